This is an optimization exercise on Yosys and OpenROAD, whose aim is small area and a short achievable clock period, not a production implementation.
Only simulation tests tie the RTL to the original design; equivalence was not proved.
Runs are listed by start time; runs that overlapped did not see each other's results, and the first one shown may already differ from the original design.
Not every run is shown, and edits may drop behaviour that the tests do not exercise.
Power figures rest on the tool's default switching activity, not on a simulated workload. The clock port is modelled as an ideal driver; clocking choices that lean on that would not hold on a real chip.

`flow/run.sh`:
```
#!/bin/bash
# synth_recipe.tcl (not shown) runs the flow's synth.tcl, then flattens the netlist and writes it again
# the make line also repeats each setting of config.mk as NAME=value (left out here)
make -C /OpenROAD-flow-scripts/flow DESIGN_CONFIG=/design/flow/config.mk WORK_HOME=/design/flow/orfs CLKGATE_MAP_FILE= SYNTH_SCRIPT=/design/flow/synth_recipe.tcl finish
```
`flow/config.mk`:
```
export PLATFORM = sky130hd
export DESIGN_NAME = commit_trace_buffer
export DESIGN_NICKNAME = commit_trace_buffer
export VERILOG_FILES = /design/flow/design.v
export SDC_FILE = /design/flow/constraint.sdc
export NUM_CORES = 4
export LEC_CHECK = 0
export CAP_MARGIN = 20
export CORE_MARGIN = 2
export CORE_UTILIZATION = 40
export SLEW_MARGIN = 20
```
`flow/constraint.sdc`:
```
create_clock -name core_clock -period 7.0 [get_ports {clk}]
set_input_delay 1.4000 -clock core_clock [delete_from_list [all_inputs] [get_ports {clk}]]
set_output_delay 1.4000 -clock core_clock [all_outputs]
set_load 0.01 [all_outputs]
```
`flow/design.v`:
```
package mips_trace_pkg;
    localparam int TRACE_W = 167;
    typedef struct packed {
        logic [31:0] pc;
        logic [31:0] instr;
        logic        rf_we;
        logic [4:0]  rf_wa;
        logic [31:0] rf_wd;
        logic        memwrite;
        logic [31:0] dataadr;
        logic [31:0] writedata;
    } trace_entry_t;
    typedef enum logic [1:0] {
        TRIG_PC     = 2'd0,
        TRIG_MEMADR = 2'd1,
        TRIG_MANUAL = 2'd2,
        TRIG_RSVD   = 2'd3
    } trig_mode_e;
    typedef enum logic [1:0] {
        ST_IDLE  = 2'd0,
        ST_ARMED = 2'd1,
        ST_POST  = 2'd2,
        ST_DONE  = 2'd3
    } trace_state_e;
endpackage
module trace_ram
#(
    parameter  int DEPTH = 16,
    localparam int AW    = $clog2(DEPTH)
) (
    input  logic         clk,
    input  logic         i_we,
    input  logic [AW-1:0] i_waddr,
    input  mips_trace_pkg::trace_entry_t i_wdata,
    input  logic [AW-1:0] i_raddr,
    output mips_trace_pkg::trace_entry_t o_rdata
);
    logic [mips_trace_pkg::TRACE_W-1:0] r_mem [0:DEPTH-1];
    always_ff @(posedge clk) begin
        if (i_we) r_mem[i_waddr] <= i_wdata;
    end
    assign o_rdata = r_mem[i_raddr];
endmodule
module commit_trace_buffer
#(
    parameter  int DEPTH = 16,
    parameter  int POST  = 8,
    parameter  int CNT_W = 32,
    localparam int AW    = $clog2(DEPTH)
) (
    input  logic             clk,
    input  logic             reset,
    input  logic             arm,
    input  logic             abort,
    input  logic [1:0]       trig_mode,
    input  logic [31:0]      trig_val,
    input  logic             trig_now,
    input  logic             cap_valid,
    input  logic [31:0]      pc,
    input  logic [31:0]      instr,
    input  logic             rf_we,
    input  logic [4:0]       rf_wa,
    input  logic [31:0]      rf_wd,
    input  logic             memwrite,
    input  logic [31:0]      dataadr,
    input  logic [31:0]      writedata,
    output logic             busy,
    output logic             triggered,
    output logic             done,
    output logic [AW:0]      count,
    output logic [AW-1:0]    trig_index,
    output logic [CNT_W-1:0] trig_cycles,
    output logic             rd_valid,
    input  logic             rd_ready,
    output mips_trace_pkg::trace_entry_t     rd_data,
    output logic             rd_last
);
    localparam logic [AW:0] FULL = (AW+1)'(DEPTH);
    mips_trace_pkg::trace_state_e r_state, w_state_nxt;
    logic [AW-1:0]    r_wr_ptr, r_trig_slot, r_post_cnt;
    logic [AW:0]      r_count, r_rd_idx;
    logic             r_triggered;
    logic [CNT_W-1:0] r_trig_cycles;
    mips_trace_pkg::trig_mode_e   w_mode;
    mips_trace_pkg::trace_entry_t w_entry, w_rd_entry;
    logic [AW-1:0] w_oldest, w_rd_addr;
    logic w_hit, w_arm_ok, w_capture, w_fire, w_beat;
    assign w_mode  = mips_trace_pkg::trig_mode_e'(trig_mode);
    assign w_entry = {pc, instr, rf_we, rf_wa, rf_wd, memwrite, dataadr,
                      writedata};
    always_comb begin
        w_hit = 1'b0;
        unique case (w_mode)
            mips_trace_pkg::TRIG_PC:     w_hit = (pc == trig_val);
            mips_trace_pkg::TRIG_MEMADR: w_hit = memwrite && (dataadr == trig_val);
            mips_trace_pkg::TRIG_MANUAL: w_hit = trig_now;
            default:     w_hit = 1'b0;
        endcase
    end
    always_comb begin
        w_state_nxt = r_state;
        w_arm_ok    = 1'b0;
        w_capture   = 1'b0;
        w_fire      = 1'b0;
        if (abort) begin
            w_state_nxt = mips_trace_pkg::ST_IDLE;
        end else begin
            unique case (r_state)
                mips_trace_pkg::ST_IDLE: begin
                    if (arm) begin
                        w_arm_ok    = 1'b1;
                        w_state_nxt = mips_trace_pkg::ST_ARMED;
                    end
                end
                mips_trace_pkg::ST_ARMED: begin
                    w_capture = cap_valid;
                    if (cap_valid && w_hit) begin
                        w_fire      = 1'b1;
                        w_state_nxt = (POST == 0) ? mips_trace_pkg::ST_DONE : mips_trace_pkg::ST_POST;
                    end
                end
                mips_trace_pkg::ST_POST: begin
                    w_capture = cap_valid;
                    if (cap_valid && r_post_cnt == AW'(1)) w_state_nxt = mips_trace_pkg::ST_DONE;
                end
                mips_trace_pkg::ST_DONE: begin
                    if (arm) begin
                        w_arm_ok    = 1'b1;
                        w_state_nxt = mips_trace_pkg::ST_ARMED;
                    end else if (w_beat && rd_last) begin
                        w_state_nxt = mips_trace_pkg::ST_IDLE;
                    end
                end
                default: w_state_nxt = mips_trace_pkg::ST_IDLE;
            endcase
        end
    end
    always_ff @(posedge clk or negedge reset) begin
        if (!reset) r_state <= mips_trace_pkg::ST_IDLE;
        else        r_state <= w_state_nxt;
    end
    always_ff @(posedge clk or negedge reset) begin
        if (!reset) begin
            r_wr_ptr      <= '0;
            r_count       <= '0;
            r_triggered   <= 1'b0;
            r_trig_cycles <= '0;
            r_trig_slot   <= '0;
            r_post_cnt    <= '0;
            r_rd_idx      <= '0;
        end else if (w_arm_ok) begin
            r_wr_ptr      <= '0;
            r_count       <= '0;
            r_triggered   <= 1'b0;
            r_trig_cycles <= '0;
            r_trig_slot   <= '0;
            r_post_cnt    <= '0;
            r_rd_idx      <= '0;
        end else begin
            if (r_state == mips_trace_pkg::ST_ARMED && !abort && r_trig_cycles != '1)
                r_trig_cycles <= r_trig_cycles + CNT_W'(1);
            if (w_capture) begin
                r_wr_ptr <= r_wr_ptr + AW'(1);
                if (r_count != FULL) r_count <= r_count + (AW+1)'(1);
            end
            if (w_fire) begin
                r_triggered <= 1'b1;
                r_trig_slot <= r_wr_ptr;
                r_post_cnt  <= AW'(POST);
            end else if (w_capture && r_state == mips_trace_pkg::ST_POST) begin
                r_post_cnt <= r_post_cnt - AW'(1);
            end
            if (w_beat) r_rd_idx <= r_rd_idx + (AW+1)'(1);
        end
    end
    assign w_oldest  = (r_count == FULL) ? r_wr_ptr : '0;
    assign w_rd_addr = w_oldest + r_rd_idx[AW-1:0];
    trace_ram #(.DEPTH(DEPTH)) u_ram (
        .clk     (clk),
        .i_we    (w_capture),
        .i_waddr (r_wr_ptr),
        .i_wdata (w_entry),
        .i_raddr (w_rd_addr),
        .o_rdata (w_rd_entry)
    );
    assign busy        = (r_state == mips_trace_pkg::ST_ARMED) || (r_state == mips_trace_pkg::ST_POST);
    assign done        = (r_state == mips_trace_pkg::ST_DONE);
    assign triggered   = r_triggered;
    assign count       = r_count;
    assign trig_cycles = r_trig_cycles;
    assign trig_index  = r_trig_slot - w_oldest;
    assign rd_valid    = done && (r_rd_idx < r_count);
    assign rd_last     = rd_valid && (r_rd_idx == r_count - (AW+1)'(1));
    assign rd_data     = rd_valid ? w_rd_entry : '0;
    assign w_beat      = rd_valid && rd_ready;
endmodule
```
==> flow_summary.ini, run 1 <==
[status]
status = complete, no violations

[floorplanning]
die_h_um = 519
die_area_um2 = 270000
core_um2 = 265000
start_util_pct = 40.1
die_w_um = 519
num_rows = 189
ios = 421

[final_layout]
nets = 5648
layout-drive-gt1-share_pct = 23.9
fillers = 21553
layout_common_cells = edfxtp_1 (2672), mux4_2 (668), clkdlybuf4s50_1 (416), a211oi_1 (300), clkbuf_16 (293)
final_common_cell = edfxtp_1
stdcell_count = 9183
syn_to_final_growth_pct = 18.3

[clock_network]
cts.sinks = 2729
cts.path.max_buffers = 4
ctsHoldBuffers = 0
cts_buffers = 289
path_clk_slew_ns = 0.06
cts_tree = done
cts_root_buffer = clkbuf_16
htreeDepth = 5
clkLatencyLatePin_ns = 0.92

[drt]
routed_wl_um = 278000
wl_per_cell_um = 30.3
vias_per_cell = 5.61
drc = 0
first_pass_iters = 5
via_count = 51535
final_antenna_net_count = 0
drtIter0Drc = 4949

[yosys]
synth_ff_type = edfxtp_1
syn-mean-instance-area_um2 = 22.4
synth_top_area_share_pct = 75.6
ys_seq_elements = 2729
ys_seq_area_share_pct = 76.9
synth_cells = 4742
ys_types = 57
yosysWarnings = 2
yosysTopAreaCell = edfxtp_1
synth_edf_count = 2672
synthArstFlopShare_pct = 2.09
synth_area_leaders = edfxtp_1 (76%), mux4_2 (14%), a211oi_1 (2.3%)
synthesis.nets = 4978
syn_area_um2 = 106000

[placement]
portBuffers = 420
dp.cells = 8646
finalWeightedCongestion = 0.818
dp_slack_ns = 0.696
hpwl_um = 156000

[sta]
fmax_mhz = 146
setup_ws_ns = 0.169
period_minus_slack_ns = 6.83
min_period_over_period_pct = 97.6
setup_viol = 0
finalHoldViolations = 0
final-max-slew-violation-count = 0
timing.hold.ws_ns = 0.511
max_slew.worst_pin.slew_ns = 1.05
relSlewSlack_pct = 29.7
rsz0062_at_grt = true
skew_ns = 0.0444

[grt]
grt_antenna_before_repair = 68
grt_pass1_vias = 53039
grt_pass1_wl_um = 393000
overflow = 0
grt_use_total_pct = 20.3
grt_max_degree = 79

[hold_path]
holdCritPathClass = flip-flop to flip-flop
holdCritStartpoint = r_trig_slot[2]$_DFFE_PN0P_

[critical_path]
worst-path-max-fanout = 17
crit_start = r_count[0]$_DFFE_PN0P_
slowest_delay_ns = 0.90
path_class = flip-flop to primary output
cp-end-kind = primary output
slowest_stage = fa_4
worst_ep_arrival_time_ns = 5.43
worstPathRequired_ns = 5.60
path_buf_inv = 6
path_delay_family = buffers and inverters
rr_startpoint = r_state[0]$_DFFE_PN0P_
crit_chain = inv_1 > ha_1 > and4bb_4 > and2_1 > ha_4 > inv_1 > fa_4 > buf_12 > buf_12 > buf_4 > mux4_2 > mux2i_1 > a211oi_1 > clkdlybuf4s50_1
critical_path.startpoint_type = flip-flop

[job]
maxCapViolations = 0

[power_and_ir_drop]
peakVddDrop_uv = 222
leakagePower_nw = 39.0
p_per_area_nw_per_um2 = 288
-- registers in the layout, summed over array words and instances, names as in the netlist --
name and cells:
r_triggered 1, r_trig_slot 4, r_state 2, u_ram.r_mem 2672, r_trig_cycles 32, r_rd_idx 5, r_post_cnt 4, r_count 5
r_wr_ptr 4
-- through the flow --
step | total power (W) | instance area (µm²) | setup TNS (ns) | util, %
after floorplan | 0.0208 | 106000 | 0 | -
after global placement | 0.0219 | 116000 | 0 | 43.9
final | 0.0362 | 126000 | 0 | 47.5
after CTS | 0.0366 | 125000 | 0 | 47.4
after detailed placement | 0.0219 | 116000 | 0 | 43.9
after global routing | 0.0373 | 126000 | -0.0289 | 47.5
-- final timing paths --
path	end	slack (ns)	cells after the start
min in group asynchronous	r_trig_cycles[11]$_DFFE_PN0P_	0.67	2
min	r_trig_slot[2]$_DFFE_PN0P_	0.51	1
min reg2reg	r_trig_slot[2]$_DFFE_PN0P_	0.51	1
max in group asynchronous	r_count[2]$_DFFE_PN0P_	5.76	2
max reg2reg	u_ram.r_mem[8][71]$_DFFE_PP_	3.42	6
max	rd_data[76]	0.17	14
-- cells by family (layout without fill, tap and decap cells) --
kind of cell	after synthesis	after routing	share of synthesized area, %
flip-flops	2729	2729	76.9
AO/OA/AOI/OAI	368	368	2.65
other	0	25	0
buffers and inverters	291	1174	1.31
multiplexers	837	837	15.8
XOR/XNOR	120	120	1.04
AND/OR/NAND/NOR	369	369	2.00
adder cells (fa/ha/maj)	28	28	0.344
-- synth_stat cells, drive strengths merged (2+ instances only) --
| cell | number |
|---|---|
| xor2 | 89 |
| nand2 | 23 |
| mux2i | 169 |
| nand3 | 26 |
| buf | 121 |
| and3 | 13 |
| edfxtp | 2672 |
| nor3 | 12 |
| inv | 26 |
| dfrtp | 57 |
| clkbuf | 144 |
| nor2b | 172 |
| and2 | 20 |
| o21ai | 2 |
| xnor2 | 31 |
| and4 | 2 |
| mux4 | 668 |
| a32o | 2 |
| fa | 2 |
| a211oi | 335 |
| nor2 | 59 |
| a21oi | 12 |
| a21o | 3 |
| o31ai | 2 |
| nor4 | 18 |
| ha | 26 |
| nand4 | 15 |
| a22o | 4 |
-- layout make-up --
type,count,area (µm²),share of cell area (%)
clock buffer,349,7520,5.99
inverter,26,97.6,0.0777
timing repair buffer,644,7080,5.63
tap,3533,4420,3.52
clock inverter,155,1460,1.16
sequential,2729,81700,65.0
multi-input combinational,1722,23300,18.6
antenna,25,62.6,0.0498
-- per-layer routing --
layer	GRT usage, %	vias up	share of wire, %
li1	-	21436	-
met1	27.0	27904	41
met2	33.6	1627	49
met3	3.51	516	6.3
met4	7.24	52	3.5
met5	0	-	0.12
-- repair_timing --
action                     in CTS  in global routing
cloned                          0                  1
gates resized for setup         3                 34
setup endpoints to repair     138                 42
setup buffers                   4                  2
pin swaps                       1                  1
-- where the power goes --
group | switching [W] | leakage [nW] | internal (W) | total [W]
registers | 0.0000900 | 24.8 | 0.0182 | 0.0183
clock network | 0.00634 | 4.38 | 0.00833 | 0.0147
logic | 0.00161 | 9.86 | 0.00157 | 0.00318
total | 0.00803 | 39.0 | 0.0281 | 0.0362
==> inputs of run 2 (changes only) <==
==> flow/design.v (replaced) <==
package mips_trace_pkg;
    localparam int TRACE_W = 167;
    typedef struct packed {
        logic [31:0] pc;
        logic [31:0] instr;
        logic        rf_we;
        logic [4:0]  rf_wa;
        logic [31:0] rf_wd;
        logic        memwrite;
        logic [31:0] dataadr;
        logic [31:0] writedata;
    } trace_entry_t;
    typedef enum logic [1:0] {
        TRIG_PC     = 2'd0,
        TRIG_MEMADR = 2'd1,
        TRIG_MANUAL = 2'd2,
        TRIG_RSVD   = 2'd3
    } trig_mode_e;
    typedef enum logic [1:0] {
        ST_IDLE  = 2'd0,
        ST_ARMED = 2'd1,
        ST_POST  = 2'd2,
        ST_DONE  = 2'd3
    } trace_state_e;
endpackage
module trace_ram
#(
    parameter  int DEPTH = 16
) (
    input  logic         clk,
    input  logic         i_ph,      
    input  logic         i_sh,      
    input  mips_trace_pkg::trace_entry_t i_wdata,
    input  logic [8:0]   i_rsel,    
    input  logic         i_rph,     
    output mips_trace_pkg::trace_entry_t o_rdata
);
    localparam int W = mips_trace_pkg::TRACE_W;
    logic [W-1:0] r_mem [0:DEPTH-1];
    logic [W-1:0] r_rd;
    logic [W-1:0] w_in, w_pick;
    assign w_in = i_wdata ^ {W{i_ph}};
    logic w_shn;
    assign w_shn = ~i_sh;
    for (genvar i = 0; i < DEPTH; i++) begin : g_slot
        trace_slot u_slot (
            .clk   (clk),
            .i_sh  (i_sh),
            .i_shn (w_shn),
            .i_d   ((i == 0) ? w_in : r_mem[(i == 0) ? 0 : i-1]),
            .o_q   (r_mem[i])
        );
    end
    always_comb begin
        w_pick = '0;
        for (int j = 0; j < 9; j++)
            w_pick = w_pick | (r_mem[DEPTH-9+j] & {W{i_rsel[j]}});
    end
    always_ff @(posedge clk) begin
        r_rd <= w_pick ^ {W{i_rph}};
    end
    assign o_rdata = r_rd;
endmodule
module trace_slot (
    input  logic         clk,
    input  logic         i_sh,
    input  logic         i_shn,
    input  logic [mips_trace_pkg::TRACE_W-1:0] i_d,
    output logic [mips_trace_pkg::TRACE_W-1:0] o_q
);
    localparam int W = mips_trace_pkg::TRACE_W;
    always_ff @(posedge clk)
        o_q <= ~((o_q | {W{i_sh}}) & (i_d | {W{i_shn}}));
endmodule
module commit_trace_buffer
#(
    parameter  int DEPTH = 16,
    parameter  int POST  = 8,
    parameter  int CNT_W = 32,
    localparam int AW    = $clog2(DEPTH)
) (
    input  logic             clk,
    input  logic             reset,
    input  logic             arm,
    input  logic             abort,
    input  logic [1:0]       trig_mode,
    input  logic [31:0]      trig_val,
    input  logic             trig_now,
    input  logic             cap_valid,
    input  logic [31:0]      pc,
    input  logic [31:0]      instr,
    input  logic             rf_we,
    input  logic [4:0]       rf_wa,
    input  logic [31:0]      rf_wd,
    input  logic             memwrite,
    input  logic [31:0]      dataadr,
    input  logic [31:0]      writedata,
    output logic             busy,
    output logic             triggered,
    output logic             done,
    output logic [AW:0]      count,
    output logic [AW-1:0]    trig_index,
    output logic [CNT_W-1:0] trig_cycles,
    output logic             rd_valid,
    input  logic             rd_ready,
    output mips_trace_pkg::trace_entry_t     rd_data,
    output logic             rd_last
);
    localparam logic [AW:0] FULL = (AW+1)'(DEPTH);
    logic             r_busy, r_post, r_done, r_ph;
    logic             w_busy_nxt, w_post_nxt, w_done_nxt;
    logic [AW-1:0]    r_wr_ptr, r_trig_slot, r_post_cnt, r_trig_index;
    logic [AW-1:0]    w_wr_ptr_nxt, w_trig_slot_nxt, w_post_cnt_nxt;
    logic [AW:0]      r_count, r_rd_idx, w_count_nxt, w_rd_idx_nxt;
    logic             r_triggered, w_triggered_nxt;
    logic [CNT_W-1:0] r_trig_cycles, w_trig_cycles_nxt;
    logic             r_rd_valid, r_rd_last, w_rd_valid_nxt, w_rd_last_nxt;
    mips_trace_pkg::trig_mode_e   w_mode;
    mips_trace_pkg::trace_entry_t w_entry;
    logic w_hit, w_armed, w_arm_ok, w_capture, w_fire, w_beat, w_last_cap;
    logic w_sh;
    logic [AW:0] w_src;
    logic [8:0]  w_rsel;
    assign w_mode  = mips_trace_pkg::trig_mode_e'(trig_mode);
    assign w_entry = {pc, instr, rf_we, rf_wa, rf_wd, memwrite, dataadr,
                      writedata};
    always_comb begin
        w_hit = 1'b0;
        unique case (w_mode)
            mips_trace_pkg::TRIG_PC:     w_hit = (pc == trig_val);
            mips_trace_pkg::TRIG_MEMADR: w_hit = memwrite && (dataadr == trig_val);
            mips_trace_pkg::TRIG_MANUAL: w_hit = trig_now;
            default:     w_hit = 1'b0;
        endcase
    end
    assign w_armed    = r_busy && !r_post;
    assign w_beat     = r_rd_valid && rd_ready;
    assign w_arm_ok   = !abort && !r_busy && arm;
    assign w_capture  = !abort && r_busy && cap_valid;
    assign w_fire     = w_capture && w_armed && w_hit;
    assign w_last_cap = w_capture && r_post && r_post_cnt == AW'(1);
    always_comb begin
        w_busy_nxt = r_busy;
        w_post_nxt = r_post;
        w_done_nxt = r_done;
        if (abort) begin
            w_busy_nxt = 1'b0;
            w_post_nxt = 1'b0;
            w_done_nxt = 1'b0;
        end else if (w_arm_ok) begin
            w_busy_nxt = 1'b1;
            w_post_nxt = 1'b0;
            w_done_nxt = 1'b0;
        end else if (w_fire) begin
            w_post_nxt = 1'b1;
        end else if (w_last_cap) begin
            w_busy_nxt = 1'b0;
            w_post_nxt = 1'b0;
            w_done_nxt = 1'b1;
        end else if (r_done && w_beat && r_rd_last) begin
            w_done_nxt = 1'b0;
        end
    end
    always_comb begin
        w_wr_ptr_nxt      = r_wr_ptr;
        w_count_nxt       = r_count;
        w_triggered_nxt   = r_triggered;
        w_trig_cycles_nxt = r_trig_cycles;
        w_trig_slot_nxt   = r_trig_slot;
        w_post_cnt_nxt    = r_post_cnt;
        w_rd_idx_nxt      = r_rd_idx;
        if (w_arm_ok) begin
            w_wr_ptr_nxt      = '0;
            w_count_nxt       = '0;
            w_triggered_nxt   = 1'b0;
            w_trig_cycles_nxt = '0;
            w_trig_slot_nxt   = '0;
            w_post_cnt_nxt    = '0;
            w_rd_idx_nxt      = '0;
        end else begin
            if (w_armed && !abort && r_trig_cycles != '1)
                w_trig_cycles_nxt = r_trig_cycles + CNT_W'(1);
            if (w_capture) begin
                w_wr_ptr_nxt = r_wr_ptr + AW'(1);
                if (r_count != FULL) w_count_nxt = r_count + (AW+1)'(1);
            end
            if (w_fire) begin
                w_triggered_nxt = 1'b1;
                w_trig_slot_nxt = r_wr_ptr;
                w_post_cnt_nxt  = AW'(POST);
            end else if (w_capture && r_post) begin
                w_post_cnt_nxt = r_post_cnt - AW'(1);
            end
            if (w_beat) w_rd_idx_nxt = r_rd_idx + (AW+1)'(1);
        end
    end
    assign w_rd_valid_nxt = w_done_nxt && (w_rd_idx_nxt < w_count_nxt);
    assign w_rd_last_nxt  = w_rd_valid_nxt && (w_rd_idx_nxt == w_count_nxt - (AW+1)'(1));
    always_ff @(posedge clk or negedge reset) begin
        if (!reset) begin
            r_busy        <= 1'b0;
            r_post        <= 1'b0;
            r_done        <= 1'b0;
            r_ph          <= 1'b0;
            r_wr_ptr      <= '0;
            r_count       <= '0;
            r_triggered   <= 1'b0;
            r_trig_cycles <= '0;
            r_trig_slot   <= '0;
            r_post_cnt    <= '0;
            r_rd_idx      <= '0;
            r_trig_index  <= '0;
            r_rd_valid    <= 1'b0;
            r_rd_last     <= 1'b0;
        end else begin
            r_busy        <= w_busy_nxt;
            r_post        <= w_post_nxt;
            r_done        <= w_done_nxt;
            r_ph          <= !r_ph;
            r_wr_ptr      <= w_wr_ptr_nxt;
            r_count       <= w_count_nxt;
            r_triggered   <= w_triggered_nxt;
            r_trig_cycles <= w_trig_cycles_nxt;
            r_trig_slot   <= w_trig_slot_nxt;
            r_post_cnt    <= w_post_cnt_nxt;
            r_rd_idx      <= w_rd_idx_nxt;
            r_trig_index  <= w_trig_slot_nxt -
                             ((w_count_nxt == FULL) ? w_wr_ptr_nxt : '0);
            r_rd_valid    <= w_rd_valid_nxt;
            r_rd_last     <= w_rd_last_nxt;
        end
    end
    assign w_sh  = w_capture || w_beat;
    assign w_src = w_count_nxt - (AW+1)'(1) - (AW+1)'(w_sh);
    always_comb begin
        for (int j = 0; j < 9; j++)
            w_rsel[j] = w_rd_valid_nxt && (w_src == (AW+1)'(DEPTH-9+j));
    end
    trace_ram #(.DEPTH(DEPTH)) u_ram (
        .clk     (clk),
        .i_ph    (r_ph),
        .i_sh    (w_sh),
        .i_wdata (w_entry),
        .i_rsel  (w_rsel),
        .i_rph   (r_ph && w_rd_valid_nxt),
        .o_rdata (rd_data)
    );
    assign busy        = r_busy;
    assign done        = r_done;
    assign triggered   = r_triggered;
    assign count       = r_count;
    assign trig_cycles = r_trig_cycles;
    assign trig_index  = r_trig_index;
    assign rd_valid    = r_rd_valid;
    assign rd_last     = r_rd_last;
endmodule
--- a/flow/config.mk
+++ b/flow/config.mk
@@ -9,3 +9,5 @@
 export CORE_MARGIN = 2
 export CORE_UTILIZATION = 40
 export SLEW_MARGIN = 20
+export SYNTH_HIERARCHICAL = 1
+export SYNTH_MINIMUM_KEEP_SIZE = 0
==> run 2 against run 1 <==
Total power grew 29%. Flip-flop and latch count rose by 175. Non-clock buffer count fell by 70. Register-to-register slack worse by 1.5 ns. Global-route usage down 1.1 points. Critical endpoint is now u_ram.r_rd[12]$_DFF_P_. Largest power group unchanged. Highest routed layer unchanged.
==> flow_summary.ini, run 2 <==
[status]
status = complete, no violations

[clock_network]
cts_tree = done
postCtsSetupBuffers = 0
htreeDepth = 5
cts.sinks = 2904
cts_resized = 0
cts_root_buffer = clkbuf_16
cts.path.max_buffers = 4
clkLatencyLatePin_ns = 0.93
path_clk_slew_ns = 0.06
cts_buffers = 312
ctsHoldBuffers = 0

[grt]
grt_pass1_vias = 63016
grt_max_degree = 255
grt_antenna_before_repair = 13
grt_pass1_wl_um = 383000
grt_use_total_pct = 19.2
overflow = 0

[yosys]
yosys.area_share.adder_pct = 0.265
ys_types = 68
synth.most_common_cell = dfxtp_1
syn-mean-instance-area_um2 = 12.2
synth_ff_type = dfxtp_1
synth-xor-area-share_pct = 4.05
syn_area_um2 = 97400
synthesis.nets = 8227
synth_top_area_share_pct = 58.3
synth_compound_area_share_pct = 26.2
synthSimpleGateAreaFrac_pct = 2.04
ys_seq_elements = 2904
yosysWarnings = 10
synthMuxAreaShare_pct = 0.112
synth_comb_area_leader = compound AO/OA/AOI/OAI gates
yosysTopAreaCell = dfxtp_1
ys_seq_area_share_pct = 60.0
synth_edf_count = 0
synthTopCellsByCount = dfxtp_1 (2839), o22ai_1 (2352), buf_6 (461), a22oi_1 (334), o22ai_2 (320)
synthArstFlopShare_pct = 2.24
synth_area_leaders = dfxtp_1 (58%), o22ai_1 (15%), buf_6 (5.3%)
synth_cells = 7999

[hold_path]
holdCritStartpoint = u_ram.g_slot[4].u_slot.o_q[58]$_DFF_P_
holdCritPathClass = flip-flop to flip-flop
hold_end = u_ram.g_slot[5].u_slot.o_q[58]$_DFF_P_
min_path_cells = 1

[drt]
wl_per_cell_um = 21.9
via_count = 66728
drc = 0
routed_wl_um = 251000
first_pass_iters = 9
final_antenna_net_count = 0
vias_per_cell = 5.82
drtIter0Drc = 6140

[sta]
fmax_mhz = 181
final-max-slew-violation-count = 0
period_minus_slack_ns = 5.54
max_slew.worst_pin.slew_ns = 1.13
min_period_over_period_pct = 79.1
finalHoldViolations = 0
tns_ns = 0
setup_viol = 0
relSlewSlack_pct = 24.9
skew_ns = 0.0713
rsz0062_at_grt = false
setup_ws_ns = 1.46

[final_layout]
stdcell_count = 11472
nets = 8282
fillers = 22080
layout-drive-gt1-share_pct = 13.6
largest_register = u_ram.g_slot.u_slot.o_q
largest_register_ffs = 2672
layout_common_cells = dfxtp_1 (2839), o22ai_1 (2352), clkdlybuf4s50_1 (419), a22oi_1 (334)
final_common_cell = dfxtp_1
syn_to_final_growth_pct = 13.9
largestRegisters = u_ram.g_slot.u_slot.o_q (2672), u_ram.r_rd (167), r_trig_cycles (32)

[critical_path]
r2r_setup_slack_ns = 1.97
worstPathRequired_ns = 7.74
path_class = primary input to flip-flop
worst_ep_arrival_time_ns = 6.28
r2r_cells = 16
rr_startpoint = r_busy$_DFFE_PN0P_
reg2reg_to = u_ram.r_rd[12]$_DFF_P_
cp-end-kind = flip-flop
worst-path-max-fanout = 27
critical_path.startpoint_type = primary input

[job]
maxCapViolations = 0

[power_and_ir_drop]
peakVddDrop_uv = 288
leakagePower_nw = 40.1
p_per_area_nw_per_um2 = 420
power_w = 0.0466

[placement]
dp.cells = 10942
finalWeightedCongestion = 0.904
dp_slack_ns = 0.586
portBuffers = 420
hpwl_um = 152000

[floorplanning]
die_w_um = 498
core_um2 = 243000
ios = 421
start_util_pct = 40.1
die_area_um2 = 248000
die_h_um = 498
num_rows = 181
## run 2: cell types whose count changed after synthesis, moves of 171 or more
cell | before | now
o22ai_2 | 0 | 320
nor2b_1 | 172 | 1
xnor2_1 | 29 | 249
a22oi_1 | 0 | 334
mux4_2 | 668 | 0
buf_6 | 20 | 461
o22ai_1 | 0 | 2352
a211oi_1 | 325 | 4
dfxtp_1 | 0 | 2839
edfxtp_1 | 2672 | 0
## run 2: layout make-up
type / count / area, µm² / share of cell area (%)
clock inverters: 85 / 982 / 0.885
flip-flops and latches: 2904 / 58500 / 52.7
repair buffers: 574 / 6290 / 5.67
diodes: 3 / 7.51 / 0.00677
clock buffers: 442 / 9210 / 8.30
well taps: 3202 / 4010 / 3.61
multi-input cells: 4235 / 31900 / 28.7
inverters: 27 / 116 / 0.105
## run 2: per-stage QoR
| step | util [%] | area [µm²] | hold WS [ns] |
|---|---|---|---|
| 2_1_floorplan | - | 97400 | 0.406 |
| 3_3_place_gp | 41.5 | 101000 | 0.430 |
| 3_5_place_dp | 41.5 | 101000 | 0.433 |
| 4_1_cts | 45.7 | 111000 | 0.415 |
| 5_1_grt | 45.7 | 111000 | 0.429 |
| 6_report | 45.7 | 111000 | 0.410 |
## run 2: per-layer routing
metal / share of wire, % / global-route usage, % / up-vias
met5: 0.044 / 0 / -
met4: 3.1 / 6.64 / 16
met3: 6.4 / 4.03 / 451
met2: 42 / 28.0 / 2048
met1: 48 / 28.0 / 32585
li1: - / - / 31628
## run 2: worst max path at each step
stage,start,to,slack [ns],depth (start not counted)
after detailed placement,abort,u_ram.r_rd[19]$_DFF_P_,0.59,18
final,abort,u_ram.r_rd[12]$_DFF_P_,1.46,17
after CTS,abort,u_ram.r_rd[19]$_DFF_P_,1.56,18
after global placement,abort,u_ram.r_rd[14]$_DFF_P_,0.70,17
after floorplan,abort,u_ram.r_rd[33]$_DFF_P_,1.97,17
after global routing,abort,u_ram.r_rd[14]$_DFF_P_,1.30,17
## run 2: where the power goes
group	switching (W)	internal, W
Combinational	0.00157	0.00291
Clock	0.00643	0.00982
Sequential	0.00408	0.0218
## run 2: cells by family (layout without fill, tap and decap cells)
group / count (synthesis) / after routing
AO/OA/AOI/OAI: 3381 / 3381
flip-flops: 2904 / 2904
buffers and inverters: 860 / 1128
XOR/XNOR: 446 / 446
AND/OR/NAND/NOR: 379 / 379
adder cells (fa/ha/maj): 20 / 20
multiplexers: 9 / 9
other: 0 / 3
## run 2: per-module statistics from Yosys (local to each module, per instance), excerpt
module,cells inside,flip-flops and latches,cell area [µm²],times used
trace_slot,372,167,4880,16
commit_trace_buffer,501,65,4590,1
## run 2: worst max-delay path: stages
cell             delay (ns)
clkdlybuf4s50_1        0.57
nand3b_1               0.30
nor2_1                 0.35
mux2i_1                0.12
or2_2                  0.33
ha_1                   0.35
and2_1                 0.22
or4_1                  0.42
a31oi_1                0.15
o2111ai_1              0.46
a211oi_4               0.39
buf_12                 0.28
buf_4                  0.45
a222oi_1               0.13
nand3_1                0.10
a221oi_1               0.06
xnor2_1                0.16
==> inputs of run 3 (changes only) <==
--- a/flow/config.mk
+++ b/flow/config.mk
@@ -7,7 +7,7 @@
 export LEC_CHECK = 0
 export CAP_MARGIN = 20
 export CORE_MARGIN = 2
-export CORE_UTILIZATION = 40
+export CORE_UTILIZATION = 60
 export SLEW_MARGIN = 20
 export SYNTH_HIERARCHICAL = 1
 export SYNTH_MINIMUM_KEEP_SIZE = 0
==> run 3 against run 2 <==
First-iteration DRC count rose by 9.1%. Clock-buffer cell count fell by 15. Largest power group unchanged. Non-clock buffer count fell by 1. Routed wire length fell by 2.8%. Critical endpoint is now u_ram.r_rd[69]$_DFF_P_. Still clean on timing, DRC and antenna. Clock skew fell by 0.033 ns. Sequential power barely moved. Fmax rose by 1.0%.
==> flow_summary.ini, run 3 <==
[grt]
overflow = 0
grt_max_degree = 233
grt_pass1_vias = 64132
grt_pass1_wl_um = 373000
grt_use_total_pct = 28.4
grt_antenna_before_repair = 5

[final_layout]
layout-drive-gt1-share_pct = 13.1
stdcell_count = 10400
finish.utilization_pct = 67.6
largestRegisters = u_ram.g_slot.u_slot.o_q (2672), u_ram.r_rd (167), r_trig_cycles (32)
largest_register = u_ram.g_slot.u_slot.o_q
nets = 8269
layout_common_cells = dfxtp_1 (2839), o22ai_1 (2352), clkdlybuf4s50_1 (419), a22oi_1 (334), o22ai_2 (320)
syn_to_final_growth_pct = 11.7
largest_register_ffs = 2672
final_common_cell = dfxtp_1

[floorplanning]
die_area_um2 = 166000
start_util_pct = 60.5
die_h_um = 407
core_um2 = 161000
num_rows = 147
die_w_um = 407
ios = 421

[sta]
setup_ws_ns = 1.52
setup_viol = 0
tns_ns = 0
fmax_mhz = 182
min_period_over_period_pct = 78.3
timing.hold.ws_ns = 0.420
skew_ns = 0.0388
period_minus_slack_ns = 5.48
relSlewSlack_pct = 22.2
finalHoldViolations = 0
max_slew.worst_pin.slew_ns = 1.17
final-max-slew-violation-count = 0
rsz0062_at_grt = false

[critical_path]
slowest_stage = clkdlybuf4s50_1
cp-end-kind = flip-flop
timing.critical_path.mode_cell = buf_4
path_buf_inv = 4
path_class = primary input to flip-flop
worst_ep_arrival_time_ns = 6.26
slowest_delay_ns = 0.57
critical_path.startpoint_type = primary input
crit_chain = clkdlybuf4s50_1 > nand3b_1 > nor2_1 > mux2i_1 > or2_2 > ha_1 > nor2b_1 > o21a_1 > o21ai_0 > nand2b_1 > a211oi_1 > o21ai_1 > buf_4 > nor4_2 > buf_12 > buf_4 > a222oi_1 > nand3_1 > a221oi_2 > xnor2_1
worst-path-max-fanout = 30
path_delay_family = simple AND/OR/NAND/NOR gates
worstPathRequired_ns = 7.78

[clock_network]
cts.sinks = 2904
cts_resized = 0
ctsHoldBuffers = 0
cts_tree = done
postCtsSetupBuffers = 0
cts_buffers = 300
path_clk_slew_ns = 0.06
cts.path.max_buffers = 4
clkLatencyLatePin_ns = 0.93
htreeDepth = 5
cts_root_buffer = clkbuf_16

[status]
status = complete, no violations

[yosys]
yosysTopAreaCell = dfxtp_1
synthTopCellsByCount = dfxtp_1 (2839), o22ai_1 (2352), buf_6 (461), a22oi_1 (334), o22ai_2 (320)
syn_area_um2 = 97400
syn-mean-instance-area_um2 = 12.2
synth_ff_type = dfxtp_1
synthArstFlopShare_pct = 2.24
synth_edf_count = 0
synth.most_common_cell = dfxtp_1
synthesis.nets = 8227
synth_cells = 7999
synth_top_area_share_pct = 58.3
ys_seq_area_share_pct = 60.0
yosysWarnings = 10
ys_types = 68
synth_area_leaders = dfxtp_1 (58%), o22ai_1 (15%), buf_6 (5.3%)
ys_seq_elements = 2904

[drt]
final_antenna_net_count = 0
drtIter0Drc = 6700
via_count = 66929
drc = 0
first_pass_iters = 8
routed_wl_um = 244000
vias_per_cell = 6.44
wl_per_cell_um = 23.5

[placement]
dp.cells = 9899
hpwl_um = 146000
finalWeightedCongestion = 0.877
portBuffers = 420
dp_slack_ns = 0.639

[power_and_ir_drop]
leakagePower_nw = 39.7
peakVddDrop_uv = 328
p_per_area_nw_per_um2 = 422

[hold_path]
holdCritPathClass = flip-flop to flip-flop

[job]
maxCapViolations = 0
==> run 3: cell types whose count changed in the layout (fill, tap and decap cells not counted), moves of 2 or more <==
cell	before	now
diode_2	3	5
clkbuf_8	74	54
inv_6	9	2
buf_4	79	92
clkinv_4	5	1
buf_12	75	61
inv_4	3	1
clkinvlp_4	6	3
clkbuf_1	48	65
clkbuf_16	320	308
==> run 3: final cells by class <==
class                   count  area (µm²)
diodes                      5        12.5
multi-input cells        4235       31900
repair buffers            573        6110
clock buffers             427        8690
fillers                 12125       52100
clock inverters            69         826
well taps                2160        2700
inverters                  27         111
flip-flops and latches   2904       58500
==> run 3: cell families (layout without fill, tap and decap cells) <==
| family | after synthesis | in the layout | share of synthesized area (%) |
|---|---|---|---|
| muxes | 9 | 9 | 0.112 |
| other | 0 | 5 | 0 |
| and+or+nand+nor | 379 | 379 | 2.04 |
| buffers and inverters | 860 | 1096 | 7.37 |
| DFF | 2904 | 2904 | 60.0 |
| adders and majority gates | 20 | 20 | 0.265 |
| xor gates and xnor gates | 446 | 446 | 4.05 |
| AOI/OAI and AO/OA | 3381 | 3381 | 26.2 |
==> run 3: report_power, final <==
group          internal, W  switching [W]
combinational      0.00292        0.00158
sequential          0.0218        0.00412
clock              0.00925        0.00622
==> run 3: modules after synthesis, one instance, submodules excluded, excerpt <==
module	area (µm²)	cells
trace_slot	4880	372
commit_trace_buffer	4590	501
==> run 3: per-layer routing <==
metal | global-route usage, % | up-vias | routed length [µm]
met3 | 4.35 | 466 | 12300
met2 | 45.8 | 1905 | 115000
met5 | 0 | - | 0
met1 | 38.2 | 32969 | 108000
li1 | - | 31589 | -
met4 | 11.2 | 0 | 8550
==> run 3: per-stage QoR <==
step	total power (W)	area (µm²)
after floorplan	0.0288	97400
after global placement	0.0303	99300
after detailed placement	0.0306	99300
after CTS	0.0461	109000
after global routing	0.0479	109000
final	0.0459	109000
==> run 3: worst paths after layout <==
| check | from | end | slack, ns | depth (start not counted) |
|---|---|---|---|---|
| max in group asynchronous | reset | r_ph$_DFF_PN0_ | 5.62 | 2 |
| min in group asynchronous | reset | r_trig_cycles[0]$_DFFE_PN0P_ | 0.70 | 2 |
| worst max register to register | r_count[0]$_DFF_PN0_ | u_ram.r_rd[69]$_DFF_P_ | 2.03 | 21 |
| worst min-delay path | u_ram.g_slot[0].u_slot.o_q[4]$_DFF_P_ | u_ram.g_slot[1].u_slot.o_q[4]$_DFF_P_ | 0.42 | 1 |
| worst max-delay path | abort | u_ram.r_rd[69]$_DFF_P_ | 1.52 | 20 |
| worst min register to register | u_ram.g_slot[0].u_slot.o_q[4]$_DFF_P_ | u_ram.g_slot[1].u_slot.o_q[4]$_DFF_P_ | 0.42 | 1 |
==> inputs of run 4 (changes only) <==
--- a/flow/design.v
+++ b/flow/design.v
@@ -110,7 +110,7 @@
     logic             r_busy, r_post, r_done, r_ph;
     logic             w_busy_nxt, w_post_nxt, w_done_nxt;
     logic [AW-1:0]    r_wr_ptr, r_trig_slot, r_post_cnt, r_trig_index;
-    logic [AW-1:0]    w_wr_ptr_nxt, w_trig_slot_nxt, w_post_cnt_nxt;
+    logic [AW-1:0]    w_wr_ptr_nxt, w_trig_slot_nxt, w_post_cnt_nxt, w_trig_index_nxt;
     logic [AW:0]      r_count, r_rd_idx, w_count_nxt, w_rd_idx_nxt;
     logic             r_triggered, w_triggered_nxt;
     logic [CNT_W-1:0] r_trig_cycles, w_trig_cycles_nxt;
@@ -118,9 +118,9 @@
     mips_trace_pkg::trig_mode_e   w_mode;
     mips_trace_pkg::trace_entry_t w_entry;
     logic w_hit, w_armed, w_arm_ok, w_capture, w_fire, w_beat, w_last_cap;
-    logic w_sh;
-    logic [AW:0] w_src;
-    logic [8:0]  w_rsel;
+    logic w_sh, w_full_nxt, w_ld_first, w_ld_next, w_ld_same;
+    logic [AW-1:0] w_ti_fire, w_ti_cap;
+    logic [8:0]  w_rsel, w_sel_first, w_sel_next, w_sel_same;
     assign w_mode  = mips_trace_pkg::trig_mode_e'(trig_mode);
     assign w_entry = {pc, instr, rf_we, rf_wa, rf_wd, memwrite, dataadr,
                       writedata};
@@ -194,8 +194,32 @@
             if (w_beat) w_rd_idx_nxt = r_rd_idx + (AW+1)'(1);
         end
     end
-    assign w_rd_valid_nxt = w_done_nxt && (w_rd_idx_nxt < w_count_nxt);
-    assign w_rd_last_nxt  = w_rd_valid_nxt && (w_rd_idx_nxt == w_count_nxt - (AW+1)'(1));
+    assign w_full_nxt = r_count >= (AW+1)'(DEPTH-1);
+    assign w_ti_fire  = w_full_nxt ? AW'(DEPTH-1) : r_wr_ptr;
+    assign w_ti_cap   = r_trig_slot - (w_full_nxt ? r_wr_ptr + AW'(1) : '0);
+    always_comb begin
+        if (w_arm_ok)       w_trig_index_nxt = '0;
+        else if (w_fire)    w_trig_index_nxt = w_ti_fire;
+        else if (w_capture) w_trig_index_nxt = w_ti_cap;
+        else                w_trig_index_nxt = r_trig_index;
+    end
+    assign w_ld_first = w_last_cap;
+    assign w_ld_next  = w_beat && !r_rd_last && !abort && !arm;
+    assign w_ld_same  = r_rd_valid && !rd_ready && !abort && !arm;
+    assign w_rd_valid_nxt = w_ld_first || w_ld_next || w_ld_same;
+    assign w_rd_last_nxt  = (w_ld_next && (r_rd_idx + (AW+1)'(2) == r_count)) ||
+                            (w_ld_same && r_rd_last);
+    always_comb begin
+        for (int j = 0; j < 9; j++) begin
+            w_sel_first[j] = (r_count == FULL) ? (j == 7)
+                                               : (r_count == (AW+1)'(DEPTH-8+j));
+            w_sel_next[j]  = r_count == (AW+1)'(DEPTH-7+j);
+            w_sel_same[j]  = r_count == (AW+1)'(DEPTH-8+j);
+            w_rsel[j]      = (w_ld_first && w_sel_first[j]) ||
+                             (w_ld_next  && w_sel_next[j])  ||
+                             (w_ld_same  && w_sel_same[j]);
+        end
+    end
     always_ff @(posedge clk or negedge reset) begin
         if (!reset) begin
             r_busy        <= 1'b0;
@@ -224,18 +248,12 @@
             r_trig_slot   <= w_trig_slot_nxt;
             r_post_cnt    <= w_post_cnt_nxt;
             r_rd_idx      <= w_rd_idx_nxt;
-            r_trig_index  <= w_trig_slot_nxt -
-                             ((w_count_nxt == FULL) ? w_wr_ptr_nxt : '0);
+            r_trig_index  <= w_trig_index_nxt;
             r_rd_valid    <= w_rd_valid_nxt;
             r_rd_last     <= w_rd_last_nxt;
         end
     end
-    assign w_sh  = w_capture || w_beat;
-    assign w_src = w_count_nxt - (AW+1)'(1) - (AW+1)'(w_sh);
-    always_comb begin
-        for (int j = 0; j < 9; j++)
-            w_rsel[j] = w_rd_valid_nxt && (w_src == (AW+1)'(DEPTH-9+j));
-    end
+    assign w_sh = w_capture || w_beat;
     trace_ram #(.DEPTH(DEPTH)) u_ram (
         .clk     (clk),
         .i_ph    (r_ph),
--- a/flow/config.mk
+++ b/flow/config.mk
@@ -8,6 +8,7 @@
 export CAP_MARGIN = 20
 export CORE_MARGIN = 2
 export CORE_UTILIZATION = 60
+export SETUP_SLACK_MARGIN = 3.8
 export SLEW_MARGIN = 20
 export SYNTH_HIERARCHICAL = 1
 export SYNTH_MINIMUM_KEEP_SIZE = 0
==> run 4 against run 3 <==
Still clean. Final cell count is 0.64% higher. Sequential share of layout area down 0.70 points. Die area decreased by 0.22%. Register-to-register slack improved by 1.9 ns. Worst setup slack gained 2.2 ns. Core utilization is 1.1 points higher. Area after synthesis decreased by 0.22%. Critical path depth is 5 lower. Critical endpoint is now u_ram.r_rd[36]$_DFF_P_.
==> flow_summary.ini, run 4 <==
[status]
status = complete, no violations

[final_layout]
layout_common_cells = dfxtp_1 (2795), o22ai_1 (2353), a22oi_1 (336), o22ai_2 (320), clkbuf_16 (316)
nets = 8325
largest_register = u_ram.g_slot.u_slot.o_q
largest_register_ffs = 2672
largestRegisters = u_ram.g_slot.u_slot.o_q (2672), u_ram.r_rd (167), r_trig_cycles (32)
syn_to_final_growth_pct = 13.6
final_common_cell = dfxtp_1
fillers = 12183
layout-drive-gt1-share_pct = 15.1

[clock_network]
cts_buffers = 296
path_clk_slew_ns = 0.06
htreeDepth = 5
cts.sinks = 2904
cts.path.max_buffers = 4
cts_root_buffer = clkbuf_16
ctsHoldBuffers = 0
cts_tree = done
clkLatencyLatePin_ns = 0.91

[critical_path]
worst-path-max-fanout = 9
rr_startpoint = r_count[0]$_DFFE_PN0P_
cp-endpoint = u_ram.r_rd[36]$_DFF_P_
r2r_cells = 12
crit_chain = buf_12 > buf_4 > nor4b_2 > buf_4 > or2_4 > buf_6 > a22oi_2 > nor3_4 > buf_12 > buf_16 > a222oi_1 > nand3_1 > a221oi_2 > xnor2_1 > buf_4
critical_path.startpoint_type = primary input
cp-end-kind = flip-flop
r2r_setup_slack_ns = 3.91
slowest_delay_ns = 0.34
crit_start = abort
path_delay_family = buffers and inverters
crit_cells = 15
slowest_stage = nor4b_2
path_class = primary input to flip-flop
worstPathRequired_ns = 7.81
worst_ep_arrival_time_ns = 4.05
path_buf_inv = 7
reg2reg_to = u_ram.r_rd[36]$_DFF_P_
timing.critical_path.mode_cell = buf_4

[sta]
tns_ns = 0
period_minus_slack_ns = 3.24
max_slew.worst_pin.slew_ns = 1.16
skew_ns = 0.0334
finalHoldViolations = 0
setup_viol = 0
min_period_over_period_pct = 46.3
relSlewSlack_pct = 22.7
final-max-slew-violation-count = 0
fmax_mhz = 309
rsz0062_at_grt = true

[power_and_ir_drop]
peakVddDrop_uv = 348
p_int_w = 0.0369
clkPwrFrac_pct = 30.5
p_comb_share_pct = 11.8
netSwitchingFraction_pct = 27.0
power_w = 0.0506
switchingPower_w = 0.0137
power_frac_seq_pct = 57.7
p_per_area_nw_per_um2 = 458
leakagePower_nw = 41.6

[yosys]
syn_area_um2 = 97200
synthArstFlopShare_pct = 2.24
synth_area_leaders = dfxtp_1 (58%), o22ai_1 (15%), buf_6 (5.3%)
synthesis.nets = 8207
synth.most_common_cell = dfxtp_1
ys_types = 61
synth_cells = 7984
ys_seq_area_share_pct = 60.1
yosysTopAreaCell = dfxtp_1
syn-mean-instance-area_um2 = 12.2
yosysWarnings = 10
ys_seq_elements = 2904
synth_top_area_share_pct = 58.5
synth_edf_count = 0
synthTopCellsByCount = dfxtp_1 (2839), o22ai_1 (2353), buf_6 (461), a22oi_1 (338), o22ai_2 (320)
synth_ff_type = dfxtp_1

[grt]
grt_pass1_vias = 63174
grt_use_total_pct = 28.5
grt.met2_usage_pct = 44.1
grt_max_degree = 236
grtUsageMet3_pct = 5.01
top_usage_layer = met2
overflow = 0
grt_pass1_wl_um = 373000
grt_antenna_before_repair = 16
use_met1_pct = 39.7

[placement]
portBuffers = 420
hpwl_um = 136000
finalWeightedCongestion = 0.849

[floorplanning]
ios = 421
die_w_um = 407
die_h_um = 407
core_um2 = 161000
start_util_pct = 60.5
num_rows = 147
die_area_um2 = 165000

[job]
maxCapViolations = 0

[drt]
drc = 0
routed_wl_um = 248000
vias_per_cell = 6.45
drtIter0Drc = 7165
first_pass_iters = 6
via_count = 67471
wl_per_cell_um = 23.7
final_antenna_net_count = 0

[hold_path]
holdCritPathClass = flip-flop to flip-flop
-- run 4: Yosys stat by module, one instance, submodules excluded, a selection --
| module | flip-flops and latches | times used |
|---|---|---|
| trace_slot | 167 | 16 |
| commit_trace_buffer | 65 | 1 |
-- run 4: how the worst min path moves through the flow --
stage | endpoint | depth (start not counted) | start
5_1_grt | u_ram.g_slot[5].u_slot.o_q[150]$_DFF_P_ | 1 | u_ram.g_slot[4].u_slot.o_q[150]$_DFF_P_
6_report | u_ram.g_slot[7].u_slot.o_q[137]$_DFF_P_ | 1 | u_ram.g_slot[6].u_slot.o_q[137]$_DFF_P_
4_1_cts | u_ram.g_slot[7].u_slot.o_q[64]$_DFF_P_ | 1 | u_ram.g_slot[6].u_slot.o_q[64]$_DFF_P_
3_3_place_gp | u_ram.g_slot[15].u_slot.o_q[104]$_DFF_P_ | 1 | u_ram.g_slot[15].u_slot.o_q[104]$_DFF_P_
3_5_place_dp | u_ram.g_slot[2].u_slot.o_q[10]$_DFF_P_ | 1 | u_ram.g_slot[1].u_slot.o_q[10]$_DFF_P_
2_1_floorplan | r_ph$_DFF_PN0_ | 1 | r_ph$_DFF_PN0_
-- run 4: per-layer routing --
layer	vias up	share of wire, %	wire length (µm)
met1	33126	45	111000
met5	-	0.012	30
met3	486	6.1	15200
met2	2117	45	112000
met4	4	3.5	8780
li1	31738	-	-
-- run 4: layout make-up --
class	count	area [µm²]	area share [%]
sequential	2904	58500	53.0
multi-input combinational	4227	32100	29.0
clock buffer	432	8780	7.95
timing repair buffer	648	7470	6.76
tap	2160	2700	2.45
clock inverter	63	726	0.657
inverter	25	101	0.0918
antenna	8	20.0	0.0181
-- run 4: logic make-up (layout without fill, tap and decap cells) --
logic type                 Yosys count  count (layout)  share of synthesized area, %
buffers and inverters              856            1168                          7.37
AOI/OAI and AO/OA                 3401            3404                          26.4
other                                0               8                             0
adders and majority gates           15              15                         0.201
DFF                               2904            2904                          60.1
and+or+nand+nor                    365             365                          1.94
muxes                                2               2                        0.0219
xor gates and xnor gates           441             441                          3.97
-- run 4: repair_timing --
action | 4_1_cts | 5_1_grt
pin swaps | 22 | 61
endpoints found under the setup margin | 2746 | 746
setup buffers | 66 | 7
resized for setup | 328 | 44
cloned | 16 | 9
-- run 4: power by group through the flow --
stage | Clock, W | Sequential, W | Combinational, W
final | 0.0154 | 0.0292 | 0.00596
after global placement | 0 | 0.0292 | 0.00558
after CTS | 0.0157 | 0.0291 | 0.00594
after detailed placement | 0 | 0.0293 | 0.00591
after global routing | 0.0163 | 0.0300 | 0.00661
after floorplan | 0 | 0.0278 | 0.00527
-- run 4: stage by stage --
step	setup WS [ns]	cell area [µm²]	hold slack (ns)	util, %	std cells
3_5_place_dp	1.48	99300	0.433	61.8	9866
2_1_floorplan	3.56	97700	0.406	-	7984
6_report	3.76	110000	0.429	68.7	10467
5_1_grt	3.64	110000	0.444	68.7	10465
4_1_cts	3.80	110000	0.430	68.4	10443
3_3_place_gp	1.57	99300	0.430	61.8	9866
==> inputs of run 5 (changes only) <==
--- a/flow/config.mk
+++ b/flow/config.mk
@@ -7,8 +7,9 @@
 export LEC_CHECK = 0
 export CAP_MARGIN = 20
 export CORE_MARGIN = 2
-export CORE_UTILIZATION = 60
-export SETUP_SLACK_MARGIN = 3.8
+export CORE_UTILIZATION = 65
+export CTS_BUF_LIST = sky130_fd_sc_hd__clkbuf_8
+export CTS_CLUSTER_SIZE = 30
 export SLEW_MARGIN = 20
 export SYNTH_HIERARCHICAL = 1
 export SYNTH_MINIMUM_KEEP_SIZE = 0
==> run 5 against run 4 <==
Clock power fell by 12%. Cell area fell by 2.6%. Still clean on timing, DRC and antenna. Clock-buffer cell count increased by 133. Die area decreased by 7.6%. Via count up 0.36%. Area after synthesis is the same. Synthesized cell count stayed put. Sequential power about the same. Final cell count is 0.45% lower.
==> flow_summary.ini, run 5 <==
[drt]
via_count = 67716
wl_per_cell_um = 22.1
routed_wl_um = 230000
drtIter0Drc = 5913
first_pass_iters = 9
drc = 0
final_antenna_net_count = 0
vias_per_cell = 6.50

[final_layout]
fillers = 10563
final_common_cell = dfxtp_1
largest_register_ffs = 2672
syn_to_final_growth_pct = 10.6
layout_common_cells = dfxtp_1 (2839), o22ai_1 (2353), clkbuf_8 (565), clkdlybuf4s50_1 (419), a22oi_1 (338)
fin_area_um2 = 108000
seqCellArea_um2 = 58500
multi_input_area_um2 = 31700
largest_register = u_ram.g_slot.u_slot.o_q
largestRegisters = u_ram.g_slot.u_slot.o_q (2672), u_ram.r_rd (167), r_trig_cycles (32)
layout-drive-gt1-share_pct = 14.5
nets = 8380

[sta]
min_period_over_period_pct = 66.2
relSlewSlack_pct = 19.3
timing.hold.ws_ns = 0.414
period_minus_slack_ns = 4.64
tns_ns = 0
max_slew.worst_pin.slew_ns = 1.21
finalHoldViolations = 0
rsz0062_at_grt = false
setup_viol = 0
setup_ws_ns = 2.36
skew_ns = 0.0521
fmax_mhz = 216
final-max-slew-violation-count = 0

[clock_network]
htreeDepth = 5
path_clk_slew_ns = 0.06
cts_tree = done
cts_resized = 0
postCtsSetupBuffers = 0
ctsHoldBuffers = 0
cts.sinks = 2904
cts_root_buffer = clkbuf_8
cts.path.max_buffers = 4
cts_buffers = 441
clkLatencyLatePin_ns = 1.03

[grt]
grt_antenna_before_repair = 24
grt_max_degree = 262
grt_pass1_vias = 63792
overflow = 0
grt_pass1_wl_um = 358000
grt_use_total_pct = 28.9

[power_and_ir_drop]
clkPwrFrac_pct = 27.8
power_frac_seq_pct = 60.0
p_comb_share_pct = 12.1
p_int_w = 0.0351
leakagePower_nw = 40.0
power_w = 0.0486
netSwitchingFraction_pct = 27.8
switchingPower_w = 0.0135
p_per_area_nw_per_um2 = 452
peakVddDrop_uv = 334

[yosys]
yosys.area_share.adder_pct = 0.201
syn_area_um2 = 97200
synth_edf_count = 0
synth-xor-area-share_pct = 3.97
yosysTopAreaCell = dfxtp_1
synth_cells = 7984
synth_compound_area_share_pct = 26.4
synthesis.nets = 8207
syn-mean-instance-area_um2 = 12.2
synth_area_leaders = dfxtp_1 (58%), o22ai_1 (15%), buf_6 (5.3%)
synth_comb_area_leader = compound AO/OA/AOI/OAI gates
ys_seq_elements = 2904
synthSimpleGateAreaFrac_pct = 1.94
yosysWarnings = 10
synthMuxAreaShare_pct = 0.0219
ys_types = 61
ys_seq_area_share_pct = 60.1
synthTopCellsByCount = dfxtp_1 (2839), o22ai_1 (2353), buf_6 (461), a22oi_1 (338), o22ai_2 (320)
synth_top_area_share_pct = 58.5
synthArstFlopShare_pct = 2.24
synth.most_common_cell = dfxtp_1
synth_ff_type = dfxtp_1

[floorplanning]
core_um2 = 148000
start_util_pct = 65.6
die_h_um = 391
die_area_um2 = 153000
num_rows = 141
die_w_um = 391
ios = 421

[critical_path]
path_class = primary input to flip-flop
critical_path.startpoint_type = primary input
slowest_delay_ns = 0.57
worst_ep_arrival_time_ns = 5.47
crit_chain = clkdlybuf4s50_1 > nand2b_1 > nor2_1 > nand2_1 > nor4b_2 > buf_4 > or2_2 > a22oi_1 > nor2_4 > buf_12 > a222oi_1 > nand3_1 > a221oi_2 > xnor2_1
r2r_setup_slack_ns = 3.01
cp-end-kind = flip-flop
slowest_stage = nor2_1
worstPathRequired_ns = 7.84
worst-path-max-fanout = 64

[placement]
finalWeightedCongestion = 0.881
dp_slack_ns = 1.48
post_dp_cell_area_um2 = 98700
hpwl_um = 134000
portBuffers = 420

[job]
maxCapViolations = 0

[status]
status = complete, no violations

[hold_path]
holdCritPathClass = flip-flop to flip-flop
[run 5: path summary, 6_finish.rpt]
check	start	end	cells past startpoint
setup / recovery	abort	u_ram.r_rd[27]$_DFF_P_	14
hold / removal	u_ram.g_slot[0].u_slot.o_q[63]$_DFF_P_	u_ram.g_slot[1].u_slot.o_q[63]$_DFF_P_	1
setup reg to reg	r_busy$_DFFE_PN0P_	u_ram.r_rd[27]$_DFF_P_	13
hold reg to reg	u_ram.g_slot[0].u_slot.o_q[63]$_DFF_P_	u_ram.g_slot[1].u_slot.o_q[63]$_DFF_P_	1
max in group asynchronous	reset	r_ph$_DFF_PN0_	2
min in group asynchronous	reset	r_trig_cycles[20]$_DFFE_PN0P_	2
[run 5: power by group through the flow]
stage / logic [W] / registers [W] / clock network [W]
global route: 0.00654 / 0.0300 / 0.0145
CTS: 0.00590 / 0.0290 / 0.0138
global placement: 0.00554 / 0.0291 / 0
floorplan: 0.00527 / 0.0278 / 0
finish: 0.00589 / 0.0292 / 0.0135
detailed placement: 0.00590 / 0.0293 / 0
[run 5: worst max-delay path, delay by kind of cell]
kind	cells	cell delay (ns)
simple gates	7	2.24
buf+inv	3	1.15
compound gates	3	0.38
xor+xnor	1	0.16
[run 5: metal layers]
layer | GRT usage [%] | share of wire [%] | vias up
li1 | - | - | 31870
met1 | 39.6 | 44 | 33097
met2 | 45.1 | 46 | 2228
met3 | 4.98 | 6.3 | 513
met4 | 12.2 | 3.5 | 8
met5 | 0 | 0.023 | -
[run 5: kinds of logic (layout without fill, tap and decap cells)]
family	count (synthesis)	count (layout)
compound gates	3401	3401
xor+xnor	441	441
simple gates	365	365
other cells	0	14
fa+ha+maj	15	15
buf+inv	856	1348
mux	2	2
flops	2904	2904
[run 5: metrics by stage]
stage / cells / utilization [%]
5_1_grt: 10417 / 72.5
2_1_floorplan: 7984 / -
3_5_place_dp: 9643 / 66.6
4_1_cts: 10405 / 72.5
3_3_place_gp: 9643 / 66.6
6_report: 10420 / 72.5
[run 5: modules after synthesis (local to each module, per instance), excerpt]
| module | copies in the design | cells inside | area, µm² | flops+latches |
|---|---|---|---|---|
| trace_slot | 16 | 372 | 4880 | 167 |
| commit_trace_buffer | 1 | 486 | 4370 | 65 |
[run 5: area by class of cell]
type / count / share of cell area, %
clock inverter: 197 / 0.886
multi-input combinational: 4224 / 29.5
tap: 1930 / 2.25
inverter: 25 / 0.0943
clock buffer: 565 / 7.23
timing repair buffer: 561 / 5.65
sequential: 2904 / 54.4
antenna: 14 / 0.0326
==> inputs of run 6 (changes only) <==
--- a/flow/design.v
+++ b/flow/design.v
@@ -31,8 +31,9 @@
     input  logic         i_ph,      
     input  logic         i_sh,      
     input  mips_trace_pkg::trace_entry_t i_wdata,
-    input  logic [8:0]   i_rsel,    
-    input  logic         i_rph,     
+    input  logic [7:0]   i_rsel,    
+    input  logic         i_ld,      
+    input  logic         i_hold,    
     output mips_trace_pkg::trace_entry_t o_rdata
 );
     localparam int W = mips_trace_pkg::TRACE_W;
@@ -53,11 +54,11 @@
     end
     always_comb begin
         w_pick = '0;
-        for (int j = 0; j < 9; j++)
+        for (int j = 0; j < 8; j++)
             w_pick = w_pick | (r_mem[DEPTH-9+j] & {W{i_rsel[j]}});
     end
     always_ff @(posedge clk) begin
-        r_rd <= w_pick ^ {W{i_rph}};
+        r_rd <= ({W{i_ld}} & (w_pick ^ {W{i_ph}})) | ({W{i_hold}} & r_rd);
     end
     assign o_rdata = r_rd;
 endmodule
@@ -120,7 +121,7 @@
     logic w_hit, w_armed, w_arm_ok, w_capture, w_fire, w_beat, w_last_cap;
     logic w_sh, w_full_nxt, w_ld_first, w_ld_next, w_ld_same;
     logic [AW-1:0] w_ti_fire, w_ti_cap;
-    logic [8:0]  w_rsel, w_sel_first, w_sel_next, w_sel_same;
+    logic [7:0]  w_rsel;
     assign w_mode  = mips_trace_pkg::trig_mode_e'(trig_mode);
     assign w_entry = {pc, instr, rf_we, rf_wa, rf_wd, memwrite, dataadr,
                       writedata};
@@ -210,15 +211,9 @@
     assign w_rd_last_nxt  = (w_ld_next && (r_rd_idx + (AW+1)'(2) == r_count)) ||
                             (w_ld_same && r_rd_last);
     always_comb begin
-        for (int j = 0; j < 9; j++) begin
-            w_sel_first[j] = (r_count == FULL) ? (j == 7)
-                                               : (r_count == (AW+1)'(DEPTH-8+j));
-            w_sel_next[j]  = r_count == (AW+1)'(DEPTH-7+j);
-            w_sel_same[j]  = r_count == (AW+1)'(DEPTH-8+j);
-            w_rsel[j]      = (w_ld_first && w_sel_first[j]) ||
-                             (w_ld_next  && w_sel_next[j])  ||
-                             (w_ld_same  && w_sel_same[j]);
-        end
+        for (int j = 0; j < 8; j++)
+            w_rsel[j] = (r_post && r_count != FULL) ? (r_count == (AW+1)'(DEPTH-8+j))
+                                                    : (r_count == (AW+1)'(DEPTH-7+j));
     end
     always_ff @(posedge clk or negedge reset) begin
         if (!reset) begin
@@ -260,7 +255,8 @@
         .i_sh    (w_sh),
         .i_wdata (w_entry),
         .i_rsel  (w_rsel),
-        .i_rph   (r_ph && w_rd_valid_nxt),
+        .i_ld    (w_ld_first || w_ld_next),
+        .i_hold  (w_ld_same),
         .o_rdata (rd_data)
     );
     assign busy        = r_busy;
--- a/flow/config.mk
+++ b/flow/config.mk
@@ -7,9 +7,8 @@
 export LEC_CHECK = 0
 export CAP_MARGIN = 20
 export CORE_MARGIN = 2
-export CORE_UTILIZATION = 65
-export CTS_BUF_LIST = sky130_fd_sc_hd__clkbuf_8
-export CTS_CLUSTER_SIZE = 30
+export CORE_UTILIZATION = 60
+export SETUP_SLACK_MARGIN = 4.0
 export SLEW_MARGIN = 20
 export SYNTH_HIERARCHICAL = 1
 export SYNTH_MINIMUM_KEEP_SIZE = 0
==> run 6 against run 5 <==
Routed wire length grew 13%. Critical path depth decreased by 9. Final cell count down 0.83%. Non-clock buffer count grew 83. Highest routed layer unchanged.
==> flow_summary.ini, run 6 <==
[sta]
finalHoldViolations = 0
relSlewSlack_pct = 20.5
max_slew.worst_pin.slew_ns = 1.19
setup_viol = 0
skew_ns = 0.0341
min_period_over_period_pct = 44.4
tns_ns = 0
fmax_mhz = 322
final-max-slew-violation-count = 0
period_minus_slack_ns = 3.11
rsz0062_at_grt = true

[floorplanning]
die_h_um = 398
die_w_um = 398
die_area_um2 = 158000
core_um2 = 154000
num_rows = 144
ios = 421
start_util_pct = 60.4

[critical_path]
path_class = primary input to flip-flop
crit_chain = clkdlybuf4s50_1 > nor4b_2 > buf_12 > nand2_1 > o211ai_1
crit_cells = 5
path_buf_inv = 2
cp-end-kind = flip-flop
r2r_cells = 14
worstPathRequired_ns = 7.79
slowest_stage = nor4b_2
reg2reg_to = r_trig_index[3]$_DFFE_PN0P_
slowest_delay_ns = 0.94
worst_ep_arrival_time_ns = 3.89
r2r_setup_slack_ns = 3.93
rr_startpoint = r_count[1]$_DFFE_PN0P_
critical_path.startpoint_type = primary input
worst-path-max-fanout = 81
path_delay_family = simple AND/OR/NAND/NOR gates

[grt]
grt_pass1_wl_um = 375000
overflow = 0
grt_max_degree = 250
grt_antenna_before_repair = 19
grt_use_total_pct = 29.9
grt_pass1_vias = 63103

[yosys]
synthArstFlopShare_pct = 2.37
synth_edf_count = 0
syn-mean-instance-area_um2 = 11.7
yosysTopAreaCell = dfxtp_1
ys_seq_area_share_pct = 59.2
ys_seq_elements = 2737
synth_cells = 7958
syn_area_um2 = 93100
synth_top_area_share_pct = 57.5
synthTopCellsByCount = dfxtp_1 (2672), o22ai_1 (2206), a22oi_1 (664), buf_6 (405), o22ai_2 (300)
synth.most_common_cell = dfxtp_1
yosysWarnings = 10
synth_area_leaders = dfxtp_1 (57%), o22ai_1 (15%), a22oi_1 (5.4%)
ys_types = 65
synth_ff_type = dfxtp_1
synthesis.nets = 8181

[placement]
finalWeightedCongestion = 0.929
post_dp_cell_area_um2 = 94600
hpwl_um = 134000
portBuffers = 420

[drt]
via_count = 68511
drc = 0
final_antenna_net_count = 0
wl_per_cell_um = 25.2
first_pass_iters = 6
routed_wl_um = 260000
vias_per_cell = 6.63
drtIter0Drc = 6148

[final_layout]
layout_common_cells = dfxtp_1 (2626), o22ai_1 (2205), a22oi_1 (464), clkbuf_16 (313), o22ai_2 (301)
syn_to_final_growth_pct = 15.3
fin_area_um2 = 107000
largestRegisters = u_ram.g_slot.u_slot.o_q (2505), u_ram.r_rd (167), r_trig_cycles (32)
nets = 8312
layout-drive-gt1-share_pct = 15.9
largest_register_ffs = 2505
finish.utilization_pct = 69.6
final_common_cell = dfxtp_1
largest_register = u_ram.g_slot.u_slot.o_q

[clock_network]
cts_tree = done
cts_root_buffer = clkbuf_16
path_clk_slew_ns = 0.06
htreeDepth = 5
cts.sinks = 2737
cts.path.max_buffers = 4
clkLatencyLatePin_ns = 0.89
ctsHoldBuffers = 0
cts_buffers = 285

[power_and_ir_drop]
peakVddDrop_uv = 293
p_per_area_nw_per_um2 = 450
leakagePower_nw = 39.4

[status]
status = complete, no violations

[hold_path]
holdCritPathClass = flip-flop to flip-flop
min_path_cells = 1
holdCritStartpoint = u_ram.g_slot[3].u_slot.o_q[85]$_DFF_P_
hold_end = u_ram.g_slot[4].u_slot.o_q[85]$_DFF_P_

[job]
maxCapViolations = 0
[run 6: changes by cell type after synthesis, moves of 167 or more]
| cell | change |
|---|---|
| nand2_1 | +168 |
| xnor2_1 | -182 |
| dfxtp_1 | -167 |
| a22oi_1 | +326 |
| nand4_1 | +168 |
| nand3_1 | -169 |
[run 6: per-module statistics from Yosys, one instance, submodules excluded, a selection]
module               flops+latches  times used  cell area, µm²
commit_trace_buffer             65           1            4340
trace_slot                     167          15            4880
[run 6: cell type report]
type                    count  area [µm²]
flip-flops and latches   2737       55200
fillers                 11447       46800
multi-input cells        4394       32700
clock buffers             421        8420
repair buffers            644        7630
well taps                2044        2560
clock inverters            52         624
inverters                  25         123
diodes                     15        37.5
repair inverters            2        17.5
[run 6: what timing repair did]
item / CTS / global route
gates cloned: 27 / 30
setup buffers: 60 / 21
setup endpoints to repair: 2918 / 925
resized for setup: 509 / 273
pin swaps: 17 / 17
[run 6: worst max-delay path by stage]
stage | start | endpoint | slack (ns)
detailed placement | abort | u_ram.r_rd[65]$_DFF_P_ | 1.92
floorplan | abort | u_ram.r_rd[101]$_DFF_P_ | 3.80
global placement | abort | u_ram.r_rd[70]$_DFF_P_ | 1.94
CTS | r_count[0]$_DFFE_PN0P_ | u_ram.r_rd[95]$_DFF_P_ | 3.93
finish | arm | u_ram.r_rd[7]$_DFF_P_ | 3.89
global route | rd_ready | u_ram.g_slot[14].u_slot.o_q[100]$_DFF_P_ | 3.87
[run 6: logic make-up (layout without fill, tap and decap cells)]
family,count (synthesis),after routing,synth area share (%)
compound gates,3556,3556,27.8
flops,2737,2737,59.2
buf+inv,836,1144,7.25
simple gates,532,541,2.90
xor+xnor,276,276,2.60
fa+ha+maj,15,15,0.210
mux,6,6,0.0659
other cells,0,15,0
[run 6: routing by layer]
metal | global-route usage (%) | routed length [µm]
met1 | 41.5 | 114000
met2 | 47.7 | 122000
met3 | 4.26 | 15100
met4 | 11.1 | 9200
met5 | 0 | 15
[run 6: power by group]
part | total (W) | internal (W) | switching (W)
logic | 0.00617 | 0.00388 | 0.00229
registers | 0.0274 | 0.0223 | 0.00504
clock network | 0.0147 | 0.00879 | 0.00589
[run 6: per-stage QoR]
stage | hold WS, ns | setup slack (ns) | cells | power, W
3_5_place_dp | 0.435 | 1.92 | 9708 | 0.0333
4_1_cts | 0.420 | 3.93 | 10268 | 0.0480
5_1_grt | 0.426 | 3.87 | 10331 | 0.0504
6_report | 0.417 | 3.89 | 10334 | 0.0482
2_1_floorplan | 0.395 | 3.80 | 7958 | 0.0312
3_3_place_gp | 0.430 | 1.94 | 9708 | 0.0328
==> inputs of run 7 (changes only) <==
==> flow/flow/run.sh (new file) <==
#!/bin/bash
# Standard layout, with plain buffers (not delay cells) on the ports.
set -euo pipefail
export BUFFER_PORTS_ARGS="-buffer_cell sky130_fd_sc_hd__buf_2"
bash standard.sh > standard.log 2>&1
==> flow/standard.sh (new file) <==
#!/bin/bash
# synth_recipe.tcl (not shown) runs the flow's synth.tcl, then flattens the netlist and writes it again
# the make line also repeats each setting of config.mk as NAME=value (left out here)
make -C /OpenROAD-flow-scripts/flow DESIGN_CONFIG=/design/flow/config.mk WORK_HOME=/design/flow/orfs CLKGATE_MAP_FILE= SYNTH_SCRIPT=/design/flow/synth_recipe.tcl "${@:-finish}"
removed: flow/run.sh
==> run 7 against run 6 <==
Still clean on timing, DRC and antenna. Sequential share of layout area is 2.0 points higher. Cell area is 3.9% lower. Routed wire length is 3.1% lower. Area after synthesis stayed put. Non-clock buffer count is 63 lower. Sequential power hardly changed. Total power is 0.58% lower. Synthesized cell count stayed put. Final cell count is 0.74% lower. Hold slack better by 0.0080 ns. Clock power hardly changed. Die area stayed put.
==> flow_summary.ini, run 7 <==
[sta]
setup_viol = 0
fmax_mhz = 328
rsz0062_at_grt = true
max_slew.worst_pin.slew_ns = 1.15
final-max-slew-violation-count = 0
period_minus_slack_ns = 3.04
min_period_over_period_pct = 43.5
relSlewSlack_pct = 23.3
skew_ns = 0.0392
tns_ns = 0
finalHoldViolations = 0

[yosys]
synth_cells = 7958
syn-mean-instance-area_um2 = 11.7
synthArstFlopShare_pct = 2.37
synth_top_area_share_pct = 57.5
syn_area_um2 = 93100
synth_compound_area_share_pct = 27.8
synth_edf_count = 0
synthSimpleGateAreaFrac_pct = 2.90
synthesis.nets = 8181
synthTopCellsByCount = dfxtp_1 (2672), o22ai_1 (2206), a22oi_1 (664), buf_6 (405), o22ai_2 (300)
yosysTopAreaCell = dfxtp_1
ys_seq_area_share_pct = 59.2
ys_seq_elements = 2737
synthMuxAreaShare_pct = 0.0659
synth.most_common_cell = dfxtp_1
ys_types = 65
synth-xor-area-share_pct = 2.60
synth_comb_area_leader = compound AO/OA/AOI/OAI gates
synth_ff_type = dfxtp_1
yosysWarnings = 10
synth_area_leaders = dfxtp_1 (57%), o22ai_1 (15%), a22oi_1 (5.4%)
yosys.area_share.adder_pct = 0.210

[final_layout]
largest_register = u_ram.g_slot.u_slot.o_q
layout_common_cells = dfxtp_1 (2669), o22ai_1 (2205), a22oi_1 (634), buf_2 (418), o22ai_2 (301)
largestRegisters = u_ram.g_slot.u_slot.o_q (2505), u_ram.r_rd (167), r_trig_cycles (32)
final_common_cell = dfxtp_1
largest_register_ffs = 2505
syn_to_final_growth_pct = 10.8
layout-drive-gt1-share_pct = 17.0
nets = 8245

[floorplanning]
die_h_um = 398
die_w_um = 398
ios = 421
die_area_um2 = 158000
num_rows = 144
core_um2 = 154000
start_util_pct = 60.4

[drt]
routed_wl_um = 252000
final_antenna_net_count = 0
via_count = 67719
drc = 0
wl_per_cell_um = 24.6
first_pass_iters = 6
drtIter0Drc = 5771
vias_per_cell = 6.60

[hold_path]
holdCritStartpoint = u_ram.g_slot[0].u_slot.o_q[60]$_DFF_P_
holdCritPathClass = flip-flop to flip-flop
hold_end = u_ram.g_slot[1].u_slot.o_q[60]$_DFF_P_
min_path_cells = 1

[clock_network]
cts.path.max_buffers = 4
cts_root_buffer = clkbuf_16
cts_tree = done
path_clk_slew_ns = 0.06
cts_buffers = 283
cts.sinks = 2737
clkLatencyLatePin_ns = 0.91
htreeDepth = 5

[critical_path]
worstPathRequired_ns = 7.83
r2r_cells = 6
worst-path-max-fanout = 21
reg2reg_to = u_ram.r_rd[52]$_DFF_P_
path_class = flip-flop to flip-flop
cp-end-kind = flip-flop
r2r_setup_slack_ns = 3.96
critical_path.startpoint_type = flip-flop
rr_startpoint = r_post$_DFFE_PN0P_
worst_ep_arrival_time_ns = 3.88

[placement]
hpwl_um = 134000
finalWeightedCongestion = 0.883
portBuffers = 420

[grt]
grt_pass1_wl_um = 374000
grt_antenna_before_repair = 13
grt_use_total_pct = 29.9
grt_max_degree = 249
overflow = 0
grt_pass1_vias = 61990

[power_and_ir_drop]
p_per_area_nw_per_um2 = 465
leakagePower_nw = 38.2
power_w = 0.0480
peakVddDrop_uv = 362

[job]
maxCapViolations = 0

[status]
status = complete, no violations
==> run 7: cell count changes in the layout (fill, tap and decap cells not counted), moves of 25 or more <==
cell	change
clkdlybuf4s15_1	-35
buf_2	+410
clkdlybuf4s50_1	-182
dlygate4sd2_1	-141
buf_4	-25
dfxtp_2	-41
a22oi_2	-170
a22oi_1	+170
dfxtp_1	+43
clkdlybuf4s15_2	-37
==> run 7: worst max-delay path, cell delays in order, from the launching register on <==
cell	delay (ns)
dfrtp_2	0.73
nand2_1	0.13
o22ai_2	0.56
and2_2	0.98
a22oi_1	0.24
a41o_1	0.25
o211ai_1	0.08
==> run 7: layout make-up <==
| class | count | area, µm² |
|---|---|---|
| Inverter | 25 | 133 |
| Clock buffer | 413 | 8350 |
| Timing Repair Buffer | 581 | 4540 |
| Tap cell | 2044 | 2560 |
| Fill cell | 11866 | 51000 |
| Sequential cell | 2737 | 55100 |
| Clock inverter | 57 | 646 |
| Antenna cell | 7 | 17.5 |
| Multi-Input combinational cell | 4394 | 31700 |
==> run 7: what timing repair did <==
action | in CTS | in global routing
setup endpoints to repair | 2683 | 720
pin swaps | 12 | 12
gates resized for setup | 68 | 65
gates cloned | 19 | 9
setup buffers | 37 | 7
hold buffers | 0 | 0
==> run 7: worst max-delay path by stage <==
stage | depth (start not counted) | startpoint | slack, ns | endpoint
2_1_floorplan | 11 | abort | 3.80 | u_ram.r_rd[101]$_DFF_P_
3_3_place_gp | 7 | abort | 2.29 | u_ram.g_slot[4].u_slot.o_q[159]$_DFF_P_
3_5_place_dp | 6 | abort | 2.22 | u_ram.g_slot[7].u_slot.o_q[103]$_DFF_P_
4_1_cts | 2 | r_count[0]$_DFFE_PN0P_ | 3.91 | count[0]
5_1_grt | 12 | r_count[0]$_DFFE_PN0P_ | 3.97 | r_trig_index[3]$_DFFE_PN0P_
6_report | 6 | r_post$_DFFE_PN0P_ | 3.96 | u_ram.r_rd[52]$_DFF_P_
==> run 7: logic make-up after synthesis <==
| group | after synthesis |
|---|---|
| simple gates | 532 |
| compound gates | 3556 |
| fa+ha+maj | 15 |
| xor+xnor | 276 |
| mux | 6 |
| buf+inv | 836 |
| flops | 2737 |
==> run 7: per-module statistics from Yosys, one instance, submodules excluded, excerpt <==
| module | cells | flops+latches | area [µm²] | times used |
|---|---|---|---|---|
| trace_slot | 372 | 167 | 4880 | 15 |
| commit_trace_buffer | 478 | 65 | 4340 | 1 |
==> run 7: power by group <==
group / switching, W / internal [W]
clock network: 0.00589 / 0.00874
logic: 0.00224 / 0.00378
registers: 0.00497 / 0.0223
==> run 7: stage by stage <==
stage          hold WS, ns  instance area, µm²  setup slack [ns]  utilization, %  cells
4_1_cts              0.414              103000              3.91            66.6  10235
6_report             0.425              103000              3.96            66.9  10258
2_1_floorplan        0.395               93300              3.80               -   7958
3_5_place_dp         0.435               92500              2.22            60.0   9709
5_1_grt              0.428              103000              3.97            66.9  10258
3_3_place_gp         0.430               92500              2.29            60.0   9709
==> run 7: layer usage <==
layer / vias up / wire length, µm / global-route usage (%)
met3: 443 / 14000 / 4.27
met2: 2043 / 117000 / 47.9
met5: - / 49 / 0
li1: 31706 / - / -
met1: 33521 / 112000 / 41.5
met4: 6 / 8680 / 10.5
==> inputs of run 8 (changes only) <==
--- a/flow/design.v
+++ b/flow/design.v
@@ -69,9 +69,25 @@
     input  logic [mips_trace_pkg::TRACE_W-1:0] i_d,
     output logic [mips_trace_pkg::TRACE_W-1:0] o_q
 );
-    localparam int W = mips_trace_pkg::TRACE_W;
+    for (genvar b = 0; b < mips_trace_pkg::TRACE_W; b++) begin : g_bit
+        trace_bit u_bit (
+            .clk   (clk),
+            .i_sh  (i_sh),
+            .i_shn (i_shn),
+            .i_d   (i_d[b]),
+            .o_q   (o_q[b])
+        );
+    end
+endmodule
+module trace_bit (
+    input  logic clk,
+    input  logic i_sh,
+    input  logic i_shn,
+    input  logic i_d,
+    output logic o_q
+);
     always_ff @(posedge clk)
-        o_q <= ~((o_q | {W{i_sh}}) & (i_d | {W{i_shn}}));
+        o_q <= ~((o_q | i_sh) & (i_d | i_shn));
 endmodule
 module commit_trace_buffer
 #(
==> flow/flow/run.sh (replaced) <==
#!/bin/bash
# Standard layout, with plain buffers (not delay cells) on the ports and a
# clock tree of fewer, larger leaf clusters without dummy loads.
set -euo pipefail
export BUFFER_PORTS_ARGS="-buffer_cell sky130_fd_sc_hd__buf_2"
export CTS_ARGS="-sink_clustering_enable -repair_clock_nets -dont_use_dummy_load -buf_list sky130_fd_sc_hd__clkbuf_16 -sink_clustering_size 25 -sink_clustering_max_diameter 70"
bash standard.sh > standard.log 2>&1
==> run 8 against run 7 <==
Clock skew rose by 0.011 ns. Die area is 7.8% lower. Critical path type is now primary input to flip-flop. Highest routed layer unchanged. Non-clock buffer count decreased by 34. Total power down 16%. Hold slack got worse by 0.024 ns. Global-route usage is 0.66 points lower. Cell area decreased by 7.5%. Combinational power down 7.0%. Still clean on timing, DRC and antenna. Sequential power shrank 3%. Routed wire length is 8.9% lower. Sequential share of layout area up 4.4 points. Flip-flop and latch count unchanged.
==> flow_summary.ini, run 8 <==
[hold_path]
holdCritPathClass = flip-flop to flip-flop

[yosys]
syn_area_um2 = 85800
synthArstFlopShare_pct = 2.37
ys_seq_area_share_pct = 64.3
syn-mean-instance-area_um2 = 11.6
ys_types = 62
synthesis.nets = 7625
synthTopCellsByCount = dfxtp_1 (2672), o22ai_1 (2506), a22oi_1 (664), xor2_1 (237), nand2_1 (214)
synth_top_area_share_pct = 62.4
ys_seq_elements = 2737
synth_area_leaders = dfxtp_1 (62%), o22ai_1 (18%), a22oi_1 (5.8%)
synth.most_common_cell = dfxtp_1
synth_edf_count = 0
yosysTopAreaCell = dfxtp_1
yosysWarnings = 10
synth_cells = 7402
synth_ff_type = dfxtp_1

[final_layout]
largest_register = u_ram.g_slot.u_slot.g_bit.u_bit.o_q
nets = 8082
layout_common_cells = dfxtp_1 (2671), o22ai_1 (2505), a22oi_1 (664), buf_2 (420), xor2_1 (237)
largest_register_ffs = 2505
final_common_cell = dfxtp_1
syn_to_final_growth_pct = 11.2
stdcell_count = 9748
largestRegisters = u_ram.g_slot.u_slot.g_bit.u_bit.o_q (2505), u_ram.r_rd (167), r_trig_cycles (32)
layout-drive-gt1-share_pct = 9.67

[sta]
final-max-slew-violation-count = 0
relSlewSlack_pct = 28.9
min_period_over_period_pct = 42.5
timing.hold.ws_ns = 0.402
max_slew.worst_pin.slew_ns = 1.07
setup_viol = 0
fmax_mhz = 336
tns_ns = 0
finalHoldViolations = 0
rsz0062_at_grt = true
period_minus_slack_ns = 2.97
skew_ns = 0.0499

[floorplanning]
die_h_um = 382
core_um2 = 142000
ios = 421
num_rows = 138
die_area_um2 = 146000
die_w_um = 382
start_util_pct = 60.5

[power_and_ir_drop]
power_w = 0.0405
peakVddDrop_uv = 308
p_per_area_nw_per_um2 = 425
leakagePower_nw = 34.9

[critical_path]
worstPathRequired_ns = 7.65
path_class = primary input to flip-flop
worst_ep_arrival_time_ns = 3.62
critical_path.startpoint_type = primary input
cp-end-kind = flip-flop
worst-path-max-fanout = 31

[placement]
dp.cells = 9535
portBuffers = 420
hpwl_um = 115000
finalWeightedCongestion = 0.878

[drt]
first_pass_iters = 6
drtIter0Drc = 5782
vias_per_cell = 6.78
routed_wl_um = 230000
via_count = 66087
wl_per_cell_um = 23.6
final_antenna_net_count = 0
drc = 0

[clock_network]
path_clk_slew_ns = 0.08
cts_root_buffer = clkbuf_16
cts_buffers = 141
ctsHoldBuffers = 0
htreeDepth = 4
cts.path.max_buffers = 3
cts_tree = done
clkLatencyLatePin_ns = 0.77
cts.sinks = 2737

[job]
maxCapViolations = 0

[grt]
grt_pass1_wl_um = 345000
grt_pass1_vias = 60878
overflow = 0
grt_use_total_pct = 29.3
grt_max_degree = 235
grt_antenna_before_repair = 8

[status]
status = complete, no violations
run 8: cell count changes after synthesis, sizes merged, moves of 8 or more:
cell,delta
buf,-569
xor2,-24
xnor2,+19
nand2,+10
and3,-9
nor2,-8
run 8: power breakdown:
| group | switching, W | total, W | internal (W) | leakage (nW) |
|---|---|---|---|---|
| Combinational | 0.00221 | 0.00560 | 0.00339 | 9.75 |
| Clock | 0.00467 | 0.00827 | 0.00360 | 1.74 |
| Sequential | 0.00437 | 0.0266 | 0.0223 | 23.4 |
run 8: cell families after synthesis:
group	count (synthesis)	synth area share, %
buf+inv	263	1.40
flops	2737	64.3
simple gates	546	3.31
compound gates	3562	27.9
xor+xnor	271	2.77
mux	8	0.0948
fa+ha+maj	15	0.228
run 8: path summary, 6_finish.rpt:
| check | start | endpoint | slack, ns | cells past startpoint |
|---|---|---|---|---|
| max | abort | u_ram.r_rd[58]$_DFF_P_ | 4.03 | 12 |
| min | u_ram.g_slot[0].u_slot.g_bit[117].u_bit.o_q$_DFF_P_ | u_ram.g_slot[1].u_slot.g_bit[117].u_bit.o_q$_DFF_P_ | 0.40 | 1 |
| max reg2reg | r_count[0]$_DFFE_PN0P_ | u_ram.r_rd[44]$_DFF_P_ | 4.03 | 11 |
| min reg2reg | u_ram.g_slot[0].u_slot.g_bit[117].u_bit.o_q$_DFF_P_ | u_ram.g_slot[1].u_slot.g_bit[117].u_bit.o_q$_DFF_P_ | 0.40 | 1 |
| max in group asynchronous | reset | r_post$_DFFE_PN0P_ | 5.55 | 2 |
| min in group asynchronous | reset | r_trig_cycles[25]$_DFFE_PN0P_ | 0.82 | 2 |
run 8: area by class of cell:
class	instances	area, µm²
Multi-Input combinational cell	4411	29800
Sequential cell	2737	55100
Tap cell	1890	2360
Inverter	20	104
Clock buffer	141	3530
Timing Repair Buffer	547	4400
Fill cell	11050	46400
Antenna cell	1	2.50
Timing Repair inverter	1	11.3
run 8: per-stage QoR:
step           util [%]  instance area [µm²]  setup WS, ns
2_1_floorplan         -                85800        -82.33
6_report           67.2                95300          4.03
4_1_cts            66.8                94700          3.86
5_1_grt            67.2                95300          3.95
3_3_place_gp       63.6                90200          2.50
3_5_place_dp       63.6                90200          2.41
run 8: layer usage:
layer	GRT usage, %	up-vias	part of all wire (%)
met1	42.3	32630	46
met3	4.48	345	6.5
li1	-	31217	-
met4	7.67	6	2.5
met2	46.0	1889	45
met5	0	-	0.015
run 8: modules after synthesis, one instance, submodules excluded, excerpt:
module	times used	flip-flops and latches
commit_trace_buffer	1	65
trace_bit	2505	1
run 8: critical path, stage by stage:
cell and delay [ns]:
buf_2 0.16, inv_4 0.09, and3_4 0.19, nand2_2 0.08, or4b_4 0.57, o41ai_2 0.08, buf_6 0.21, nand2b_4 0.06
buf_12 0.16, buf_16 0.25, a41o_1 0.24, o211ai_1 0.08
run 8: timing repair:
item,4_1_cts,5_1_grt
endpoints found under the setup margin,2145,2291
pin swaps,5,10
gates resized for setup,60,44
cloned,22,14
setup buffers,18,17
==> inputs of run 9 (changes only) <==
--- a/flow/design.v
+++ b/flow/design.v
@@ -132,6 +132,7 @@
     logic             r_triggered, w_triggered_nxt;
     logic [CNT_W-1:0] r_trig_cycles, w_trig_cycles_nxt;
     logic             r_rd_valid, r_rd_last, w_rd_valid_nxt, w_rd_last_nxt;
+    logic             r_post_last, r_rd_more;
     mips_trace_pkg::trig_mode_e   w_mode;
     mips_trace_pkg::trace_entry_t w_entry;
     logic w_hit, w_armed, w_arm_ok, w_capture, w_fire, w_beat, w_last_cap;
@@ -155,7 +156,7 @@
     assign w_arm_ok   = !abort && !r_busy && arm;
     assign w_capture  = !abort && r_busy && cap_valid;
     assign w_fire     = w_capture && w_armed && w_hit;
-    assign w_last_cap = w_capture && r_post && r_post_cnt == AW'(1);
+    assign w_last_cap = !abort && cap_valid && r_post_last;
     always_comb begin
         w_busy_nxt = r_busy;
         w_post_nxt = r_post;
@@ -221,7 +222,7 @@
         else                w_trig_index_nxt = r_trig_index;
     end
     assign w_ld_first = w_last_cap;
-    assign w_ld_next  = w_beat && !r_rd_last && !abort && !arm;
+    assign w_ld_next  = r_rd_more && rd_ready && !abort && !arm;
     assign w_ld_same  = r_rd_valid && !rd_ready && !abort && !arm;
     assign w_rd_valid_nxt = w_ld_first || w_ld_next || w_ld_same;
     assign w_rd_last_nxt  = (w_ld_next && (r_rd_idx + (AW+1)'(2) == r_count)) ||
@@ -247,6 +248,8 @@
             r_trig_index  <= '0;
             r_rd_valid    <= 1'b0;
             r_rd_last     <= 1'b0;
+            r_post_last   <= 1'b0;
+            r_rd_more     <= 1'b0;
         end else begin
             r_busy        <= w_busy_nxt;
             r_post        <= w_post_nxt;
@@ -262,6 +265,8 @@
             r_trig_index  <= w_trig_index_nxt;
             r_rd_valid    <= w_rd_valid_nxt;
             r_rd_last     <= w_rd_last_nxt;
+            r_post_last   <= w_post_nxt && w_post_cnt_nxt == AW'(1);
+            r_rd_more     <= w_rd_valid_nxt && !w_rd_last_nxt;
         end
     end
     assign w_sh = w_capture || w_beat;
==> run 9 against run 8 <==
Cell area shrank 0.19%. Synthesized cell count is essentially flat. Hold slack gained 0.012 ns. Largest cell class unchanged. Still clean on timing, DRC and antenna.
==> flow_summary.ini, run 9 <==
[status]
status = complete, no violations

[sta]
min_period_over_period_pct = 44.2
rsz0062_at_grt = true
skew_ns = 0.0386
finalHoldViolations = 0
final-max-slew-violation-count = 0
tns_ns = 0
max_slew.worst_pin.slew_ns = 1.01
setup_viol = 0
period_minus_slack_ns = 3.10
relSlewSlack_pct = 32.5
setup_ws_ns = 3.90
fmax_mhz = 323

[final_layout]
layout_common_cells = dfxtp_1 (2672), o22ai_1 (2507), a22oi_1 (607), buf_2 (420), xor2_1 (242)
largest_register = u_ram.g_slot.u_slot.g_bit.u_bit.o_q
final_common_cell = dfxtp_1
seqCellArea_um2 = 55200
nets = 8075
multi_input_area_um2 = 29900
layout-drive-gt1-share_pct = 10.3
largestRegisters = u_ram.g_slot.u_slot.g_bit.u_bit.o_q (2505), u_ram.r_rd (167), r_trig_cycles (32)
fillers = 11060
diodes = 0
syn_to_final_growth_pct = 11.0
largest_register_ffs = 2505

[hold_path]
holdCritStartpoint = u_ram.g_slot[5].u_slot.g_bit[49].u_bit.o_q$_DFF_P_
hold_end = u_ram.g_slot[6].u_slot.g_bit[49].u_bit.o_q$_DFF_P_
min_path_cells = 1
holdCritPathClass = flip-flop to flip-flop

[drt]
route.met3.wl_um = 12700
first_pass_iters = 6
drtIter0Drc = 5380
vias_per_cell = 6.70
via_count = 65239
highest-signal-layer = met4
drc = 0
met2_length_um = 98400
final_antenna_net_count = 0
routed_wl_um = 217000
m1WireLength_um = 101000
wl_per_cell_um = 22.3

[yosys]
yosysWarnings = 10
syn_area_um2 = 85700
synthTopCellsByCount = dfxtp_1 (2672), o22ai_1 (2507), a22oi_1 (664), xor2_1 (242), nand2_1 (201)
ys_seq_area_share_pct = 64.4
synth_ff_type = dfxtp_1
ys_seq_elements = 2739
yosysTopAreaCell = dfxtp_1
synthesis.nets = 7617
syn-mean-instance-area_um2 = 11.6
synth_area_leaders = dfxtp_1 (62%), o22ai_1 (18%), a22oi_1 (5.8%)
synth.most_common_cell = dfxtp_1
synth_top_area_share_pct = 62.4
synthArstFlopShare_pct = 2.45
ys_types = 62
synth_cells = 7395
synth_edf_count = 0

[critical_path]
worstPathRequired_ns = 7.66
r2r_cells = 10
worst_ep_arrival_time_ns = 3.76
path_class = flip-flop to flip-flop
slowest_stage = dfrtp_2
reg2reg_to = u_ram.r_rd[165]$_DFF_P_
cp-end-kind = flip-flop
crit_chain = inv_1 > ha_2 > nor4b_4 > nand2b_4 > mux2i_2 > nor2_4 > buf_12 > a22o_1 > o41a_1 > a221o_1
worst-path-max-fanout = 96
rr_startpoint = r_count[0]$_DFFE_PN0P_
critical_path.startpoint_type = flip-flop
slowest_delay_ns = 0.44
r2r_setup_slack_ns = 3.90

[floorplanning]
core_um2 = 142000
num_rows = 138
start_util_pct = 60.5
ios = 421
die_h_um = 382
die_area_um2 = 146000
die_w_um = 382

[grt]
grt_use_total_pct = 28.2
grt_pass1_vias = 59824
grt_max_degree = 216
grt_antenna_before_repair = 6
grt_pass1_wl_um = 334000
overflow = 0

[power_and_ir_drop]
p_per_area_nw_per_um2 = 426
peakVddDrop_uv = 274
leakagePower_nw = 34.8

[placement]
dp_slack_ns = 2.45
portBuffers = 420
finalWeightedCongestion = 0.886
hpwl_um = 117000

[job]
maxCapViolations = 0

[clock_network]
cts_buffers = 140
path_clk_slew_ns = 0.10
cts_root_buffer = clkbuf_16
cts.sinks = 2739
htreeDepth = 4
ctsHoldBuffers = 0
cts_tree = done
cts.path.max_buffers = 3
clkLatencyLatePin_ns = 0.77
==> run 9: cell count changes after synthesis, moves of 6 or more <==
cell | previous run | this run
or3_1 | 8 | 2
nand3_1 | 25 | 35
and3_1 | 5 | 15
nand2_1 | 214 | 201
nor3_1 | 13 | 7
==> run 9: how the worst max path moves through the flow <==
stage	start	end	slack, ns	depth (start not counted)
CTS	r_count[4]$_DFFE_PN0P_	u_ram.r_rd[165]$_DFF_P_	3.96	9
detailed placement	abort	u_ram.g_slot[10].u_slot.g_bit[19].u_bit.o_q$_DFF_P_	2.45	6
floorplan	abort	u_ram.g_slot[0].u_slot.g_bit[0].u_bit.o_q$_DFF_P_	-82.42	6
global route	r_count[0]$_DFFE_PN0P_	u_ram.r_rd[165]$_DFF_P_	3.86	10
finish	r_count[0]$_DFFE_PN0P_	u_ram.r_rd[165]$_DFF_P_	3.90	10
global placement	abort	r_trig_index[2]$_DFFE_PN0P_	2.46	9
==> run 9: final cells by class <==
type / count / share of cell area [%]
Sequential cell: 2739 / 58.0
Multi-Input combinational cell: 4399 / 31.5
Timing Repair Buffer: 554 / 4.27
Clock buffer: 140 / 3.68
Tap cell: 1890 / 2.49
Inverter: 18 / 0.0881
Timing Repair inverter: 1 / 0.00921
==> run 9: through the flow <==
step	utilization, %	hold WS (ns)	total power (W)	instances	cell area (µm²)
after floorplan	-	0.395	0.0305	7395	85700
after global placement	63.8	0.417	0.0318	9550	90400
after detailed placement	63.8	0.423	0.0323	9550	90400
after CTS	66.7	0.412	0.0405	9726	94600
after global routing	67.1	0.418	0.0427	9741	95100
final	67.1	0.414	0.0405	9741	95100
==> run 9: worst max-delay path: cells and delay by family (launching register included) <==
kind	cells	cell delay (ns)
AO/OA/AOI/OAI	3	1.00
adder cells (fa/ha/maj)	1	0.20
buffers and inverters	2	0.31
flip-flops	1	0.44
multiplexers	1	0.29
AND/OR/NAND/NOR	3	0.63
==> run 9: timing repair <==
item	in CTS	in global routing
setup buffers	25	10
resized for setup	43	90
cloned	11	5
pin swaps	7	6
setup endpoints to repair	2690	1073
==> run 9: modules after synthesis, one instance, submodules excluded, a selection <==
module	cell area, µm²	copies in the design
commit_trace_buffer	4400	1
trace_bit	26.3	2505
==> run 9: layer usage <==
metal,global-route usage [%],up-vias
li1,-,31186
met1,40.7,32016
met5,0,-
met3,4.23,335
met2,44.0,1702
met4,8.15,0
==> run 9: power breakdown <==
part	internal (W)	switching, W
logic	0.00342	0.00218
registers	0.0223	0.00441
clock network	0.00357	0.00461
==> run 9: cell families after synthesis <==
kind of cell / after synthesis / synth area share [%]
mux: 6 / 0.0715
xor+xnor: 273 / 2.79
fa+ha+maj: 14 / 0.213
flops: 2739 / 64.4
compound gates: 3557 / 27.9
buf+inv: 262 / 1.39
simple gates: 544 / 3.24
==> inputs of run 10 (changes only) <==
--- a/flow/design.v
+++ b/flow/design.v
@@ -138,7 +138,7 @@
     logic w_hit, w_armed, w_arm_ok, w_capture, w_fire, w_beat, w_last_cap;
     logic w_sh, w_full_nxt, w_ld_first, w_ld_next, w_ld_same;
     logic [AW-1:0] w_ti_fire, w_ti_cap;
-    logic [7:0]  w_rsel;
+    logic [7:0]  r_rsel, w_rsel_nxt;
     assign w_mode  = mips_trace_pkg::trig_mode_e'(trig_mode);
     assign w_entry = {pc, instr, rf_we, rf_wa, rf_wd, memwrite, dataadr,
                       writedata};
@@ -229,8 +229,9 @@
                             (w_ld_same && r_rd_last);
     always_comb begin
         for (int j = 0; j < 8; j++)
-            w_rsel[j] = (r_post && r_count != FULL) ? (r_count == (AW+1)'(DEPTH-8+j))
-                                                    : (r_count == (AW+1)'(DEPTH-7+j));
+            w_rsel_nxt[j] = (w_post_nxt && w_count_nxt != FULL)
+                            ? (w_count_nxt == (AW+1)'(DEPTH-8+j))
+                            : (w_count_nxt == (AW+1)'(DEPTH-7+j));
     end
     always_ff @(posedge clk or negedge reset) begin
         if (!reset) begin
@@ -250,6 +251,7 @@
             r_rd_last     <= 1'b0;
             r_post_last   <= 1'b0;
             r_rd_more     <= 1'b0;
+            r_rsel        <= '0;
         end else begin
             r_busy        <= w_busy_nxt;
             r_post        <= w_post_nxt;
@@ -267,6 +269,7 @@
             r_rd_last     <= w_rd_last_nxt;
             r_post_last   <= w_post_nxt && w_post_cnt_nxt == AW'(1);
             r_rd_more     <= w_rd_valid_nxt && !w_rd_last_nxt;
+            r_rsel        <= w_rsel_nxt;
         end
     end
     assign w_sh = w_capture || w_beat;
@@ -275,7 +278,7 @@
         .i_ph    (r_ph),
         .i_sh    (w_sh),
         .i_wdata (w_entry),
-        .i_rsel  (w_rsel),
+        .i_rsel  (r_rsel),
         .i_ld    (w_ld_first || w_ld_next),
         .i_hold  (w_ld_same),
         .o_rdata (rd_data)
--- a/flow/config.mk
+++ b/flow/config.mk
@@ -7,8 +7,8 @@
 export LEC_CHECK = 0
 export CAP_MARGIN = 20
 export CORE_MARGIN = 2
-export CORE_UTILIZATION = 60
-export SETUP_SLACK_MARGIN = 4.0
+export CORE_UTILIZATION = 70
+export SETUP_SLACK_MARGIN = 4.4
 export SLEW_MARGIN = 20
 export SYNTH_HIERARCHICAL = 1
 export SYNTH_MINIMUM_KEEP_SIZE = 0
==> run 10 against run 9 <==
Critical path depth decreased by 3. Fmax increased by 9.2%. Core utilization increased by 13 points. First-iteration DRC count increased by 44%. Synthesized cell count increased by 0.69%. Cell area increased by 2.8%. Total power increased by 4.7%. Hold slack got worse by 0.047 ns. Still clean on timing, DRC and antenna. Combinational power increased by 12%. Routed wire length increased by 8.4%.
==> flow_summary.ini, run 10 <==
[status]
status = complete, no violations

[drt]
routed_wl_um = 236000
via_count = 68997
final_antenna_net_count = 0
wl_per_cell_um = 24.5
first_pass_iters = 8
drtIter0Drc = 7740
drc = 0
vias_per_cell = 7.18

[yosys]
synthesis.nets = 7666
synth_top_area_share_pct = 62.0
synthTopCellsByCount = dfxtp_1 (2672), o22ai_1 (2506), a22oi_1 (664), nand2_1 (222), xor2_1 (199)
yosysWarnings = 10
ys_types = 73
synth.most_common_cell = dfxtp_1
synth_area_leaders = dfxtp_1 (62%), o22ai_1 (18%), a22oi_1 (5.8%)
syn-mean-instance-area_um2 = 11.6
syn_area_um2 = 86300
ys_seq_elements = 2747
synth_edf_count = 0
synth_cells = 7446
synthArstFlopShare_pct = 2.73
ys_seq_area_share_pct = 64.2
yosysTopAreaCell = dfxtp_1
synth_ff_type = dfxtp_1

[sta]
skew_ns = 0.0511
max_slew.worst_pin.slew_ns = 1.01
setup_viol = 0
finalHoldViolations = 0
min_period_over_period_pct = 40.5
tns_ns = 0
period_minus_slack_ns = 2.84
final-max-slew-violation-count = 0
rsz0062_at_grt = true
relSlewSlack_pct = 32.7
fmax_mhz = 353

[final_layout]
nets = 8202
fillers = 7527
largestRegisters = u_ram.g_slot.u_slot.g_bit.u_bit.o_q (2505), u_ram.r_rd (167), r_trig_cycles (32)
largest_register_ffs = 2505
largest_register = u_ram.g_slot.u_slot.g_bit.u_bit.o_q
layout-drive-gt1-share_pct = 13.1
syn_to_final_growth_pct = 13.4
final_common_cell = o22ai_1
layout_common_cells = o22ai_1 (2506), dfxtp_1 (2505), a22oi_1 (664), nand2_1 (216), buf_6 (208)
fin_area_um2 = 97800

[floorplanning]
num_rows = 128
die_h_um = 355
die_area_um2 = 126000
core_um2 = 122000
die_w_um = 355
ios = 421
start_util_pct = 70.7

[hold_path]
min_path_cells = 1
holdCritPathClass = flip-flop to flip-flop

[clock_network]
ctsHoldBuffers = 0
cts_root_buffer = clkbuf_16
cts.path.max_buffers = 3
cts.sinks = 2747
clkLatencyLatePin_ns = 0.79
htreeDepth = 4
cts_tree = done
path_clk_slew_ns = 0.09
cts_buffers = 136

[grt]
grt_pass1_wl_um = 353000
grt_pass1_vias = 63645
grt_antenna_before_repair = 7
overflow = 0
grt_use_total_pct = 34.8
grt_max_degree = 232

[power_and_ir_drop]
peakVddDrop_uv = 343
leakagePower_nw = 35.8
p_per_area_nw_per_um2 = 434

[critical_path]
worstPathRequired_ns = 7.65
cp-end-kind = flip-flop
worst-path-max-fanout = 3
worst_ep_arrival_time_ns = 3.49
critical_path.startpoint_type = primary input
path_class = primary input to flip-flop
r2r_setup_slack_ns = 4.38
r2r_cells = 14

[placement]
finalWeightedCongestion = 0.906
hpwl_um = 119000
post_dp_cell_area_um2 = 90300
portBuffers = 420

[job]
maxCapViolations = 0
==> run 10: cell count changes after synthesis, moves of 7 or more <==
cell     change
nand2_1     +21
mux2i_1      +7
nor3_1      +10
and3_1       -9
nor2_1       -8
dfrtp_1      +8
xor2_1      -43
o21ai_0      +7
xnor2_1     +40
nand3_1     -14
==> run 10: path summary, 6_finish.rpt <==
path | to | startpoint
setup / recovery | r_trig_slot[0]$_DFFE_PN0P_ | dataadr[30]
hold / removal | u_ram.g_slot[3].u_slot.g_bit[110].u_bit.o_q$_DFF_P_ | u_ram.g_slot[2].u_slot.g_bit[110].u_bit.o_q$_DFF_P_
setup reg to reg | r_trig_index[3]$_DFFE_PN0P_ | r_count[1]$_DFF_PN0_
hold reg to reg | u_ram.g_slot[3].u_slot.g_bit[110].u_bit.o_q$_DFF_P_ | u_ram.g_slot[2].u_slot.g_bit[110].u_bit.o_q$_DFF_P_
max in group asynchronous | r_rsel[6]$_DFF_PN0_ | reset
min in group asynchronous | r_trig_cycles[18]$_DFFE_PN0P_ | reset
==> run 10: cell type report <==
class | instances | area, µm² | share of cell area [%]
Sequential cell | 2747 | 55700 | 57.0
Timing Repair Buffer | 635 | 6360 | 6.50
Inverter | 18 | 93.8 | 0.0960
Clock buffer | 136 | 3400 | 3.48
Antenna cell | 6 | 15.0 | 0.0154
Tap cell | 1625 | 2030 | 2.08
Timing Repair inverter | 2 | 17.5 | 0.0179
Multi-Input combinational cell | 4442 | 30200 | 30.9
==> run 10: modules after synthesis, one instance, submodules excluded, excerpt <==
| module | cells | flops+latches | copies in the design |
|---|---|---|---|
| commit_trace_buffer | 536 | 75 | 1 |
| trace_bit | 2 | 1 | 2505 |
==> run 10: logic make-up (layout without fill, tap and decap cells) <==
group,count (synthesis),in the layout,synth area share (%)
buffers and inverters,262,791,1.39
xor gates and xnor gates,271,271,2.77
adders and majority gates,12,12,0.183
AOI/OAI and AO/OA,3582,3582,27.9
and+or+nand+nor,558,563,3.37
DFF,2747,2747,64.2
muxes,14,14,0.165
other,0,6,0
==> run 10: metrics by stage <==
stage	util (%)	setup WS (ns)	std cells	hold slack, ns	power, W
CTS	79.6	4.19	9564	0.368	0.0421
global placement	73.9	2.59	9318	0.416	0.0332
floorplan	-	-82.58	7446	0.395	0.0320
global route	80.1	4.13	9609	0.374	0.0444
detailed placement	74.0	2.52	9319	0.424	0.0340
finish	80.1	4.16	9611	0.367	0.0424
==> run 10: critical path, cell delays in order <==
cell	delay [ns]
buf_2	0.15
xor2_1	0.17
nor4_1	0.39
nand4b_1	0.27
or4_4	0.64
o21ai_4	0.13
mux2_4	0.32
==> run 10: timing repair <==
item / in CTS / in global routing
setup buffers: 83 / 35
setup endpoints to repair: 2910 / 2629
gates resized for setup: 596 / 81
pin swaps: 43 / 20
gates cloned: 26 / 6
==> run 10: layer usage <==
metal	vias up	share of wire [%]	track usage, %
li1	31559	-	-
met1	33791	40	46.9
met2	2998	46	54.5
met3	645	8.9	7.06
met4	4	4.5	15.6
met5	-	0.0098	0
==> run 10: power by group <==
part	internal, W	switching, W	total, W
sequential	0.0230	0.00499	0.0280
combinational	0.00379	0.00253	0.00631
clock	0.00348	0.00463	0.00811
==> inputs of run 11 (changes only) <==
--- a/flow/design.v
+++ b/flow/design.v
@@ -28,6 +28,7 @@
     parameter  int DEPTH = 16
 ) (
     input  logic         clk,
+    input  logic         reset,     
     input  logic         i_ph,      
     input  logic         i_sh,      
     input  mips_trace_pkg::trace_entry_t i_wdata,
@@ -57,8 +58,9 @@
         for (int j = 0; j < 8; j++)
             w_pick = w_pick | (r_mem[DEPTH-9+j] & {W{i_rsel[j]}});
     end
-    always_ff @(posedge clk) begin
-        r_rd <= ({W{i_ld}} & (w_pick ^ {W{i_ph}})) | ({W{i_hold}} & r_rd);
+    always_ff @(posedge clk or negedge reset) begin
+        if (!reset) r_rd <= '0;
+        else        r_rd <= ({W{i_ld}} & (w_pick ^ {W{i_ph}})) | ({W{i_hold}} & r_rd);
     end
     assign o_rdata = r_rd;
 endmodule
@@ -229,7 +231,7 @@
                             (w_ld_same && r_rd_last);
     always_comb begin
         for (int j = 0; j < 8; j++)
-            w_rsel_nxt[j] = (w_post_nxt && w_count_nxt != FULL)
+            w_rsel_nxt[j] = (w_busy_nxt && w_count_nxt != FULL)
                             ? (w_count_nxt == (AW+1)'(DEPTH-8+j))
                             : (w_count_nxt == (AW+1)'(DEPTH-7+j));
     end
@@ -267,7 +269,8 @@
             r_trig_index  <= w_trig_index_nxt;
             r_rd_valid    <= w_rd_valid_nxt;
             r_rd_last     <= w_rd_last_nxt;
-            r_post_last   <= w_post_nxt && w_post_cnt_nxt == AW'(1);
+            r_post_last   <= r_post && !abort &&
+                             r_post_cnt == (cap_valid ? AW'(2) : AW'(1));
             r_rd_more     <= w_rd_valid_nxt && !w_rd_last_nxt;
             r_rsel        <= w_rsel_nxt;
         end
@@ -275,6 +278,7 @@
     assign w_sh = w_capture || w_beat;
     trace_ram #(.DEPTH(DEPTH)) u_ram (
         .clk     (clk),
+        .reset   (reset),
         .i_ph    (r_ph),
         .i_sh    (w_sh),
         .i_wdata (w_entry),
--- a/flow/config.mk
+++ b/flow/config.mk
@@ -7,7 +7,7 @@
 export LEC_CHECK = 0
 export CAP_MARGIN = 20
 export CORE_MARGIN = 2
-export CORE_UTILIZATION = 70
+export CORE_UTILIZATION = 75
 export SETUP_SLACK_MARGIN = 4.4
 export SLEW_MARGIN = 20
 export SYNTH_HIERARCHICAL = 1
==> run 11 against run 10 <==
Flip-flop and latch count did not move. Critical path type unchanged. Area after synthesis rose by 0.65%. Worst setup slack got worse by 0.46 ns. Critical endpoint is now r_rsel[6]$_DFF_PN0_. Clock power barely moved. Final cell count fell by 0.97%. Die area fell by 6.0%. Non-clock buffer count rose by 69. Register-to-register slack got worse by 0.33 ns. Fmax fell by 14%.
==> flow_summary.ini, run 11 <==
[power_and_ir_drop]
p_comb_share_pct = 12.9
leakagePower_nw = 36.8
p_per_area_nw_per_um2 = 399
p_int_w = 0.0282
switchingPower_w = 0.0110
peakVddDrop_uv = 321
clkPwrFrac_pct = 20.7
netSwitchingFraction_pct = 28.0
power_frac_seq_pct = 66.4

[sta]
rsz0062_at_grt = true
fmax_mhz = 303
final-max-slew-violation-count = 0
relSlewSlack_pct = 26.2
max_slew.worst_pin.slew_ns = 1.11
min_period_over_period_pct = 47.1
period_minus_slack_ns = 3.30
skew_ns = 0.0375
finalHoldViolations = 0
tns_ns = 0
setup_viol = 0

[final_layout]
syn_to_final_growth_pct = 13.0
largestRegisters = u_ram.g_slot.u_slot.g_bit.u_bit.o_q (2505), u_ram.r_rd (167), r_trig_cycles (32)
largest_register_ffs = 2505
layout_common_cells = o22ai_1 (2505), dfxtp_1 (2505), a22oi_1 (664), buf_2 (299), xor2_1 (247)
nets = 8225
largest_register = u_ram.g_slot.u_slot.g_bit.u_bit.o_q
layout-drive-gt1-share_pct = 12.2
stdcell_count = 9518
finish.utilization_pct = 85.7
fillers = 5847

[hold_path]
holdCritPathClass = flip-flop to flip-flop
hold_end = u_ram.g_slot[7].u_slot.g_bit[67].u_bit.o_q$_DFF_P_
min_path_cells = 1
holdCritStartpoint = u_ram.g_slot[6].u_slot.g_bit[67].u_bit.o_q$_DFF_P_

[critical_path]
r2r_setup_slack_ns = 4.05
cp-end-kind = flip-flop
rr_startpoint = r_count[1]$_DFF_PN0_
worst_ep_arrival_time_ns = 3.96
reg2reg_to = r_rsel[3]$_DFF_PN0_
slowest_stage = nor3_4
slowest_delay_ns = 0.46
worstPathRequired_ns = 7.67
path_class = primary input to flip-flop
crit_chain = buf_2 > xor2_1 > nor4_2 > nand4_1 > nor3_4 > a311oi_4 > buf_12 > a211oi_4 > xnor2_2 > nor3_2
critical_path.startpoint_type = primary input
worst-path-max-fanout = 4
r2r_cells = 11

[grt]
grt_max_degree = 143
grt_antenna_before_repair = 9
overflow = 0
grt_pass1_wl_um = 367000
grt_use_total_pct = 38.6
grt_pass1_vias = 66329

[drt]
via_count = 71985
drc = 0
first_pass_iters = 10
drtIter0Drc = 9339
final_antenna_net_count = 0
wl_per_cell_um = 26.5
vias_per_cell = 7.56
routed_wl_um = 253000

[placement]
finalWeightedCongestion = 0.843
dp.cells = 9164
portBuffers = 420
hpwl_um = 116000

[yosys]
yosysWarnings = 10
yosysTopAreaCell = dfxtp_1
synth_top_area_share_pct = 57.8
synth_cells = 7397
syn_area_um2 = 86800
synthArstFlopShare_pct = 8.81
ys_types = 65
ys_seq_elements = 2747
synthTopCellsByCount = dfxtp_1 (2505), o22ai_1 (2505), a22oi_1 (664), xor2_1 (255), dfrtp_1 (242)
synth_edf_count = 0
synthesis.nets = 7617
synth_ff_type = dfxtp_1
ys_seq_area_share_pct = 64.7
synth_area_leaders = dfxtp_1 (58%), o22ai_1 (18%), dfrtp_1 (7.0%)
syn-mean-instance-area_um2 = 11.7

[clock_network]
cts.path.max_buffers = 3
cts_root_buffer = clkbuf_16
path_clk_slew_ns = 0.10
cts_buffers = 134
cts_tree = done
clkLatencyLatePin_ns = 0.78
htreeDepth = 4
ctsHoldBuffers = 0
cts.sinks = 2747

[floorplanning]
core_um2 = 115000
ios = 421
die_h_um = 344
die_w_um = 344
num_rows = 124
start_util_pct = 75.8
die_area_um2 = 118000

[status]
status = complete, no violations

[job]
maxCapViolations = 0
==> run 11: cell types whose count changed after synthesis, sizes merged, moves of 7 or more <==
cell and change:
dfrtp +167, dfxtp -167, mux2i -7, nand2 -23
nor2 +13, o21ai -16, xnor2 -46, xor2 +56
==> run 11: what timing repair did <==
action / 4_1_cts / 5_1_grt
resized for setup: 262 / 131
cloned: 32 / 12
pin swaps: 24 / 25
hold endpoints to repair: 0 / 0
setup buffers: 116 / 57
setup endpoints to repair: 2921 / 1392
==> run 11: cell families after synthesis <==
kind of cell	count (synthesis)	share of synthesized area, %
AO/OA/AOI/OAI	3556	27.6
XOR/XNOR	280	2.82
adder cells (fa/ha/maj)	12	0.182
buffers and inverters	260	1.37
flip-flops	2747	64.7
multiplexers	5	0.0576
AND/OR/NAND/NOR	537	3.22
==> run 11: final cells by class <==
type                            instances  area [µm²]  area share, %
Tap cell                             1512        1890           1.93
Timing Repair inverter                  2        20.0         0.0204
Clock buffer                          134        3350           3.42
Sequential cell                      2747       56300           57.4
Antenna cell                            3        7.51        0.00765
Inverter                               22         109          0.111
Multi-Input combinational cell       4394       29900           30.5
Timing Repair Buffer                  704        6530           6.65
==> run 11: per-module statistics from Yosys (local to each module, per instance), a selection <==
| module | flops+latches | cell area (µm²) | copies in the design | cells inside |
|---|---|---|---|---|
| trace_bit | 1 | 26.3 | 2505 | 2 |
| commit_trace_buffer | 75 | 4660 | 1 | 487 |
==> run 11: how the worst max path moves through the flow <==
stage                                         from                                                 end  slack (ns)  depth (start not counted)
after floorplan                              abort  u_ram.g_slot[6].u_slot.g_bit[91].u_bit.o_q$_DFF_P_      -79.35                          5
after global placement                       abort   u_ram.g_slot[9].u_slot.g_bit[7].u_bit.o_q$_DFF_P_        2.64                          6
after detailed placement                     abort  u_ram.g_slot[9].u_slot.g_bit[13].u_bit.o_q$_DFF_P_        2.55                          6
after CTS                 u_ram.r_rd[16]$_DFF_PN0_                                         rd_data[16]        4.16                          1
after global routing                  trig_val[19]                                 r_rsel[6]$_DFF_PN0_        3.75                         10
final                                 trig_val[19]                                 r_rsel[6]$_DFF_PN0_        3.70                         10
==> run 11: through the flow <==
| stage | area, µm² | setup WS (ns) | total power (W) | hold slack [ns] |
|---|---|---|---|---|
| after floorplan | 86800 | -79.35 | 0.0290 | 0.395 |
| after global placement | 90700 | 2.64 | 0.0300 | 0.416 |
| after detailed placement | 90700 | 2.55 | 0.0307 | 0.423 |
| after CTS | 96800 | 4.16 | 0.0386 | 0.412 |
| after global routing | 98100 | 3.75 | 0.0407 | 0.418 |
| final | 98100 | 3.70 | 0.0392 | 0.407 |
==> run 11: critical path: cells and delay by family <==
family / cells / cell delay [ns]
and+or+nand+nor: 4 / 1.36
xor gates and xnor gates: 2 / 0.37
buffers and inverters: 2 / 0.35
AOI/OAI and AO/OA: 2 / 0.49
==> run 11: power by group through the flow <==
stage / sequential, W / clock [W] / combinational, W
after global routing: 0.0266 / 0.00863 / 0.00551
after floorplan: 0.0250 / 0 / 0.00400
after CTS: 0.0257 / 0.00808 / 0.00488
after global placement: 0.0256 / 0 / 0.00436
after detailed placement: 0.0259 / 0 / 0.00475
final: 0.0260 / 0.00810 / 0.00506
==> run 11: metal layers <==
layer,wire length (µm),GRT usage [%],part of all wire (%)
met3,27900,8.48,11
met1,97400,52.5,39
met4,11600,17.0,4.6
met2,116000,59.9,46
met5,187,0,0.074
==> inputs of run 12 (changes only) <==
--- a/flow/config.mk
+++ b/flow/config.mk
@@ -7,8 +7,8 @@
 export LEC_CHECK = 0
 export CAP_MARGIN = 20
 export CORE_MARGIN = 2
-export CORE_UTILIZATION = 75
-export SETUP_SLACK_MARGIN = 4.4
+export CORE_UTILIZATION = 70
+export SETUP_SLACK_MARGIN = 4.6
 export SLEW_MARGIN = 20
 export SYNTH_HIERARCHICAL = 1
 export SYNTH_MINIMUM_KEEP_SIZE = 0
==> run 12 against run 11 <==
Still clean. Routed wire length increased by 2.4%. Total power decreased by 0.29%. Combinational power decreased by 1%. Area after synthesis unchanged. Final cell count increased by 1.9%. Largest cell class unchanged.
==> flow_summary.ini, run 12 <==
[clock_network]
cts_root_buffer = clkbuf_16
cts_buffers = 136
ctsHoldBuffers = 0
cts.sinks = 2747
htreeDepth = 4
path_clk_slew_ns = 0.10
clkLatencyLatePin_ns = 0.80
cts.path.max_buffers = 3
cts_tree = done

[yosys]
synthMuxAreaShare_pct = 0.0576
syn-mean-instance-area_um2 = 11.7
synth_cells = 7397
synth_comb_area_leader = compound AO/OA/AOI/OAI gates
syn_area_um2 = 86800
synth_edf_count = 0
synth_compound_area_share_pct = 27.6
yosysTopAreaCell = dfxtp_1
yosysWarnings = 10
synth_ff_type = dfxtp_1
synthTopCellsByCount = dfxtp_1 (2505), o22ai_1 (2505), a22oi_1 (664), xor2_1 (255), dfrtp_1 (242)
ys_seq_elements = 2747
yosys.area_share.adder_pct = 0.182
ys_seq_area_share_pct = 64.7
synth-xor-area-share_pct = 2.82
synth_top_area_share_pct = 57.8
synthesis.nets = 7617
synthSimpleGateAreaFrac_pct = 3.22
synth_area_leaders = dfxtp_1 (58%), o22ai_1 (18%), dfrtp_1 (7.0%)
synthArstFlopShare_pct = 8.81
ys_types = 65

[hold_path]
holdCritStartpoint = u_ram.g_slot[4].u_slot.g_bit[125].u_bit.o_q$_DFF_P_
holdCritPathClass = flip-flop to flip-flop
hold_end = u_ram.g_slot[5].u_slot.g_bit[125].u_bit.o_q$_DFF_P_
min_path_cells = 1

[floorplanning]
die_h_um = 356
die_area_um2 = 127000
die_w_um = 356
num_rows = 129
start_util_pct = 70.4
core_um2 = 123000
ios = 421

[grt]
grt_max_degree = 131
grt_pass1_wl_um = 368000
grt_use_total_pct = 36.3
grt_antenna_before_repair = 10
grt_pass1_vias = 65106
overflow = 0

[placement]
hpwl_um = 116000
post_dp_cell_area_um2 = 90800
portBuffers = 420
finalWeightedCongestion = 0.848
dp.cells = 9282
dp_slack_ns = 2.51

[critical_path]
r2r_cells = 14
slowest_stage = nor4_4
crit_chain = buf_8 > xor2_2 > nor4_4 > nand4_1 > nor4_4 > a311oi_4 > buf_12 > buf_6 > a211oi_4 > mux2i_2 > nor2_1
rr_startpoint = r_count[1]$_DFF_PN0_
worstPathRequired_ns = 7.68
slowest_delay_ns = 0.41
path_class = primary input to flip-flop
reg2reg_to = r_trig_index[3]$_DFFE_PN0P_
r2r_setup_slack_ns = 4.13
critical_path.startpoint_type = primary input
worst-path-max-fanout = 4
worst_ep_arrival_time_ns = 3.64
timing.critical_path.mode_cell = nor4_4
cp-end-kind = flip-flop
crit_start = trig_val[8]

[final_layout]
layout_common_cells = o22ai_1 (2505), dfxtp_1 (2505), a22oi_1 (664), buf_2 (306), xor2_1 (251)
layout-drive-gt1-share_pct = 12.7
nets = 8280
largest_register = u_ram.g_slot.u_slot.g_bit.u_bit.o_q
stdcell_count = 9698
largestRegisters = u_ram.g_slot.u_slot.g_bit.u_bit.o_q (2505), u_ram.r_rd (167), r_trig_cycles (32)
fin_area_um2 = 99600
largest_register_ffs = 2505
syn_to_final_growth_pct = 14.7

[drt]
final_antenna_net_count = 0
drc = 0
drtIter0Drc = 8417
routed_wl_um = 259000
first_pass_iters = 6
vias_per_cell = 7.35
via_count = 71297
wl_per_cell_um = 26.7

[sta]
relSlewSlack_pct = 37.1
skew_ns = 0.0369
min_period_over_period_pct = 42.3
final-max-slew-violation-count = 0
finalHoldViolations = 0
tns_ns = 0
max_slew.worst_pin.slew_ns = 0.944
timing.hold.ws_ns = 0.418
period_minus_slack_ns = 2.96
rsz0062_at_grt = true
setup_viol = 0
fmax_mhz = 338
setup_ws_ns = 4.04

[power_and_ir_drop]
p_per_area_nw_per_um2 = 392
peakVddDrop_uv = 318
leakagePower_nw = 37.5

[status]
status = complete, no violations

[job]
maxCapViolations = 0
run 12: timing repair:
action	in CTS	in global routing
cloned	54	37
resized for setup	320	105
setup buffers	118	68
pin swaps	20	21
endpoints found under the setup margin	2935	2755
run 12: cell type report:
type	instances	area (µm²)
fillers	7440	23700
clock buffers	136	3400
diodes	3	7.51
well taps	1637	2050
repair inverters	5	65.1
inverters	22	109
repair buffers	750	7750
flip-flops and latches	2747	56300
multi-input cells	4398	29900
run 12: stage by stage:
stage                     power, W  utilization (%)
after floorplan             0.0290                -
after global placement      0.0300             73.7
after detailed placement    0.0306             73.7
after CTS                   0.0386             79.3
after global routing        0.0407             80.7
final                       0.0390             80.7
run 12: worst max path at each step:
stage                     slack, ns                                                 end
after floorplan              -79.35  u_ram.g_slot[6].u_slot.g_bit[91].u_bit.o_q$_DFF_P_
after detailed placement       2.51  u_ram.g_slot[8].u_slot.g_bit[83].u_bit.o_q$_DFF_P_
after CTS                      4.13                                        rd_data[115]
after global routing           3.95                                 r_rsel[1]$_DFF_PN0_
final                          4.04                                 r_rsel[1]$_DFF_PN0_
after global placement         2.62  u_ram.g_slot[7].u_slot.g_bit[83].u_bit.o_q$_DFF_P_
run 12: logic make-up after synthesis:
| kind of cell | Yosys count |
|---|---|
| compound gates | 3556 |
| flops | 2747 |
| simple gates | 537 |
| xor+xnor | 280 |
| buf+inv | 260 |
| fa+ha+maj | 12 |
| mux | 5 |
run 12: per-layer routing:
metal  vias to the layer above  share of wire [%]  track usage [%]
met5                         -              0.025                0
met4                        10                4.2             14.2
met3                       724                 11             8.55
met2                      3927                 45             55.9
met1                     35047                 40             50.0
li1                      31589                  -                -
run 12: power breakdown:
group / internal, W / switching (W)
sequential: 0.0217 / 0.00414
combinational: 0.00306 / 0.00194
clock: 0.00348 / 0.00471
total: 0.0283 / 0.0108
run 12: modules after synthesis (local to each module, per instance), a selection:
module | cells | times used | area [µm²]
commit_trace_buffer | 487 | 1 | 4660
trace_bit | 2 | 2505 | 26.3
run 12: worst max-delay path, delay by kind of cell:
family | cells | cell delay, ns
xor+xnor | 1 | 0.18
buf+inv | 3 | 0.39
compound gates | 2 | 0.42
mux | 1 | 0.27
simple gates | 4 | 0.97
==> inputs of run 13 (changes only) <==
--- a/flow/design.v
+++ b/flow/design.v
@@ -229,11 +229,26 @@
     assign w_rd_valid_nxt = w_ld_first || w_ld_next || w_ld_same;
     assign w_rd_last_nxt  = (w_ld_next && (r_rd_idx + (AW+1)'(2) == r_count)) ||
                             (w_ld_same && r_rd_last);
-    always_comb begin
+    function automatic logic [7:0] sel_busy(input logic [AW:0] c);
+        for (int j = 0; j < 8; j++)
+            sel_busy[j] = (c != FULL) ? (c == (AW+1)'(DEPTH-8+j))
+                                      : (c == (AW+1)'(DEPTH-7+j));
+    endfunction
+    function automatic logic [7:0] sel_done(input logic [AW:0] c);
         for (int j = 0; j < 8; j++)
-            w_rsel_nxt[j] = (w_busy_nxt && w_count_nxt != FULL)
-                            ? (w_count_nxt == (AW+1)'(DEPTH-8+j))
-                            : (w_count_nxt == (AW+1)'(DEPTH-7+j));
+            sel_done[j] = c == (AW+1)'(DEPTH-7+j);
+    endfunction
+    logic [AW:0] w_count_inc;
+    logic [7:0]  w_rsel_cap, w_rsel_busy, w_rsel_done;
+    assign w_count_inc = (r_count == FULL) ? FULL : r_count + (AW+1)'(1);
+    assign w_rsel_cap  = r_post_last ? sel_done(w_count_inc) : sel_busy(w_count_inc);
+    assign w_rsel_busy = sel_busy(r_count);
+    assign w_rsel_done = sel_done(r_count);
+    always_comb begin
+        if (w_arm_ok)                 w_rsel_nxt = '0;
+        else if (w_capture)           w_rsel_nxt = w_rsel_cap;
+        else if (r_busy && !abort)    w_rsel_nxt = w_rsel_busy;
+        else                          w_rsel_nxt = w_rsel_done;
     end
     always_ff @(posedge clk or negedge reset) begin
         if (!reset) begin
==> run 13 against run 12 <==
Die area rose by 0.51%. Register-to-register slack improved by 0.11 ns. Clock skew grew 0.012 ns. Combinational power is 9.4% higher. Total power is 0.96% higher. Final cell count grew 1.1%. Critical path depth decreased by 10. Critical path type is now flip-flop to primary output.
==> flow_summary.ini, run 13 <==
[status]
status = complete, no violations

[grt]
grt_max_degree = 160
grt_use_total_pct = 37.1
grt_pass1_vias = 66534
overflow = 0
grt_antenna_before_repair = 6
grt_pass1_wl_um = 376000

[drt]
vias_per_cell = 7.32
route.met3.wl_um = 22100
wl_per_cell_um = 25.8
routed_wl_um = 253000
met2_length_um = 116000
highest-signal-layer = met5
via_count = 71703
drc = 0
final_antenna_net_count = 0
m1WireLength_um = 102000
first_pass_iters = 7
drtIter0Drc = 8843

[power_and_ir_drop]
p_per_area_nw_per_um2 = 393
p_int_w = 0.0284
peakVddDrop_uv = 349
clkPwrFrac_pct = 20.7
switchingPower_w = 0.0110
p_comb_share_pct = 13.9
leakagePower_nw = 37.8
power_frac_seq_pct = 65.4
power_w = 0.0394
netSwitchingFraction_pct = 27.9

[yosys]
synth_top_area_share_pct = 57.5
ys_types = 63
synthArstFlopShare_pct = 8.81
ys_seq_area_share_pct = 64.4
syn_area_um2 = 87300
synth_area_leaders = dfxtp_1 (57%), o22ai_1 (18%), dfrtp_1 (6.9%)
synth_ff_type = dfxtp_1
syn-mean-instance-area_um2 = 11.6
yosysTopAreaCell = dfxtp_1
synthTopCellsByCount = dfxtp_1 (2505), o22ai_1 (2505), a22oi_1 (664), dfrtp_1 (242), nand2_1 (231)
synth_cells = 7502
synthesis.nets = 7724
ys_seq_elements = 2747
synth_edf_count = 0
yosysWarnings = 10

[floorplanning]
die_w_um = 357
die_area_um2 = 128000
die_h_um = 357
num_rows = 129
core_um2 = 124000
ios = 421
start_util_pct = 70.6

[hold_path]
holdCritPathClass = flip-flop to flip-flop

[sta]
skew_ns = 0.0487
relSlewSlack_pct = 38.6
tns_ns = 0
finalHoldViolations = 0
final-max-slew-violation-count = 0
rsz0062_at_grt = true
max_slew.worst_pin.slew_ns = 0.921
fmax_mhz = 353
min_period_over_period_pct = 40.4
period_minus_slack_ns = 2.83
timing.hold.ws_ns = 0.375
setup_viol = 0

[placement]
portBuffers = 420
hpwl_um = 118000
finalWeightedCongestion = 0.872
post_dp_cell_area_um2 = 91400

[clock_network]
cts_root_buffer = clkbuf_16
htreeDepth = 4
cts_tree = done
cts.path.max_buffers = 3
path_clk_slew_ns = 0.09
cts.sinks = 2747
cts_buffers = 136
clkLatencyLatePin_ns = 0.80

[job]
maxCapViolations = 0

[final_layout]
layout_common_cells = o22ai_1 (2505), dfxtp_1 (2505), a22oi_1 (664), buf_2 (289), nand2_1 (222)
nets = 8386
largest_register_ffs = 2505
layout-drive-gt1-share_pct = 12.7
syn_to_final_growth_pct = 15.0
fillers = 7423
largest_register = u_ram.g_slot.u_slot.g_bit.u_bit.o_q
largestRegisters = u_ram.g_slot.u_slot.g_bit.u_bit.o_q (2505), u_ram.r_rd (167), r_trig_cycles (32)
fin_area_um2 = 100000

[critical_path]
path_delay_family = flip-flops
slowest_delay_ns = 0.49
slowest_stage = dfrtp_2
path_class = flip-flop to primary output
path_buf_inv = 1
worst-path-max-fanout = 2
worst_ep_arrival_time_ns = 1.43
cp-end-kind = primary output
crit_chain = buf_6
worstPathRequired_ns = 5.60
critical_path.startpoint_type = flip-flop
==> run 13: area by class of cell <==
type / count / area (µm²) / share of cell area, %
clock buffers: 136 / 3400 / 3.39
well taps: 1637 / 2050 / 2.04
inverters: 19 / 90.1 / 0.0898
flip-flops and latches: 2747 / 56300 / 56.1
repair buffers: 760 / 7920 / 7.90
diodes: 2 / 5.00 / 0.00499
multi-input cells: 4497 / 30600 / 30.5
repair inverters: 3 / 26.3 / 0.0262
==> run 13: final timing paths <==
check,from,endpoint,slack (ns),cells after the start
max,u_ram.r_rd[23]$_DFF_PN0_,rd_data[23],4.17,1
min,u_ram.g_slot[2].u_slot.g_bit[113].u_bit.o_q$_DFF_P_,u_ram.g_slot[3].u_slot.g_bit[113].u_bit.o_q$_DFF_P_,0.37,1
max reg2reg,r_count[1]$_DFFE_PN0P_,r_trig_index[3]$_DFFE_PN0P_,4.24,17
min reg2reg,u_ram.g_slot[2].u_slot.g_bit[113].u_bit.o_q$_DFF_P_,u_ram.g_slot[3].u_slot.g_bit[113].u_bit.o_q$_DFF_P_,0.37,1
max in group asynchronous,reset,r_trig_cycles[11]$_DFFE_PN0P_,4.91,2
min in group asynchronous,reset,u_ram.r_rd[125]$_DFF_PN0_,0.66,1
==> run 13: what timing repair did <==
action / in CTS / in global routing
setup endpoints to repair: 2917 / 640
pin swaps: 22 / 40
hold buffers: 0 / 0
cloned: 66 / 4
setup buffers: 142 / 73
resized for setup: 311 / 143
==> run 13: cells by family after synthesis <==
family,share of synthesized area (%)
AOI/OAI and AO/OA,27.7
DFF,64.4
and+or+nand+nor,3.54
xor gates and xnor gates,2.70
buffers and inverters,1.39
adders and majority gates,0.209
muxes,0.0932
==> run 13: routing by layer <==
layer,up-vias,global-route usage [%]
met5,-,0
met4,4,17.8
li1,32113,-
met1,35285,50.2
met3,811,6.40
met2,3490,58.3
==> run 13: Yosys stat by module, one instance, submodules excluded, excerpt <==
| module | copies in the design | cells inside |
|---|---|---|
| commit_trace_buffer | 1 | 592 |
| trace_bit | 2505 | 2 |
==> run 13: metrics by stage <==
| step | instances | setup slack [ns] | util, % |
|---|---|---|---|
| 6_report | 9801 | 4.17 | 81.1 |
| 5_1_grt | 9801 | 4.12 | 81.1 |
| 4_1_cts | 9722 | 4.14 | 80.1 |
| 3_5_place_dp | 9378 | 2.35 | 73.9 |
| 3_3_place_gp | 9378 | 2.44 | 73.9 |
| 2_1_floorplan | 7502 | -82.41 | - |
==> run 13: worst reg2reg max path, cell delays in order (launching register included) <==
cell,delay (ns)
dfrtp_2,0.42
buf_4,0.13
buf_6,0.11
buf_12,0.12
ha_4,0.17
inv_4,0.06
nor2_4,0.04
ha_4,0.17
nor2_4,0.12
o21ai_4,0.09
nor2b_4,0.14
ha_4,0.17
nand2b_4,0.15
a21oi_4,0.17
xnor2_2,0.14
xnor2_1,0.15
nand4_1,0.13
a31oi_1,0.21
==> run 13: power by group through the flow <==
stage                     sequential, W  combinational [W]  clock (W)
after CTS                        0.0255            0.00532    0.00820
after detailed placement         0.0259            0.00509          0
after floorplan                  0.0249            0.00432          0
after global routing             0.0264            0.00600    0.00877
final                            0.0258            0.00547    0.00816
after global placement           0.0256            0.00473          0
==> inputs of run 14 (changes only) <==
--- a/flow/config.mk
+++ b/flow/config.mk
@@ -7,8 +7,8 @@
 export LEC_CHECK = 0
 export CAP_MARGIN = 20
 export CORE_MARGIN = 2
-export CORE_UTILIZATION = 70
-export SETUP_SLACK_MARGIN = 4.6
+export CORE_UTILIZATION = 65
+export SETUP_SLACK_MARGIN = 4.4
 export SLEW_MARGIN = 20
 export SYNTH_HIERARCHICAL = 1
 export SYNTH_MINIMUM_KEEP_SIZE = 0
==> run 14 against run 13 <==
Hold slack better by 0.030 ns. Cell area shrank 1.3%. Still clean on timing, DRC and antenna. Die area is 7.6% higher. Global-route usage down 4.9 points. Routed wire length down 4.5%. Combinational power fell by 3%. Highest routed layer unchanged. Flip-flop and latch count did not move. Register-to-register slack better by 0.03 ns. Clock skew shrank 0.0055 ns. Clock-buffer cell count unchanged. Synthesized cell count stayed put.
==> flow_summary.ini, run 14 <==
[final_layout]
finish.utilization_pct = 74.3
layout-drive-gt1-share_pct = 11.6
largest_register = u_ram.g_slot.u_slot.g_bit.u_bit.o_q
multi_input_area_um2 = 30200
nets = 8332
largest_register_ffs = 2505
stdcell_count = 9877
fillers = 9367
seqCellArea_um2 = 56300
largestRegisters = u_ram.g_slot.u_slot.g_bit.u_bit.o_q (2505), u_ram.r_rd (167), r_trig_cycles (32)
syn_to_final_growth_pct = 13.4
layout_common_cells = o22ai_1 (2505), dfxtp_1 (2505), a22oi_1 (664), buf_2 (305), nand2_1 (226)

[critical_path]
r2r_setup_slack_ns = 4.27
slowest_stage = dfrtp_2
worst-path-max-fanout = 2
critical_path.startpoint_type = flip-flop
worstPathRequired_ns = 5.60
worst_ep_arrival_time_ns = 1.44
cp-end-kind = primary output
slowest_delay_ns = 0.42
path_class = flip-flop to primary output
crit_chain = buf_4 > buf_6

[floorplanning]
core_um2 = 133000
start_util_pct = 65.5
die_area_um2 = 137000
die_h_um = 370
die_w_um = 370
num_rows = 134
ios = 421

[yosys]
synth_area_leaders = dfxtp_1 (57%), o22ai_1 (18%), dfrtp_1 (6.9%)
yosysWarnings = 10
synth_cells = 7502
ys_seq_elements = 2747
yosysTopAreaCell = dfxtp_1
syn-mean-instance-area_um2 = 11.6
synthesis.nets = 7724
ys_types = 63
synth_edf_count = 0
ys_seq_area_share_pct = 64.4
synth_ff_type = dfxtp_1
synthTopCellsByCount = dfxtp_1 (2505), o22ai_1 (2505), a22oi_1 (664), dfrtp_1 (242), nand2_1 (231)
syn_area_um2 = 87300
synthArstFlopShare_pct = 8.81
synth_top_area_share_pct = 57.5

[sta]
period_minus_slack_ns = 2.84
final-max-slew-violation-count = 0
max_slew.worst_pin.slew_ns = 1.16
rsz0062_at_grt = true
min_period_over_period_pct = 40.6
timing.hold.ws_ns = 0.405
relSlewSlack_pct = 22.5
tns_ns = 0
fmax_mhz = 352
setup_ws_ns = 4.16
finalHoldViolations = 0
skew_ns = 0.0432
setup_viol = 0

[drt]
first_pass_iters = 6
via_count = 69316
routed_wl_um = 241000
wl_per_cell_um = 24.4
drtIter0Drc = 6970
vias_per_cell = 7.02
final_antenna_net_count = 0
drc = 0

[clock_network]
clkLatencyLatePin_ns = 0.79
path_clk_slew_ns = 0.09
cts_tree = done
cts.sinks = 2747
ctsHoldBuffers = 0
htreeDepth = 4
cts_root_buffer = clkbuf_16
cts_buffers = 136
cts.path.max_buffers = 3

[grt]
grt_antenna_before_repair = 6
overflow = 0
grt_use_total_pct = 32.2
grt_pass1_vias = 62416
grt_max_degree = 167
grt_pass1_wl_um = 354000

[placement]
dp.cells = 9517
hpwl_um = 122000
finalWeightedCongestion = 0.879
dp_slack_ns = 2.25
portBuffers = 420

[power_and_ir_drop]
leakagePower_nw = 37.1
peakVddDrop_uv = 304
p_per_area_nw_per_um2 = 395

[hold_path]
holdCritPathClass = flip-flop to flip-flop

[status]
status = complete, no violations

[job]
maxCapViolations = 0
run 14: Yosys stat by module, one instance, submodules excluded, a selection:
module	copies in the design	cells inside	flip-flops and latches	area, µm²
trace_bit	2505	2	1	26.3
commit_trace_buffer	1	592	75	5110
run 14: final timing paths:
path / start / endpoint / cells past startpoint
min in group asynchronous: reset / u_ram.r_rd[130]$_DFF_PN0_ / 1
max in group asynchronous: reset / r_ph$_DFF_PN0_ / 2
worst min-delay path: u_ram.g_slot[5].u_slot.g_bit[43].u_bit.o_q$_DFF_P_ / u_ram.g_slot[6].u_slot.g_bit[43].u_bit.o_q$_DFF_P_ / 1
worst max register to register: r_count[1]$_DFFE_PN0P_ / r_trig_index[3]$_DFFE_PN0P_ / 18
worst min register to register: u_ram.g_slot[5].u_slot.g_bit[43].u_bit.o_q$_DFF_P_ / u_ram.g_slot[6].u_slot.g_bit[43].u_bit.o_q$_DFF_P_ / 1
worst max-delay path: r_count[1]$_DFFE_PN0P_ / count[1] / 2
run 14: cell type report:
| class | instances | area share [%] |
|---|---|---|
| inverters | 19 | 0.0910 |
| multi-input cells | 4494 | 30.5 |
| flip-flops and latches | 2747 | 56.8 |
| well taps | 1768 | 2.23 |
| repair inverters | 3 | 0.0291 |
| repair buffers | 709 | 6.85 |
| clock buffers | 136 | 3.44 |
| diodes | 1 | 0.00253 |
run 14: cells by family after synthesis:
logic type | after synthesis | share of synthesized area [%]
compound gates | 3588 | 27.7
flops | 2747 | 64.4
simple gates | 609 | 3.54
xor+xnor | 269 | 2.70
buf+inv | 267 | 1.39
fa+ha+maj | 14 | 0.209
mux | 8 | 0.0932
run 14: critical path: cells and delay by family (launching register included):
kind,cells,cell delay (ns)
buffers and inverters,2,0.27
DFF,1,0.42
run 14: metrics by stage:
step | power, W | instance area [µm²]
5_1_grt | 0.0410 | 99000
6_report | 0.0391 | 99000
3_5_place_dp | 0.0309 | 91500
3_3_place_gp | 0.0303 | 91500
4_1_cts | 0.0390 | 97600
2_1_floorplan | 0.0292 | 87300
run 14: what timing repair did:
item,4_1_cts,5_1_grt
resized for setup,301,79
pin swaps,13,14
setup endpoints to repair,2914,1813
cloned,27,28
setup buffers,118,50
run 14: power breakdown:
| part | switching, W | leakage [nW] | internal, W |
|---|---|---|---|
| Sequential | 0.00400 | 24.5 | 0.0217 |
| Clock | 0.00465 | 1.68 | 0.00348 |
| Combinational | 0.00212 | 10.9 | 0.00321 |
| Total | 0.0108 | 37.1 | 0.0284 |
run 14: per-layer routing:
metal | vias to the layer above | routed length (µm) | track usage [%]
li1 | 31890 | - | -
met1 | 34314 | 102000 | 44.0
met2 | 2616 | 111000 | 50.3
met3 | 490 | 18700 | 6.20
met4 | 6 | 9450 | 13.2
met5 | - | 34 | 0
==> inputs of run 15 (changes only) <==
==> flow/flow/run.sh (replaced) <==
#!/bin/bash
# Standard layout, with plain buffers (not delay cells) on the ports and a
# clock tree of fewer, larger leaf clusters without dummy loads.
set -euo pipefail
export BUFFER_PORTS_ARGS="-buffer_cell sky130_fd_sc_hd__buf_1"
export CTS_ARGS="-sink_clustering_enable -repair_clock_nets -dont_use_dummy_load -buf_list sky130_fd_sc_hd__clkbuf_16 -sink_clustering_size 30 -sink_clustering_max_diameter 80"
bash standard.sh > standard.log 2>&1
==> run 15 against run 14 <==
Flip-flop and latch count unchanged. Routed wire length is 0.47% lower. Die area stayed put. Hold slack better by 0.0072 ns. Non-clock buffer count fell by 22. Critical path depth shrank 1. Synthesized cell count unchanged. Largest power group unchanged. Register-to-register slack improved by 0.02 ns. Clock skew rose by 0.0060 ns. Combinational power shrank 1%.
==> flow_summary.ini, run 15 <==
[yosys]
ys_seq_elements = 2747
synth_cells = 7502
yosysWarnings = 10
synth_area_leaders = dfxtp_1 (57%), o22ai_1 (18%), dfrtp_1 (6.9%)
synth_ff_type = dfxtp_1
synthesis.nets = 7724
synthTopCellsByCount = dfxtp_1 (2505), o22ai_1 (2505), a22oi_1 (664), dfrtp_1 (242), nand2_1 (231)
synthArstFlopShare_pct = 8.81
yosysTopAreaCell = dfxtp_1
synth_edf_count = 0
syn-mean-instance-area_um2 = 11.6
synth_top_area_share_pct = 57.5
syn_area_um2 = 87300
ys_types = 63
ys_seq_area_share_pct = 64.4

[grt]
overflow = 0
grt_use_total_pct = 32.2
grt_pass1_wl_um = 353000
grt_antenna_before_repair = 4
grt_max_degree = 226
grt_pass1_vias = 62233

[final_layout]
nets = 8282
largest_register_ffs = 2505
largestRegisters = u_ram.g_slot.u_slot.g_bit.u_bit.o_q (2505), u_ram.r_rd (167), r_trig_cycles (32)
layout-drive-gt1-share_pct = 8.58
layout_common_cells = o22ai_1 (2505), dfxtp_1 (2505), a22oi_1 (664), nand2_1 (224), dfrtp_1 (210)
stdcell_count = 9827
syn_to_final_growth_pct = 11.9
fillers = 9631
largest_register = u_ram.g_slot.u_slot.g_bit.u_bit.o_q

[power_and_ir_drop]
p_per_area_nw_per_um2 = 391
p_int_w = 0.0276
p_comb_share_pct = 13.8
leakagePower_nw = 35.9
power_frac_seq_pct = 67.2
clkPwrFrac_pct = 19.0
peakVddDrop_uv = 293
netSwitchingFraction_pct = 27.7
switchingPower_w = 0.0106

[sta]
timing.hold.ws_ns = 0.412
max_slew.worst_pin.slew_ns = 1.07
rsz0062_at_grt = true
fmax_mhz = 357
setup_viol = 0
setup_ws_ns = 4.20
period_minus_slack_ns = 2.80
min_period_over_period_pct = 40.0
final-max-slew-violation-count = 0
relSlewSlack_pct = 28.6
finalHoldViolations = 0
skew_ns = 0.0492
tns_ns = 0

[critical_path]
critical_path.startpoint_type = flip-flop
crit_chain = buf_6
path_buf_inv = 1
path_delay_family = flip-flops
cp-end-kind = primary output
worst_ep_arrival_time_ns = 1.40
slowest_stage = dfrtp_2
path_class = flip-flop to primary output
worstPathRequired_ns = 5.60
slowest_delay_ns = 0.48
worst-path-max-fanout = 4

[floorplanning]
num_rows = 134
die_h_um = 370
ios = 421
die_area_um2 = 137000
die_w_um = 370
start_util_pct = 65.5
core_um2 = 133000

[drt]
drc = 0
via_count = 68511
drtIter0Drc = 6943
first_pass_iters = 7
final_antenna_net_count = 0
vias_per_cell = 6.97
wl_per_cell_um = 24.4
routed_wl_um = 240000

[clock_network]
clkLatencyLatePin_ns = 0.76
htreeDepth = 3
path_clk_slew_ns = 0.11
cts_root_buffer = clkbuf_16
cts.sinks = 2747
cts.path.max_buffers = 3
cts_buffers = 107
cts_tree = done

[job]
maxCapViolations = 0

[placement]
dp.cells = 9506
dp_slack_ns = 1.96
hpwl_um = 120000
finalWeightedCongestion = 0.881
portBuffers = 420

[hold_path]
holdCritPathClass = flip-flop to flip-flop

[status]
status = complete, no violations
[run 15: cell types whose count changed in the layout (fill, tap and decap cells not counted), sizes merged]
cell	delta
buf	-89
bufbuf	+5
clkbuf	+33
clkinv	+1
nand2	+1
nand2b	-1
[run 15: power by group through the flow]
stage                     Combinational [W]  Clock [W]  Sequential [W]
after detailed placement            0.00505          0          0.0259
final                               0.00526    0.00724          0.0257
after global routing                0.00582    0.00788          0.0263
after global placement              0.00471          0          0.0256
after CTS                           0.00516    0.00734          0.0255
after floorplan                     0.00432          0          0.0249
[run 15: metal layers]
metal,vias to the layer above,GRT usage [%],part of all wire (%)
met3,447,5.92,7.4
met1,33925,43.9,42
li1,31800,-,-
met4,4,12.3,4.2
met2,2335,51.0,46
met5,-,0,0.0096
[run 15: logic make-up (layout without fill, tap and decap cells)]
logic type,count (synthesis),in the layout,share of synthesized area (%)
AOI/OAI and AO/OA,3588,3588,27.7
adders and majority gates,14,14,0.209
other,0,1,0
buffers and inverters,267,817,1.39
and+or+nand+nor,609,615,3.54
muxes,8,8,0.0932
xor gates and xnor gates,269,269,2.70
DFF,2747,2747,64.4
[run 15: per-module statistics from Yosys (local to each module, per instance), a selection]
module | area [µm²] | flip-flops and latches
trace_bit | 26.3 | 1
commit_trace_buffer | 5110 | 75
[run 15: path summary, 6_finish.rpt]
check	startpoint	endpoint	slack (ns)	depth (start not counted)
worst max register to register	r_count[1]$_DFFE_PN0P_	r_trig_index[2]$_DFFE_PN0P_	4.29	15
worst min-delay path	u_ram.g_slot[0].u_slot.g_bit[107].u_bit.o_q$_DFF_P_	u_ram.g_slot[1].u_slot.g_bit[107].u_bit.o_q$_DFF_P_	0.41	1
min in group asynchronous	reset	u_ram.r_rd[126]$_DFF_PN0_	0.70	1
worst max-delay path	r_count[1]$_DFFE_PN0P_	count[1]	4.20	1
max in group asynchronous	reset	u_ram.r_rd[111]$_DFF_PN0_	4.84	2
worst min register to register	u_ram.g_slot[0].u_slot.g_bit[107].u_bit.o_q$_DFF_P_	u_ram.g_slot[1].u_slot.g_bit[107].u_bit.o_q$_DFF_P_	0.41	1
[run 15: final cells by class]
| class | count | area [µm²] | area share (%) |
|---|---|---|---|
| multi-input cells | 4494 | 30200 | 31.0 |
| diodes | 1 | 2.50 | 0.00256 |
| inverters | 19 | 100 | 0.103 |
| well taps | 1768 | 2210 | 2.27 |
| clock buffers | 107 | 2680 | 2.74 |
| flip-flops and latches | 2747 | 56300 | 57.6 |
| repair inverters | 4 | 42.5 | 0.0436 |
| repair buffers | 687 | 6100 | 6.25 |
[run 15: per-stage QoR]
step	utilization [%]	total power, W	cell area, µm²
2_1_floorplan	-	0.0292	87300
3_3_place_gp	68.2	0.0303	90900
3_5_place_dp	68.2	0.0309	90900
4_1_cts	72.2	0.0380	96200
5_1_grt	73.2	0.0400	97600
6_report	73.2	0.0382	97600
[run 15: timing repair]
item	4_1_cts	5_1_grt
hold buffers	0	0
setup buffers	102	71
cloned	27	13
setup endpoints to repair	2928	1778
gates resized for setup	413	165
pin swaps	4	13
==> inputs of run 16 (changes only) <==
==> flow/flow/run.sh (replaced) <==
#!/bin/bash
# Standard layout, with plain buffers (not delay cells) on the ports and a
# clock tree of fewer, larger leaf clusters without dummy loads.
set -euo pipefail
export BUFFER_PORTS_ARGS="-buffer_cell sky130_fd_sc_hd__buf_2"
export CTS_ARGS="-sink_clustering_enable -repair_clock_nets -dont_use_dummy_load -buf_list sky130_fd_sc_hd__clkbuf_16 -sink_clustering_size 25 -sink_clustering_max_diameter 70"
bash standard.sh > standard.log 2>&1
--- a/flow/config.mk
+++ b/flow/config.mk
@@ -7,8 +7,8 @@
 export LEC_CHECK = 0
 export CAP_MARGIN = 20
 export CORE_MARGIN = 2
-export CORE_UTILIZATION = 65
-export SETUP_SLACK_MARGIN = 4.4
+export CORE_UTILIZATION = 60
+export SETUP_SLACK_MARGIN = 4.5
 export SLEW_MARGIN = 20
 export SYNTH_HIERARCHICAL = 1
 export SYNTH_MINIMUM_KEEP_SIZE = 0
==> run 16 against run 15 <==
Area after synthesis unchanged. Core utilization decreased by 3.3 points. Final cell count increased by 2.5%. Total power increased by 3.1%. First-iteration DRC count decreased by 14%. Critical path type is now primary input to flip-flop. Critical endpoint is now r_trig_slot[0]$_DFFE_PN0P_.
==> flow_summary.ini, run 16 <==
[sta]
relSlewSlack_pct = 33.2
setup_ws_ns = 4.13
timing.hold.ws_ns = 0.391
rsz0062_at_grt = true
min_period_over_period_pct = 41.0
max_slew.worst_pin.slew_ns = 1.00
setup_viol = 0
tns_ns = 0
final-max-slew-violation-count = 0
skew_ns = 0.0494
period_minus_slack_ns = 2.87
fmax_mhz = 349
finalHoldViolations = 0

[grt]
use_met1_pct = 44.1
overflow = 0
grt.met2_usage_pct = 49.7
grt_antenna_before_repair = 5
grt_max_degree = 178
grt_use_total_pct = 31.3
grt_pass1_wl_um = 367000
grt_pass1_vias = 62518
grtUsageMet3_pct = 4.74
top_usage_layer = met2

[final_layout]
nets = 8394
largest_register_ffs = 2505
syn_to_final_growth_pct = 15.4
largestRegisters = u_ram.g_slot.u_slot.g_bit.u_bit.o_q (2505), u_ram.r_rd (167), r_trig_cycles (32)
layout-drive-gt1-share_pct = 12.4
largest_register = u_ram.g_slot.u_slot.g_bit.u_bit.o_q
fillers = 10869
layout_common_cells = o22ai_1 (2505), dfxtp_1 (2505), a22oi_1 (664), buf_2 (281), nand2_1 (225)

[yosys]
synth_edf_count = 0
ys_seq_elements = 2747
ys_types = 63
synth_ff_type = dfxtp_1
synthesis.nets = 7724
yosysWarnings = 10
synthTopCellsByCount = dfxtp_1 (2505), o22ai_1 (2505), a22oi_1 (664), dfrtp_1 (242), nand2_1 (231)
synth_area_leaders = dfxtp_1 (57%), o22ai_1 (18%), dfrtp_1 (6.9%)
syn_area_um2 = 87300
syn-mean-instance-area_um2 = 11.6
synth_top_area_share_pct = 57.5
synthArstFlopShare_pct = 8.81
yosysTopAreaCell = dfxtp_1
synth_cells = 7502
ys_seq_area_share_pct = 64.4

[power_and_ir_drop]
switchingPower_w = 0.0108
p_comb_share_pct = 13.5
leakagePower_nw = 37.8
power_frac_seq_pct = 65.1
netSwitchingFraction_pct = 27.4
power_w = 0.0394
p_per_area_nw_per_um2 = 391
peakVddDrop_uv = 308
p_int_w = 0.0286
clkPwrFrac_pct = 21.3

[drt]
drtIter0Drc = 6002
drc = 0
wl_per_cell_um = 24.8
final_antenna_net_count = 0
vias_per_cell = 6.84
via_count = 68946
first_pass_iters = 6
routed_wl_um = 250000

[placement]
dp_slack_ns = 2.31
hpwl_um = 125000
portBuffers = 420
finalWeightedCongestion = 0.887

[floorplanning]
die_area_um2 = 149000
ios = 421
num_rows = 139
die_w_um = 385
core_um2 = 144000
die_h_um = 385
start_util_pct = 60.6

[clock_network]
ctsHoldBuffers = 0
cts_root_buffer = clkbuf_16
cts.path.max_buffers = 3
htreeDepth = 4
cts_tree = done
cts.sinks = 2747
path_clk_slew_ns = 0.08
cts_buffers = 144
clkLatencyLatePin_ns = 0.78

[status]
status = complete, no violations

[critical_path]
worst-path-max-fanout = 6
worstPathRequired_ns = 7.65
cp-end-kind = flip-flop
critical_path.startpoint_type = primary input
path_class = primary input to flip-flop
r2r_cells = 14
cp-endpoint = r_trig_slot[0]$_DFFE_PN0P_
crit_start = pc[18]
rr_startpoint = r_count[0]$_DFFE_PN0P_
worst_ep_arrival_time_ns = 3.52
r2r_setup_slack_ns = 4.33
reg2reg_to = r_trig_index[2]$_DFFE_PN0P_

[hold_path]
holdCritPathClass = flip-flop to flip-flop

[job]
maxCapViolations = 0
## run 16: metrics by stage
stage	area (µm²)	util (%)	cells
floorplan	87300	-	7502
global placement	91700	63.7	9650
detailed placement	91800	63.7	9652
CTS	99100	68.8	9976
global route	101000	69.9	10073
finish	101000	69.9	10075
## run 16: worst max-delay path: stages
cell and delay [ns]:
buf_2 0.25, xnor2_1 0.16, nand4_1 0.49, nor4_4 0.44
and3_4 0.32, o31ai_4 0.11, mux2_4 0.33
## run 16: Yosys stat by module (local to each module, per instance), a selection
module,times used,flops+latches,cell area [µm²]
commit_trace_buffer,1,75,5110
trace_bit,2505,1,26.3
## run 16: what timing repair did
item	in CTS	in global routing
setup endpoints to repair	2927	1750
pin swaps	21	26
resized for setup	356	84
setup buffers	131	75
gates cloned	49	22
endpoints found under the hold margin	0	0
## run 16: logic make-up (layout without fill, tap and decap cells)
| logic type | Yosys count | count (layout) | synth area share, % |
|---|---|---|---|
| compound gates | 3588 | 3588 | 27.7 |
| xor+xnor | 269 | 269 | 2.70 |
| fa+ha+maj | 14 | 14 | 0.209 |
| buf+inv | 267 | 928 | 1.39 |
| flops | 2747 | 2747 | 64.4 |
| mux | 8 | 8 | 0.0932 |
| other cells | 0 | 2 | 0 |
| simple gates | 609 | 616 | 3.54 |
## run 16: power groups by stage
| stage | registers (W) | logic, W | clock network (W) |
|---|---|---|---|
| floorplan | 0.0249 | 0.00432 | 0 |
| global placement | 0.0256 | 0.00477 | 0 |
| detailed placement | 0.0258 | 0.00507 | 0 |
| CTS | 0.0255 | 0.00524 | 0.00854 |
| global route | 0.0263 | 0.00590 | 0.00908 |
| finish | 0.0256 | 0.00533 | 0.00840 |
## run 16: area by class of cell
type / instances / area [µm²] / share of cell area [%]
well taps: 1903 / 2380 / 2.36
repair buffers: 761 / 7950 / 7.90
flip-flops and latches: 2747 / 56300 / 55.9
repair inverters: 4 / 37.5 / 0.0373
diodes: 2 / 5.00 / 0.00497
multi-input cells: 4495 / 30300 / 30.1
clock buffers: 144 / 3600 / 3.58
inverters: 19 / 97.6 / 0.0969
## run 16: worst min-delay path by stage
stage,cells past startpoint,endpoint,from
after detailed placement,1,u_ram.g_slot[2].u_slot.g_bit[26].u_bit.o_q$_DFF_P_,u_ram.g_slot[1].u_slot.g_bit[26].u_bit.o_q$_DFF_P_
after global routing,1,u_ram.g_slot[2].u_slot.g_bit[36].u_bit.o_q$_DFF_P_,u_ram.g_slot[1].u_slot.g_bit[36].u_bit.o_q$_DFF_P_
final,1,u_ram.g_slot[6].u_slot.g_bit[37].u_bit.o_q$_DFF_P_,u_ram.g_slot[5].u_slot.g_bit[37].u_bit.o_q$_DFF_P_
after floorplan,1,r_ph$_DFF_PN0_,r_ph$_DFF_PN0_
after global placement,1,u_ram.g_slot[1].u_slot.g_bit[89].u_bit.o_q$_DFF_P_,u_ram.g_slot[0].u_slot.g_bit[89].u_bit.o_q$_DFF_P_
after CTS,1,u_ram.g_slot[7].u_slot.g_bit[67].u_bit.o_q$_DFF_P_,u_ram.g_slot[6].u_slot.g_bit[67].u_bit.o_q$_DFF_P_
## run 16: routing by layer
| layer | part of all wire (%) | wire length [µm] |
|---|---|---|
| met1 | 44 | 110000 |
| met2 | 46 | 116000 |
| met3 | 6.7 | 16700 |
| met4 | 3.0 | 7490 |
| met5 | 0.0032 | 8 |
==> inputs of run 17 (changes only) <==
==> flow/flow/run.sh (replaced) <==
#!/bin/bash
# Standard layout, with plain buffers (not delay cells) on the ports and a
# clock tree of fewer, larger leaf clusters without dummy loads.
set -euo pipefail
export BUFFER_PORTS_ARGS="-buffer_cell sky130_fd_sc_hd__buf_1"
export CTS_ARGS="-sink_clustering_enable -repair_clock_nets -dont_use_dummy_load -buf_list sky130_fd_sc_hd__clkbuf_16 -sink_clustering_size 30 -sink_clustering_max_diameter 80"
bash standard.sh > standard.log 2>&1
--- a/flow/config.mk
+++ b/flow/config.mk
@@ -7,8 +7,8 @@
 export LEC_CHECK = 0
 export CAP_MARGIN = 20
 export CORE_MARGIN = 2
-export CORE_UTILIZATION = 60
-export SETUP_SLACK_MARGIN = 4.5
+export CORE_UTILIZATION = 70
+export SETUP_SLACK_MARGIN = 4.4
 export SLEW_MARGIN = 20
 export SYNTH_HIERARCHICAL = 1
 export SYNTH_MINIMUM_KEEP_SIZE = 0
==> run 17 against run 16 <==
Still clean on timing, DRC and antenna. First-iteration DRC count increased by 31%. Worst setup slack improved by 0.077 ns. Routed wire length decreased by 6.1%. Clock power fell by 15%. Via count grew 0.70%. Synthesized cell count stayed put. Flip-flop and latch count stayed put. Sequential share of layout area grew 2.0 points. Critical path depth decreased by 6. Area after synthesis stayed put. Register-to-register slack improved by 0.06 ns. Sequential power is essentially flat. Critical path type is now flip-flop to primary output. Critical endpoint is now rd_data[16]. Largest power group unchanged.
==> flow_summary.ini, run 17 <==
[status]
status = complete, no violations

[critical_path]
reg2reg_to = u_ram.r_rd[7]$_DFF_PN0_
slowest_delay_ns = 0.50
r2r_cells = 4
crit_chain = buf_6
slowest_stage = dfrtp_2
path_class = flip-flop to primary output
cp-end-kind = primary output
worst-path-max-fanout = 2
worst_ep_arrival_time_ns = 1.39
r2r_setup_slack_ns = 4.39
path_buf_inv = 1
rr_startpoint = r_rsel[3]$_DFF_PN0_
critical_path.startpoint_type = flip-flop
path_delay_family = flip-flops
worstPathRequired_ns = 5.60

[grt]
grt_pass1_wl_um = 348000
grt_antenna_before_repair = 3
grt_pass1_vias = 62869
grt_max_degree = 250
overflow = 0
grt_use_total_pct = 33.8

[sta]
rsz0062_at_grt = true
tns_ns = 0
max_slew.worst_pin.slew_ns = 1.08
skew_ns = 0.0311
min_period_over_period_pct = 39.9
final-max-slew-violation-count = 0
period_minus_slack_ns = 2.79
relSlewSlack_pct = 27.7
setup_ws_ns = 4.21
setup_viol = 0
finalHoldViolations = 0
fmax_mhz = 358

[final_layout]
layout_common_cells = o22ai_1 (2505), dfxtp_1 (2505), a22oi_1 (664), nand2_1 (225), buf_1 (201)
nets = 8289
multi_input_area_um2 = 30200
largest_register_ffs = 2505
largest_register = u_ram.g_slot.u_slot.g_bit.u_bit.o_q
fin_area_um2 = 97200
syn_to_final_growth_pct = 11.3
finish.utilization_pct = 78.6
stdcell_count = 9703
layout-drive-gt1-share_pct = 8.87
seqCellArea_um2 = 56300
fillers = 8072
largestRegisters = u_ram.g_slot.u_slot.g_bit.u_bit.o_q (2505), u_ram.r_rd (167), r_trig_cycles (32)

[clock_network]
cts_buffers = 104
cts.sinks = 2747
ctsHoldBuffers = 0
cts.path.max_buffers = 3
cts_root_buffer = clkbuf_16
path_clk_slew_ns = 0.11
cts_tree = done
htreeDepth = 3
clkLatencyLatePin_ns = 0.73

[drt]
wl_per_cell_um = 24.2
routed_wl_um = 235000
first_pass_iters = 9
vias_per_cell = 7.16
via_count = 69426
drtIter0Drc = 7884
drc = 0
final_antenna_net_count = 0

[floorplanning]
die_h_um = 357
die_area_um2 = 128000
ios = 421
core_um2 = 124000
die_w_um = 357
num_rows = 129
start_util_pct = 70.6

[yosys]
syn_area_um2 = 87300
synth_cells = 7502
synthTopCellsByCount = dfxtp_1 (2505), o22ai_1 (2505), a22oi_1 (664), dfrtp_1 (242), nand2_1 (231)
synth_top_area_share_pct = 57.5
ys_seq_area_share_pct = 64.4
synth_area_leaders = dfxtp_1 (57%), o22ai_1 (18%), dfrtp_1 (6.9%)
synthArstFlopShare_pct = 8.81
yosysTopAreaCell = dfxtp_1
synthesis.nets = 7724
ys_seq_elements = 2747
ys_types = 63
synth_ff_type = dfxtp_1
syn-mean-instance-area_um2 = 11.6
yosysWarnings = 10
synth_edf_count = 0

[placement]
hpwl_um = 122000
dp_slack_ns = 2.29
finalWeightedCongestion = 0.881
post_dp_cell_area_um2 = 91000
portBuffers = 420
dp.cells = 9403

[hold_path]
hold_end = u_ram.g_slot[5].u_slot.g_bit[27].u_bit.o_q$_DFF_P_
min_path_cells = 1
holdCritPathClass = flip-flop to flip-flop
holdCritStartpoint = u_ram.g_slot[4].u_slot.g_bit[27].u_bit.o_q$_DFF_P_

[power_and_ir_drop]
leakagePower_nw = 35.7
p_per_area_nw_per_um2 = 393
peakVddDrop_uv = 334

[job]
maxCapViolations = 0
[run 17: metrics by stage]
stage / total power [W] / hold slack (ns)
finish: 0.0382 / 0.411
global placement: 0.0303 / 0.416
global route: 0.0399 / 0.439
floorplan: 0.0292 / 0.395
CTS: 0.0379 / 0.412
detailed placement: 0.0310 / 0.423
[run 17: worst max path at each step]
| stage | startpoint | end | slack [ns] | cells after the start |
|---|---|---|---|---|
| after global routing | u_ram.r_rd[13]$_DFF_PN0_ | rd_data[13] | 4.17 | 1 |
| after detailed placement | abort | u_ram.g_slot[14].u_slot.g_bit[99].u_bit.o_q$_DFF_P_ | 2.29 | 8 |
| final | u_ram.r_rd[16]$_DFF_PN0_ | rd_data[16] | 4.21 | 1 |
| after global placement | abort | u_ram.g_slot[4].u_slot.g_bit[65].u_bit.o_q$_DFF_P_ | 2.34 | 8 |
| after CTS | u_ram.r_rd[13]$_DFF_PN0_ | rd_data[13] | 4.18 | 1 |
| after floorplan | abort | u_ram.g_slot[0].u_slot.g_bit[0].u_bit.o_q$_DFF_P_ | -82.41 | 6 |
[run 17: worst register-to-register path: stages (launching register included)]
cell and delay (ns):
dfrtp_4 1.04, buf_12 0.74, a22oi_1 0.39, a41o_1 0.27
o211ai_1 0.09
[run 17: logic make-up after synthesis]
family	synth area share (%)
AO/OA/AOI/OAI	27.7
XOR/XNOR	2.70
adder cells (fa/ha/maj)	0.209
buffers and inverters	1.39
flip-flops	64.4
multiplexers	0.0932
AND/OR/NAND/NOR	3.54
[run 17: Yosys stat by module (local to each module, per instance), excerpt]
module / cells / flops+latches / times used
commit_trace_buffer: 592 / 75 / 1
trace_bit: 2 / 1 / 2505
[run 17: layer usage]
layer  vias up  track usage, %  part of all wire (%)
met5         -               0                0.0051
met4         2            12.8                   4.0
met3       534            4.99                   7.7
met2      2937            53.9                    47
met1     34127            47.0                    42
li1      31826               -                     -
[run 17: timing repair]
item	in CTS	in global routing
setup buffers	108	54
cloned	20	13
pin swaps	10	16
setup endpoints to repair	2911	1448
gates resized for setup	358	187
[run 17: layout make-up]
type | count | area share, %
inverters | 19 | 0.0901
clock buffers | 104 | 2.68
repair buffers | 699 | 6.05
diodes | 1 | 0.00258
repair inverters | 2 | 0.0180
multi-input cells | 4494 | 31.1
well taps | 1637 | 2.11
flip-flops and latches | 2747 | 57.9
[run 17: report_power, final]
part	total [W]	leakage (nW)	switching, W	internal, W
registers	0.0257	24.4	0.00406	0.0217
logic	0.00528	10.0	0.00213	0.00316
clock network	0.00714	1.28	0.00446	0.00268
==> inputs of run 18 (changes only) <==
--- a/flow/config.mk
+++ b/flow/config.mk
@@ -7,8 +7,8 @@
 export LEC_CHECK = 0
 export CAP_MARGIN = 20
 export CORE_MARGIN = 2
-export CORE_UTILIZATION = 70
-export SETUP_SLACK_MARGIN = 4.4
+export CORE_UTILIZATION = 65
+export SETUP_SLACK_MARGIN = 4.25
 export SLEW_MARGIN = 20
 export SYNTH_HIERARCHICAL = 1
 export SYNTH_MINIMUM_KEEP_SIZE = 0
==> run 18 against run 17 <==
Still clean. Cell area decreased by 0.29%. Sequential share of layout area increased by 0.14 points. Die area increased by 7.6%.
==> flow_summary.ini, run 18 <==
[status]
status = complete, no violations

[yosys]
synthArstFlopShare_pct = 8.81
synthTopCellsByCount = dfxtp_1 (2505), o22ai_1 (2505), a22oi_1 (664), dfrtp_1 (242), nand2_1 (231)
ys_seq_elements = 2747
ys_types = 63
synthesis.nets = 7724
synth_top_area_share_pct = 57.5
synth_ff_type = dfxtp_1
syn-mean-instance-area_um2 = 11.6
ys_seq_area_share_pct = 64.4
synth_edf_count = 0
yosysWarnings = 10
yosysTopAreaCell = dfxtp_1
syn_area_um2 = 87300
synth_cells = 7502
synth_area_leaders = dfxtp_1 (57%), o22ai_1 (18%), dfrtp_1 (6.9%)

[grt]
grt_max_degree = 214
grt_use_total_pct = 32.2
overflow = 0
grt_pass1_wl_um = 354000
grt_antenna_before_repair = 3
grt_pass1_vias = 62441

[final_layout]
stdcell_count = 9792
nets = 8248
largest_register = u_ram.g_slot.u_slot.g_bit.u_bit.o_q
layout-drive-gt1-share_pct = 7.61
syn_to_final_growth_pct = 11.0
layout_common_cells = o22ai_1 (2505), dfxtp_1 (2505), a22oi_1 (664), buf_1 (233), nand2_1 (226)
diodes = 0
largest_register_ffs = 2505
finish.utilization_pct = 72.7
largestRegisters = u_ram.g_slot.u_slot.g_bit.u_bit.o_q (2505), u_ram.r_rd (167), r_trig_cycles (32)

[drt]
wl_per_cell_um = 23.8
vias_per_cell = 6.95
drtIter0Drc = 6302
final_antenna_net_count = 0
first_pass_iters = 8
routed_wl_um = 233000
via_count = 68045
drc = 0

[sta]
skew_ns = 0.0471
period_minus_slack_ns = 2.88
finalHoldViolations = 0
fmax_mhz = 347
setup_viol = 0
final-max-slew-violation-count = 0
relSlewSlack_pct = 24.9
tns_ns = 0
rsz0062_at_grt = true
max_slew.worst_pin.slew_ns = 1.13
min_period_over_period_pct = 41.2

[critical_path]
slowest_stage = dfrtp_2
worst_ep_arrival_time_ns = 1.48
path_class = flip-flop to primary output
r2r_setup_slack_ns = 4.30
r2r_cells = 4
critical_path.startpoint_type = flip-flop
crit_start = r_count[1]$_DFFE_PN0P_
worstPathRequired_ns = 5.60
slowest_delay_ns = 0.46
cp-end-kind = primary output
rr_startpoint = r_rsel[0]$_DFF_PN0_
crit_chain = buf_6 > buf_8
worst-path-max-fanout = 3
reg2reg_to = u_ram.r_rd[114]$_DFF_PN0_

[hold_path]
holdCritPathClass = flip-flop to flip-flop
hold_end = u_ram.g_slot[3].u_slot.g_bit[68].u_bit.o_q$_DFF_P_
min_path_cells = 1
holdCritStartpoint = u_ram.g_slot[2].u_slot.g_bit[68].u_bit.o_q$_DFF_P_

[floorplanning]
core_um2 = 133000
die_h_um = 370
num_rows = 134
die_w_um = 370
ios = 421
die_area_um2 = 137000
start_util_pct = 65.5

[job]
maxCapViolations = 0

[placement]
hpwl_um = 120000
finalWeightedCongestion = 0.881
portBuffers = 420
dp.cells = 9506

[clock_network]
htreeDepth = 3
cts_tree = done
cts.sinks = 2747
clkLatencyLatePin_ns = 0.76
cts.path.max_buffers = 3
cts_root_buffer = clkbuf_16
ctsHoldBuffers = 0
path_clk_slew_ns = 0.12
cts_buffers = 107

[power_and_ir_drop]
p_per_area_nw_per_um2 = 394
leakagePower_nw = 35.5
peakVddDrop_uv = 293
-- run 18: final cells by class --
cell class              instances  area [µm²]
flip-flops and latches       2747       56300
fillers                      9706       36400
multi-input cells            4493       30100
repair buffers                654        5510
clock buffers                 107        2680
well taps                    1768        2210
inverters                      19        87.6
repair inverters                4        42.5
-- run 18: stage by stage --
step	worst slack, ns	hold slack (ns)	instance area (µm²)	power, W
global placement	2.07	0.416	90900	0.0303
CTS	4.17	0.407	96100	0.0380
finish	4.12	0.409	96900	0.0381
detailed placement	1.96	0.423	90900	0.0309
global route	4.08	0.415	96900	0.0400
floorplan	-82.41	0.395	87300	0.0292
-- run 18: Yosys stat by module, one instance, submodules excluded, excerpt --
module / flip-flops and latches / copies in the design / cells inside / area [µm²]
commit_trace_buffer: 75 / 1 / 592 / 5110
trace_bit: 1 / 2505 / 2 / 26.3
-- run 18: worst max-delay path by stage --
| stage | to | slack (ns) | depth (start not counted) |
|---|---|---|---|
| 6_report | count[1] | 4.12 | 2 |
| 5_1_grt | count[1] | 4.08 | 2 |
| 4_1_cts | rd_data[104] | 4.17 | 1 |
| 3_5_place_dp | u_ram.g_slot[2].u_slot.g_bit[29].u_bit.o_q$_DFF_P_ | 1.96 | 8 |
| 3_3_place_gp | u_ram.g_slot[0].u_slot.g_bit[31].u_bit.o_q$_DFF_P_ | 2.07 | 8 |
| 2_1_floorplan | u_ram.g_slot[0].u_slot.g_bit[0].u_bit.o_q$_DFF_P_ | -82.41 | 6 |
-- run 18: worst max-delay path: cells and delay by family (launching register included) --
family	cells	cell delay, ns
buf+inv	2	0.26
flops	1	0.46
-- run 18: per-layer routing --
| metal | track usage (%) | wire length (µm) | vias up |
|---|---|---|---|
| li1 | - | - | 31740 |
| met1 | 44.0 | 99400 | 33637 |
| met2 | 50.9 | 107000 | 2225 |
| met3 | 6.09 | 16900 | 441 |
| met4 | 12.8 | 9730 | 2 |
| met5 | 0 | 13 | - |
-- run 18: cell families after synthesis --
| group | count (synthesis) | synth area share, % |
|---|---|---|
| simple gates | 609 | 3.54 |
| compound gates | 3588 | 27.7 |
| fa+ha+maj | 14 | 0.209 |
| flops | 2747 | 64.4 |
| buf+inv | 267 | 1.39 |
| mux | 8 | 0.0932 |
| xor+xnor | 269 | 2.70 |
-- run 18: power breakdown --
part	switching, W	leakage, nW	internal, W
Sequential	0.00400	24.5	0.0217
Clock	0.00449	1.32	0.00275
Combinational	0.00207	9.75	0.00317
Total	0.0106	35.5	0.0276
-- run 18: what timing repair did --
| action | in CTS | in global routing |
|---|---|---|
| pin swaps | 4 | 8 |
| setup endpoints to repair | 2860 | 889 |
| cloned | 32 | 3 |
| setup buffers | 88 | 56 |
| hold endpoints to repair | 0 | 0 |
| resized for setup | 348 | 109 |
==> inputs of run 19 (changes only) <==
--- a/flow/design.v
+++ b/flow/design.v
@@ -40,7 +40,7 @@
     localparam int W = mips_trace_pkg::TRACE_W;
     logic [W-1:0] r_mem [0:DEPTH-1];
     logic [W-1:0] r_rd;
-    logic [W-1:0] w_in, w_pick;
+    logic [W-1:0] w_in;
     assign w_in = i_wdata ^ {W{i_ph}};
     logic w_shn;
     assign w_shn = ~i_sh;
@@ -53,14 +53,25 @@
             .o_q   (r_mem[i])
         );
     end
-    always_comb begin
-        w_pick = '0;
-        for (int j = 0; j < 8; j++)
-            w_pick = w_pick | (r_mem[DEPTH-9+j] & {W{i_rsel[j]}});
+    logic w_ldp, w_ldn;
+    logic [W-1:0] w_rd_nxt;
+    assign w_ldp = i_ld && i_ph;
+    assign w_ldn = i_ld && !i_ph;
+    for (genvar b = 0; b < W; b++) begin : g_rbit
+        trace_read_bit u_rbit (
+            .i_s    ({r_mem[14][b], r_mem[13][b], r_mem[12][b], r_mem[11][b],
+                      r_mem[10][b], r_mem[9][b],  r_mem[8][b],  r_mem[7][b]}),
+            .i_sel  (i_rsel),
+            .i_ldp  (w_ldp),
+            .i_ldn  (w_ldn),
+            .i_hold (i_hold),
+            .i_q    (r_rd[b]),
+            .o_d    (w_rd_nxt[b])
+        );
     end
     always_ff @(posedge clk or negedge reset) begin
         if (!reset) r_rd <= '0;
-        else        r_rd <= ({W{i_ld}} & (w_pick ^ {W{i_ph}})) | ({W{i_hold}} & r_rd);
+        else        r_rd <= w_rd_nxt;
     end
     assign o_rdata = r_rd;
 endmodule
@@ -91,6 +102,19 @@
     always_ff @(posedge clk)
         o_q <= ~((o_q | i_sh) & (i_d | i_shn));
 endmodule
+module trace_read_bit (
+    input  logic [7:0] i_s,
+    input  logic [7:0] i_sel,
+    input  logic       i_ldp,
+    input  logic       i_ldn,
+    input  logic       i_hold,
+    input  logic       i_q,
+    output logic       o_d
+);
+    logic w_x;
+    assign w_x = |(i_s & i_sel);
+    assign o_d = (w_x && i_ldn) || (!w_x && i_ldp) || (i_q && i_hold);
+endmodule
 module commit_trace_buffer
 #(
     parameter  int DEPTH = 16,
--- a/flow/config.mk
+++ b/flow/config.mk
@@ -7,8 +7,8 @@
 export LEC_CHECK = 0
 export CAP_MARGIN = 20
 export CORE_MARGIN = 2
-export CORE_UTILIZATION = 65
-export SETUP_SLACK_MARGIN = 4.25
+export CORE_UTILIZATION = 70
+export SETUP_SLACK_MARGIN = 4.4
 export SLEW_MARGIN = 20
 export SYNTH_HIERARCHICAL = 1
 export SYNTH_MINIMUM_KEEP_SIZE = 0
==> run 19 against run 18 <==
Die area decreased by 7.4%. Global-route usage is 1.3 points higher. First-iteration DRC count rose by 12%. Register-to-register slack got worse by 0.08 ns. Synthesized cell count is 3.1% lower. Still clean on timing, DRC and antenna. Core utilization grew 7.6 points. Final cell count increased by 0.22%. Largest power group unchanged.
==> flow_summary.ini, run 19 <==
[power_and_ir_drop]
leakagePower_nw = 36.9
p_per_area_nw_per_um2 = 388
peakVddDrop_uv = 312

[final_layout]
layout_common_cells = o22ai_1 (2505), dfxtp_1 (2505), a22oi_1 (501), a21oi_1 (359), buf_4 (307)
diodes = 0
largest_register = u_ram.g_slot.u_slot.g_bit.u_bit.o_q
largestRegisters = u_ram.g_slot.u_slot.g_bit.u_bit.o_q (2505), u_ram.r_rd (167), r_trig_cycles (32)
layout-drive-gt1-share_pct = 12.4
nets = 8401
largest_register_ffs = 2505
syn_to_final_growth_pct = 14.0
fin_area_um2 = 99100

[critical_path]
cp-end-kind = flip-flop
worstPathRequired_ns = 7.60
worst_ep_arrival_time_ns = 3.38
critical_path.startpoint_type = flip-flop
r2r_cells = 17
path_class = flip-flop to flip-flop
rr_startpoint = r_count[0]$_DFFE_PN0P_
worst-path-max-fanout = 4
reg2reg_to = r_trig_index[3]$_DFFE_PN0P_
r2r_setup_slack_ns = 4.22

[job]
maxCapViolations = 0

[yosys]
ys_seq_elements = 2747
synthesis.nets = 7490
synthArstFlopShare_pct = 8.81
synth_area_leaders = dfxtp_1 (58%), o22ai_1 (18%), dfrtp_1 (7.0%)
ys_types = 62
syn_area_um2 = 86900
ys_seq_area_share_pct = 64.7
syn-mean-instance-area_um2 = 12.0
synthTopCellsByCount = dfxtp_1 (2505), o22ai_1 (2505), a22oi_1 (501), a21oi_1 (360), dfrtp_1 (242)
synth_top_area_share_pct = 57.7
synth_cells = 7268
synth_edf_count = 0
yosysWarnings = 10
synth_ff_type = dfxtp_1
yosysTopAreaCell = dfxtp_1

[sta]
finalHoldViolations = 0
max_slew.worst_pin.slew_ns = 1.08
setup_ws_ns = 4.22
fmax_mhz = 360
period_minus_slack_ns = 2.78
rsz0062_at_grt = true
final-max-slew-violation-count = 0
relSlewSlack_pct = 28.2
tns_ns = 0
setup_viol = 0
skew_ns = 0.0519
min_period_over_period_pct = 39.7

[drt]
final_antenna_net_count = 0
routed_wl_um = 233000
drc = 0
wl_per_cell_um = 23.8
vias_per_cell = 7.03
first_pass_iters = 8
drtIter0Drc = 7059
via_count = 69017

[placement]
post_dp_cell_area_um2 = 91600
dp_slack_ns = 2.18
portBuffers = 420
finalWeightedCongestion = 0.882
hpwl_um = 121000

[clock_network]
ctsHoldBuffers = 0
clkLatencyLatePin_ns = 0.76
htreeDepth = 3
cts.path.max_buffers = 3
cts_buffers = 104
cts.sinks = 2747
cts_root_buffer = clkbuf_16
path_clk_slew_ns = 0.11
cts_tree = done

[grt]
grt_use_total_pct = 33.6
grt_pass1_vias = 63890
grt_pass1_wl_um = 348000
grt_max_degree = 149
grt_antenna_before_repair = 2
overflow = 0

[hold_path]
min_path_cells = 1
holdCritStartpoint = u_ram.g_slot[4].u_slot.g_bit[85].u_bit.o_q$_DFF_P_
holdCritPathClass = flip-flop to flip-flop
hold_end = u_ram.g_slot[5].u_slot.g_bit[85].u_bit.o_q$_DFF_P_

[floorplanning]
ios = 421
start_util_pct = 70.4
die_area_um2 = 127000
die_h_um = 356
core_um2 = 123000
die_w_um = 356
num_rows = 129

[status]
status = complete, no violations
==> run 19: cell types whose count changed in the layout (fill, tap and decap cells not counted), sizes merged, moves of 164 or more <==
cell and change:
nand2 -169, a21oi +340, a41o -168, o211ai -166, buf +164, mux2i +164
==> run 19: cells by family (layout without fill, tap and decap cells) <==
family                     count (synthesis)  count (layout)  share of synthesized area (%)
DFF                                     2747            2747                           64.7
buffers and inverters                     55             961                          0.442
and+or+nand+nor                          416             419                           2.68
AOI/OAI and AO/OA                       3596            3596                           27.3
muxes                                    171             171                           1.97
xor gates and xnor gates                 269             269                           2.71
adders and majority gates                 14              14                          0.210
==> run 19: worst max-delay path: stages, from the launching register on <==
cell,delay (ns)
dfrtp_2,0.43
buf_6,0.12
ha_4,0.15
and3_4,0.16
ha_4,0.18
nor2_4,0.17
o21a_1,0.23
nor2_1,0.09
ha_2,0.20
inv_2,0.06
a21o_1,0.12
a21oi_2,0.07
xnor2_2,0.18
buf_4,0.14
buf_4,0.09
nand3_1,0.07
mux2i_1,0.14
a21oi_1,0.06
==> run 19: metrics by stage <==
stage / util [%] / total power, W / instances / hold slack [ns]
final: 80.3 / 0.0385 / 9814 / 0.423
after global routing: 80.3 / 0.0402 / 9814 / 0.429
after CTS: 79.0 / 0.0382 / 9719 / 0.411
after detailed placement: 74.2 / 0.0312 / 9385 / 0.422
after global placement: 74.2 / 0.0306 / 9385 / 0.416
after floorplan: - / 0.0294 / 7268 / 0.395
==> run 19: power breakdown <==
| part | total [W] | switching, W | leakage, nW | internal (W) |
|---|---|---|---|---|
| clock network | 0.00714 | 0.00447 | 1.28 | 0.00268 |
| logic | 0.00544 | 0.00219 | 11.2 | 0.00324 |
| registers | 0.0259 | 0.00429 | 24.5 | 0.0216 |
==> run 19: layout make-up <==
| type | count | area, µm² |
|---|---|---|
| Multi-Input combinational cell | 4469 | 30700 |
| Inverter | 13 | 75.1 |
| Timing Repair inverter | 3 | 28.8 |
| Sequential cell | 2747 | 56300 |
| Fill cell | 7595 | 24300 |
| Tap cell | 1637 | 2050 |
| Timing Repair Buffer | 841 | 7380 |
| Clock buffer | 104 | 2600 |
==> run 19: how the worst max path moves through the flow <==
stage / startpoint / to / cells after the start
floorplan: abort / u_ram.g_slot[0].u_slot.g_bit[0].u_bit.o_q$_DFF_P_ / 6
global placement: abort / u_ram.g_slot[11].u_slot.g_bit[153].u_bit.o_q$_DFF_P_ / 7
detailed placement: abort / u_ram.g_slot[13].u_slot.g_bit[135].u_bit.o_q$_DFF_P_ / 7
CTS: r_count[0]$_DFFE_PN0P_ / count[0] / 2
global route: r_count[0]$_DFFE_PN0P_ / r_trig_index[3]$_DFFE_PN0P_ / 15
finish: r_count[0]$_DFFE_PN0P_ / r_trig_index[3]$_DFFE_PN0P_ / 17
==> run 19: timing repair <==
item / in CTS / in global routing
setup buffers: 209 / 78
pin swaps: 10 / 29
setup endpoints to repair: 2924 / 2560
resized for setup: 416 / 179
cloned: 21 / 17
==> run 19: metal layers <==
layer  wire, µm  track usage (%)  vias to the layer above  share of wire, %
li1           -                -                    31674                 -
met1      95100             44.6                    33907                41
met3      15600             4.75                      621               6.7
met5          9                0                        -            0.0039
met4      11800             15.7                        2               5.1
met2     111000             54.6                     2813                47
==> run 19: per-module statistics from Yosys (local to each module, per instance), excerpt <==
module	cells	copies in the design	flops+latches	cell area, µm²
trace_read_bit	8	167	0	61.3
trace_bit	2	2505	1	26.3
commit_trace_buffer	566	1	75	4980
==> inputs of run 20 (changes only) <==
--- a/flow/design.v
+++ b/flow/design.v
@@ -40,7 +40,7 @@
     localparam int W = mips_trace_pkg::TRACE_W;
     logic [W-1:0] r_mem [0:DEPTH-1];
     logic [W-1:0] r_rd;
-    logic [W-1:0] w_in;
+    logic [W-1:0] w_in, w_pick;
     assign w_in = i_wdata ^ {W{i_ph}};
     logic w_shn;
     assign w_shn = ~i_sh;
@@ -53,25 +53,14 @@
             .o_q   (r_mem[i])
         );
     end
-    logic w_ldp, w_ldn;
-    logic [W-1:0] w_rd_nxt;
-    assign w_ldp = i_ld && i_ph;
-    assign w_ldn = i_ld && !i_ph;
-    for (genvar b = 0; b < W; b++) begin : g_rbit
-        trace_read_bit u_rbit (
-            .i_s    ({r_mem[14][b], r_mem[13][b], r_mem[12][b], r_mem[11][b],
-                      r_mem[10][b], r_mem[9][b],  r_mem[8][b],  r_mem[7][b]}),
-            .i_sel  (i_rsel),
-            .i_ldp  (w_ldp),
-            .i_ldn  (w_ldn),
-            .i_hold (i_hold),
-            .i_q    (r_rd[b]),
-            .o_d    (w_rd_nxt[b])
-        );
+    always_comb begin
+        w_pick = '0;
+        for (int j = 0; j < 8; j++)
+            w_pick = w_pick | (r_mem[DEPTH-9+j] & {W{i_rsel[j]}});
     end
     always_ff @(posedge clk or negedge reset) begin
         if (!reset) r_rd <= '0;
-        else        r_rd <= w_rd_nxt;
+        else        r_rd <= ({W{i_ld}} & (w_pick ^ {W{i_ph}})) | ({W{i_hold}} & r_rd);
     end
     assign o_rdata = r_rd;
 endmodule
@@ -102,19 +91,6 @@
     always_ff @(posedge clk)
         o_q <= ~((o_q | i_sh) & (i_d | i_shn));
 endmodule
-module trace_read_bit (
-    input  logic [7:0] i_s,
-    input  logic [7:0] i_sel,
-    input  logic       i_ldp,
-    input  logic       i_ldn,
-    input  logic       i_hold,
-    input  logic       i_q,
-    output logic       o_d
-);
-    logic w_x;
-    assign w_x = |(i_s & i_sel);
-    assign o_d = (w_x && i_ldn) || (!w_x && i_ldp) || (i_q && i_hold);
-endmodule
 module commit_trace_buffer
 #(
     parameter  int DEPTH = 16,
==> flow/flow/run.sh (replaced) <==
#!/bin/bash
# Standard layout, with plain buffers (not delay cells) on the ports and a
# clock tree of fewer, larger leaf clusters without dummy loads.
set -euo pipefail
export BUFFER_PORTS_ARGS="-buffer_cell sky130_fd_sc_hd__buf_1"
export CTS_ARGS="-sink_clustering_enable -repair_clock_nets -dont_use_dummy_load -buf_list sky130_fd_sc_hd__clkbuf_16 -sink_clustering_size 27 -sink_clustering_max_diameter 75"
bash standard.sh > standard.log 2>&1
==> run 20 against run 19 <==
Worst setup slack got worse by 0.039 ns. Synthesized cell count up 3.2%. Critical path depth fell by 16. Core utilization fell by 0.93 points.
==> flow_summary.ini, run 20 <==
[status]
status = complete, no violations

[floorplanning]
num_rows = 129
core_um2 = 124000
die_w_um = 357
die_area_um2 = 128000
start_util_pct = 70.6
die_h_um = 357
ios = 421

[final_layout]
layout_common_cells = o22ai_1 (2505), dfxtp_1 (2505), a22oi_1 (664), nand2_1 (227), buf_4 (203)
finish.utilization_pct = 79.4
largest_register = u_ram.g_slot.u_slot.g_bit.u_bit.o_q
multi_input_area_um2 = 30200
syn_to_final_growth_pct = 12.4
seqCellArea_um2 = 56300
fillers = 7897
largest_register_ffs = 2505
layout-drive-gt1-share_pct = 9.34
nets = 8337
largestRegisters = u_ram.g_slot.u_slot.g_bit.u_bit.o_q (2505), u_ram.r_rd (167), r_trig_cycles (32)

[yosys]
synth_ff_type = dfxtp_1
synthArstFlopShare_pct = 8.81
synth_top_area_share_pct = 57.5
ys_types = 63
syn_area_um2 = 87300
synthesis.nets = 7724
yosysTopAreaCell = dfxtp_1
ys_seq_area_share_pct = 64.4
ys_seq_elements = 2747
syn-mean-instance-area_um2 = 11.6
yosysWarnings = 10
synth_area_leaders = dfxtp_1 (57%), o22ai_1 (18%), dfrtp_1 (6.9%)
synth_edf_count = 0
synth_cells = 7502
synthTopCellsByCount = dfxtp_1 (2505), o22ai_1 (2505), a22oi_1 (664), dfrtp_1 (242), nand2_1 (231)

[sta]
min_period_over_period_pct = 40.3
finalHoldViolations = 0
skew_ns = 0.0451
final-max-slew-violation-count = 0
relSlewSlack_pct = 24.9
fmax_mhz = 355
max_slew.worst_pin.slew_ns = 1.13
period_minus_slack_ns = 2.82
rsz0062_at_grt = true
tns_ns = 0
setup_viol = 0

[clock_network]
clkLatencyLatePin_ns = 0.77
htreeDepth = 3
cts_root_buffer = clkbuf_16
cts.path.max_buffers = 3
cts.sinks = 2747
cts_buffers = 117
cts_tree = done
ctsHoldBuffers = 0
path_clk_slew_ns = 0.10

[drt]
vias_per_cell = 7.20
first_pass_iters = 7
drtIter0Drc = 8173
wl_per_cell_um = 24.7
via_count = 70174
drc = 0
final_antenna_net_count = 0
routed_wl_um = 241000

[power_and_ir_drop]
p_per_area_nw_per_um2 = 394
p_comb_share_pct = 13.8
p_int_w = 0.0278
switchingPower_w = 0.0108
leakagePower_nw = 36.2
power_frac_seq_pct = 66.7
peakVddDrop_uv = 305
clkPwrFrac_pct = 19.5
netSwitchingFraction_pct = 28.0

[placement]
hpwl_um = 122000
finalWeightedCongestion = 0.881
portBuffers = 420

[grt]
grt_pass1_wl_um = 352000
grt_pass1_vias = 63251
overflow = 0
grt_antenna_before_repair = 2
grt_max_degree = 179
grt_use_total_pct = 34.2

[critical_path]
worst_ep_arrival_time_ns = 1.42
cp-end-kind = primary output
slowest_stage = dfrtp_2
path_class = flip-flop to primary output
slowest_delay_ns = 0.50
critical_path.startpoint_type = flip-flop
path_delay_family = flip-flops
crit_chain = buf_6
path_buf_inv = 1
worst-path-max-fanout = 2
worstPathRequired_ns = 5.60

[hold_path]
holdCritPathClass = flip-flop to flip-flop

[job]
maxCapViolations = 0
[run 20: power groups by stage]
stage / combinational, W / clock [W] / sequential, W
6_report: 0.00533 / 0.00755 / 0.0258
5_1_grt: 0.00588 / 0.00817 / 0.0264
4_1_cts: 0.00519 / 0.00759 / 0.0255
3_5_place_dp: 0.00509 / 0 / 0.0259
3_3_place_gp: 0.00472 / 0 / 0.0256
2_1_floorplan: 0.00432 / 0 / 0.0249
[run 20: worst register-to-register path: stages (launching register included)]
cell and delay (ns):
dfrtp_2 0.42, buf_4 0.15, buf_4 0.14, ha_4 0.16, inv_2 0.08, nor2_4 0.05, ha_4 0.18, nor2_4 0.12
o21ai_4 0.10, nor2b_4 0.15, ha_4 0.16, nand2b_1 0.14, a21oi_2 0.18, xnor2_1 0.18, xnor2_1 0.16, nand4_1 0.12
a31oi_1 0.21
[run 20: final cells by class]
| cell class | count | area share [%] |
|---|---|---|
| timing repair buffer | 732 | 6.61 |
| antenna | 1 | 0.00255 |
| tap | 1637 | 2.09 |
| sequential | 2747 | 57.4 |
| clock buffer | 117 | 2.98 |
| multi-input combinational | 4495 | 30.8 |
| timing repair inverter | 3 | 0.0293 |
| inverter | 19 | 0.0995 |
[run 20: path summary, 6_finish.rpt]
path	to	slack, ns	depth (start not counted)	from
min in group asynchronous	u_ram.r_rd[124]$_DFF_PN0_	0.62	1	reset
min	u_ram.g_slot[4].u_slot.g_bit[14].u_bit.o_q$_DFF_P_	0.41	1	u_ram.g_slot[3].u_slot.g_bit[14].u_bit.o_q$_DFF_P_
max reg2reg	r_trig_index[3]$_DFFE_PN0P_	4.24	16	r_count[0]$_DFFE_PN0P_
max in group asynchronous	r_trig_cycles[15]$_DFFE_PN0P_	4.97	2	reset
max	rd_data[13]	4.18	1	u_ram.r_rd[13]$_DFF_PN0_
min reg2reg	u_ram.g_slot[4].u_slot.g_bit[14].u_bit.o_q$_DFF_P_	0.41	1	u_ram.g_slot[3].u_slot.g_bit[14].u_bit.o_q$_DFF_P_
[run 20: cells by family after synthesis]
family / after synthesis / synth area share (%)
buffers and inverters: 267 / 1.39
xor gates and xnor gates: 269 / 2.70
AOI/OAI and AO/OA: 3588 / 27.7
adders and majority gates: 14 / 0.209
DFF: 2747 / 64.4
muxes: 8 / 0.0932
and+or+nand+nor: 609 / 3.54
[run 20: per-layer routing]
layer  wire length [µm]  share of wire, %  GRT usage [%]
met1              99500                41           47.6
met4              10100               4.2           13.6
met5                 13            0.0054              0
met3              19500               8.1           4.94
met2             111000                46           54.2
[run 20: through the flow]
stage	setup WS (ns)	instances	hold slack [ns]	instance area (µm²)	total power, W
after floorplan	-82.41	7502	0.395	87300	0.0292
after global placement	2.34	9403	0.416	91000	0.0303
after detailed placement	2.29	9403	0.423	91000	0.0310
after CTS	4.15	9648	0.409	96400	0.0383
after global routing	4.11	9750	0.417	98100	0.0404
final	4.18	9751	0.412	98100	0.0386
[run 20: Yosys stat by module, one instance, submodules excluded, excerpt]
module	copies in the design	cell area, µm²	cells	flip-flops and latches
trace_bit	2505	26.3	2	1
commit_trace_buffer	1	5110	592	75
[run 20: what timing repair did]
| action | 4_1_cts | 5_1_grt |
|---|---|---|
| pin swaps | 8 | 15 |
| setup buffers | 106 | 79 |
| gates resized for setup | 382 | 172 |
| setup endpoints to repair | 2904 | 2325 |
| cloned | 22 | 23 |

## afterwards: timing with drivers on the ports
In the flow no input, the clock included, has a driving cell. The finished layouts below were timed again as built, in two steps.
Step 1 sets driving cells, clkbuf_16 on the clock port and buf_2 on the other inputs (assumed; they add their load-dependent delay and slew).
Step 2, shift: input delay + t, output delay - t, t = (earliest + latest rising clock arrival at the registers) / 2. This alone moves slack from input paths to output paths.
a / b / c = ideal ports / drivers / drivers and shift; a / b = the first two.
| run | t, ns | slack for setup (ns) | slew at the worst register clock pin (ns) | worst slew at a driven data input, ns | cell pins on the clock port's net |
|---|---|---|---|---|---|
| run 1 | 0.973 | 0.169 / 0.076 / 1.049 | 0.06 / 0.06 | 0.20 | 1 |
| run 2 | 0.998 | 1.462 / 1.471 / 0.473 | 0.07 / 0.07 | 0.16 | 1 |
| run 3 | 0.993 | 1.519 / 1.554 / 0.561 | 0.07 / 0.07 | 0.12 | 1 |
| run 4 | 0.976 | 3.762 / 3.770 / 2.794 | 0.06 / 0.06 | 0.15 | 1 |
| run 5 | 1.085 | 2.364 / 2.406 / 1.321 | 0.07 / 0.07 | 0.17 | 1 |
| run 6 | 0.955 | 3.890 / 3.928 / 2.974 | 0.07 / 0.07 | 0.15 | 1 |
| run 7 | 0.960 | 3.955 / 3.930 / 3.108 | 0.07 / 0.07 | 0.11 | 1 |
| run 8 | 0.836 | 4.026 / 3.946 / 3.253 | 0.10 / 0.10 | 0.13 | 1 |
| run 9 | 0.836 | 3.903 / 3.903 / 3.252 | 0.10 / 0.10 | 0.11 | 1 |
| run 10 | 0.849 | 4.164 / 4.130 / 3.371 | 0.10 / 0.10 | 0.12 | 1 |
| run 11 | 0.841 | 3.704 / 3.758 / 2.917 | 0.10 / 0.10 | 0.12 | 1 |
| run 12 | 0.871 | 4.042 / 4.063 / 3.203 | 0.10 / 0.10 | 0.13 | 1 |
| run 13 | 0.858 | 4.171 / 4.088 / 3.594 | 0.10 / 0.10 | 0.11 | 1 |
| run 14 | 0.852 | 4.156 / 4.068 / 3.358 | 0.10 / 0.10 | 0.17 | 1 |
| run 15 | 0.828 | 4.198 / 4.111 / 3.483 | 0.12 / 0.12 | 0.19 | 1 |
| run 16 | 0.846 | 4.132 / 4.073 / 3.346 | 0.10 / 0.10 | 0.11 | 1 |
| run 17 | 0.803 | 4.209 / 4.125 / 3.632 | 0.11 / 0.11 | 0.10 | 1 |
| run 18 | 0.828 | 4.116 / 4.029 / 3.418 | 0.12 / 0.12 | 0.21 | 1 |
| run 19 | 0.818 | 4.221 / 4.131 / 3.526 | 0.12 / 0.12 | 0.13 | 1 |
| run 20 | 0.827 | 4.182 / 4.101 / 3.627 | 0.11 / 0.11 | 0.10 | 1 |
After both steps setup and hold are still met in every run listed. The setup slack of run 5, which loses most, moves by +0.042 ns with the drivers and by -1.043 ns with both steps.
